Context: an optimization exercise on an open-source flow, tuned for small area. The choices shown serve that exercise and are no tape-out recipe.
Where RTL was checked, it was by simulation tests only, not by an equivalence proof against the original.
Runs are listed by start time; runs that overlapped did not see each other's results, and the first one shown may already differ from the original design.
The series may have gaps, and a smaller design here may also do less where the tests do not look.
No functional check of the RTL was part of runs 5 to 12.

===== design/flow/run.sh =====
#!/bin/bash
# synth_recipe.tcl (not shown) runs the flow's synth.tcl, then flattens the netlist and writes it again
# the make line also repeats each setting of config.mk as NAME=value (left out here)
make -C /OpenROAD-flow-scripts/flow DESIGN_CONFIG=/design/flow/config.mk WORK_HOME=/design/flow/orfs CLKGATE_MAP_FILE= SYNTH_SCRIPT=/design/flow/synth_recipe.tcl finish

===== design/flow/config.mk =====
export PLATFORM = sky130hd
export DESIGN_NAME = us_ctrl_top
export DESIGN_NICKNAME = us_ctrl_top
export VERILOG_FILES = /design/flow/design.v
export SDC_FILE = /design/flow/constraint.sdc
export NUM_CORES = 4
export LEC_CHECK = 0
export CAP_MARGIN = 20
export CORE_MARGIN = 2
export CORE_UTILIZATION = 40
export SLEW_MARGIN = 20

===== design/flow/constraint.sdc =====
create_clock -name core_clock -period 6.0 [get_ports {clk}]
set_input_delay 1.2000 -clock core_clock [delete_from_list [all_inputs] [get_ports {clk}]]
set_output_delay 1.2000 -clock core_clock [all_outputs]
set_load 0.01 [all_outputs]

===== design/flow/design.v =====
`timescale 1ns/1ps
package us_reg_pkg;
	typedef logic [11:0] apb_addr_t;   
	typedef logic [31:0] apb_data_t;
	typedef logic [10:0] mux_cnt_t;    
	localparam apb_addr_t REG_CTRL     = 12'h000;   
	localparam apb_addr_t REG_STATUS   = 12'h004;   
	localparam apb_addr_t REG_NUM_BITS = 12'h008;   
	localparam apb_addr_t REG_TX0      = 12'h00C;   
	localparam apb_addr_t REG_TX1      = 12'h010;   
	localparam apb_addr_t REG_TX2      = 12'h014;   
	localparam apb_addr_t REG_RX0      = 12'h018;   
	localparam apb_addr_t REG_RX1      = 12'h01C;
	localparam apb_addr_t REG_RX2      = 12'h020;
	localparam apb_addr_t REG_TX_LEN   = 12'h024;   
	localparam apb_addr_t REG_INIT_DLY = 12'h028;   
	localparam apb_addr_t REG_SAMPLES  = 12'h02C;   
	localparam apb_addr_t REG_MUX      = 12'h030;   
	localparam int CTRL_SPI_START   = 0;   
	localparam int CTRL_ACQ_START   = 1;   
	localparam int CTRL_PULSER_EN   = 2;
	localparam int CTRL_TXRX_SPI_EN = 3;
	localparam int CTRL_TXRX_SW_OFF = 4;
	localparam int CTRL_BF_RESET    = 5;
endpackage
`timescale 1ns/1ps
package us_acq_pkg;
	localparam int BF_WORD_W = 70;               
	typedef logic [BF_WORD_W-1:0] bf_word_t;
	typedef logic [7:0]           bit_count_t;   
	typedef logic [31:0]          delay_t;       
	typedef enum logic [1:0] {
		SPI_IDLE,
		SPI_WAIT,    
		SPI_SHIFT,   
		SPI_DONE     
	} spi_state_e;
	typedef enum logic [1:0] {
		ACQ_IDLE,
		ACQ_WAIT,    
		ACQ_RUN      
	} acq_state_e;
endpackage
`timescale 1ns/1ps
module us_reg_decode
(
	input  logic       clk,
	input  logic       rst_n,
	input  logic       psel,
	input  logic       penable,
	input  logic       pwrite,
	input  us_reg_pkg::apb_addr_t  paddr,
	input  us_reg_pkg::apb_data_t  pwdata,
	output logic       spi_start,
	output logic       acq_start,
	output us_acq_pkg::bf_word_t   tx_word,
	output us_acq_pkg::bit_count_t num_bits,
	output us_acq_pkg::delay_t     tx_len,
	output us_acq_pkg::delay_t     init_dly,
	output us_acq_pkg::delay_t     samples,
	output logic       pulser_en,
	output logic       txrx_spi_en,
	output logic       txrx_sw_off,
	output logic       bf_reset,
	output us_reg_pkg::mux_cnt_t   mux_cnt
);
	logic wr_acc;     
	logic wr_ctrl;    
	assign wr_acc  = psel & penable & pwrite;
	assign wr_ctrl = wr_acc && (paddr == us_reg_pkg::REG_CTRL);
	always_ff @(posedge clk or negedge rst_n) begin
		if (!rst_n) begin
			spi_start <= 1'b0;
			acq_start <= 1'b0;
		end else begin
			spi_start <= wr_ctrl & pwdata[us_reg_pkg::CTRL_SPI_START];   
			acq_start <= wr_ctrl & pwdata[us_reg_pkg::CTRL_ACQ_START];
		end
	end
	always_ff @(posedge clk or negedge rst_n) begin
		if (!rst_n) begin
			tx_word     <= '0;
			num_bits    <= '0;
			tx_len      <= '0;
			init_dly    <= '0;
			samples     <= '0;
			pulser_en   <= 1'b0;
			txrx_spi_en <= 1'b0;
			txrx_sw_off <= 1'b0;
			bf_reset    <= 1'b0;
			mux_cnt     <= '0;
		end else if (wr_acc) begin
			case (paddr)
				us_reg_pkg::REG_CTRL: begin                              
					pulser_en   <= pwdata[us_reg_pkg::CTRL_PULSER_EN];
					txrx_spi_en <= pwdata[us_reg_pkg::CTRL_TXRX_SPI_EN];
					txrx_sw_off <= pwdata[us_reg_pkg::CTRL_TXRX_SW_OFF];
					bf_reset    <= pwdata[us_reg_pkg::CTRL_BF_RESET];
				end
				us_reg_pkg::REG_NUM_BITS: num_bits <= us_acq_pkg::bit_count_t'(pwdata);   
				us_reg_pkg::REG_TX0:      tx_word[31:0] <= pwdata;
				us_reg_pkg::REG_TX1:      tx_word[63:32] <= pwdata;
				us_reg_pkg::REG_TX2:      tx_word[us_acq_pkg::BF_WORD_W-1:64] <= pwdata[us_acq_pkg::BF_WORD_W-65:0];
				us_reg_pkg::REG_TX_LEN:   tx_len <= pwdata;
				us_reg_pkg::REG_INIT_DLY: init_dly <= pwdata;
				us_reg_pkg::REG_SAMPLES:  samples <= pwdata;
				us_reg_pkg::REG_MUX:      mux_cnt <= us_reg_pkg::mux_cnt_t'(pwdata);   
				default:      ;                               
			endcase
		end
	end
endmodule
`timescale 1ns/1ps
module bf_spi_master
#(
	parameter int START_DELAY = 10,   
	parameter int SCK_HALF    = 2     
) (
	input  logic       clk,
	input  logic       rst_n,
	input  logic       spi_start,
	input  us_acq_pkg::bf_word_t   tx_word,
	input  us_acq_pkg::bit_count_t num_bits,
	input  logic       sdi,
	output logic       cs_n,
	output logic       sck,
	output logic       sdo,
	output us_acq_pkg::bf_word_t   rx_word,
	output logic       spi_busy,
	output logic       spi_done
);
	localparam int DLY_W  = $clog2(START_DELAY + 1);
	localparam int HALF_W = $clog2(SCK_HALF + 1);
	us_acq_pkg::spi_state_e        state;
	logic [DLY_W-1:0]  dly_cnt;     
	logic [HALF_W-1:0] half_cnt;    
	us_acq_pkg::bit_count_t        bit_cnt;     
	us_acq_pkg::bit_count_t        bit_total;   
	us_acq_pkg::bit_count_t        len_eff;
	us_acq_pkg::bf_word_t          shreg;       
	assign len_eff  = (num_bits == '0 || num_bits > us_acq_pkg::bit_count_t'(us_acq_pkg::BF_WORD_W)) ?
	                  us_acq_pkg::bit_count_t'(us_acq_pkg::BF_WORD_W) : num_bits;
	assign spi_busy = (state != us_acq_pkg::SPI_IDLE);
	always_ff @(posedge clk or negedge rst_n) begin
		if (!rst_n) begin
			state     <= us_acq_pkg::SPI_IDLE;
			dly_cnt   <= '0;
			half_cnt  <= '0;
			bit_cnt   <= '0;
			bit_total <= '0;
			shreg     <= '0;
			rx_word   <= '0;
			cs_n      <= 1'b1;
			sck       <= 1'b0;
			sdo       <= 1'b0;
			spi_done  <= 1'b0;
		end else begin
			spi_done <= 1'b0;
			case (state)
				us_acq_pkg::SPI_IDLE: if (spi_start) begin
					state     <= us_acq_pkg::SPI_WAIT;
					dly_cnt   <= '0;
					bit_cnt   <= '0;
					bit_total <= len_eff;
					shreg     <= tx_word << (us_acq_pkg::BF_WORD_W - int'(len_eff));   
					rx_word   <= '0;                                       
				end
				us_acq_pkg::SPI_WAIT: if (dly_cnt == DLY_W'(START_DELAY - 1)) begin
					state    <= us_acq_pkg::SPI_SHIFT;
					cs_n     <= 1'b0;
					sdo      <= shreg[us_acq_pkg::BF_WORD_W-1];   
					half_cnt <= '0;
				end else begin
					dly_cnt <= dly_cnt + 1'b1;
				end
				us_acq_pkg::SPI_SHIFT: if (half_cnt == HALF_W'(SCK_HALF - 1)) begin
					half_cnt <= '0;
					sck      <= ~sck;
					if (!sck) begin                                
						rx_word <= {rx_word[us_acq_pkg::BF_WORD_W-2:0], sdi};
						bit_cnt <= bit_cnt + 1'b1;
					end else if (bit_cnt == bit_total) begin     
						state    <= us_acq_pkg::SPI_DONE;
						cs_n     <= 1'b1;
						sdo      <= 1'b0;
						spi_done <= 1'b1;
					end else begin                               
						sdo   <= shreg[us_acq_pkg::BF_WORD_W-2];
						shreg <= shreg << 1;
					end
				end else begin
					half_cnt <= half_cnt + 1'b1;
				end
				default: state <= us_acq_pkg::SPI_IDLE;   
			endcase
		end
	end
endmodule
`timescale 1ns/1ps
module acq_sequencer
#(
	parameter int START_DELAY = 10   
) (
	input  logic   clk,
	input  logic   rst_n,
	input  logic   acq_start,
	input  us_acq_pkg::delay_t tx_len,
	input  us_acq_pkg::delay_t init_dly,
	input  us_acq_pkg::delay_t samples,
	output logic   tx_en,
	output logic   fifo_en,
	output logic   acq_busy,
	output logic   acq_done
);
	localparam int DLY_W = $clog2(START_DELAY + 1);
	localparam int RUN_W = 32 + 1;          
	us_acq_pkg::acq_state_e       state;
	logic [DLY_W-1:0] dly_cnt;
	logic [RUN_W-1:0] run_cnt;   
	logic [RUN_W-1:0] tx_end;    
	logic [RUN_W-1:0] win_beg;
	logic [RUN_W-1:0] win_end;   
	logic             run_st;
	assign run_st   = (state == us_acq_pkg::ACQ_RUN);
	assign tx_en    = run_st && (run_cnt < tx_end);
	assign fifo_en  = run_st && (run_cnt >= win_beg) && (run_cnt < win_end);
	assign acq_busy = (state != us_acq_pkg::ACQ_IDLE);
	always_ff @(posedge clk or negedge rst_n) begin
		if (!rst_n) begin
			state    <= us_acq_pkg::ACQ_IDLE;
			dly_cnt  <= '0;
			run_cnt  <= '0;
			tx_end   <= '0;
			win_beg  <= '0;
			win_end  <= '0;
			acq_done <= 1'b0;
		end else begin
			acq_done <= 1'b0;
			case (state)
				us_acq_pkg::ACQ_IDLE: if (acq_start) begin
					state   <= us_acq_pkg::ACQ_WAIT;
					dly_cnt <= '0;
					tx_end  <= RUN_W'(tx_len);
					win_beg <= RUN_W'(init_dly);
					win_end <= (samples == '0) ? '0 : RUN_W'(init_dly) + RUN_W'(samples);
				end
				us_acq_pkg::ACQ_WAIT: if (dly_cnt == DLY_W'(START_DELAY - 1)) begin
					state   <= us_acq_pkg::ACQ_RUN;
					run_cnt <= '0;   
				end else begin
					dly_cnt <= dly_cnt + 1'b1;
				end
				us_acq_pkg::ACQ_RUN: if (run_cnt >= tx_end && run_cnt >= win_end) begin   
					state    <= us_acq_pkg::ACQ_IDLE;
					acq_done <= 1'b1;
				end else begin
					run_cnt <= run_cnt + 1'b1;
				end
				default: state <= us_acq_pkg::ACQ_IDLE;
			endcase
		end
	end
endmodule
`timescale 1ns/1ps
module us_status_result
(
	input  logic       clk,
	input  logic       rst_n,
	input  logic       psel,
	input  logic       penable,
	input  logic       pwrite,
	input  us_reg_pkg::apb_addr_t  paddr,
	input  us_acq_pkg::bf_word_t   rx_word,
	input  logic       spi_busy,
	input  logic       spi_done,
	input  logic       acq_busy,
	input  logic       acq_done,
	input  us_acq_pkg::bit_count_t num_bits,
	input  us_acq_pkg::bf_word_t   tx_word,
	input  us_acq_pkg::delay_t     tx_len,
	input  us_acq_pkg::delay_t     init_dly,
	input  us_acq_pkg::delay_t     samples,
	input  logic       pulser_en,
	input  logic       txrx_spi_en,
	input  logic       txrx_sw_off,
	input  logic       bf_reset,
	input  us_reg_pkg::mux_cnt_t   mux_cnt,
	output us_reg_pkg::apb_data_t  prdata,
	output logic       pslverr
);
	logic      rd_acc;      
	logic      status_rd;
	logic      spi_flag;    
	logic      acq_flag;
	logic      addr_hit;
	us_reg_pkg::apb_data_t rdata;
	assign rd_acc    = psel & penable & ~pwrite;
	assign status_rd = rd_acc && (paddr == us_reg_pkg::REG_STATUS);
	always_ff @(posedge clk or negedge rst_n) begin
		if (!rst_n) begin
			spi_flag <= 1'b0;
			acq_flag <= 1'b0;
		end else begin
			spi_flag <= spi_done | (spi_flag & ~status_rd);
			acq_flag <= acq_done | (acq_flag & ~status_rd);
		end
	end
	always_comb begin
		rdata    = '0;
		addr_hit = 1'b1;
		case (paddr)
			us_reg_pkg::REG_CTRL: begin                            
				rdata[us_reg_pkg::CTRL_PULSER_EN]   = pulser_en;
				rdata[us_reg_pkg::CTRL_TXRX_SPI_EN] = txrx_spi_en;
				rdata[us_reg_pkg::CTRL_TXRX_SW_OFF] = txrx_sw_off;
				rdata[us_reg_pkg::CTRL_BF_RESET]    = bf_reset;
			end
			us_reg_pkg::REG_STATUS:   rdata[3:0] = {acq_busy, spi_busy, acq_flag, spi_flag};
			us_reg_pkg::REG_NUM_BITS: rdata = us_reg_pkg::apb_data_t'(num_bits);
			us_reg_pkg::REG_TX0:      rdata = tx_word[31:0];
			us_reg_pkg::REG_TX1:      rdata = tx_word[63:32];
			us_reg_pkg::REG_TX2:      rdata = us_reg_pkg::apb_data_t'(tx_word[us_acq_pkg::BF_WORD_W-1:64]);
			us_reg_pkg::REG_RX0:      rdata = rx_word[31:0];
			us_reg_pkg::REG_RX1:      rdata = rx_word[63:32];
			us_reg_pkg::REG_RX2:      rdata = us_reg_pkg::apb_data_t'(rx_word[us_acq_pkg::BF_WORD_W-1:64]);
			us_reg_pkg::REG_TX_LEN:   rdata = tx_len;
			us_reg_pkg::REG_INIT_DLY: rdata = init_dly;
			us_reg_pkg::REG_SAMPLES:  rdata = samples;
			us_reg_pkg::REG_MUX:      rdata = us_reg_pkg::apb_data_t'(mux_cnt);
			default:      addr_hit = 1'b0;            
		endcase
	end
	assign prdata  = rd_acc ? rdata : '0;   
	assign pslverr = rd_acc & ~addr_hit;
endmodule
`timescale 1ns/1ps
module us_ctrl_top
#(
	parameter int START_DELAY = 10,   
	parameter int SCK_HALF    = 2     
) (
	input  logic      clk,
	input  logic      rst_n,
	input  logic      psel,
	input  logic      penable,
	input  logic      pwrite,
	input  us_reg_pkg::apb_addr_t paddr,
	input  us_reg_pkg::apb_data_t pwdata,
	output us_reg_pkg::apb_data_t prdata,
	output logic      pready,
	output logic      pslverr,
	output logic      bf_spi_cs_n,
	output logic      bf_spi_sck,
	output logic      bf_spi_sdo,
	input  logic      bf_spi_sdi,
	output logic      bf_tx_en,
	output logic      fifo_en,
	output logic      pulser_en,
	output logic      txrx_spi_en,
	output logic      txrx_sw_off,
	output logic      bf_reset,
	output us_reg_pkg::mux_cnt_t  mux_cnt
);
	logic       spi_start;   
	logic       acq_start;
	us_acq_pkg::bf_word_t   tx_word;
	us_acq_pkg::bit_count_t num_bits;
	us_acq_pkg::delay_t     tx_len;
	us_acq_pkg::delay_t     init_dly;
	us_acq_pkg::delay_t     samples;
	us_acq_pkg::bf_word_t   rx_word;     
	logic       spi_busy;
	logic       spi_done;
	logic       acq_busy;
	logic       acq_done;
	assign pready = 1'b1;   
	us_reg_decode decode_i (.*);
	bf_spi_master #(
		.START_DELAY (START_DELAY),
		.SCK_HALF    (SCK_HALF)
	) spi_i (
		.cs_n (bf_spi_cs_n),
		.sck  (bf_spi_sck),
		.sdo  (bf_spi_sdo),
		.sdi  (bf_spi_sdi),
		.*
	);
	acq_sequencer #(
		.START_DELAY (START_DELAY)
	) acq_i (
		.tx_en (bf_tx_en),
		.*
	);
	us_status_result result_i (.*);
endmodule

==> results.txt, run 1 <==
Iter 0 DRT Violations=3037; Filler cells=6950; Wirelength per Cell=26.1 µm; ratio of cells with drive above 1 in the final layout=17.7%; antenna violations before repair=2; setup repair after global routing missed its margin=no; launching instance or port of the critical path=paddr[1]; Antenna Nets Post-Route=0; most instantiated library cell after synthesis=sky130_fd_sc_hd__dfrtp_1; most numerous cell on the critical path=sky130_fd_sc_hd__clkdlybuf4s50_1; clock sink total=498; Largest delay share family, worst path=buffers and inverters; total gr overflow=0; post-CTS clock slew at the launch and capture registers of the worst setup and hold paths=60 ps; highest fanout seen on the critical path=28; instance count of the mapped netlist=2922; largest net degree at the start of global routing=159; GRT Util Overall=26.4%; Max Fclk=0.183 GHz; vias in the first global route=24967; die area=77600 µm²; global-route wire length before repair=158 mm; Skew-Pair Late Insertion Delay=650 ps; largest stage delay on the critical path=640 ps; register bit total from synthesis=498; total count of max-transition violations in the final report=0; final layout net count=3167; P&R area growth vs syn=13.9%; Setup violations, final=0; largest buffer count on any clock path=3; Placeable Area=74600 µm²; Async SR Flop Fraction=100%; count of flip-flops with a built-in enable after synthesis=0; R2R Path End=spi_i.shreg[67]; type of element capturing the critical path=primary output; number of H-tree branching levels=2; most area-hungry cell type in the Yosys netlist=sky130_fd_sc_hd__dfrtp_1; first-pass detailed-route iteration total=9; Synth Area per Inst=10.3 µm²; cell type of the slowest stage on the worst timing path=sky130_fd_sc_hd__clkdlybuf4s50_1; most used flip-flop cell after synthesis=sky130_fd_sc_hd__dfrtp_1; logic depth of the worst register-to-register path=14; Crit Path Class=input pin to primary output; count of instances resized after the clock tree is built=0; number of distinct library cells after synthesis=82; num ports=104; sequential element share of the synthesized area=41.3%; Required @ worst endpoint=4800 ps; instance count on the critical path=8; Commonest cells post-synth=497 x sky130_fd_sc_hd__dfrtp_1, 273 x sky130_fd_sc_hd__mux2_2, 210 x sky130_fd_sc_hd__nor2_1, 206 x sky130_fd_sc_hd__nand2_1, 148 x sky130_fd_sc_hd__a21oi_1; setup slack on the worst flop-to-flop path=850 ps; height of the die=279 µm; Vias per Instance=6.35; largest cells by area after synthesis=sky130_fd_sc_hd__dfrtp_1 41%, sky130_fd_sc_hd__mux2_2 10%, sky130_fd_sc_hd__ha_1 5.9%; horizontal extent of the die=279 µm; IO Port Bufs=102; site row count=100; TritonCTS clock tree=done; antenna cells=0; crit path to=prdata[16]; transition time of the tightest slew-check pin=1070 ps; crit path cell chain=clkdlybuf4s50_1 -> nor2_1 -> nand3_1 -> nor2_2 -> buf_4 -> a22oi_1 -> a31oi_1 -> clkdlybuf4s50_1; Residual DRC=0; minimum period implied by the final worst setup slack=5480 ps; max_cap viols=0; hold violation count in the final report=0; HPWL after detailed placement=77.1 mm; Inserted Clock Buffers=57; Initial Util=40.5%; worst endpoint data arrival time=4280 ps; Yosys warnings=4; outcome=complete, no violations; total number of vias=25333; worst relative slew slack=28.4%; ratio of final minimum period to clock period=91.3%; final total negative setup slack=0 ps; CP Launch Type=input pin; weighted congestion reported at the end of routability-driven placement=0.970; clock root buffer master=sky130_fd_sc_hd__clkbuf_16; worst-case clock skew=26.5 ps; startpoint of the most critical register-to-register path=decode_i.num_bits[4]; Synthesized Nets=3115; worst hold path class=flop to flop; count of buffer and inverter cells on the critical path=3; cell area after synthesis=30200 µm²; setup bufs post-CTS=0; area share of the largest cell type after synthesis=41.2%; number of buffers inserted for hold repair after clock tree synthesis=0; wire length reported by the detailed router=104 mm
-- layer usage --
layer	share of wire, %	vias up	GRT usage, %
li1	-	11198	-
met5	0.015	-	0
met1	45	12970	38.4
met4	2.6	2	7.17
met3	7.0	159	4.07
met2	46	1004	41.0
-- worst min-delay path by stage --
stage | from | to | slack, ps | cells past startpoint
after floorplan | acq_i.acq_done | result_i.acq_flag | 400 | 1
after global placement | spi_i.shreg[26] | spi_i.shreg[26] | 460 | 2
after detailed placement | spi_i.shreg[26] | spi_i.shreg[26] | 470 | 2
after CTS | spi_i.shreg[26] | spi_i.shreg[26] | 480 | 2
after global routing | spi_i.half_cnt[1] | spi_i.half_cnt[1] | 500 | 1
final | spi_i.shreg[26] | spi_i.shreg[26] | 470 | 2
-- per-stage QoR --
stage          utilization [%]  instances  hold slack (ps)  setup slack [ps]  area (µm²)
5_1_grt                   46.1       3989              504               305       34400
3_5_place_dp              43.4       3883              468               583       32400
3_3_place_gp              43.4       3883              461               603       32400
4_1_cts                   46.1       3988              481               577       34300
6_report                  46.1       3989              473               523       34400
2_1_floorplan                -       2922              404              1560       30200
-- final cells by class --
class | count | area (µm²) | area share [%]
Clock inverter | 27 | 384 | 1.12
Clock buffer | 78 | 1610 | 4.68
Sequential cell | 498 | 12500 | 36.3
Multi-Input combinational cell | 2117 | 16600 | 48.4
Inverter | 131 | 494 | 1.44
Timing Repair Buffer | 169 | 1580 | 4.61
Tap cell | 969 | 1210 | 3.53
-- registers in the layout, indices dropped and copies added (netlist names), 2 cells and up --
register           cells
spi_i.state            2
spi_i.bit_total        8
decode_i.tx_word      70
acq_i.dly_cnt          4
decode_i.samples      32
acq_i.win_beg         32
spi_i.shreg           70
acq_i.run_cnt         33
acq_i.tx_end          32
decode_i.mux_cnt      11
spi_i.bit_cnt          8
acq_i.win_end         33
decode_i.tx_len       32
spi_i.half_cnt         2
spi_i.dly_cnt          4
spi_i.rx_word         70
acq_i.state            2
decode_i.num_bits      8
decode_i.init_dly     32
-- kinds of logic after synthesis --
family / count (synthesis) / share of synthesized area [%]
other cells: 1 / 0.0124
buf+inv: 307 / 4.00
flops: 498 / 41.3
simple gates: 657 / 9.96
xor+xnor: 60 / 1.79
fa+ha+maj: 143 / 5.96
mux: 403 / 16.5
compound gates: 853 / 20.4
-- placed cells by master, fill, tap and decap left out, types with 12 or more instances in the layout --
cell,netlist,layout
sky130_fd_sc_hd__clkbuf_16,0,58
sky130_fd_sc_hd__a211oi_1,16,16
sky130_fd_sc_hd__a221o_1,13,13
sky130_fd_sc_hd__buf_4,7,62
sky130_fd_sc_hd__inv_1,129,129
sky130_fd_sc_hd__o21a_1,16,16
sky130_fd_sc_hd__nor2_1,210,201
sky130_fd_sc_hd__nand2b_1,15,14
sky130_fd_sc_hd__a22o_1,117,117
sky130_fd_sc_hd__nor3_1,44,38
sky130_fd_sc_hd__a22oi_1,100,100
sky130_fd_sc_hd__nor4_1,22,21
sky130_fd_sc_hd__nand4_1,22,22
sky130_fd_sc_hd__o221ai_1,13,13
sky130_fd_sc_hd__and3_1,30,30
sky130_fd_sc_hd__mux2i_1,81,81
sky130_fd_sc_hd__ha_1,142,141
sky130_fd_sc_hd__nor2b_1,14,14
sky130_fd_sc_hd__a21oi_1,148,147
sky130_fd_sc_hd__xnor2_1,37,37
sky130_fd_sc_hd__o21ai_0,100,100
sky130_fd_sc_hd__mux4_2,49,49
sky130_fd_sc_hd__clkbuf_1,143,12
sky130_fd_sc_hd__clkdlybuf4s50_1,0,101
sky130_fd_sc_hd__nand3_1,47,47
sky130_fd_sc_hd__a21o_1,51,49
sky130_fd_sc_hd__a221oi_1,50,49
sky130_fd_sc_hd__xor2_1,21,21
sky130_fd_sc_hd__and2_1,14,14
sky130_fd_sc_hd__a222oi_1,29,29
sky130_fd_sc_hd__dfrtp_1,497,497
sky130_fd_sc_hd__o22ai_1,19,19
sky130_fd_sc_hd__a31oi_1,58,58
sky130_fd_sc_hd__mux2_2,273,273
sky130_fd_sc_hd__o211ai_1,19,19
sky130_fd_sc_hd__nand2_1,206,205
-- worst min-delay path, delay by kind of cell (launching register included) --
kind            cells  cell delay, ps
flops               1             340
simple gates        1              40
compound gates      1              60
Power of run 1 is not shown: the default activity estimate is doubtful for this run.
==> run 2: changes to the inputs <==
==> design/flow/design.v (replaced) <==
`timescale 1ns/1ps
package us_reg_pkg;
	typedef logic [11:0] apb_addr_t;   
	typedef logic [31:0] apb_data_t;
	typedef logic [10:0] mux_cnt_t;    
	localparam apb_addr_t REG_CTRL     = 12'h000;   
	localparam apb_addr_t REG_STATUS   = 12'h004;   
	localparam apb_addr_t REG_NUM_BITS = 12'h008;   
	localparam apb_addr_t REG_TX0      = 12'h00C;   
	localparam apb_addr_t REG_TX1      = 12'h010;   
	localparam apb_addr_t REG_TX2      = 12'h014;   
	localparam apb_addr_t REG_RX0      = 12'h018;   
	localparam apb_addr_t REG_RX1      = 12'h01C;
	localparam apb_addr_t REG_RX2      = 12'h020;
	localparam apb_addr_t REG_TX_LEN   = 12'h024;   
	localparam apb_addr_t REG_INIT_DLY = 12'h028;   
	localparam apb_addr_t REG_SAMPLES  = 12'h02C;   
	localparam apb_addr_t REG_MUX      = 12'h030;   
	localparam int CTRL_SPI_START   = 0;   
	localparam int CTRL_ACQ_START   = 1;   
	localparam int CTRL_PULSER_EN   = 2;
	localparam int CTRL_TXRX_SPI_EN = 3;
	localparam int CTRL_TXRX_SW_OFF = 4;
	localparam int CTRL_BF_RESET    = 5;
endpackage
`timescale 1ns/1ps
package us_acq_pkg;
	localparam int BF_WORD_W = 70;               
	typedef logic [BF_WORD_W-1:0] bf_word_t;
	typedef logic [7:0]           bit_count_t;   
	typedef logic [31:0]          delay_t;       
	typedef enum logic [1:0] {
		SPI_IDLE,
		SPI_WAIT,    
		SPI_SHIFT,   
		SPI_DONE     
	} spi_state_e;
	typedef enum logic [1:0] {
		ACQ_IDLE,
		ACQ_WAIT,    
		ACQ_RUN      
	} acq_state_e;
endpackage
`timescale 1ns/1ps
module us_ctrl_top
#(
	parameter int START_DELAY = 10,   
	parameter int SCK_HALF    = 2     
) (
	input  logic      clk,
	input  logic      rst_n,
	input  logic      psel,
	input  logic      penable,
	input  logic      pwrite,
	input  us_reg_pkg::apb_addr_t paddr,
	input  us_reg_pkg::apb_data_t pwdata,
	output us_reg_pkg::apb_data_t prdata,
	output logic      pready,
	output logic      pslverr,
	output logic      bf_spi_cs_n,
	output logic      bf_spi_sck,
	output logic      bf_spi_sdo,
	input  logic      bf_spi_sdi,
	output logic      bf_tx_en,
	output logic      fifo_en,
	output logic      pulser_en,
	output logic      txrx_spi_en,
	output logic      txrx_sw_off,
	output logic      bf_reset,
	output us_reg_pkg::mux_cnt_t  mux_cnt
);
	localparam int W   = us_acq_pkg::BF_WORD_W;   
	localparam int DLY_W = $clog2(START_DELAY + 1);
	assign pready = 1'b1;   
	logic wr_acc, rd_acc, wr_ctrl, status_rd;
	logic spi_start, acq_start;
	logic [W-1:0] tx_word;
	logic [7:0]   num_bits;
	logic [31:0]  tx_len, init_dly, samples;
	assign wr_acc    = psel & penable & pwrite;
	assign rd_acc    = psel & penable & ~pwrite;
	assign wr_ctrl   = wr_acc && (paddr == us_reg_pkg::REG_CTRL);
	assign status_rd = rd_acc && (paddr == us_reg_pkg::REG_STATUS);
	always_ff @(posedge clk or negedge rst_n) begin
		if (!rst_n) begin
			spi_start <= 1'b0;
			acq_start <= 1'b0;
		end else begin
			spi_start <= wr_ctrl & pwdata[us_reg_pkg::CTRL_SPI_START];
			acq_start <= wr_ctrl & pwdata[us_reg_pkg::CTRL_ACQ_START];
		end
	end
	always_ff @(posedge clk or negedge rst_n) begin
		if (!rst_n) begin
			tx_word     <= '0;
			num_bits    <= '0;
			tx_len      <= '0;
			init_dly    <= '0;
			samples     <= '0;
			pulser_en   <= 1'b0;
			txrx_spi_en <= 1'b0;
			txrx_sw_off <= 1'b0;
			bf_reset    <= 1'b0;
			mux_cnt     <= '0;
		end else if (wr_acc) begin
			case (paddr)
				us_reg_pkg::REG_CTRL: begin
					pulser_en   <= pwdata[us_reg_pkg::CTRL_PULSER_EN];
					txrx_spi_en <= pwdata[us_reg_pkg::CTRL_TXRX_SPI_EN];
					txrx_sw_off <= pwdata[us_reg_pkg::CTRL_TXRX_SW_OFF];
					bf_reset    <= pwdata[us_reg_pkg::CTRL_BF_RESET];
				end
				us_reg_pkg::REG_NUM_BITS: num_bits <= pwdata[7:0];
				us_reg_pkg::REG_TX0:      tx_word[31:0] <= pwdata;
				us_reg_pkg::REG_TX1:      tx_word[63:32] <= pwdata;
				us_reg_pkg::REG_TX2:      tx_word[W-1:64] <= pwdata[W-65:0];
				us_reg_pkg::REG_TX_LEN:   tx_len <= pwdata;
				us_reg_pkg::REG_INIT_DLY: init_dly <= pwdata;
				us_reg_pkg::REG_SAMPLES:  samples <= pwdata;
				us_reg_pkg::REG_MUX:      mux_cnt <= pwdata[10:0];
				default: ;
			endcase
		end
	end
	typedef enum logic [1:0] {
		SPI_IDLE  = 2'b00,
		SPI_WAIT  = 2'b01,
		SPI_SHIFT = 2'b11,
		SPI_DONE  = 2'b10
	} spi_st_e;
	spi_st_e      spi_st;
	logic [DLY_W-1:0] spi_dly;
	logic         half;       
	logic [6:0]   bit_cnt;    
	logic [6:0]   bit_total;  
	logic [W-1:0] sreg;       
	logic [W:0]   sreg_x;
	logic [6:0]   len_eff;
	logic         spi_sel;    
	logic         spi_rise, spi_fall, spi_last;
	logic         spi_busy, spi_done;
	assign len_eff  = (num_bits == 8'd0 || num_bits > 8'(W)) ? 7'(W) : num_bits[6:0];
	assign sreg_x   = {sreg, 1'b0};
	assign spi_sel  = sreg_x[bit_total];
	assign spi_rise = (spi_st == SPI_SHIFT) & half & ~bf_spi_sck;
	assign spi_fall = (spi_st == SPI_SHIFT) & half & bf_spi_sck;
	assign spi_last = (bit_cnt == bit_total);
	assign spi_busy = (spi_st != SPI_IDLE);
	assign spi_done = (spi_st == SPI_DONE);
	assign bf_spi_cs_n = (spi_st != SPI_SHIFT);
	always_ff @(posedge clk or negedge rst_n) begin
		if (!rst_n) begin
			spi_st     <= SPI_IDLE;
			half       <= 1'b0;
			bf_spi_sck <= 1'b0;
			bf_spi_sdo <= 1'b0;
			bit_cnt    <= '0;
		end else begin
			case (spi_st)
				SPI_IDLE: if (spi_start) begin
					spi_st  <= SPI_WAIT;
					bit_cnt <= '0;
				end
				SPI_WAIT: if (spi_dly == DLY_W'(START_DELAY - 1)) begin
					spi_st     <= SPI_SHIFT;
					bf_spi_sdo <= spi_sel;
				end
				SPI_SHIFT: begin
					half <= ~half;
					if (half) begin
						bf_spi_sck <= ~bf_spi_sck;
						if (!bf_spi_sck) begin
							bit_cnt <= bit_cnt + 1'b1;
						end else if (spi_last) begin
							spi_st     <= SPI_DONE;
							bf_spi_sdo <= 1'b0;
						end else begin
							bf_spi_sdo <= spi_sel;
						end
					end
				end
				default: spi_st <= SPI_IDLE;
			endcase
		end
	end
	always_ff @(posedge clk) begin
		if (spi_st == SPI_IDLE && spi_start) begin
			sreg      <= tx_word;
			bit_total <= len_eff;
			spi_dly   <= '0;
		end else begin
			if (spi_st == SPI_WAIT)
				spi_dly <= spi_dly + 1'b1;
			if (spi_rise)
				sreg <= {sreg[W-2:0], bf_spi_sdi};
		end
	end
	logic [W-1:0] rx_word;
	always_comb begin
		for (int i = 0; i < W; i++)
			rx_word[i] = sreg[i] & (bit_cnt > 7'(i));
	end
	typedef enum logic [1:0] {
		ACQ_IDLE = 2'b00,
		ACQ_WAIT = 2'b01,
		ACQ_RUN  = 2'b11,
		ACQ_DONE = 2'b10    
	} acq_st_e;
	acq_st_e      acq_st;
	logic [DLY_W-1:0] acq_dly;
	logic [31:0]  tx_rem, dly_rem, smp_rem;
	logic         tx_nz, dly_nz, smp_nz, acq_run;
	logic         acq_busy, acq_done, acq_go;
	assign tx_nz    = (tx_rem != '0);
	assign dly_nz   = (dly_rem != '0);
	assign smp_nz   = (smp_rem != '0);
	assign acq_run  = (acq_st == ACQ_RUN);
	assign acq_busy = acq_st[0];
	assign acq_done = (acq_st == ACQ_DONE);
	assign acq_go   = ~acq_st[0] & acq_start;
	assign bf_tx_en = acq_run & tx_nz;
	assign fifo_en  = acq_run & ~dly_nz & smp_nz;
	always_ff @(posedge clk or negedge rst_n) begin
		if (!rst_n) begin
			acq_st <= ACQ_IDLE;
		end else begin
			case (acq_st)
				ACQ_WAIT: if (acq_dly == DLY_W'(START_DELAY - 1)) acq_st <= ACQ_RUN;
				ACQ_RUN:  if (!tx_nz && !smp_nz) acq_st <= ACQ_DONE;
				default:  acq_st <= acq_start ? ACQ_WAIT : ACQ_IDLE;
			endcase
		end
	end
	always_ff @(posedge clk) begin
		if (acq_go) begin
			tx_rem  <= tx_len;
			dly_rem <= init_dly;
			smp_rem <= samples;
			acq_dly <= '0;
		end else begin
			if (acq_st == ACQ_WAIT)
				acq_dly <= acq_dly + 1'b1;
			if (acq_run) begin
				if (tx_nz) tx_rem <= tx_rem - 1'b1;
				if (dly_nz) dly_rem <= dly_rem - 1'b1;
				else if (smp_nz) smp_rem <= smp_rem - 1'b1;
			end
		end
	end
	logic spi_flag, acq_flag, addr_hit;
	us_reg_pkg::apb_data_t rdata;
	always_ff @(posedge clk or negedge rst_n) begin
		if (!rst_n) begin
			spi_flag <= 1'b0;
			acq_flag <= 1'b0;
		end else begin
			spi_flag <= spi_done | (spi_flag & ~status_rd);
			acq_flag <= acq_done | (acq_flag & ~status_rd);
		end
	end
	always_comb begin
		rdata    = '0;
		addr_hit = 1'b1;
		case (paddr)
			us_reg_pkg::REG_CTRL: begin
				rdata[us_reg_pkg::CTRL_PULSER_EN]   = pulser_en;
				rdata[us_reg_pkg::CTRL_TXRX_SPI_EN] = txrx_spi_en;
				rdata[us_reg_pkg::CTRL_TXRX_SW_OFF] = txrx_sw_off;
				rdata[us_reg_pkg::CTRL_BF_RESET]    = bf_reset;
			end
			us_reg_pkg::REG_STATUS:   rdata[3:0] = {acq_busy, spi_busy, acq_flag, spi_flag};
			us_reg_pkg::REG_NUM_BITS: rdata[7:0] = num_bits;
			us_reg_pkg::REG_TX0:      rdata = tx_word[31:0];
			us_reg_pkg::REG_TX1:      rdata = tx_word[63:32];
			us_reg_pkg::REG_TX2:      rdata[W-65:0] = tx_word[W-1:64];
			us_reg_pkg::REG_RX0:      rdata = rx_word[31:0];
			us_reg_pkg::REG_RX1:      rdata = rx_word[63:32];
			us_reg_pkg::REG_RX2:      rdata[W-65:0] = rx_word[W-1:64];
			us_reg_pkg::REG_TX_LEN:   rdata = tx_len;
			us_reg_pkg::REG_INIT_DLY: rdata = init_dly;
			us_reg_pkg::REG_SAMPLES:  rdata = samples;
			us_reg_pkg::REG_MUX:      rdata[10:0] = mux_cnt;
			default:                  addr_hit = 1'b0;
		endcase
	end
	assign prdata  = rd_acc ? rdata : '0;
	assign pslverr = rd_acc & ~addr_hit;
endmodule
==> run 2 against run 1 <==
- hold slack gained 19 ps
- first-iteration DRC count shrank 40%
- critical path depth grew 1
- setup slack lost 300 ps
- synthesized area shrank 31%
- die area shrank 30%
- clock skew shrank 6.6 ps
- global-route usage grew 1.1 points
- via count shrank 33%
- register-to-register slack gained 1600 ps
- core utilization grew 1.0 points
- wire length shrank 29%
==> results.txt, run 2 <==
Placeable Area=51500 µm² (-31%); hold violation count in the final report=0 (unchanged); Residual DRC=0 (unchanged); worst relative slew slack=33.4% (+5.0 points); post-CTS clock slew at the launch and capture registers of the worst setup and hold paths=60 ps (about the same); total count of max-transition violations in the final report=0 (unchanged); count of buffer and inverter cells on the critical path=2 (-1); leading registers by flop count=sreg x70, tx_word x70; outcome=complete, no violations; die area=54000 µm² (-30%); Inserted Clock Buffers=43 (-25%); worst endpoint data arrival time=4580 ps (+300 ps); Setup violations, final=0 (unchanged); area share of the largest cell type after synthesis=24.9% (-16 points); Synth Area per Inst=10.4 µm² (+0.48%); weighted congestion reported at the end of routability-driven placement=0.954 (-1.7%); horizontal extent of the die=232 µm (-17%); count of flip-flops with a built-in enable after synthesis=173 (+173); Vias per Instance=6.01 (-5.4%); highest fanout seen on the critical path=11 (-61%); first-pass detailed-route iteration total=7 (-2); wire length reported by the detailed router=74.0 mm (-29%); highest-count cells in the layout ignoring fill and taps=395 x sky130_fd_sc_hd__nand2_1, 207 x sky130_fd_sc_hd__dfrtp_1, 173 x sky130_fd_sc_hd__edfxtp_1, 167 x sky130_fd_sc_hd__mux2_2, 138 x sky130_fd_sc_hd__o21ai_0; met2 routing resource usage after global routing=41.3% (+0.29 points); height of the die=232 µm (-17%); Filler cells=4877 (-30%); TritonCTS clock tree=done; Yosys warnings=1 (-3); Async SR Flop Fraction=53.4% (-47 points); largest net degree at the start of global routing=157 (-1.3%); layer with the highest usage after global routing=met2; Wirelength per Cell=26.3 µm (+0.91%); number of distinct library cells after synthesis=82 (unchanged); P&R area growth vs syn=16.1%; clock sink total=388 (-22%); GRT Util Overall=27.6% (+1.1 points); Max Fclk=0.173 GHz (-5.2%); cell area after synthesis=20900 µm² (-31%); leading cell type in the layout, fill and taps excluded=sky130_fd_sc_hd__nand2_1; worst hold path class=flop to flop; clock root buffer master=sky130_fd_sc_hd__clkbuf_16; site row count=83 (-17%); Iter 0 DRT Violations=1835 (-40%); number of H-tree branching levels=2 (unchanged); HPWL after detailed placement=54.1 mm (-30%); Skew-Pair Late Insertion Delay=580 ps (-70 ps); largest cells by area after synthesis=sky130_fd_sc_hd__edfxtp_1 25%, sky130_fd_sc_hd__dfrtp_1 25%, sky130_fd_sc_hd__mux2_2 9.0%; ratio of cells with drive above 1 in the final layout=17.4% (-0.28 points); final total negative setup slack=0 ps (unchanged); transition time of the tightest slew-check pin=992 ps (-82.0 ps); GR Layer Usage met1=39.8% (+1.3 points); Required @ worst endpoint=4800 ps (about the same); number of buffers inserted for hold repair after clock tree synthesis=0 (unchanged); CP Launch Type=input pin; most instantiated library cell after synthesis=sky130_fd_sc_hd__nand2_1; met3 demand-to-capacity share in global routing=5.55% (+1.5 points); type of element capturing the critical path=primary output; worst-case clock skew=19.9 ps (-6.61 ps); Largest delay share family, worst path=simple AND/OR/NAND/NOR gates; global-route wire length before repair=110 mm (-30%); IO Port Bufs=102 (unchanged); crit path cell chain=clkdlybuf4s50_1 -> or4_4 -> nor3_1 -> and2_1 -> nand3_1 -> o21ai_0 -> a21oi_1 -> a21oi_1 -> clkdlybuf4s50_1; Antenna Nets Post-Route=0 (unchanged); Crit Path Class=input pin to primary output; Commonest cells post-synth=397 x sky130_fd_sc_hd__nand2_1, 207 x sky130_fd_sc_hd__dfrtp_1, 173 x sky130_fd_sc_hd__edfxtp_1, 167 x sky130_fd_sc_hd__mux2_2, 139 x sky130_fd_sc_hd__o21ai_0; register bit total from synthesis=388 (-22%); total gr overflow=0 (unchanged); num ports=104 (unchanged); largest stage delay on the critical path=630 ps (about the same); max_cap viols=0 (unchanged); minimum period implied by the final worst setup slack=5780 ps (+302 ps); ratio of final minimum period to clock period=96.3% (+5.0 points); final layout net count=2158 (-32%); Initial Util=40.5% (+0.086 points); sequential element share of the synthesized area=50.4% (+9.1 points); vias in the first global route=16437 (-34%); setup bufs post-CTS=0 (unchanged); count of instances resized after the clock tree is built=0 (unchanged); Synthesized Nets=2077 (-33%); antenna violations before repair=1 (-1); instance count of the mapped netlist=2013 (-31%); setup repair after global routing missed its margin=no; largest buffer count on any clock path=3 (unchanged); most used flip-flop cell after synthesis=sky130_fd_sc_hd__dfrtp_1; total number of vias=16885 (-33%); cell type of the slowest stage on the worst timing path=sky130_fd_sc_hd__clkdlybuf4s50_1; most area-hungry cell type in the Yosys netlist=sky130_fd_sc_hd__edfxtp_1
## run 2: cell types whose count changed after synthesis, sizes merged, moves of 83 or more
cell / delta
dfrtp: -290
inv: -110
nor2: -90
a22o: -104
ha: -128
nand2: +191
a21oi: -97
a22oi: -83
edfxtp: +173
## run 2: worst min-delay path, cell delays in order (launching register included)
cell	delay (ps)
sky130_fd_sc_hd__dfrtp_1	350
sky130_fd_sc_hd__nand2_1	50
sky130_fd_sc_hd__o21ai_0	60
## run 2: cells by family after synthesis
group           synth area share, %
compound gates                 11.9
other cells                  0.0180
flops                          50.4
xor+xnor                       3.98
buf+inv                        3.05
fa+ha+maj                     0.839
mux                            13.8
simple gates                   16.0
## run 2: layer usage
layer | part of all wire [%] | vias to the layer above
li1 | - | 7530
met4 | 3.6 | 0
met2 | 44 | 743
met5 | 0 | -
met3 | 8.6 | 127
met1 | 44 | 8485
## run 2: path summary, 6_finish.rpt
check / startpoint / cells past startpoint / slack [ps] / end
setup / recovery: paddr[7] / 9 / 220 / prdata[12]
hold / removal: acq_flag / 2 / 490 / acq_flag
setup reg to reg: dly_rem[19] / 7 / 2430 / smp_rem[22]
hold reg to reg: acq_flag / 2 / 490 / acq_flag
max in group asynchronous: rst_n / 2 / 4240 / acq_flag
min in group asynchronous: rst_n / 1 / 520 / tx_word[58]
## run 2: cell type report
type	count	area [µm²]	area share, %
well taps	680	851	3.51
repair buffers	162	1540	6.36
diodes	2	5.00	0.0206
clock inverters	19	184	0.759
inverters	22	82.6	0.341
clock buffers	60	1270	5.25
flip-flops and latches	388	10500	43.4
multi-input cells	1477	9780	40.3
## run 2: stage by stage
step                      cells  hold WS (ps)  area, µm²  utilization, %  setup WS, ps
after floorplan            2013           449      20900               -          1660
after global placement     2728           472      22800            44.2           342
after detailed placement   2728           482      22800            44.2           293
after CTS                  2807           497      24200            47.0           296
after global routing       2808           521      24200            47.1           122
final                      2810           492      24200            47.1           221
Power of run 2 is not shown: the default activity estimate is doubtful for this run.
==> run 3: changes to the inputs <==
--- a/design/flow/design.v
+++ b/design/flow/design.v
@@ -94,7 +94,2 @@
 		if (!rst_n) begin
-			tx_word     <= '0;
-			num_bits    <= '0;
-			tx_len      <= '0;
-			init_dly    <= '0;
-			samples     <= '0;
 			pulser_en   <= 1'b0;
@@ -105,17 +100,25 @@
 		end else if (wr_acc) begin
+			if (paddr == us_reg_pkg::REG_CTRL) begin
+				pulser_en   <= pwdata[us_reg_pkg::CTRL_PULSER_EN];
+				txrx_spi_en <= pwdata[us_reg_pkg::CTRL_TXRX_SPI_EN];
+				txrx_sw_off <= pwdata[us_reg_pkg::CTRL_TXRX_SW_OFF];
+				bf_reset    <= pwdata[us_reg_pkg::CTRL_BF_RESET];
+			end
+			if (paddr == us_reg_pkg::REG_MUX) mux_cnt <= pwdata[10:0];
+		end
+	end
+	logic [31:0] tx0_r, tx1_r, tx_len_r, init_dly_r, samples_r;
+	logic [W-65:0] tx2_r;
+	logic [7:0]  num_bits_r;
+	logic v_tx0, v_tx1, v_tx2, v_nb, v_len, v_dly, v_smp;
+	always_ff @(posedge clk) begin
+		if (wr_acc) begin
 			case (paddr)
-				us_reg_pkg::REG_CTRL: begin
-					pulser_en   <= pwdata[us_reg_pkg::CTRL_PULSER_EN];
-					txrx_spi_en <= pwdata[us_reg_pkg::CTRL_TXRX_SPI_EN];
-					txrx_sw_off <= pwdata[us_reg_pkg::CTRL_TXRX_SW_OFF];
-					bf_reset    <= pwdata[us_reg_pkg::CTRL_BF_RESET];
-				end
-				us_reg_pkg::REG_NUM_BITS: num_bits <= pwdata[7:0];
-				us_reg_pkg::REG_TX0:      tx_word[31:0] <= pwdata;
-				us_reg_pkg::REG_TX1:      tx_word[63:32] <= pwdata;
-				us_reg_pkg::REG_TX2:      tx_word[W-1:64] <= pwdata[W-65:0];
-				us_reg_pkg::REG_TX_LEN:   tx_len <= pwdata;
-				us_reg_pkg::REG_INIT_DLY: init_dly <= pwdata;
-				us_reg_pkg::REG_SAMPLES:  samples <= pwdata;
-				us_reg_pkg::REG_MUX:      mux_cnt <= pwdata[10:0];
+				us_reg_pkg::REG_NUM_BITS: num_bits_r <= pwdata[7:0];
+				us_reg_pkg::REG_TX0:      tx0_r <= pwdata;
+				us_reg_pkg::REG_TX1:      tx1_r <= pwdata;
+				us_reg_pkg::REG_TX2:      tx2_r <= pwdata[W-65:0];
+				us_reg_pkg::REG_TX_LEN:   tx_len_r <= pwdata;
+				us_reg_pkg::REG_INIT_DLY: init_dly_r <= pwdata;
+				us_reg_pkg::REG_SAMPLES:  samples_r <= pwdata;
 				default: ;
@@ -124,2 +127,23 @@
 	end
+	always_ff @(posedge clk or negedge rst_n) begin
+		if (!rst_n) begin
+			{v_tx0, v_tx1, v_tx2, v_nb, v_len, v_dly, v_smp} <= '0;
+		end else if (wr_acc) begin
+			case (paddr)
+				us_reg_pkg::REG_NUM_BITS: v_nb  <= 1'b1;
+				us_reg_pkg::REG_TX0:      v_tx0 <= 1'b1;
+				us_reg_pkg::REG_TX1:      v_tx1 <= 1'b1;
+				us_reg_pkg::REG_TX2:      v_tx2 <= 1'b1;
+				us_reg_pkg::REG_TX_LEN:   v_len <= 1'b1;
+				us_reg_pkg::REG_INIT_DLY: v_dly <= 1'b1;
+				us_reg_pkg::REG_SAMPLES:  v_smp <= 1'b1;
+				default: ;
+			endcase
+		end
+	end
+	assign tx_word  = {tx2_r & {(W-64){v_tx2}}, tx1_r & {32{v_tx1}}, tx0_r & {32{v_tx0}}};
+	assign num_bits = num_bits_r & {8{v_nb}};
+	assign tx_len   = tx_len_r & {32{v_len}};
+	assign init_dly = init_dly_r & {32{v_dly}};
+	assign samples  = samples_r & {32{v_smp}};
 	typedef enum logic [1:0] {
@@ -233,17 +257,25 @@
 	end
+	logic        acq_dec_tx, acq_dec_dly, acq_dec_smp;
+	logic [31:0] tx_tog, dly_tog, smp_tog;
+	assign acq_dec_tx  = acq_run & tx_nz;
+	assign acq_dec_dly = acq_run & dly_nz;
+	assign acq_dec_smp = acq_run & ~dly_nz & smp_nz;
+	always_comb begin
+		tx_tog[0]  = acq_dec_tx;
+		dly_tog[0] = acq_dec_dly;
+		smp_tog[0] = acq_dec_smp;
+		for (int i = 1; i < 32; i++) begin
+			tx_tog[i]  = tx_tog[i-1]  & ~tx_rem[i-1];
+			dly_tog[i] = dly_tog[i-1] & ~dly_rem[i-1];
+			smp_tog[i] = smp_tog[i-1] & ~smp_rem[i-1];
+		end
+	end
 	always_ff @(posedge clk) begin
-		if (acq_go) begin
-			tx_rem  <= tx_len;
-			dly_rem <= init_dly;
-			smp_rem <= samples;
+		tx_rem  <= acq_go ? tx_len   : (tx_rem ^ tx_tog);
+		dly_rem <= acq_go ? init_dly : (dly_rem ^ dly_tog);
+		smp_rem <= acq_go ? samples  : (smp_rem ^ smp_tog);
+		if (acq_go)
 			acq_dly <= '0;
-		end else begin
-			if (acq_st == ACQ_WAIT)
-				acq_dly <= acq_dly + 1'b1;
-			if (acq_run) begin
-				if (tx_nz) tx_rem <= tx_rem - 1'b1;
-				if (dly_nz) dly_rem <= dly_rem - 1'b1;
-				else if (smp_nz) smp_rem <= smp_rem - 1'b1;
-			end
-		end
+		else if (acq_st == ACQ_WAIT)
+			acq_dly <= acq_dly + 1'b1;
 	end
==> run 3 against run 2 <==
- now fails the layout checks on setup timing
- core utilization rose by 3.7 points
- synthesized area fell by 6.5%
- wire length rose by 0.16%
- final area rose by 0.47%
- global-route usage rose by 1.7 points
- final cell count fell by 4.6%
- register-to-register slack got worse by 2800 ps
- sequential cell count rose by 7
- clock skew rose by 5.0 ps
- critical endpoint is now smp_rem[31]
- highest routed layer unchanged
==> results.txt, run 3 <==
outcome=failed layout checks; Fail Reasons=setup timing; Residual DRC=0 (unchanged); setup repair after global routing missed its margin=yes; cell area after synthesis=19500 µm² (-6.5%); Synth Area per Inst=10.1 µm² (-2.2%); type of element capturing the critical path=flop; Synthesized Nets=2076 (-0.048%); hold violation count in the final report=0 (unchanged); worst-case clock skew=24.9 ps (+4.97 ps); first-pass detailed-route iteration total=7 (unchanged); highest-count cells in the layout ignoring fill and taps=253 x sky130_fd_sc_hd__nand2_1, 251 x sky130_fd_sc_hd__edfxtp_1, 230 x sky130_fd_sc_hd__a21oi_1, 151 x sky130_fd_sc_hd__o21ai_0, 108 x sky130_fd_sc_hd__inv_1; num ports=104 (unchanged); post-route cell area=24400 µm² (+0.47%); post-CTS clock slew at the launch and capture registers of the worst setup and hold paths=60 ps (about the same); GRT Util Overall=29.2% (+1.7 points); placed cell area=22300 µm² (-1.8%); total gr overflow=0 (unchanged); P&R area growth vs syn=24.8%; count of flip-flops with a built-in enable after synthesis=251 (+45%); Skew-Pair Late Insertion Delay=590 ps (about the same); largest stage delay on the critical path=340 ps (-290 ps); global-route wire length before repair=108 mm (-2.5%); Vias per Instance=6.15 (+2.3%); horizontal extent of the die=225 µm (-3.2%); number of H-tree branching levels=2 (unchanged); worst endpoint data arrival time=6790 ps (+2210 ps); clock root buffer master=sky130_fd_sc_hd__clkbuf_16; site row count=80 (-3.6%); HPWL after detailed placement=54.8 mm (+1.4%); Required @ worst endpoint=6430 ps (+1630 ps); Biggest register=sreg; number of buffers inserted for hold repair after clock tree synthesis=0 (unchanged); register bit total from synthesis=395 (+1.8%); Wirelength per Cell=27.6 µm (+5.0%); largest net degree at the start of global routing=168 (+7.0%); Setup violations, final=8 (+8); minimum period implied by the final worst setup slack=6360 ps (+580 ps); wire length reported by the detailed router=74.1 mm (+0.16%); ratio of final minimum period to clock period=106% (+9.7 points); most area-hungry cell type in the Yosys netlist=sky130_fd_sc_hd__edfxtp_1; most instantiated library cell after synthesis=sky130_fd_sc_hd__nand2_1; Antenna Nets Post-Route=0 (unchanged); weighted congestion reported at the end of routability-driven placement=0.992 (+4.0%); Max Fclk=0.157 GHz (-9.1%); die area=50600 µm² (-6.4%); Commonest cells post-synth=254 x sky130_fd_sc_hd__nand2_1, 251 x sky130_fd_sc_hd__edfxtp_1, 238 x sky130_fd_sc_hd__a21oi_1, 154 x sky130_fd_sc_hd__o21ai_0, 108 x sky130_fd_sc_hd__inv_1; Placeable Area=47900 µm² (-6.9%); cell type of the slowest stage on the worst timing path=sky130_fd_sc_hd__nor4_2; CP Launch Type=flop; highest fanout seen on the critical path=2 (-9); Initial Util=40.7% (+0.19 points); final layout net count=2180 (+1.0%); largest buffer count on any clock path=3 (unchanged); Largest register FFs=70; max_cap viols=0 (unchanged); pre-CTS setup slack=-535 ps (-827 ps); TritonCTS clock tree=done; Core Util, Final=50.8% (+3.7 points); instance count of the mapped netlist=1925 (-4.4%); Inserted Clock Buffers=45 (+4.7%); transition time of the tightest slew-check pin=1100 ps (+107 ps); worst hold path class=flop to flop; ratio of cells with drive above 1 in the final layout=17.3% (-0.15 points); Crit Path Class=flop to flop; Async SR Flop Fraction=10.1% (-43 points); most used flip-flop cell after synthesis=sky130_fd_sc_hd__edfxtp_1; most numerous cell on the critical path=sky130_fd_sc_hd__ha_4; Iter 0 DRT Violations=2077 (+13%); number of distinct library cells after synthesis=80 (-2.4%); total number of vias=16483 (-2.4%); vias in the first global route=15940 (-3.0%); height of the die=225 µm (-3.2%); Yosys warnings=1 (unchanged); clock sink total=395 (+1.8%); worst relative slew slack=26.7% (-6.7 points); leading cell type in the layout, fill and taps excluded=sky130_fd_sc_hd__nand2_1; antenna violations before repair=1 (unchanged); IO Port Bufs=102 (unchanged); worst path setup slack after routing=-360 ps (-580 ps); Filler cells=4356 (-11%); largest cells by area after synthesis=sky130_fd_sc_hd__edfxtp_1 39%, sky130_fd_sc_hd__dfxtp_1 11%, sky130_fd_sc_hd__ha_1 6.5%; total count of max-transition violations in the final report=0 (unchanged); sequential element share of the synthesized area=54.4% (+3.9 points); area share of the largest cell type after synthesis=38.6% (+14 points)
[run 3: changes by cell type after synthesis, moves of 30 or more]
cell,change
sky130_fd_sc_hd__nand3_1,+33
sky130_fd_sc_hd__inv_1,+89
sky130_fd_sc_hd__xnor2_1,-57
sky130_fd_sc_hd__dfxtp_1,+96
sky130_fd_sc_hd__dfrtp_1,-167
sky130_fd_sc_hd__nand2_1,-143
sky130_fd_sc_hd__edfxtp_1,+78
sky130_fd_sc_hd__a21oi_1,+187
sky130_fd_sc_hd__ha_1,+87
sky130_fd_sc_hd__mux2_4,-30
sky130_fd_sc_hd__mux2_2,-151
[run 3: cell families (layout without fill, tap and decap cells)]
| kind of cell | after synthesis | count (layout) | synth area share [%] |
|---|---|---|---|
| AOI/OAI and AO/OA | 559 | 559 | 16.6 |
| xor gates and xnor gates | 18 | 18 | 0.807 |
| adders and majority gates | 101 | 101 | 6.47 |
| buffers and inverters | 239 | 379 | 4.74 |
| DFF | 395 | 395 | 54.4 |
| muxes | 40 | 40 | 3.11 |
| other | 1 | 2 | 0.0192 |
| and+or+nand+nor | 572 | 572 | 13.8 |
[run 3: repair_timing]
action / CTS / global route
resized for setup: 54 / 16
setup endpoints to repair: 13 / 13
pin swaps: 19 / 13
setup buffers: 3 / 2
[run 3: area by class of cell]
cell class / instances / area [µm²] / share of cell area (%)
timing repair buffer: 187 / 1700 / 7.00
antenna: 1 / 2.50 / 0.0103
inverter: 109 / 409 / 1.68
sequential: 395 / 10600 / 43.7
clock inverter: 16 / 179 / 0.734
tap: 615 / 769 / 3.16
clock buffer: 67 / 1300 / 5.34
multi-input combinational: 1291 / 9360 / 38.4
[run 3: path summary, 6_finish.rpt]
check                                  from     endpoint  slack (ps)  cells after the start
worst max-delay path            smp_rem[26]  smp_rem[31]        -360                     38
worst min-delay path             spi_dly[1]   spi_dly[1]         490                      2
worst max register to register  smp_rem[26]  smp_rem[31]        -360                     38
worst min register to register   spi_dly[1]   spi_dly[1]         490                      2
max in group asynchronous             rst_n        v_dly        4950                      1
min in group asynchronous             rst_n  txrx_sw_off         620                      1
[run 3: layer usage]
| metal | global-route usage, % | part of all wire, % | vias up |
|---|---|---|---|
| met5 | 0 | 0 | - |
| met4 | 10.3 | 3.6 | 0 |
| met3 | 6.71 | 10 | 151 |
| met2 | 44.3 | 44 | 860 |
| met1 | 41.1 | 42 | 8169 |
| li1 | - | - | 7303 |
[run 3: per-stage QoR]
step	setup TNS (ps)	instances	hold WS, ps
after floorplan	-0.437	1925	442
after global placement	-2850	2590	480
after detailed placement	-3930	2591	487
after CTS	-1720	2677	495
after global routing	-3200	2680	535
final	-1700	2681	495
[run 3: worst max-delay path, delay by kind of cell, from the launching register on]
family / cells / cell delay [ps]
AO/OA/AOI/OAI: 2 / 230
XOR/XNOR: 1 / 130
adder cells (fa/ha/maj): 31 / 4770
buffers and inverters: 1 / 190
flip-flops: 1 / 320
AND/OR/NAND/NOR: 3 / 510
Power of run 3 is not shown: the default activity estimate is doubtful for this run.
==> run 4: changes to the inputs <==
--- a/design/flow/config.mk
+++ b/design/flow/config.mk
@@ -7,5 +7,6 @@
 export LEC_CHECK = 0
-export CAP_MARGIN = 20
+export CAP_MARGIN = 5
 export CORE_MARGIN = 2
 export CORE_UTILIZATION = 40
-export SLEW_MARGIN = 20
+export CTS_BUF_LIST = sky130_fd_sc_hd__clkbuf_4
+export SLEW_MARGIN = 5
==> run 4 against run 3 <==
- highest routed layer unchanged
- global-route usage rose by 0.34 points
- fmax rose by 0.28%
- register-to-register slack improved by 20 ps
- non-clock buffer count fell by 1
- synthesized cell count did not move
- still fails the layout checks on setup timing
- wire length rose by 0.62%
- clock skew rose by 51 ps
- core utilization fell by 0.15 points
- critical path depth did not move
- sequential cell count did not move
==> results.txt, run 4 <==
most numerous cell on the critical path=sky130_fd_sc_hd__ha_4; most used flip-flop cell after synthesis=sky130_fd_sc_hd__edfxtp_1; weighted congestion reported at the end of routability-driven placement=0.992 (unchanged); Placeable Area=47900 µm² (unchanged); Fail Reasons=setup timing; setup repair after global routing missed its margin=yes; HPWL after detailed placement=54.7 mm (-0.19%); height of the die=225 µm (unchanged); Commonest cells post-synth=254 x sky130_fd_sc_hd__nand2_1, 251 x sky130_fd_sc_hd__edfxtp_1, 238 x sky130_fd_sc_hd__a21oi_1, 154 x sky130_fd_sc_hd__o21ai_0, 108 x sky130_fd_sc_hd__inv_1; Filler cells=4390 (+0.78%); largest buffer count on any clock path=3 (unchanged); Biggest register=sreg; first-pass detailed-route iteration total=6 (-1); Async SR Flop Fraction=10.1% (unchanged); total number of vias=16871 (+2.4%); total gr overflow=0 (unchanged); max_cap viols=0 (unchanged); IO Port Bufs=102 (unchanged); area of combinational cells with multiple inputs=9360 µm² (about the same); register bit total from synthesis=395 (unchanged); Setup violations, final=8 (unchanged); number of buffers inserted for hold repair after clock tree synthesis=0 (unchanged); Synthesized Nets=2076 (unchanged); count of buffer and inverter cells on the critical path=1 (unchanged); clock sink total=395 (unchanged); Skew-Pair Late Insertion Delay=880 ps (+290 ps); cell type of the slowest stage on the worst timing path=sky130_fd_sc_hd__dfxtp_2; Antenna Nets Post-Route=0 (unchanged); worst endpoint data arrival time=7040 ps (+250 ps); site row count=80 (unchanged); CP Launch Type=flop; most instantiated library cell after synthesis=sky130_fd_sc_hd__nand2_1; GRT Util Overall=29.6% (+0.34 points); num ports=104 (unchanged); outcome=failed layout checks; post-CTS clock slew at the launch and capture registers of the worst setup and hold paths=70 ps (about the same); Crit Path Class=flop to flop; instance count of the mapped netlist=1925 (unchanged); cell area after synthesis=19500 µm² (unchanged); TritonCTS clock tree=done; antenna violations before repair=1 (unchanged); hold violation count in the final report=0 (unchanged); worst hold path class=flop to flop; largest cells by area after synthesis=sky130_fd_sc_hd__edfxtp_1 39%, sky130_fd_sc_hd__dfxtp_1 11%, sky130_fd_sc_hd__ha_1 6.5%; highest fanout seen on the critical path=2 (unchanged); minimum hold slack=499 ps (+3.84 ps); area share of the largest cell type after synthesis=38.6% (unchanged); Residual DRC=0 (unchanged); highest-count cells in the layout ignoring fill and taps=253 x sky130_fd_sc_hd__nand2_1, 251 x sky130_fd_sc_hd__edfxtp_1, 230 x sky130_fd_sc_hd__a21oi_1, 169 x sky130_fd_sc_hd__clkbuf_4, 151 x sky130_fd_sc_hd__o21ai_0; global-route wire length before repair=109 mm (+1.4%); Iter 0 DRT Violations=2184 (+5.2%); worst relative slew slack=15.5% (-11 points); most area-hungry cell type in the Yosys netlist=sky130_fd_sc_hd__edfxtp_1; worst-case clock skew=75.9 ps (+51.0 ps); Largest delay share family, worst path=adder cells; Max Fclk=0.158 GHz (+0.28%); Inserted Clock Buffers=108 (+140%); number of H-tree branching levels=3 (+1); Vias per Instance=6.02 (-2.1%); minimum period implied by the final worst setup slack=6340 ps (-17.7 ps); P&R area growth vs syn=24.4%; Yosys warnings=1 (unchanged); register cell area after layout=10600 µm² (about the same); total count of max-transition violations in the final report=0 (unchanged); largest stage delay on the critical path=320 ps (-20 ps); ratio of final minimum period to clock period=106% (-0.30 points); Synth Area per Inst=10.1 µm² (unchanged); transition time of the tightest slew-check pin=1270 ps (+165 ps); Initial Util=40.7% (unchanged); clock root buffer master=sky130_fd_sc_hd__clkbuf_4; Wirelength per Cell=26.6 µm (-3.7%); leading cell type in the layout, fill and taps excluded=sky130_fd_sc_hd__nand2_1; count of flip-flops with a built-in enable after synthesis=251 (unchanged); ratio of cells with drive above 1 in the final layout=21.2% (+3.9 points); worst path setup slack after routing=-342 ps (+17.7 ps); type of element capturing the critical path=flop; number of distinct library cells after synthesis=80 (unchanged); die area=50600 µm² (unchanged); sequential element share of the synthesized area=54.4% (unchanged); wire length reported by the detailed router=74.6 mm (+0.62%); Required @ worst endpoint=6700 ps (+270 ps); vias in the first global route=16562 (+3.9%); largest net degree at the start of global routing=168 (unchanged); final layout net count=2242 (+2.8%); Core Util, Final=50.7% (-0.15 points); horizontal extent of the die=225 µm (unchanged); Largest register FFs=70 (unchanged)
run 4: path summary, 6_finish.rpt:
path | endpoint | cells past startpoint | from | slack [ps]
worst max-delay path | smp_rem[31] | 38 | smp_rem[16] | -340
worst min-delay path | spi_dly[1] | 2 | spi_dly[1] | 500
worst max register to register | smp_rem[31] | 38 | smp_rem[16] | -340
worst min register to register | spi_dly[1] | 2 | spi_dly[1] | 500
max in group asynchronous | v_len | 1 | rst_n | 4770
min in group asynchronous | v_smp | 1 | rst_n | 520
run 4: area by class of cell:
type	count	share of cell area (%)
Sequential cell	395	43.8
Multi-Input combinational cell	1291	38.5
Timing Repair Buffer	186	6.81
Clock buffer	169	5.22
Tap cell	615	3.17
Inverter	109	1.68
Clock inverter	35	0.757
Antenna cell	2	0.0206
run 4: worst register-to-register path, delay by kind of cell (launching register included):
| family | cells | cell delay, ps |
|---|---|---|
| AOI/OAI and AO/OA | 2 | 290 |
| xor gates and xnor gates | 1 | 120 |
| adders and majority gates | 31 | 4780 |
| buffers and inverters | 1 | 160 |
| DFF | 1 | 320 |
| and+or+nand+nor | 3 | 490 |
run 4: metrics by stage:
stage	setup WS (ps)	instances	setup TNS [ps]	instance area (µm²)
6_report	-342	2802	-1660	24300
5_1_grt	-485	2802	-3220	24300
4_1_cts	-334	2798	-1600	24200
3_5_place_dp	-555	2590	-3900	22300
3_3_place_gp	-480	2590	-2850	22300
2_1_floorplan	-0.437	1925	-0.437	20400
run 4: cell families (layout without fill, tap and decap cells):
kind of cell             Yosys count  count (layout)  share of synthesized area (%)
flip-flops                       395             395                           54.4
other                              1               3                         0.0192
XOR/XNOR                          18              18                          0.807
AND/OR/NAND/NOR                  572             572                           13.8
multiplexers                      40              40                           3.11
buffers and inverters            239             499                           4.74
AO/OA/AOI/OAI                    559             559                           16.6
adder cells (fa/ha/maj)          101             101                           6.47
run 4: what timing repair did:
action	4_1_cts	5_1_grt
resized for setup	56	16
setup buffers	4	2
pin swaps	18	18
endpoints found under the setup margin	13	12
run 4: per-layer routing:
layer / global-route usage, % / vias up / share of wire (%)
met5: 0 / - / 0
met4: 11.5 / 0 / 3.6
met3: 7.73 / 145 / 9.9
met2: 44.6 / 875 / 44
met1: 40.7 / 8357 / 42
li1: - / 7494 / -
Power of run 4 is not shown: the default activity estimate is doubtful for this run.
==> run 5: changes to the inputs <==
--- a/design/flow/design.v
+++ b/design/flow/design.v
@@ -263,9 +263,6 @@
 	always_comb begin
-		tx_tog[0]  = acq_dec_tx;
-		dly_tog[0] = acq_dec_dly;
-		smp_tog[0] = acq_dec_smp;
-		for (int i = 1; i < 32; i++) begin
-			tx_tog[i]  = tx_tog[i-1]  & ~tx_rem[i-1];
-			dly_tog[i] = dly_tog[i-1] & ~dly_rem[i-1];
-			smp_tog[i] = smp_tog[i-1] & ~smp_rem[i-1];
+		for (int i = 0; i < 32; i++) begin
+			tx_tog[i]  = acq_dec_tx  & ((tx_rem  & ((32'd1 << i) - 32'd1)) == '0);
+			dly_tog[i] = acq_dec_dly & ((dly_rem & ((32'd1 << i) - 32'd1)) == '0);
+			smp_tog[i] = acq_dec_smp & ((smp_rem & ((32'd1 << i) - 32'd1)) == '0);
 		end
==> run 5 against run 4 <==
- the run now finishes clean
- critical path depth shrank 30
- core utilization is 3.2 points lower
- final area decreased by 6.6%
- global-route usage fell by 0.77 points
- sequential share of layout area is 3.0 points higher
- count of clock-buffer cells in the layout fell by 5
- non-clock buffer count is 23 lower
- register-to-register slack gained 3000 ps
- via count is 2.1% higher
==> results.txt, run 5 <==
outcome=complete, no violations; Iter 0 DRT Violations=1948 (-11%); total number of vias=17217 (+2.1%); Placeable Area=47800 µm² (-0.21%); height of the die=225 µm (-0.14%); worst path setup slack after routing=364 ps (+706 ps); Inserted Clock Buffers=108 (unchanged); transition time of the tightest slew-check pin=1280 ps (+14.8 ps); TritonCTS clock tree=done; hold violation count in the final report=0 (unchanged); post-layout instance count excluding filler cells=2794 (-0.29%); highest fanout seen on the critical path=17 (+15); Initial Util=40.7% (about the same); synthesized-area fraction occupied by adder cells=0.707% (-5.8 points); Vias per Instance=6.16 (+2.3%); CP Launch Type=input pin; xor-xnor portion of the synthesized cell area=2.43% (+1.6 points); max_cap viols=0 (unchanged); number of buffers inserted for hold repair after clock tree synthesis=0 (unchanged); Crit Path Class=input pin to primary output; Skew-Pair Late Insertion Delay=890 ps (about the same); number of distinct library cells after synthesis=81 (+1.3%); most used flip-flop cell after synthesis=sky130_fd_sc_hd__edfxtp_1; most numerous cell on the critical path=sky130_fd_sc_hd__clkdlybuf4s50_1; GRT Util Overall=28.8% (-0.77 points); Async SR Flop Fraction=10.1% (unchanged); count of instances resized after the clock tree is built=0 (-100%); Largest register FFs=70 (unchanged); area share of the largest cell type after synthesis=38.7% (+0.11 points); Synthesized Nets=2013 (-3.0%); first-pass detailed-route iteration total=5 (-1); fraction of the mapped netlist area in simple logic gates=19.1% (+5.2 points); clock root buffer master=sky130_fd_sc_hd__clkbuf_4; Residual DRC=0 (unchanged); worst endpoint data arrival time=4440 ps (-2600 ps); register bit total from synthesis=395 (unchanged); logic depth of the worst register-to-register path=5 (-87%); Wirelength per Cell=26.0 µm (-2.2%); cell type of the slowest stage on the worst timing path=sky130_fd_sc_hd__or4b_2; Placed Cells incl. Taps=2590 (unchanged); highest-count cells in the layout ignoring fill and taps=251 x sky130_fd_sc_hd__edfxtp_1, 243 x sky130_fd_sc_hd__nand2_1, 181 x sky130_fd_sc_hd__o21ai_0, 177 x sky130_fd_sc_hd__nand3_1, 164 x sky130_fd_sc_hd__clkbuf_4; HPWL after detailed placement=51.9 mm (-5.2%); Synth Area per Inst=9.98 µm² (-1.7%); worst hold path class=input pin to asynchronous set/reset pin; ratio of final minimum period to clock period=93.9% (-12 points); type of element capturing the critical path=primary output; P&R area growth vs syn=16.5%; post-synthesis compound-gate area fraction=17.0% (+0.34 points); Biggest register=sreg; count of buffer and inverter cells on the critical path=3 (+2); setup repair after global routing missed its margin=no; setup bufs post-CTS=0 (-4); die area=50500 µm² (-0.28%); most instantiated library cell after synthesis=sky130_fd_sc_hd__edfxtp_1; R2R Path End=sreg[1]; count of flip-flops with a built-in enable after synthesis=251 (unchanged); weighted congestion reported at the end of routability-driven placement=1.01 (+1.8%); largest buffer count on any clock path=3 (unchanged); launching instance or port of the critical path=paddr[2]; antenna violations before repair=1 (unchanged); worst-case clock skew=83.1 ps (+7.16 ps); final total negative setup slack=0 ps (+1660 ps); Core Util, Final=47.4% (-3.2 points); setup slack on the worst flop-to-flop path=2670 ps (+3010 ps); startpoint of the most critical register-to-register path=spi_st[1]; worst relative slew slack=14.6% (-0.88 points); horizontal extent of the die=225 µm (-0.14%); clock sink total=395 (unchanged); Setup violations, final=0 (-8); num ports=104 (unchanged); total gr overflow=0 (unchanged); number of H-tree branching levels=3 (unchanged); crit path cell chain=clkdlybuf4s50_1 -> or4b_2 -> nor2_1 -> buf_4 -> a32oi_1 -> a41oi_1 -> o31a_1 -> clkdlybuf4s50_1; leading cell type in the layout, fill and taps excluded=sky130_fd_sc_hd__edfxtp_1; instance count of the mapped netlist=1952 (+1.4%); Yosys warnings=1 (unchanged); Largest delay share family, worst path=buffers and inverters; vias in the first global route=16595 (+0.20%); Antenna Nets Post-Route=0 (unchanged); main combinational cell family by area after synthesis=simple AND/OR/NAND/NOR gates; wire length reported by the detailed router=72.7 mm (-2.5%); largest net degree at the start of global routing=92 (-45%); total count of max-transition violations in the final report=0 (unchanged); minimum period implied by the final worst setup slack=5640 ps (-706 ps); post-CTS clock slew at the launch and capture registers of the worst setup and hold paths=60 ps (about the same); ratio of cells with drive above 1 in the final layout=14.7% (-6.5 points); global-route wire length before repair=108 mm (-1.3%); largest cells by area after synthesis=sky130_fd_sc_hd__edfxtp_1 39%, sky130_fd_sc_hd__dfxtp_1 11%, sky130_fd_sc_hd__dfrtp_1 5.1%; final layout net count=2147 (-4.2%); Commonest cells post-synth=251 x sky130_fd_sc_hd__edfxtp_1, 245 x sky130_fd_sc_hd__nand2_1, 181 x sky130_fd_sc_hd__o21ai_0, 177 x sky130_fd_sc_hd__nand3_1, 126 x sky130_fd_sc_hd__clkbuf_1; share of cell area taken by muxes after synthesis=3.12% (about the same); largest stage delay on the critical path=920 ps (+600 ps); Required @ worst endpoint=4800 ps (-1900 ps); pre-CTS setup slack=386 ps (+941 ps); site row count=80 (unchanged); most area-hungry cell type in the Yosys netlist=sky130_fd_sc_hd__edfxtp_1; cell area after synthesis=19500 µm² (-0.28%); IO Port Bufs=102 (unchanged); Max Fclk=0.177 GHz (+13%); sequential element share of the synthesized area=54.5% (+0.15 points)
## run 5: changes by cell type after synthesis, moves of 15 or more
cell and change:
sky130_fd_sc_hd__or3_1 +17, sky130_fd_sc_hd__ha_1 -90, sky130_fd_sc_hd__o211ai_1 +18, sky130_fd_sc_hd__nor2_1 +22, sky130_fd_sc_hd__nand3_1 +100, sky130_fd_sc_hd__o21ai_0 +27, sky130_fd_sc_hd__inv_1 -88, sky130_fd_sc_hd__nor3_1 +25
sky130_fd_sc_hd__clkbuf_1 +24, sky130_fd_sc_hd__o22ai_1 +15, sky130_fd_sc_hd__a21oi_1 -150, sky130_fd_sc_hd__a31oi_1 +44, sky130_fd_sc_hd__xnor2_1 +22
## run 5: routing by layer
| metal | vias up | track usage (%) | wire length [µm] | share of wire [%] |
|---|---|---|---|---|
| li1 | 7745 | - | - | - |
| met1 | 8383 | 40.0 | 30800 | 42 |
| met2 | 945 | 44.8 | 33000 | 45 |
| met3 | 144 | 5.70 | 6710 | 9.2 |
| met4 | 0 | 10.6 | 2220 | 3.0 |
| met5 | - | 0 | 0 | 0 |
## run 5: worst reg2reg max path: cells and delay by family, from the launching register on
| family | cells | cell delay [ps] |
|---|---|---|
| buffers and inverters | 2 | 1130 |
| flip-flops | 1 | 690 |
| AND/OR/NAND/NOR | 3 | 1160 |
## run 5: final cells by class
cell class	instances	area, µm²
multi-input combinational	1396	8330
clock inverter	37	164
antenna	2	5.00
timing repair buffer	163	1480
sequential	395	10600
inverter	22	82.6
fill	4539	25200
clock buffer	164	1230
tap	615	769
## run 5: worst max-delay path by stage
stage / end / cells past startpoint / slack (ps)
global placement: prdata[0] / 8 / 430
floorplan: samples_r[0] / 4 / 1060
finish: prdata[0] / 8 / 360
CTS: prdata[0] / 8 / 390
global route: prdata[0] / 8 / 280
detailed placement: prdata[0] / 8 / 390
## run 5: kinds of logic (layout without fill, tap and decap cells)
family                   Yosys count  in the layout
AO/OA/AOI/OAI                    530            530
XOR/XNOR                          54             54
adder cells (fa/ha/maj)           11             11
buffers and inverters            161            386
flip-flops                       395            395
multiplexers                      43             43
other                              1              3
AND/OR/NAND/NOR                  757            757
## run 5: metrics by stage
stage | hold slack [ps] | cell area (µm²)
global route | 455 | 22700
detailed placement | 472 | 21300
floorplan | 450 | 19500
finish | 430 | 22700
CTS | 403 | 22700
global placement | 466 | 21300
Power of run 5 is not shown: the default activity estimate is doubtful for this run.
==> run 6: changes to the inputs <==
--- a/design/flow/config.mk
+++ b/design/flow/config.mk
@@ -7,6 +7,5 @@
 export LEC_CHECK = 0
-export CAP_MARGIN = 5
+export CAP_MARGIN = 20
 export CORE_MARGIN = 2
 export CORE_UTILIZATION = 40
-export CTS_BUF_LIST = sky130_fd_sc_hd__clkbuf_4
-export SLEW_MARGIN = 5
+export SLEW_MARGIN = 20
==> run 6 against run 5 <==
- setup slack worse by 50 ps
- final cell count is 4.2% lower
- wire length is 0.52% lower
- synthesized cell count stayed put
- count of clock-buffer cells in the layout is 100 lower
- highest routed layer is now met5
==> results.txt, run 6 <==
outcome=complete, no violations; height of the die=225 µm (unchanged); logic depth of the worst register-to-register path=5 (unchanged); vias in the first global route=16149 (-2.7%); register bit total from synthesis=395 (unchanged); crit path to=prdata[2]; most used flip-flop cell after synthesis=sky130_fd_sc_hd__edfxtp_1; worst-case clock skew=24.5 ps (-58.6 ps); total gr overflow=0 (unchanged); number of H-tree branching levels=2 (-1); worst hold path class=flop to flop; antenna cells=0 (-2); GRT Util Overall=28.6% (-0.17 points); final total negative setup slack=0 ps (unchanged); Wirelength per Cell=27.0 µm (+3.8%); TritonCTS clock tree=done; P&R area growth vs syn=17.3%; R2R Path End=sreg[4]; share of cell area taken by muxes after synthesis=3.12% (unchanged); Residual DRC=0 (unchanged); global-route wire length before repair=107 mm (-0.63%); Largest register FFs=70 (unchanged); post-layout instance count excluding filler cells=2677 (-4.2%); Inserted Clock Buffers=45 (-58%); worst endpoint data arrival time=4490 ps (+50 ps); site row count=80 (unchanged); startpoint of the most critical register-to-register path=spi_st[1]; minimum period implied by the final worst setup slack=5690 ps (+49.7 ps); transition time of the tightest slew-check pin=911 ps (-369 ps); type of element capturing the critical path=primary output; first-pass detailed-route iteration total=6 (+1); Yosys warnings=1 (unchanged); largest cells by area after synthesis=sky130_fd_sc_hd__edfxtp_1 39%, sky130_fd_sc_hd__dfxtp_1 11%, sky130_fd_sc_hd__dfrtp_1 5.1%; setup bufs post-CTS=0 (unchanged); most instantiated library cell after synthesis=sky130_fd_sc_hd__edfxtp_1; area share of the largest cell type after synthesis=38.7% (unchanged); Async SR Flop Fraction=10.1% (unchanged); Max Fclk=0.176 GHz (-0.87%); Placeable Area=47800 µm² (unchanged); post-synthesis compound-gate area fraction=17.0% (unchanged); Commonest cells post-synth=251 x sky130_fd_sc_hd__edfxtp_1, 245 x sky130_fd_sc_hd__nand2_1, 181 x sky130_fd_sc_hd__o21ai_0, 177 x sky130_fd_sc_hd__nand3_1, 126 x sky130_fd_sc_hd__clkbuf_1; clock root buffer master=sky130_fd_sc_hd__clkbuf_16; num ports=104 (unchanged); CP Launch Type=input pin; horizontal extent of the die=225 µm (unchanged); largest net degree at the start of global routing=92 (unchanged); register cell area after layout=10600 µm² (unchanged); HPWL after detailed placement=52.0 mm (+0.16%); instance count of the mapped netlist=1952 (unchanged); count of instances resized after the clock tree is built=0 (unchanged); launching instance or port of the critical path=paddr[2]; area of combinational cells with multiple inputs=8340 µm² (+0.12%); die area=50500 µm² (unchanged); hold violation count in the final report=0 (unchanged); Synth Area per Inst=9.98 µm² (unchanged); post-CTS clock slew at the launch and capture registers of the worst setup and hold paths=60 ps (about the same); pre-CTS setup slack=417 ps (+30.8 ps); antenna violations before repair=1 (unchanged); worst relative slew slack=39.1% (+25 points); Skew-Pair Late Insertion Delay=590 ps (-300 ps); final layout net count=2086 (-2.8%); Biggest register=sreg; cell area after synthesis=19500 µm² (unchanged); Vias per Instance=6.29 (+2.1%); leading cell type in the layout, fill and taps excluded=sky130_fd_sc_hd__edfxtp_1; highest fanout seen on the critical path=17 (unchanged); wire length reported by the detailed router=72.3 mm (-0.52%); Iter 0 DRT Violations=2053 (+5.4%); worst path setup slack after routing=314 ps (-49.7 ps); total count of max-transition violations in the final report=0 (unchanged); ratio of final minimum period to clock period=94.8% (+0.83 points); main combinational cell family by area after synthesis=simple AND/OR/NAND/NOR gates; Crit Path Class=input pin to primary output; Antenna Nets Post-Route=0 (unchanged); max_cap viols=0 (unchanged); fraction of the mapped netlist area in simple logic gates=19.1% (unchanged); Synthesized Nets=2013 (unchanged); number of buffers inserted for hold repair after clock tree synthesis=0 (unchanged); Filler cells=4383 (-3.4%); number of distinct library cells after synthesis=81 (unchanged); synthesized-area fraction occupied by adder cells=0.707% (unchanged); count of flip-flops with a built-in enable after synthesis=251 (unchanged); xor-xnor portion of the synthesized cell area=2.43% (unchanged); Setup violations, final=0 (unchanged); HP Start=smp_rem[19]; Required @ worst endpoint=4800 ps (about the same); IO Port Bufs=102 (unchanged); weighted congestion reported at the end of routability-driven placement=1.01 (unchanged); setup repair after global routing missed its margin=no; sequential element share of the synthesized area=54.5% (unchanged); highest-count cells in the layout ignoring fill and taps=251 x sky130_fd_sc_hd__edfxtp_1, 243 x sky130_fd_sc_hd__nand2_1, 181 x sky130_fd_sc_hd__o21ai_0, 177 x sky130_fd_sc_hd__nand3_1, 110 x sky130_fd_sc_hd__nor2_1; setup slack on the worst flop-to-flop path=2740 ps (+70 ps); total number of vias=16843 (-2.2%); Initial Util=40.7% (unchanged); largest buffer count on any clock path=3 (unchanged); clock sink total=395 (unchanged); ratio of cells with drive above 1 in the final layout=10.8% (-3.9 points); most area-hungry cell type in the Yosys netlist=sky130_fd_sc_hd__edfxtp_1; Placed Cells incl. Taps=2590 (unchanged)
## run 6: changes by cell type in the layout (fill, tap and decap cells not counted), sizes merged
cell      change
buf           +2
bufinv        +3
clkbuf      -100
clkinv       -18
clkinvlp      +2
diode         -2
inv           -4
## run 6: logic make-up (layout without fill, tap and decap cells)
logic type	Yosys count	in the layout
compound gates	530	530
xor+xnor	54	54
fa+ha+maj	11	11
buf+inv	161	271
flops	395	395
mux	43	43
other cells	1	1
simple gates	757	757
## run 6: per-stage QoR
stage / util [%] / hold slack [ps] / cell area, µm²
after global placement: 44.5 / 466 / 21300
after global routing: 47.7 / 519 / 22800
final: 47.7 / 480 / 22800
after CTS: 47.6 / 485 / 22800
after floorplan: - / 450 / 19500
after detailed placement: 44.5 / 472 / 21300
## run 6: worst max-delay path, stage by stage
cell	delay, ps
sky130_fd_sc_hd__clkdlybuf4s50_1	700
sky130_fd_sc_hd__or4b_2	930
sky130_fd_sc_hd__nor2_1	150
sky130_fd_sc_hd__buf_4	320
sky130_fd_sc_hd__a32oi_1	170
sky130_fd_sc_hd__a41oi_1	390
sky130_fd_sc_hd__clkdlybuf4s50_1	620
## run 6: cell type report
cell class              count  area share (%)
multi-input cells        1396            36.5
clock buffers              64            5.60
repair buffers            165            6.80
clock inverters            20           0.827
flip-flops and latches    395            46.5
well taps                 615            3.37
inverters                  22           0.362
## run 6: worst min path at each step
| stage | endpoint | slack (ps) | cells past startpoint |
|---|---|---|---|
| after floorplan | smp_rem[19] | 450 | 2 |
| after global placement | smp_rem[19] | 470 | 2 |
| after detailed placement | tx_rem[18] | 470 | 2 |
| after CTS | tx_rem[18] | 480 | 2 |
| after global routing | smp_rem[19] | 520 | 2 |
| final | smp_rem[19] | 480 | 2 |
## run 6: routing by layer
metal | routed length [µm] | part of all wire (%) | GRT usage [%] | vias to the layer above
met4 | 2200 | 3.0 | 9.44 | 2
met1 | 30400 | 42 | 40.1 | 8298
met5 | 18 | 0.025 | 0 | -
met3 | 6470 | 8.9 | 4.95 | 132
met2 | 33200 | 46 | 45.1 | 871
li1 | - | - | - | 7540
Power of run 6 is not shown: the default activity estimate is doubtful for this run.
==> run 7: changes to the inputs <==
--- a/design/flow/design.v
+++ b/design/flow/design.v
@@ -221,6 +221,19 @@
 	end
-	logic [W-1:0] rx_word;
+	logic [1:0]  rx_w;
+	logic        rx_gt, rx_eq;
+	logic [3:0]  rx_gt_h, rx_eq_h;
+	logic [7:0]  rx_gt_l;
+	logic [31:0] rx_mask;
+	assign rx_w  = paddr[5] ? 2'd2 : {1'b0, paddr[2]};
+	assign rx_gt = (bit_cnt[6:5] > rx_w);
+	assign rx_eq = (bit_cnt[6:5] == rx_w);
 	always_comb begin
-		for (int i = 0; i < W; i++)
-			rx_word[i] = sreg[i] & (bit_cnt > 7'(i));
+		for (int h = 0; h < 4; h++) begin
+			rx_gt_h[h] = rx_gt | (rx_eq & (bit_cnt[4:3] > 2'(h)));
+			rx_eq_h[h] = rx_eq & (bit_cnt[4:3] == 2'(h));
+		end
+		for (int l = 0; l < 8; l++)
+			rx_gt_l[l] = (bit_cnt[2:0] > 3'(l));
+		for (int j = 0; j < 32; j++)
+			rx_mask[j] = rx_gt_h[j/8] | (rx_eq_h[j/8] & rx_gt_l[j%8]);
 	end
@@ -304,5 +317,5 @@
 			us_reg_pkg::REG_TX2:      rdata[W-65:0] = tx_word[W-1:64];
-			us_reg_pkg::REG_RX0:      rdata = rx_word[31:0];
-			us_reg_pkg::REG_RX1:      rdata = rx_word[63:32];
-			us_reg_pkg::REG_RX2:      rdata[W-65:0] = rx_word[W-1:64];
+			us_reg_pkg::REG_RX0:      rdata = sreg[31:0] & rx_mask;
+			us_reg_pkg::REG_RX1:      rdata = sreg[63:32] & rx_mask;
+			us_reg_pkg::REG_RX2:      rdata[W-65:0] = sreg[W-1:64] & rx_mask[W-65:0];
 			us_reg_pkg::REG_TX_LEN:   rdata = tx_len;
==> design/flow/flow/run.sh (new file) <==
#!/bin/bash
set -euo pipefail
W=$PWD
rm -rf "$W/abc_scripts"
cp -r "$FLOW_HOME/scripts" "$W/abc_scripts"
cp "$W/flow/abc_area.script" "$W/abc_scripts/abc_area.script"
SCRIPTS_DIR="$W/abc_scripts" bash standard.sh synth > "$W/synth.log" 2>&1
bash standard.sh > "$W/layout.log" 2>&1
==> design/flow/flow/abc_area.script (new file) <==
strash
&get -n
&dch -f
&nf -a -R 1000
&put
==> design/flow/standard.sh (new file) <==
#!/bin/bash
# synth_recipe.tcl (not shown) runs the flow's synth.tcl, then flattens the netlist and writes it again
# the make line also repeats each setting of config.mk as NAME=value (left out here)
make -C /OpenROAD-flow-scripts/flow DESIGN_CONFIG=/design/flow/config.mk WORK_HOME=/design/flow/orfs CLKGATE_MAP_FILE= SYNTH_SCRIPT=/design/flow/synth_recipe.tcl "${@:-finish}"
--- a/design/flow/config.mk
+++ b/design/flow/config.mk
@@ -7,5 +7,10 @@
 export LEC_CHECK = 0
+export ABC_AREA = 1
 export CAP_MARGIN = 20
 export CORE_MARGIN = 2
-export CORE_UTILIZATION = 40
+export CORE_UTILIZATION = 60
+export CTS_BUF_LIST = sky130_fd_sc_hd__clkbuf_16
+export CTS_CLUSTER_DIAMETER = 60
+export CTS_CLUSTER_SIZE = 24
+export PLACE_DENSITY = 0.75
 export SLEW_MARGIN = 20
removed: design/flow/run.sh
==> run 7 against run 6 <==
- count of clock-buffer cells in the layout down 35
- synthesized cell count down 17%
- sequential share of layout area is 5.1 points higher
- critical path depth grew 3
- critical endpoint is now prdata[7]
- final cell count is 18% lower
- core utilization increased by 24 points
- first-iteration DRC count is 24% higher
- synthesized area fell by 9.2%
- still clean on timing, DRC and antenna
- die area shrank 39%
- wire length is 22% lower
- register-to-register slack lost 2100 ps
- final area down 9.9%
==> results.txt, run 7 <==
die area=30800 µm² (-39%); Placeable Area=28900 µm² (-40%); outcome=complete, no violations; post-CTS clock slew at the launch and capture registers of the worst setup and hold paths=70 ps (about the same); P&R area growth vs syn=16.5%; Inserted Clock Buffers=28 (-38%); vias in the first global route=14350 (-11%); TritonCTS clock tree=done; total count of max-transition violations in the final report=0 (unchanged); Biggest register=sreg; GRT Util Overall=36.0% (+7.4 points); most instantiated library cell after synthesis=sky130_fd_sc_hd__edfxtp_1; largest net degree at the start of global routing=88 (-4.3%); Max Fclk=0.173 GHz (-1.7%); Skew-Pair Late Insertion Delay=570 ps (-20 ps); Synth Area per Inst=10.9 µm² (+8.9%); worst-case clock skew=20.6 ps (-3.90 ps); worst relative slew slack=18.2% (-21 points); final total negative setup slack=0 ps (unchanged); ratio of cells with drive above 1 in the final layout=7.10% (-3.7 points); xor-xnor portion of the synthesized cell area=2.77% (+0.35 points); first-pass detailed-route iteration total=6 (unchanged); Antenna Nets Post-Route=0 (unchanged); number of distinct library cells after synthesis=54 (-33%); total number of vias=15119 (-10%); wire length reported by the detailed router=56.1 mm (-22%); worst hold path class=flop to flop; Filler cells=2150 (-51%); antenna cells=0 (unchanged); total gr overflow=0 (unchanged); most used flip-flop cell after synthesis=sky130_fd_sc_hd__edfxtp_1; most area-hungry cell type in the Yosys netlist=sky130_fd_sc_hd__edfxtp_1; Required @ worst endpoint=4800 ps (about the same); area share of the largest cell type after synthesis=42.6% (+3.9 points); number of H-tree branching levels=1 (-1); Setup violations, final=0 (unchanged); highest fanout seen on the critical path=11 (-6); Hold Crit Depth=2 (unchanged); worst endpoint data arrival time=4580 ps (+90 ps); Synthesized Nets=1692 (-16%); Yosys warnings=1 (unchanged); minimum period implied by the final worst setup slack=5780 ps (+96.6 ps); area of combinational cells with multiple inputs=7050 µm² (-16%); fraction of the mapped netlist area in simple logic gates=15.8% (-3.2 points); Wirelength per Cell=25.5 µm (-5.8%); count of flip-flops with a built-in enable after synthesis=251 (unchanged); Residual DRC=0 (unchanged); weighted congestion reported at the end of routability-driven placement=1.01 (-0.13%); final layout net count=1861 (-11%); R2R Path End=smp_rem[27]; CP Launch Type=input pin; cell area after synthesis=17700 µm² (-9.2%); Vias per Instance=6.87 (+9.1%); synthesized-area fraction occupied by adder cells=1.06% (+0.35 points); logic depth of the worst register-to-register path=17 (+12); max_cap viols=0 (unchanged); Iter 0 DRT Violations=2543 (+24%); Largest register FFs=70 (unchanged); Crit Path Class=input pin to primary output; global-route wire length before repair=84.0 mm (-21%); startpoint of the most critical register-to-register path=dly_rem[0]; setup slack on the worst flop-to-flop path=690 ps (-2050 ps); Async SR Flop Fraction=10.1% (unchanged); ratio of final minimum period to clock period=96.4% (+1.6 points); HP Start=smp_rem[13]; Initial Util=61.3% (+21 points); launching instance or port of the critical path=paddr[5]; num ports=104 (unchanged); sequential element share of the synthesized area=60.1% (+5.5 points); worst hold endpoint=smp_rem[13]; transition time of the tightest slew-check pin=1230 ps (+315 ps); share of cell area taken by muxes after synthesis=3.81% (+0.69 points); clock root buffer master=sky130_fd_sc_hd__clkbuf_16; register cell area after layout=10600 µm² (unchanged); Commonest cells post-synth=251 x sky130_fd_sc_hd__edfxtp_1, 195 x sky130_fd_sc_hd__nor2_1, 185 x sky130_fd_sc_hd__a21oi_1, 151 x sky130_fd_sc_hd__nand2_1, 136 x sky130_fd_sc_hd__nand3_1; main combinational cell family by area after synthesis=compound AO/OA/AOI/OAI gates; type of element capturing the critical path=primary output; Core Util, Final=71.3% (+24 points); register bit total from synthesis=395 (unchanged); setup repair after global routing missed its margin=no; horizontal extent of the die=176 µm (-22%); HPWL after detailed placement=37.7 mm (-28%); setup bufs post-CTS=0 (unchanged); antenna violations before repair=1 (unchanged); IO Port Bufs=102 (unchanged); instance count of the mapped netlist=1627 (-17%); post-synthesis compound-gate area fraction=15.9% (-1.1 points); largest buffer count on any clock path=3 (unchanged); largest cells by area after synthesis=sky130_fd_sc_hd__edfxtp_1 43%, sky130_fd_sc_hd__dfxtp_1 12%, sky130_fd_sc_hd__dfrtp_1 5.7%; clock sink total=395 (unchanged); height of the die=176 µm (-22%); site row count=62 (-23%); highest-count cells in the layout ignoring fill and taps=251 x sky130_fd_sc_hd__edfxtp_1, 185 x sky130_fd_sc_hd__nor2_1, 185 x sky130_fd_sc_hd__a21oi_1, 151 x sky130_fd_sc_hd__nand2_1, 136 x sky130_fd_sc_hd__nand3_1; leading cell type in the layout, fill and taps excluded=sky130_fd_sc_hd__edfxtp_1; hold violation count in the final report=0 (unchanged)
==> run 7: area by class of cell <==
type                            count  area share, %
Timing Repair Buffer              140           6.58
Sequential cell                   395           51.6
Clock inverter                     23           1.29
Multi-Input combinational cell   1208           34.2
Tap cell                          384           2.33
Clock buffer                       29           3.53
Inverter                           23          0.432
==> run 7: cells by family (layout without fill, tap and decap cells) <==
logic type / Yosys count / after routing
simple gates: 619 / 619
compound gates: 478 / 478
flops: 395 / 395
xor+xnor: 56 / 56
mux: 39 / 39
buf+inv: 24 / 215
fa+ha+maj: 15 / 15
other cells: 1 / 1
==> run 7: stage by stage <==
step | setup slack [ps] | hold WS [ps] | instances | instance area (µm²)
global route | 90.1 | 495 | 2202 | 20600
CTS | 240 | 473 | 2202 | 20600
global placement | 300 | 446 | 2150 | 19600
floorplan | 15.4 | 432 | 1627 | 17700
detailed placement | 256 | 463 | 2150 | 19600
finish | 218 | 472 | 2202 | 20600
==> run 7: worst max-delay path, stage by stage <==
cell                              delay [ps]
sky130_fd_sc_hd__clkdlybuf4s50_1         580
sky130_fd_sc_hd__nor3_1                  150
sky130_fd_sc_hd__nand3_1                 240
sky130_fd_sc_hd__or2_1                   180
sky130_fd_sc_hd__nand2_1                 140
sky130_fd_sc_hd__o41ai_4                 930
sky130_fd_sc_hd__nand2_1                 320
sky130_fd_sc_hd__a21oi_1                 270
sky130_fd_sc_hd__a21oi_1                  60
sky130_fd_sc_hd__clkdlybuf4s50_1         500
==> run 7: repair_timing <==
action                                 in CTS  in global routing
setup endpoints to repair                   0                  1
resized for setup                           0                  1
endpoints found under the hold margin       0                  0
hold buffers                                0                  0
==> run 7: layer usage <==
metal  track usage [%]  up-vias  wire length (µm)
met4              15.8        2              2670
li1                  -     6595                 -
met5                 0        -                11
met1              51.1     7208             21600
met2              54.7     1130             24900
met3              6.80      184              6940
==> run 7: worst max-delay path by stage <==
stage / to / slack [ps] / cells after the start
after global routing: prdata[31] / 90 / 9
after detailed placement: prdata[31] / 260 / 9
after global placement: prdata[31] / 300 / 9
after floorplan: bit_cnt[3] / 20 / 7
final: prdata[7] / 220 / 10
after CTS: prdata[31] / 240 / 9
Power of run 7 is not shown: the default activity estimate is doubtful for this run.
==> run 8: changes to the inputs <==
--- a/design/flow/flow/run.sh
+++ b/design/flow/flow/run.sh
@@ -7,2 +7,2 @@
 SCRIPTS_DIR="$W/abc_scripts" bash standard.sh synth > "$W/synth.log" 2>&1
-bash standard.sh > "$W/layout.log" 2>&1
+BUFFER_PORTS_ARGS="-buffer_cell sky130_fd_sc_hd__buf_1" bash standard.sh > "$W/layout.log" 2>&1
==> run 8 against run 7 <==
- count of clock-buffer cells in the layout unchanged
- final cell count about the same
- synthesized area unchanged
- via count increased by 0.13%
- still clean on timing, DRC and antenna
- sequential cell count unchanged
- die area unchanged
- largest cell class unchanged
- final area decreased by 3.3%
- hold slack improved by 14 ps
==> results.txt, run 8 <==
instance count of the mapped netlist=1627 (unchanged); Skew-Pair Late Insertion Delay=580 ps (about the same); wire length reported by the detailed router=56.6 mm (+0.90%); number of distinct library cells after synthesis=54 (unchanged); type of element capturing the critical path=primary output; Max Fclk=0.188 GHz (+8.6%); HPWL after detailed placement=38.3 mm (+1.8%); largest stage delay on the critical path=590 ps (-340 ps); transition time of the tightest slew-check pin=1150 ps (-77.2 ps); horizontal extent of the die=176 µm (unchanged); setup bufs post-CTS=0 (unchanged); Biggest register=sreg; sequential element share of the synthesized area=60.1% (unchanged); cell type of the slowest stage on the worst timing path=sky130_fd_sc_hd__or4_1; largest buffer count on any clock path=3 (unchanged); CP Launch Type=input pin; Antenna Nets Post-Route=0 (unchanged); num ports=104 (unchanged); IO Port Bufs=102 (unchanged); register bit total from synthesis=395 (unchanged); most instantiated library cell after synthesis=sky130_fd_sc_hd__edfxtp_1; Async SR Flop Fraction=10.1% (unchanged); Placeable Area=28900 µm² (unchanged); clock sink total=395 (unchanged); highest-count cells in the layout ignoring fill and taps=251 x sky130_fd_sc_hd__edfxtp_1, 185 x sky130_fd_sc_hd__nor2_1, 185 x sky130_fd_sc_hd__a21oi_1, 151 x sky130_fd_sc_hd__nand2_1, 136 x sky130_fd_sc_hd__nand3_1; vias in the first global route=14272 (-0.54%); antenna cells=0 (unchanged); total gr overflow=0 (unchanged); Residual DRC=0 (unchanged); crit path cell chain=buf_1 -> or4_1 -> nor2_1 -> and2_0 -> nand2b_1 -> buf_4 -> nor2_1 -> a31oi_1 -> o221ai_1 -> a311oi_1 -> a21oi_1 -> buf_1; GRT Util Overall=36.3% (+0.33 points); count of flip-flops with a built-in enable after synthesis=251 (unchanged); cell area after synthesis=17700 µm² (unchanged); area share of the largest cell type after synthesis=42.6% (unchanged); worst-case clock skew=23.7 ps (+3.14 ps); count of buffer and inverter cells on the critical path=3 (+1); most area-hungry cell type in the Yosys netlist=sky130_fd_sc_hd__edfxtp_1; worst relative slew slack=23.4% (+5.1 points); Largest register FFs=70 (unchanged); Vias per Instance=6.88 (+0.22%); Yosys warnings=1 (unchanged); global-route wire length before repair=84.6 mm (+0.61%); outcome=complete, no violations; post-CTS clock slew at the launch and capture registers of the worst setup and hold paths=90 ps (+20 ps); Synthesized Nets=1692 (unchanged); worst endpoint data arrival time=4120 ps (-460 ps); Inserted Clock Buffers=28 (unchanged); number of buffers inserted for hold repair after clock tree synthesis=0 (unchanged); Crit Path Class=input pin to primary output; ratio of cells with drive above 1 in the final layout=7.10% (+0.0078 points); most used flip-flop cell after synthesis=sky130_fd_sc_hd__edfxtp_1; Commonest cells post-synth=251 x sky130_fd_sc_hd__edfxtp_1, 195 x sky130_fd_sc_hd__nor2_1, 185 x sky130_fd_sc_hd__a21oi_1, 151 x sky130_fd_sc_hd__nand2_1, 136 x sky130_fd_sc_hd__nand3_1; setup repair after global routing missed its margin=no; Wirelength per Cell=25.7 µm (+0.99%); max_cap viols=0 (unchanged); TritonCTS clock tree=done; total count of max-transition violations in the final report=0 (unchanged); clock root buffer master=sky130_fd_sc_hd__clkbuf_16; Largest delay share family, worst path=simple AND/OR/NAND/NOR gates; final total negative setup slack=0 ps (unchanged); Iter 0 DRT Violations=2304 (-9.4%); hold violation count in the final report=0 (unchanged); Required @ worst endpoint=4800 ps (about the same); Synth Area per Inst=10.9 µm² (unchanged); P&R area growth vs syn=12.6%; first-pass detailed-route iteration total=7 (+1); largest net degree at the start of global routing=90 (+2.3%); weighted congestion reported at the end of routability-driven placement=0.957 (-5.1%); number of H-tree branching levels=1 (unchanged); antenna violations before repair=0 (-1); die area=30800 µm² (unchanged); final layout net count=1859 (-0.11%); minimum period implied by the final worst setup slack=5320 ps (-460 ps); Setup violations, final=0 (unchanged); height of the die=176 µm (unchanged); count of instances resized after the clock tree is built=0 (unchanged); ratio of final minimum period to clock period=88.7% (-7.7 points); Initial Util=61.3% (unchanged); worst hold path class=flop to flop; largest cells by area after synthesis=sky130_fd_sc_hd__edfxtp_1 43%, sky130_fd_sc_hd__dfxtp_1 12%, sky130_fd_sc_hd__dfrtp_1 5.7%; highest fanout seen on the critical path=23 (+12); leading cell type in the layout, fill and taps excluded=sky130_fd_sc_hd__edfxtp_1; total number of vias=15139 (+0.13%); site row count=62 (unchanged)
## run 8: cell counts after synthesis
No cell type changed its count.
## run 8: logic make-up (layout without fill, tap and decap cells)
family          count (synthesis)  after routing  share of synthesized area [%]
fa+ha+maj                      15             15                           1.06
buf+inv                        24            213                          0.531
simple gates                  619            619                           15.8
mux                            39             39                           3.81
xor+xnor                       56             56                           2.77
other cells                     1              1                         0.0212
flops                         395            395                           60.1
compound gates                478            478                           15.9
## run 8: worst paths after layout
| check | slack [ps] | from | end | depth (start not counted) |
|---|---|---|---|---|
| min in group asynchronous | 710 | rst_n | mux_cnt[0] | 2 |
| worst min-delay path | 490 | acq_dly[3] | acq_st[1] | 2 |
| worst min register to register | 490 | acq_dly[3] | acq_st[1] | 2 |
| worst max register to register | 1030 | dly_rem[4] | smp_rem[27] | 17 |
| worst max-delay path | 680 | paddr[9] | prdata[7] | 12 |
| max in group asynchronous | 4830 | rst_n | v_tx1 | 2 |
## run 8: layout make-up
cell class | count | area, µm²
well taps | 384 | 480
fillers | 2220 | 8950
flip-flops and latches | 395 | 10600
inverters | 23 | 88.8
repair buffers | 138 | 654
clock inverters | 23 | 287
multi-input cells | 1208 | 7050
clock buffers | 29 | 726
## run 8: worst reg2reg max path, delay by kind of cell, from the launching register on
kind | cells | cell delay, ps
buffers and inverters | 2 | 440
AO/OA/AOI/OAI | 2 | 260
flip-flops | 1 | 350
AND/OR/NAND/NOR | 13 | 3760
## run 8: routing by layer
metal	part of all wire, %	wire, µm	vias up	GRT usage [%]
li1	-	-	6580	-
met1	39	21800	7271	52.0
met2	44	24900	1083	54.5
met3	12	7010	205	7.34
met4	5.0	2810	0	15.7
met5	0	0	-	0
## run 8: through the flow
step | hold WS [ps] | instances | utilization (%) | setup WS, ps | area (µm²)
2_1_floorplan | 432 | 1627 | - | 15.4 | 17700
3_3_place_gp | 466 | 2148 | 65.5 | 953 | 18900
3_5_place_dp | 476 | 2148 | 65.5 | 859 | 18900
4_1_cts | 493 | 2200 | 69.0 | 839 | 19900
5_1_grt | 503 | 2200 | 69.0 | 650 | 19900
6_report | 485 | 2200 | 69.0 | 678 | 19900
Power of run 8 is not shown: the default activity estimate is doubtful for this run.
==> run 9: changes to the inputs <==
==> design/flow/flow/run.sh (replaced) <==
#!/bin/bash
set -euo pipefail
W=$PWD
rm -rf "$W/abc_scripts"
cp -r "$FLOW_HOME/scripts" "$W/abc_scripts"
cp "$W/flow/abc_area.script" "$W/abc_scripts/abc_area.script"
SCRIPTS_DIR="$W/abc_scripts" bash standard.sh synth > "$W/synth.log" 2>&1
export BUFFER_PORTS_ARGS="-buffer_cell sky130_fd_sc_hd__buf_1"
export CTS_ARGS="-sink_clustering_enable -repair_clock_nets -sink_clustering_size 24 -sink_clustering_max_diameter 60 -buf_list sky130_fd_sc_hd__clkbuf_16 -dont_use_dummy_load"
bash standard.sh > "$W/layout.log" 2>&1
==> run 9 against run 8 <==
- hold slack improved by 0.56 ps
- fmax rose by 0.70%
- core utilization fell by 1.1 points
- first-iteration DRC count rose by 0.22%
- setup slack improved by 37 ps
- register-to-register slack barely moved
- clock skew rose by 18 ps
- final cell count fell by 1.1%
- count of clock-buffer cells in the layout fell by 1
- global-route usage fell by 0.065 points
- critical path type unchanged
- critical endpoint unchanged
==> results.txt, run 9 <==
outcome=complete, no violations; antenna cells=0 (unchanged); site row count=62 (unchanged); worst hold path class=flop to flop; final layout net count=1859 (unchanged); weighted congestion reported at the end of routability-driven placement=0.957 (unchanged); total count of max-transition violations in the final report=0 (unchanged); Antenna Nets Post-Route=0 (unchanged); setup repair after global routing missed its margin=no; wire length reported by the detailed router=56.4 mm (-0.23%); Crit Path Class=input pin to primary output; final total negative setup slack=0 ps (unchanged); highest fanout seen on the critical path=23 (unchanged); first-pass detailed-route iteration total=6 (-1); largest buffer count on any clock path=3 (unchanged); transition time of the tightest slew-check pin=1130 ps (-17.8 ps); ratio of cells with drive above 1 in the final layout=5.92% (-1.2 points); worst-case clock skew=42.1 ps (+18.4 ps); largest stage delay on the critical path=590 ps (about the same); Setup violations, final=0 (unchanged); clock root buffer master=sky130_fd_sc_hd__clkbuf_16; IO Port Bufs=102 (unchanged); total number of vias=15046 (-0.61%); Inserted Clock Buffers=28 (unchanged); Residual DRC=0 (unchanged); area share of the largest cell type after synthesis=42.6% (unchanged); Largest register FFs=70 (unchanged); Skew-Pair Late Insertion Delay=570 ps (about the same); cell area after synthesis=17700 µm² (unchanged); number of buffers inserted for hold repair after clock tree synthesis=0 (unchanged); post-CTS clock slew at the launch and capture registers of the worst setup and hold paths=80 ps (about the same); pre-CTS setup slack=859 ps (unchanged); crit path cell chain=buf_1 -> or4_1 -> nor2_1 -> and2_0 -> nand2b_1 -> buf_4 -> nor2_1 -> a31oi_1 -> o221ai_1 -> a311oi_1 -> a21oi_1 -> buf_1; TritonCTS clock tree=done; setup bufs post-CTS=0 (unchanged); P&R area growth vs syn=10.9%; number of H-tree branching levels=1 (unchanged); antenna violations before repair=0 (unchanged); global-route wire length before repair=84.4 mm (-0.20%); height of the die=176 µm (unchanged); hold violation count in the final report=0 (unchanged); register bit total from synthesis=395 (unchanged); Required @ worst endpoint=4800 ps (about the same); worst path setup slack after routing=715 ps (+36.8 ps); worst endpoint data arrival time=4090 ps (-30 ps); total gr overflow=0 (unchanged); Commonest cells post-synth=251 x sky130_fd_sc_hd__edfxtp_1, 195 x sky130_fd_sc_hd__nor2_1, 185 x sky130_fd_sc_hd__a21oi_1, 151 x sky130_fd_sc_hd__nand2_1, 136 x sky130_fd_sc_hd__nand3_1; CP Launch Type=input pin; largest cells by area after synthesis=sky130_fd_sc_hd__edfxtp_1 43%, sky130_fd_sc_hd__dfxtp_1 12%, sky130_fd_sc_hd__dfrtp_1 5.7%; Placeable Area=28900 µm² (unchanged); highest-count cells in the layout ignoring fill and taps=251 x sky130_fd_sc_hd__edfxtp_1, 185 x sky130_fd_sc_hd__nor2_1, 185 x sky130_fd_sc_hd__a21oi_1, 151 x sky130_fd_sc_hd__nand2_1, 136 x sky130_fd_sc_hd__nand3_1; clock sink total=395 (unchanged); Yosys warnings=1 (unchanged); most instantiated library cell after synthesis=sky130_fd_sc_hd__edfxtp_1; ratio of final minimum period to clock period=88.1% (-0.61 points); Async SR Flop Fraction=10.1% (unchanged); sequential element share of the synthesized area=60.1% (unchanged); type of element capturing the critical path=primary output; cell type of the slowest stage on the worst timing path=sky130_fd_sc_hd__or4_1; Biggest register=sreg; count of flip-flops with a built-in enable after synthesis=251 (unchanged); HPWL after detailed placement=38.3 mm (unchanged); number of distinct library cells after synthesis=54 (unchanged); max_cap viols=0 (unchanged); Synthesized Nets=1692 (unchanged); most used flip-flop cell after synthesis=sky130_fd_sc_hd__edfxtp_1; count of instances resized after the clock tree is built=0 (unchanged); Max Fclk=0.189 GHz (+0.70%); Synth Area per Inst=10.9 µm² (unchanged); Wirelength per Cell=25.9 µm (+0.87%); horizontal extent of the die=176 µm (unchanged); num ports=104 (unchanged); Vias per Instance=6.91 (+0.48%); die area=30800 µm² (unchanged); worst relative slew slack=24.6% (+1.2 points); minimum period implied by the final worst setup slack=5290 ps (-36.8 ps); instance count of the mapped netlist=1627 (unchanged); vias in the first global route=14211 (-0.43%); largest net degree at the start of global routing=90 (unchanged); GRT Util Overall=36.3% (-0.065 points); Iter 0 DRT Violations=2309 (+0.22%); most area-hungry cell type in the Yosys netlist=sky130_fd_sc_hd__edfxtp_1; Initial Util=61.3% (unchanged); leading cell type in the layout, fill and taps excluded=sky130_fd_sc_hd__edfxtp_1
run 9: cell counts after synthesis:
No cell type changed its count.
run 9: area by class of cell:
type                       instances  area, µm²
tap                              384        480
sequential                       395      10600
inverter                          23       88.8
multi-input combinational       1208       7050
clock buffer                      28        701
fill                            2256       9260
timing repair buffer             138        654
run 9: final timing paths:
kind / from / to / slack [ps] / depth (start not counted)
min in group asynchronous: rst_n / mux_cnt[0] / 720 / 2
max reg2reg: dly_rem[4] / smp_rem[27] / 1040 / 17
min reg2reg: acq_dly[3] / acq_st[1] / 490 / 2
max: paddr[9] / prdata[7] / 710 / 12
max in group asynchronous: rst_n / v_tx1 / 4800 / 2
min: acq_dly[3] / acq_st[1] / 490 / 2
run 9: metrics by stage:
stage | hold slack, ps | instances | utilization (%) | instance area (µm²)
after floorplan | 432 | 1627 | - | 17700
after global placement | 466 | 2148 | 65.5 | 18900
after detailed placement | 476 | 2148 | 65.5 | 18900
after CTS | 491 | 2176 | 67.9 | 19600
after global routing | 501 | 2176 | 67.9 | 19600
final | 486 | 2176 | 67.9 | 19600
run 9: critical path: cells and delay by family:
| family | cells | cell delay [ps] |
|---|---|---|
| simple gates | 5 | 1640 |
| compound gates | 4 | 510 |
| buf+inv | 3 | 710 |
run 9: per-layer routing:
metal	GRT usage (%)	up-vias	share of wire, %
met5	0	-	0
li1	-	6539	-
met3	8.10	192	12
met1	51.1	7286	39
met4	14.8	0	4.8
met2	55.1	1029	45
run 9: logic make-up after synthesis:
group	after synthesis	share of synthesized area, %
xor gates and xnor gates	56	2.77
buffers and inverters	24	0.531
and+or+nand+nor	619	15.8
other	1	0.0212
adders and majority gates	15	1.06
muxes	39	3.81
DFF	395	60.1
AOI/OAI and AO/OA	478	15.9
Power of run 9 is not shown: the default activity estimate is doubtful for this run.
==> run 10: changes to the inputs <==
--- a/design/flow/config.mk
+++ b/design/flow/config.mk
@@ -8,3 +8,3 @@
 export ABC_AREA = 1
-export CAP_MARGIN = 20
+export CAP_MARGIN = 0
 export CORE_MARGIN = 2
@@ -15,2 +15,2 @@
 export PLACE_DENSITY = 0.75
-export SLEW_MARGIN = 20
+export SLEW_MARGIN = 0
==> run 10 against run 9 <==
- synthesized area unchanged
- fmax is the same
- final cell count unchanged
- setup slack is the same
- count of clock-buffer cells in the layout unchanged
- first-iteration DRC count stayed put
- via count unchanged
- global-route usage unchanged
- register-to-register slack about the same
- critical path type unchanged
==> results.txt, run 10 <==
antenna violations before repair=0 (unchanged); final total negative setup slack=0 ps (unchanged); register bit total from synthesis=395 (unchanged); number of H-tree branching levels=1 (unchanged); Iter 0 DRT Violations=2309 (unchanged); Placeable Area=28900 µm² (unchanged); worst-case clock skew=42.1 ps (unchanged); number of distinct library cells after synthesis=54 (unchanged); largest buffer count on any clock path=3 (unchanged); cell area after synthesis=17700 µm² (unchanged); antenna cells=0 (unchanged); weighted congestion reported at the end of routability-driven placement=0.957 (unchanged); Async SR Flop Fraction=10.1% (unchanged); Largest register FFs=70 (unchanged); clock root buffer master=sky130_fd_sc_hd__clkbuf_16; Biggest register=sreg; num ports=104 (unchanged); area share of the largest cell type after synthesis=42.6% (unchanged); IO Port Bufs=102 (unchanged); setup bufs post-CTS=0 (unchanged); crit path cell chain=buf_1 -> or4_1 -> nor2_1 -> and2_0 -> nand2b_1 -> buf_4 -> nor2_1 -> a31oi_1 -> o221ai_1 -> a311oi_1 -> a21oi_1 -> buf_1; transition time of the tightest slew-check pin=1130 ps (unchanged); Wirelength per Cell=25.9 µm (unchanged); total gr overflow=0 (unchanged); highest-count cells in the layout ignoring fill and taps=251 x sky130_fd_sc_hd__edfxtp_1, 185 x sky130_fd_sc_hd__nor2_1, 185 x sky130_fd_sc_hd__a21oi_1, 151 x sky130_fd_sc_hd__nand2_1, 136 x sky130_fd_sc_hd__nand3_1; CP Launch Type=input pin; Yosys warnings=1 (unchanged); GRT Util Overall=36.3% (unchanged); ratio of final minimum period to clock period=88.1% (unchanged); leading cell type in the layout, fill and taps excluded=sky130_fd_sc_hd__edfxtp_1; site row count=62 (unchanged); hold violation count in the final report=0 (unchanged); Skew-Pair Late Insertion Delay=570 ps (about the same); Residual DRC=0 (unchanged); Synthesized Nets=1692 (unchanged); TritonCTS clock tree=done; total number of vias=15046 (unchanged); count of flip-flops with a built-in enable after synthesis=251 (unchanged); count of instances resized after the clock tree is built=0 (unchanged); largest cells by area after synthesis=sky130_fd_sc_hd__edfxtp_1 43%, sky130_fd_sc_hd__dfxtp_1 12%, sky130_fd_sc_hd__dfrtp_1 5.7%; first-pass detailed-route iteration total=6 (unchanged); clock sink total=395 (unchanged); worst endpoint data arrival time=4090 ps (about the same); Commonest cells post-synth=251 x sky130_fd_sc_hd__edfxtp_1, 195 x sky130_fd_sc_hd__nor2_1, 185 x sky130_fd_sc_hd__a21oi_1, 151 x sky130_fd_sc_hd__nand2_1, 136 x sky130_fd_sc_hd__nand3_1; wire length reported by the detailed router=56.4 mm (unchanged); Initial Util=61.3% (unchanged); setup slack on the worst flop-to-flop path=1040 ps (about the same); Vias per Instance=6.91 (unchanged); instance count of the mapped netlist=1627 (unchanged); global-route wire length before repair=84.4 mm (unchanged); Antenna Nets Post-Route=0 (unchanged); outcome=complete, no violations; die area=30800 µm² (unchanged); Synth Area per Inst=10.9 µm² (unchanged); most used flip-flop cell after synthesis=sky130_fd_sc_hd__edfxtp_1; number of buffers inserted for hold repair after clock tree synthesis=0 (unchanged); P&R area growth vs syn=10.9% (unchanged); final layout net count=1859 (unchanged); most instantiated library cell after synthesis=sky130_fd_sc_hd__edfxtp_1; largest net degree at the start of global routing=90 (unchanged); largest stage delay on the critical path=590 ps (about the same); horizontal extent of the die=176 µm (unchanged); max_cap viols=0 (unchanged); height of the die=176 µm (unchanged); Required @ worst endpoint=4800 ps (about the same); ratio of cells with drive above 1 in the final layout=5.92% (unchanged); Setup violations, final=0 (unchanged); worst hold path class=flop to flop; HPWL after detailed placement=38.3 mm (unchanged); sequential element share of the synthesized area=60.1% (unchanged); minimum period implied by the final worst setup slack=5290 ps (unchanged); Max Fclk=0.189 GHz (unchanged); worst relative slew slack=24.6% (unchanged); vias in the first global route=14211 (unchanged); highest fanout seen on the critical path=23 (unchanged); most area-hungry cell type in the Yosys netlist=sky130_fd_sc_hd__edfxtp_1; setup repair after global routing missed its margin=no; post-CTS clock slew at the launch and capture registers of the worst setup and hold paths=80 ps (about the same); Crit Path Class=input pin to primary output; cell type of the slowest stage on the worst timing path=sky130_fd_sc_hd__or4_1; total count of max-transition violations in the final report=0 (unchanged); Inserted Clock Buffers=28 (unchanged); type of element capturing the critical path=primary output
[run 10: cell counts after synthesis]
No cell type changed its count.
[run 10: through the flow]
stage               cell area (µm²)  hold slack (ps)  util, %  setup slack, ps  std cells
floorplan                     17700              432        -             15.4       1627
global placement              18900              466     65.5              953       2148
detailed placement            18900              476     65.5              859       2148
CTS                           19600              491     67.9              840       2176
global route                  19600              501     67.9              653       2176
finish                        19600              486     67.9              715       2176
[run 10: logic make-up after synthesis]
kind of cell    Yosys count  synth area share [%]
compound gates          478                  15.9
xor+xnor                 56                  2.77
fa+ha+maj                15                  1.06
buf+inv                  24                 0.531
flops                   395                  60.1
mux                      39                  3.81
other cells               1                0.0212
simple gates            619                  15.8
[run 10: layer usage]
layer	up-vias	track usage [%]	share of wire, %
met3	192	8.10	12
met4	0	14.8	4.8
met1	7286	51.1	39
met5	-	0	0
li1	6539	-	-
met2	1029	55.1	45
[run 10: layout make-up]
class / count / area [µm²]
timing repair buffer: 138 / 654
fill: 2256 / 9260
inverter: 23 / 88.8
clock buffer: 28 / 701
multi-input combinational: 1208 / 7050
sequential: 395 / 10600
tap: 384 / 480
[run 10: worst paths after layout]
| check | start | endpoint | cells past startpoint |
|---|---|---|---|
| setup / recovery | paddr[9] | prdata[7] | 12 |
| hold / removal | acq_dly[3] | acq_st[1] | 2 |
| setup reg to reg | dly_rem[4] | smp_rem[27] | 17 |
| hold reg to reg | acq_dly[3] | acq_st[1] | 2 |
| max in group asynchronous | rst_n | v_tx1 | 2 |
| min in group asynchronous | rst_n | mux_cnt[0] | 2 |
[run 10: worst max-delay path: cells and delay by family]
kind	cells	cell delay [ps]
and+or+nand+nor	5	1640
buffers and inverters	3	710
AOI/OAI and AO/OA	4	510
Power of run 10 is not shown: the default activity estimate is doubtful for this run.
==> run 11: changes to the inputs <==
==> design/flow/flow/run.sh (replaced) <==
#!/bin/bash
set -euo pipefail
W=$PWD
rm -rf "$W/abc_scripts"
cp -r "$FLOW_HOME/scripts" "$W/abc_scripts"
cp "$W/flow/abc_area.script" "$W/abc_scripts/abc_area.script"
SCRIPTS_DIR="$W/abc_scripts" bash standard.sh synth > "$W/synth.log" 2>&1
export BUFFER_PORTS_ARGS="-buffer_cell sky130_fd_sc_hd__buf_1"
export CTS_ARGS="-sink_clustering_enable -repair_clock_nets -sink_clustering_size 32 -sink_clustering_max_diameter 50 -buf_list sky130_fd_sc_hd__clkbuf_16 -dont_use_dummy_load"
bash standard.sh > "$W/layout.log" 2>&1
--- a/design/flow/config.mk
+++ b/design/flow/config.mk
@@ -8,3 +8,3 @@
 export ABC_AREA = 1
-export CAP_MARGIN = 0
+export CAP_MARGIN = 20
 export CORE_MARGIN = 2
@@ -15,2 +15,2 @@
 export PLACE_DENSITY = 0.75
-export SLEW_MARGIN = 0
+export SLEW_MARGIN = 20
==> run 11 against run 10 <==
- sequential cell count is the same
- final area up 1.3%
- critical path depth is 2 lower
- wire length increased by 0.74%
- highest routed layer is now met5
==> results.txt, run 11 <==
outcome=complete, no violations; largest net degree at the start of global routing=90 (unchanged); Inserted Clock Buffers=38 (+36%); number of distinct library cells after synthesis=54 (unchanged); final total negative setup slack=0 ps (unchanged); Synthesized Nets=1692 (unchanged); cell area after synthesis=17700 µm² (unchanged); ratio of cells with drive above 1 in the final layout=6.44% (+0.52 points); IO Port Bufs=102 (unchanged); number of buffers inserted for hold repair after clock tree synthesis=0 (unchanged); area share of the largest cell type after synthesis=42.6% (unchanged); Biggest register=sreg; Vias per Instance=6.93 (+0.24%); Required @ worst endpoint=4800 ps (about the same); worst relative slew slack=25.0% (+0.47 points); worst endpoint data arrival time=4100 ps (about the same); highest-count cells in the layout ignoring fill and taps=251 x sky130_fd_sc_hd__edfxtp_1, 185 x sky130_fd_sc_hd__nor2_1, 185 x sky130_fd_sc_hd__a21oi_1, 151 x sky130_fd_sc_hd__nand2_1, 136 x sky130_fd_sc_hd__nand3_1; post-CTS clock slew at the launch and capture registers of the worst setup and hold paths=70 ps (about the same); most used flip-flop cell after synthesis=sky130_fd_sc_hd__edfxtp_1; max_cap viols=0 (unchanged); GRT Util Overall=36.8% (+0.47 points); worst hold path class=flop to flop; height of the die=176 µm (unchanged); leading cell type in the layout, fill and taps excluded=sky130_fd_sc_hd__edfxtp_1; number of H-tree branching levels=2 (+1); total count of max-transition violations in the final report=0 (unchanged); total gr overflow=0 (unchanged); sequential element share of the synthesized area=60.1% (unchanged); count of instances resized after the clock tree is built=0 (unchanged); most instantiated library cell after synthesis=sky130_fd_sc_hd__edfxtp_1; ratio of final minimum period to clock period=88.3% (+0.20 points); weighted congestion reported at the end of routability-driven placement=0.957 (unchanged); TritonCTS clock tree=done; clock root buffer master=sky130_fd_sc_hd__clkbuf_16; Commonest cells post-synth=251 x sky130_fd_sc_hd__edfxtp_1, 195 x sky130_fd_sc_hd__nor2_1, 185 x sky130_fd_sc_hd__a21oi_1, 151 x sky130_fd_sc_hd__nand2_1, 136 x sky130_fd_sc_hd__nand3_1; Residual DRC=0 (unchanged); Iter 0 DRT Violations=2323 (+0.61%); Max Fclk=0.189 GHz (-0.23%); most area-hungry cell type in the Yosys netlist=sky130_fd_sc_hd__edfxtp_1; register bit total from synthesis=395 (unchanged); wire length reported by the detailed router=56.8 mm (+0.74%); HPWL after detailed placement=38.3 mm (unchanged); largest cells by area after synthesis=sky130_fd_sc_hd__edfxtp_1 43%, sky130_fd_sc_hd__dfxtp_1 12%, sky130_fd_sc_hd__dfrtp_1 5.7%; post-layout instance count excluding filler cells=2186 (+0.46%); Filler cells=2231 (-1.1%); Largest register FFs=70 (unchanged); Synth Area per Inst=10.9 µm² (unchanged); Placed Cells incl. Taps=2148 (unchanged); CP Launch Type=input pin; largest buffer count on any clock path=3 (unchanged); setup bufs post-CTS=0 (unchanged); antenna violations before repair=1 (+1); highest fanout seen on the critical path=21 (-8.7%); hold violation count in the final report=0 (unchanged); vias in the first global route=14265 (+0.38%); Initial Util=61.3% (unchanged); count of flip-flops with a built-in enable after synthesis=251 (unchanged); setup repair after global routing missed its margin=no; first-pass detailed-route iteration total=10 (+4); Antenna Nets Post-Route=0 (unchanged); antenna cells=0 (unchanged); global-route wire length before repair=85.0 mm (+0.70%); site row count=62 (unchanged); clock sink total=395 (unchanged); total number of vias=15151 (+0.70%); num ports=104 (unchanged); die area=30800 µm² (unchanged); Crit Path Class=input pin to primary output; minimum period implied by the final worst setup slack=5300 ps (+12.2 ps); type of element capturing the critical path=primary output; Skew-Pair Late Insertion Delay=540 ps (-30 ps); worst-case clock skew=40.5 ps (-1.64 ps); P&R area growth vs syn=12.3%; transition time of the tightest slew-check pin=1120 ps (-6.99 ps); instance count of the mapped netlist=1627 (unchanged); Placeable Area=28900 µm² (unchanged); horizontal extent of the die=176 µm (unchanged); Async SR Flop Fraction=10.1% (unchanged); final layout net count=1869 (+0.54%); Wirelength per Cell=26.0 µm (+0.28%); Setup violations, final=0 (unchanged); Yosys warnings=1 (unchanged)
-- run 11: cell counts after synthesis --
Identical to the previous run, type by type.
-- run 11: cell families (layout without fill, tap and decap cells) --
kind of cell,Yosys count,count (layout),synth area share [%]
mux,39,39,3.81
compound gates,478,478,15.9
buf+inv,24,199,0.531
flops,395,395,60.1
xor+xnor,56,56,2.77
simple gates,619,619,15.8
other cells,1,1,0.0212
fa+ha+maj,15,15,1.06
-- run 11: area by class of cell --
| type | instances | area (µm²) | area share (%) |
|---|---|---|---|
| Tap cell | 384 | 480 | 2.42 |
| Multi-Input combinational cell | 1208 | 7050 | 35.5 |
| Sequential cell | 395 | 10600 | 53.5 |
| Timing Repair Buffer | 138 | 654 | 3.30 |
| Clock buffer | 38 | 951 | 4.79 |
| Inverter | 23 | 88.8 | 0.448 |
-- run 11: metal layers --
metal	track usage, %	vias up	share of wire [%]
li1	-	6575	-
met1	51.6	7257	38
met2	55.4	1113	45
met3	8.38	204	12
met4	16.0	2	4.8
met5	0	-	0.025
-- run 11: metrics by stage --
| step | hold WS (ps) | area, µm² | util (%) | worst slack [ps] |
|---|---|---|---|---|
| after floorplan | 432 | 17700 | - | 15.4 |
| after global placement | 466 | 18900 | 65.5 | 953 |
| after detailed placement | 476 | 18900 | 65.5 | 859 |
| after CTS | 486 | 19800 | 68.8 | 840 |
| after global routing | 500 | 19800 | 68.8 | 654 |
| final | 484 | 19800 | 68.8 | 703 |
-- run 11: path summary, 6_finish.rpt --
kind / depth (start not counted) / endpoint / from / slack, ps
max: 10 / prdata[31] / paddr[9] / 700
min: 2 / acq_st[1] / acq_dly[3] / 480
max reg2reg: 17 / smp_rem[27] / dly_rem[4] / 1060
min reg2reg: 2 / acq_st[1] / acq_dly[3] / 480
max in group asynchronous: 2 / v_smp / rst_n / 4770
min in group asynchronous: 2 / spi_flag / rst_n / 750
-- run 11: worst max-delay path, cell delays in order --
cell and delay (ps):
sky130_fd_sc_hd__buf_1 80, sky130_fd_sc_hd__or4_1 590, sky130_fd_sc_hd__nor2_1 230, sky130_fd_sc_hd__and2_0 230
sky130_fd_sc_hd__nand2b_1 440, sky130_fd_sc_hd__nand2_1 330, sky130_fd_sc_hd__o41ai_4 120, sky130_fd_sc_hd__buf_4 300
sky130_fd_sc_hd__a31oi_1 380, sky130_fd_sc_hd__buf_1 190
Power of run 11 is not shown: the default activity estimate is doubtful for this run.
==> run 12: changes to the inputs <==
==> design/flow/flow/run.sh (replaced) <==
#!/bin/bash
set -euo pipefail
W=$PWD
rm -rf "$W/abc_scripts"
cp -r "$FLOW_HOME/scripts" "$W/abc_scripts"
cp "$W/flow/abc_area.script" "$W/abc_scripts/abc_area.script"
SCRIPTS_DIR="$W/abc_scripts" bash standard.sh synth > "$W/synth.log" 2>&1
export BUFFER_PORTS_ARGS="-buffer_cell sky130_fd_sc_hd__buf_1"
export CTS_ARGS="-sink_clustering_enable -repair_clock_nets -sink_clustering_size 16 -sink_clustering_max_diameter 40 -buf_list sky130_fd_sc_hd__clkbuf_8 -dont_use_dummy_load"
bash standard.sh > "$W/layout.log" 2>&1
==> run 12 against run 11 <==
- sequential share of layout area up 0.79 points
- still clean
- non-clock buffer count unchanged
- fmax about the same
- final cell count up 0.46%
- highest routed layer is now met4
- register-to-register slack worse by 60 ps
- wire length up 0.18%
==> results.txt, run 12 <==
Placeable Area=28900 µm² (unchanged); Biggest register=sreg; met3 demand-to-capacity share in global routing=8.23% (-0.15 points); worst-case clock skew=79.5 ps (+39.0 ps); final layout net count=1879 (+0.54%); HPWL after detailed placement=38.3 mm (unchanged); instance count of the mapped netlist=1627 (unchanged); global-route wire length before repair=84.7 mm (-0.32%); TritonCTS clock tree=done; total gr overflow=0 (unchanged); most used flip-flop cell after synthesis=sky130_fd_sc_hd__edfxtp_1; largest net degree at the start of global routing=90 (unchanged); final total negative setup slack=0 ps (unchanged); Synth Area per Inst=10.9 µm² (unchanged); clock sink total=395 (unchanged); Vias per Instance=6.91 (-0.30%); cell type of the slowest stage on the worst timing path=sky130_fd_sc_hd__or4_1; most instantiated library cell after synthesis=sky130_fd_sc_hd__edfxtp_1; setup bufs post-CTS=0 (unchanged); height of the die=176 µm (unchanged); GR Layer Usage met1=51.5% (-0.10 points); worst hold path class=flop to flop; highest fanout seen on the critical path=21 (unchanged); Setup violations, final=0 (unchanged); hold violation count in the final report=0 (unchanged); Yosys warnings=1 (unchanged); most numerous cell on the critical path=sky130_fd_sc_hd__buf_1; num ports=104 (unchanged); Filler cells=2308 (+3.5%); placed cell area=18900 µm² (unchanged); register bit total from synthesis=395 (unchanged); Commonest cells post-synth=251 x sky130_fd_sc_hd__edfxtp_1, 195 x sky130_fd_sc_hd__nor2_1, 185 x sky130_fd_sc_hd__a21oi_1, 151 x sky130_fd_sc_hd__nand2_1, 136 x sky130_fd_sc_hd__nand3_1; worst relative slew slack=24.9% (-0.12 points); Largest delay share family, worst path=simple AND/OR/NAND/NOR gates; highest-count cells in the layout ignoring fill and taps=251 x sky130_fd_sc_hd__edfxtp_1, 185 x sky130_fd_sc_hd__nor2_1, 185 x sky130_fd_sc_hd__a21oi_1, 151 x sky130_fd_sc_hd__nand2_1, 136 x sky130_fd_sc_hd__nand3_1; antenna cells=0 (unchanged); number of distinct library cells after synthesis=54 (unchanged); Required @ worst endpoint=4800 ps (about the same); worst endpoint data arrival time=4100 ps (about the same); ratio of cells with drive above 1 in the final layout=6.95% (+0.52 points); total count of max-transition violations in the final report=0 (unchanged); Wirelength per Cell=25.9 µm (-0.27%); minimum hold slack=480 ps (-4.81 ps); site row count=62 (unchanged); largest cells by area after synthesis=sky130_fd_sc_hd__edfxtp_1 43%, sky130_fd_sc_hd__dfxtp_1 12%, sky130_fd_sc_hd__dfrtp_1 5.7%; count of buffer and inverter cells on the critical path=3 (unchanged); most area-hungry cell type in the Yosys netlist=sky130_fd_sc_hd__edfxtp_1; post-route cell area=19600 µm² (-1.5%); Initial Util=61.3% (unchanged); Inserted Clock Buffers=48 (+26%); crit path cell chain=buf_1 -> or4_1 -> nor2_1 -> and2_0 -> nand2b_1 -> nand2_1 -> o41ai_4 -> buf_4 -> a31oi_1 -> buf_1; IO Port Bufs=102 (unchanged); antenna violations before repair=0 (-1); ratio of final minimum period to clock period=88.3% (about the same); Antenna Nets Post-Route=0 (unchanged); leading cell type in the layout, fill and taps excluded=sky130_fd_sc_hd__edfxtp_1; largest buffer count on any clock path=3 (unchanged); wire length reported by the detailed router=57.0 mm (+0.18%); CP Launch Type=input pin; P&R area growth vs syn=10.6%; count of instances resized after the clock tree is built=0 (unchanged); weighted congestion reported at the end of routability-driven placement=0.957 (unchanged); count of flip-flops with a built-in enable after synthesis=251 (unchanged); layer with the highest usage after global routing=met2; vias in the first global route=14349 (+0.59%); GRT Util Overall=36.6% (-0.16 points); type of element capturing the critical path=primary output; outcome=complete, no violations; setup repair after global routing missed its margin=no; die area=30800 µm² (unchanged); post-CTS clock slew at the launch and capture registers of the worst setup and hold paths=100 ps (+30 ps); Synthesized Nets=1692 (unchanged); number of buffers inserted for hold repair after clock tree synthesis=0 (unchanged); Largest register FFs=70 (unchanged); max_cap viols=0 (unchanged); clock root buffer master=sky130_fd_sc_hd__clkbuf_8; area share of the largest cell type after synthesis=42.6% (unchanged); sequential element share of the synthesized area=60.1% (unchanged); horizontal extent of the die=176 µm (unchanged); Crit Path Class=input pin to primary output; Skew-Pair Late Insertion Delay=630 ps (+90 ps); total number of vias=15175 (+0.16%); cell area after synthesis=17700 µm² (unchanged); minimum period implied by the final worst setup slack=5300 ps (-0.124 ps); Residual DRC=0 (unchanged); first-pass detailed-route iteration total=9 (-1); Iter 0 DRT Violations=2211 (-4.8%); transition time of the tightest slew-check pin=1130 ps (+1.86 ps); number of H-tree branching levels=2 (unchanged); largest stage delay on the critical path=590 ps (about the same); met2 routing resource usage after global routing=54.5% (-0.97 points); Async SR Flop Fraction=10.1% (unchanged); Max Fclk=0.189 GHz (about the same)
-- run 12: cell counts after synthesis --
No cell type changed its count.
-- run 12: metal layers --
| layer | part of all wire [%] | vias up |
|---|---|---|
| li1 | - | 6589 |
| met1 | 38 | 7233 |
| met2 | 44 | 1140 |
| met3 | 13 | 213 |
| met4 | 4.9 | 0 |
| met5 | 0 | - |
-- run 12: cells by family after synthesis --
kind of cell | Yosys count | synth area share, %
buffers and inverters | 24 | 0.531
adder cells (fa/ha/maj) | 15 | 1.06
flip-flops | 395 | 60.1
XOR/XNOR | 56 | 2.77
multiplexers | 39 | 3.81
AO/OA/AOI/OAI | 478 | 15.9
AND/OR/NAND/NOR | 619 | 15.8
other | 1 | 0.0212
-- run 12: layout make-up --
| class | count | area (µm²) | area share, % |
|---|---|---|---|
| flip-flops and latches | 395 | 10600 | 54.3 |
| well taps | 384 | 480 | 2.46 |
| repair buffers | 138 | 654 | 3.35 |
| inverters | 23 | 88.8 | 0.454 |
| multi-input cells | 1208 | 7050 | 36.0 |
| clock buffers | 48 | 661 | 3.38 |
-- run 12: path summary, 6_finish.rpt --
kind	startpoint	to	slack, ps	cells after the start
worst max-delay path	paddr[9]	prdata[31]	700	10
worst max register to register	dly_rem[4]	smp_rem[27]	1000	17
worst min register to register	init_dly_r[14]	dly_rem[14]	480	2
worst min-delay path	init_dly_r[14]	dly_rem[14]	480	2
max in group asynchronous	rst_n	v_len	4840	2
min in group asynchronous	rst_n	bit_cnt[6]	670	2
-- run 12: per-stage QoR --
stage | setup slack [ps] | std cells | util (%)
2_1_floorplan | 15.4 | 1627 | -
3_3_place_gp | 953 | 2148 | 65.5
3_5_place_dp | 859 | 2148 | 65.5
4_1_cts | 839 | 2196 | 67.8
5_1_grt | 646 | 2196 | 67.8
6_report | 703 | 2196 | 67.8
-- run 12: worst register-to-register path, stage by stage (launching register included) --
cell and delay (ps):
sky130_fd_sc_hd__dfxtp_1 360, sky130_fd_sc_hd__nor3_1 240, sky130_fd_sc_hd__nand3_1 230, sky130_fd_sc_hd__nor2_1 210
sky130_fd_sc_hd__nor4b_1 260, sky130_fd_sc_hd__buf_4 210, sky130_fd_sc_hd__nand3_1 190, sky130_fd_sc_hd__or4_1 600
sky130_fd_sc_hd__clkinv_1 240, sky130_fd_sc_hd__nand2_1 170, sky130_fd_sc_hd__or3_1 380, sky130_fd_sc_hd__or2_0 300
sky130_fd_sc_hd__nor2_1 200, sky130_fd_sc_hd__nand2_1 160, sky130_fd_sc_hd__or3_1 410, sky130_fd_sc_hd__or3_1 390
sky130_fd_sc_hd__o21ai_0 160, sky130_fd_sc_hd__a31oi_1 100
Power of run 12 is not shown: the default activity estimate is doubtful for this run.
==> run 13: changes to the inputs <==
--- a/design/flow/design.v
+++ b/design/flow/design.v
@@ -154,5 +154,6 @@
 	} spi_st_e;
+	localparam logic [8:0] C_LOAD = 9'(2 - START_DELAY);
+	localparam logic [8:0] C_WEND = 9'(1);
 	spi_st_e      spi_st;
-	logic [DLY_W-1:0] spi_dly;
-	logic         half;       
+	logic [8:0]   spi_c;
 	logic [6:0]   bit_cnt;    
@@ -163,13 +164,16 @@
 	logic         spi_sel;    
-	logic         spi_rise, spi_fall, spi_last;
+	logic         spi_shift, spi_rise, spi_fall, spi_last;
 	logic         spi_busy, spi_done;
-	assign len_eff  = (num_bits == 8'd0 || num_bits > 8'(W)) ? 7'(W) : num_bits[6:0];
-	assign sreg_x   = {sreg, 1'b0};
-	assign spi_sel  = sreg_x[bit_total];
-	assign spi_rise = (spi_st == SPI_SHIFT) & half & ~bf_spi_sck;
-	assign spi_fall = (spi_st == SPI_SHIFT) & half & bf_spi_sck;
-	assign spi_last = (bit_cnt == bit_total);
-	assign spi_busy = (spi_st != SPI_IDLE);
-	assign spi_done = (spi_st == SPI_DONE);
-	assign bf_spi_cs_n = (spi_st != SPI_SHIFT);
+	assign len_eff   = (num_bits == 8'd0 || num_bits > 8'(W)) ? 7'(W) : num_bits[6:0];
+	assign sreg_x    = {sreg, 1'b0};
+	assign spi_sel   = sreg_x[bit_total];
+	assign bit_cnt   = spi_c[8:2];
+	assign spi_shift = (spi_st == SPI_SHIFT);
+	assign spi_rise  = spi_shift & (spi_c[1:0] == 2'b11);
+	assign spi_fall  = spi_shift & (spi_c[1:0] == 2'b01);
+	assign spi_last  = (bit_cnt == bit_total);
+	assign spi_busy  = (spi_st != SPI_IDLE);
+	assign spi_done  = (spi_st == SPI_DONE);
+	assign bf_spi_cs_n = ~spi_shift;
+	assign bf_spi_sck  = spi_shift & ~spi_c[1];
 	always_ff @(posedge clk or negedge rst_n) begin
@@ -177,6 +181,4 @@
 			spi_st     <= SPI_IDLE;
-			half       <= 1'b0;
-			bf_spi_sck <= 1'b0;
 			bf_spi_sdo <= 1'b0;
-			bit_cnt    <= '0;
+			spi_c      <= '0;
 		end else begin
@@ -184,16 +186,16 @@
 				SPI_IDLE: if (spi_start) begin
-					spi_st  <= SPI_WAIT;
-					bit_cnt <= '0;
+					spi_st <= SPI_WAIT;
+					spi_c  <= C_LOAD;
 				end
-				SPI_WAIT: if (spi_dly == DLY_W'(START_DELAY - 1)) begin
-					spi_st     <= SPI_SHIFT;
-					bf_spi_sdo <= spi_sel;
+				SPI_WAIT: begin
+					spi_c <= spi_c + 1'b1;
+					if (spi_c == C_WEND) begin
+						spi_st     <= SPI_SHIFT;
+						bf_spi_sdo <= spi_sel;
+					end
 				end
 				SPI_SHIFT: begin
-					half <= ~half;
-					if (half) begin
-						bf_spi_sck <= ~bf_spi_sck;
-						if (!bf_spi_sck) begin
-							bit_cnt <= bit_cnt + 1'b1;
-						end else if (spi_last) begin
+					spi_c <= spi_c + 1'b1;
+					if (spi_fall) begin
+						if (spi_last) begin
 							spi_st     <= SPI_DONE;
@@ -209,13 +211,11 @@
 	end
+	logic spi_ld, spi_hold;
+	assign spi_ld   = (spi_st == SPI_IDLE) & spi_start;
+	assign spi_hold = ~spi_ld & ~spi_rise;
 	always_ff @(posedge clk) begin
-		if (spi_st == SPI_IDLE && spi_start) begin
-			sreg      <= tx_word;
+		sreg <= ({W{spi_ld}} & tx_word)
+		      | ({W{spi_rise}} & {sreg[W-2:0], bf_spi_sdi})
+		      | ({W{spi_hold}} & sreg);
+		if (spi_ld)
 			bit_total <= len_eff;
-			spi_dly   <= '0;
-		end else begin
-			if (spi_st == SPI_WAIT)
-				spi_dly <= spi_dly + 1'b1;
-			if (spi_rise)
-				sreg <= {sreg[W-2:0], bf_spi_sdi};
-		end
 	end
@@ -227,4 +227,4 @@
 	assign rx_w  = paddr[5] ? 2'd2 : {1'b0, paddr[2]};
-	assign rx_gt = (bit_cnt[6:5] > rx_w);
-	assign rx_eq = (bit_cnt[6:5] == rx_w);
+	assign rx_gt = (spi_st != SPI_WAIT) & (bit_cnt[6:5] > rx_w);
+	assign rx_eq = (spi_st != SPI_WAIT) & (bit_cnt[6:5] == rx_w);
 	always_comb begin
==> design/flow/flow/abc_area.script (replaced) <==
strash
&get -n
&deepsyn -T 60
&dch -f
&nf -a -p -R 1000
&put
==> run 13 against run 12 <==
- still clean on timing, DRC and antenna
- sequential share of layout area decreased by 0.20 points
- hold slack got worse by 17 ps
- final cell count decreased by 11%
- critical path depth increased by 4
- clock skew decreased by 32 ps
- die area decreased by 7.6%
- highest routed layer is now met5
==> results.txt, run 13 <==
max_cap viols=0 (unchanged); total number of vias=13831 (-8.9%); number of H-tree branching levels=2 (unchanged); TritonCTS clock tree=done; Vias per Instance=7.08 (+2.4%); worst endpoint data arrival time=4490 ps (+390 ps); highest-count cells in the layout ignoring fill and taps=181 x sky130_fd_sc_hd__edfxtp_1, 170 x sky130_fd_sc_hd__dfxtp_1, 148 x sky130_fd_sc_hd__nand2_1, 111 x sky130_fd_sc_hd__o21ai_0, 101 x sky130_fd_sc_hd__buf_1; leading cell type in the layout, fill and taps excluded=sky130_fd_sc_hd__edfxtp_1; crit path cell chain=buf_1 -> nand2_1 -> clkinv_1 -> ha_1 -> clkinv_1 -> a21boi_0 -> o21ai_0 -> nor3b_1 -> buf_4 -> nor2_1 -> nand2_1 -> o21ai_0 -> a31oi_1 -> buf_1; number of buffers inserted for hold repair after clock tree synthesis=0 (unchanged); transition time of the tightest slew-check pin=1010 ps (-119 ps); startpoint of the most critical register-to-register path=tx_rem[3]; Antenna Nets Post-Route=0 (unchanged); Biggest register=sreg; outcome=complete, no violations; Filler cells=2132 (-7.6%); height of the die=169 µm (-3.9%); met1 wire length=21.2 mm (-3.2%); Inserted Clock Buffers=48 (unchanged); largest stage delay on the critical path=620 ps (+30 ps); Skew-Pair Late Insertion Delay=580 ps (-50 ps); final layout net count=1674 (-11%); antenna cells=0 (unchanged); sequential element share of the synthesized area=60.4% (+0.27 points); Commonest cells post-synth=181 x sky130_fd_sc_hd__edfxtp_1, 170 x sky130_fd_sc_hd__dfxtp_1, 148 x sky130_fd_sc_hd__nand2_1, 111 x sky130_fd_sc_hd__o21ai_0, 96 x sky130_fd_sc_hd__a222oi_1; GRT Util Overall=36.9% (+0.32 points); most instantiated library cell after synthesis=sky130_fd_sc_hd__edfxtp_1; Wirelength per Cell=27.3 µm (+5.4%); Crit Path Class=input pin to primary output; Required @ worst endpoint=4800 ps (about the same); HP Start=sreg[68]; setup repair after global routing missed its margin=no; wire length reported by the detailed router=53.4 mm (-6.2%); instance count on the critical path=14 (+4); ratio of cells with drive above 1 in the final layout=6.57% (-0.38 points); DR WL met2=23.3 mm (-6.7%); post-CTS clock slew at the launch and capture registers of the worst setup and hold paths=70 ps (-30 ps); weighted congestion reported at the end of routability-driven placement=0.982 (+2.6%); die area=28500 µm² (-7.6%); CP Launch Type=input pin; antenna violations before repair=2 (+2); clock sink total=391 (-1.0%); Synth Area per Inst=11.4 µm² (+5.3%); count of flip-flops with a built-in enable after synthesis=181 (-28%); cell area after synthesis=16300 µm² (-7.8%); routed length on met3=6.88 mm (-6.8%); Largest register FFs=70 (unchanged); Async SR Flop Fraction=10.2% (+0.10 points); largest buffer count on any clock path=3 (unchanged); number of distinct library cells after synthesis=52 (-3.7%); ratio of final minimum period to clock period=94.8% (+6.5 points); largest net degree at the start of global routing=72 (-20%); highest fanout seen on the critical path=9 (-57%); hold violation count in the final report=0 (unchanged); launching instance or port of the critical path=paddr[2]; horizontal extent of the die=169 µm (-3.9%); first-pass detailed-route iteration total=9 (unchanged); total gr overflow=0 (unchanged); worst-case clock skew=47.7 ps (-31.8 ps); IO Port Bufs=102 (unchanged); most area-hungry cell type in the Yosys netlist=sky130_fd_sc_hd__edfxtp_1; Placeable Area=26800 µm² (-7.1%); Setup violations, final=0 (unchanged); top metal layer carrying routed signals=met5; global-route wire length before repair=79.3 mm (-6.4%); count of buffer and inverter cells on the critical path=5 (+2); Largest delay share family, worst path=compound AO/OA/AOI/OAI gates; area share of the largest cell type after synthesis=33.3% (-9.3 points); most used flip-flop cell after synthesis=sky130_fd_sc_hd__edfxtp_1; Max Fclk=0.176 GHz (-6.8%); num ports=104 (unchanged); site row count=60 (-3.2%); Iter 0 DRT Violations=2543 (+15%); total count of max-transition violations in the final report=0 (unchanged); P&R area growth vs syn=11.5%; instance count of the mapped netlist=1425 (-12%); worst relative slew slack=32.5% (+7.5 points); register bit total from synthesis=391 (-1.0%); Residual DRC=0 (unchanged); logic depth of the worst register-to-register path=19 (+2); Hold Crit Depth=2 (unchanged); setup slack on the worst flop-to-flop path=460 ps (-540 ps); Synthesized Nets=1484 (-12%); cell type of the slowest stage on the worst timing path=sky130_fd_sc_hd__o21ai_0; Yosys warnings=1 (unchanged); Initial Util=60.8% (-0.42 points); clock root buffer master=sky130_fd_sc_hd__clkbuf_8; final total negative setup slack=0 ps (unchanged); minimum period implied by the final worst setup slack=5690 ps (+388 ps); worst hold path class=flop to flop; largest cells by area after synthesis=sky130_fd_sc_hd__edfxtp_1 33%, sky130_fd_sc_hd__dfxtp_1 21%, sky130_fd_sc_hd__dfrtp_1 6.1%; type of element capturing the critical path=primary output; HPWL after detailed placement=36.8 mm (-3.9%); vias in the first global route=13159 (-8.3%)
run 13: cell count changes in the layout (fill, tap and decap cells not counted), moves of 21 or more:
cell,before,now
sky130_fd_sc_hd__mux4_2,21,0
sky130_fd_sc_hd__nand3_1,136,24
sky130_fd_sc_hd__a21o_1,2,28
sky130_fd_sc_hd__dfxtp_1,104,170
sky130_fd_sc_hd__edfxtp_1,251,181
sky130_fd_sc_hd__a31oi_1,59,14
sky130_fd_sc_hd__a222oi_1,6,96
sky130_fd_sc_hd__a22o_1,5,34
sky130_fd_sc_hd__clkinv_1,21,83
sky130_fd_sc_hd__nor2_1,185,50
sky130_fd_sc_hd__a21oi_1,185,75
sky130_fd_sc_hd__a22oi_1,17,38
run 13: worst register-to-register path, delay by kind of cell (launching register included):
kind	cells	cell delay (ps)
AND/OR/NAND/NOR	17	4600
AO/OA/AOI/OAI	2	440
flip-flops	1	420
run 13: what timing repair did:
action / CTS / global route
endpoints found under the setup margin: 0 / 6
setup buffers: 0 / 0
gates resized for setup: 0 / 4
run 13: final timing paths:
check                                  end
worst max-delay path            prdata[10]
worst min-delay path              sreg[69]
worst max register to register  tx_rem[31]
worst min register to register    sreg[69]
max in group asynchronous         spi_c[3]
min in group asynchronous       mux_cnt[6]
run 13: kinds of logic (layout without fill, tap and decap cells):
| kind of cell | Yosys count | in the layout | synth area share [%] |
|---|---|---|---|
| AO/OA/AOI/OAI | 477 | 477 | 21.2 |
| flip-flops | 391 | 391 | 60.4 |
| AND/OR/NAND/NOR | 390 | 390 | 11.7 |
| buffers and inverters | 84 | 272 | 1.96 |
| XOR/XNOR | 58 | 58 | 3.12 |
| multiplexers | 15 | 15 | 1.04 |
| adder cells (fa/ha/maj) | 9 | 9 | 0.691 |
| other | 1 | 1 | 0.0230 |
run 13: final cells by class:
type | count | area, µm² | share of cell area (%)
timing repair buffer | 141 | 677 | 3.72
multi-input combinational | 950 | 6260 | 34.4
inverter | 83 | 312 | 1.71
clock buffer | 48 | 661 | 3.63
tap | 341 | 427 | 2.35
sequential | 391 | 9840 | 54.1
run 13: metal layers:
| metal | GRT usage, % | vias up |
|---|---|---|
| li1 | - | 5983 |
| met1 | 53.6 | 6695 |
| met2 | 54.7 | 1002 |
| met3 | 8.00 | 149 |
| met4 | 14.1 | 2 |
| met5 | 0 | - |
run 13: stage by stage:
| stage | worst slack [ps] | area, µm² | util [%] | std cells | hold slack, ps |
|---|---|---|---|---|---|
| after floorplan | 572 | 16300 | - | 1425 | 439 |
| after global placement | 479 | 17500 | 65.3 | 1906 | 462 |
| after detailed placement | 302 | 17500 | 65.3 | 1906 | 470 |
| after CTS | 274 | 18100 | 67.7 | 1954 | 462 |
| after global routing | 22.2 | 18200 | 67.8 | 1954 | 485 |
| final | 315 | 18200 | 67.8 | 1954 | 462 |
Power of run 13 is not shown: the default activity estimate is doubtful for this run.
==> run 14: changes to the inputs <==
==> design/flow/flow/run.sh (replaced) <==
#!/bin/bash
set -euo pipefail
W=$PWD
rm -rf "$W/abc_scripts"
cp -r "$FLOW_HOME/scripts" "$W/abc_scripts"
cp "$W/flow/abc_area.script" "$W/abc_scripts/abc_area.script"
SCRIPTS_DIR="$W/abc_scripts" bash standard.sh synth > "$W/synth.log" 2>&1
export BUFFER_PORTS_ARGS="-buffer_cell sky130_fd_sc_hd__buf_1"
export CTS_ARGS="-sink_clustering_enable -repair_clock_nets -sink_clustering_size 16 -sink_clustering_max_diameter 60 -buf_list sky130_fd_sc_hd__clkbuf_8 -dont_use_dummy_load"
bash standard.sh > "$W/layout.log" 2>&1
==> design/flow/flow/abc_area.script (replaced) <==
strash
&get -n
&dch -f
&nf -a -p -R 1000
&put
==> run 14 against run 13 <==
- still clean on timing, DRC and antenna
- synthesized area grew 4.5%
- count of clock-buffer cells in the layout fell by 17
- non-clock buffer count down 2
- sequential share of layout area is 1.5 points lower
- die area rose by 4.4%
- synthesized cell count rose by 11%
- core utilization is 0.74 points lower
- wire length increased by 5.1%
- final area grew 2.8%
- largest cell class unchanged
==> results.txt, run 14 <==
outcome=complete, no violations; Hold Crit Depth=2 (unchanged); worst-case clock skew=44.5 ps (-3.15 ps); CP Launch Type=flop; Synth Area per Inst=10.8 µm² (-5.6%); Iter 0 DRT Violations=2207 (-13%); Max Fclk=0.184 GHz (+4.4%); Biggest register=sreg; wire length reported by the detailed router=56.2 mm (+5.1%); setup repair after global routing missed its margin=no; height of the die=173 µm (+2.2%); HPWL after detailed placement=38.1 mm (+3.4%); vias in the first global route=14083 (+7.0%); largest buffer count on any clock path=3 (unchanged); P&R area growth vs syn=9.66%; most used flip-flop cell after synthesis=sky130_fd_sc_hd__edfxtp_1; worst hold endpoint=sreg[25]; Skew-Pair Late Insertion Delay=630 ps (+50 ps); register bit total from synthesis=391 (unchanged); transition time of the tightest slew-check pin=1220 ps (+211 ps); Yosys warnings=1 (unchanged); weighted congestion reported at the end of routability-driven placement=0.987 (+0.50%); total gr overflow=0 (unchanged); IO Port Bufs=102 (unchanged); largest cells by area after synthesis=sky130_fd_sc_hd__edfxtp_1 32%, sky130_fd_sc_hd__dfxtp_1 20%, sky130_fd_sc_hd__dfrtp_1 5.9%; first-pass detailed-route iteration total=6 (-3); worst hold path class=flop to flop; setup bufs post-CTS=0 (unchanged); instance count of the mapped netlist=1578 (+11%); final layout net count=1808 (+8.0%); Filler cells=2209 (+3.6%); Crit Path Class=flop to primary output; ratio of final minimum period to clock period=90.7% (-4.0 points); sequential element share of the synthesized area=57.7% (-2.6 points); clock root buffer master=sky130_fd_sc_hd__clkbuf_8; Residual DRC=0 (unchanged); post-CTS clock slew at the launch and capture registers of the worst setup and hold paths=90 ps (+20 ps); setup slack on the worst flop-to-flop path=960 ps (+500 ps); number of distinct library cells after synthesis=53 (+1.9%); clock sink total=391 (unchanged); total number of vias=14936 (+8.0%); highest fanout seen on the critical path=4 (-5); number of H-tree branching levels=1 (-1); launching instance or port of the critical path=dly_rem[2]; max_cap viols=0 (unchanged); leading cell type in the layout, fill and taps excluded=sky130_fd_sc_hd__edfxtp_1; TritonCTS clock tree=done; logic depth of the worst register-to-register path=15 (-4); highest-count cells in the layout ignoring fill and taps=181 x sky130_fd_sc_hd__edfxtp_1, 170 x sky130_fd_sc_hd__dfxtp_1, 154 x sky130_fd_sc_hd__nand2_1, 152 x sky130_fd_sc_hd__o21ai_0, 132 x sky130_fd_sc_hd__nor2_1; num ports=104 (unchanged); antenna violations before repair=1 (-1); Synthesized Nets=1637 (+10%); type of element capturing the critical path=primary output; Placeable Area=27900 µm² (+3.9%); Async SR Flop Fraction=10.2% (unchanged); HP Start=sreg[25]; Initial Util=61.2% (+0.35 points); worst relative slew slack=18.7% (-14 points); count of instances resized after the clock tree is built=0 (unchanged); most instantiated library cell after synthesis=sky130_fd_sc_hd__edfxtp_1; R2R Path End=smp_rem[30]; total count of max-transition violations in the final report=0 (unchanged); site row count=61 (+1.7%); Setup violations, final=0 (unchanged); most area-hungry cell type in the Yosys netlist=sky130_fd_sc_hd__edfxtp_1; Antenna Nets Post-Route=0 (unchanged); Commonest cells post-synth=181 x sky130_fd_sc_hd__edfxtp_1, 170 x sky130_fd_sc_hd__dfxtp_1, 155 x sky130_fd_sc_hd__nand2_1, 153 x sky130_fd_sc_hd__o21ai_0, 141 x sky130_fd_sc_hd__nor2_1; cell area after synthesis=17000 µm² (+4.5%); worst endpoint data arrival time=4240 ps (-250 ps); final total negative setup slack=0 ps (unchanged); number of buffers inserted for hold repair after clock tree synthesis=0 (unchanged); startpoint of the most critical register-to-register path=dly_rem[2]; global-route wire length before repair=85.2 mm (+7.5%); worst path setup slack after routing=556 ps (+242 ps); Largest register FFs=70 (unchanged); minimum period implied by the final worst setup slack=5440 ps (-242 ps); Required @ worst endpoint=4800 ps (about the same); horizontal extent of the die=173 µm (+2.2%); Vias per Instance=7.03 (-0.75%); count of flip-flops with a built-in enable after synthesis=181 (unchanged); largest net degree at the start of global routing=89 (+24%); Wirelength per Cell=26.4 µm (-3.4%); hold violation count in the final report=0 (unchanged); die area=29800 µm² (+4.4%); GRT Util Overall=37.0% (+0.13 points); ratio of cells with drive above 1 in the final layout=6.30% (-0.28 points); Inserted Clock Buffers=31 (-35%); pre-CTS setup slack=831 ps (+529 ps); area share of the largest cell type after synthesis=31.9% (-1.4 points)
==> run 14: cell types whose count changed in the layout (fill, tap and decap cells not counted), sizes merged, moves of 20 or more <==
cell,previous run,this run
mux4,0,21
clkinv,83,16
nor2,55,141
a22o,34,10
nand3,24,105
a32oi,6,29
o21ai,111,153
a21o,28,8
a222oi,96,6
a31oi,14,100
==> run 14: per-stage QoR <==
| stage | instances | util, % | area, µm² | hold slack, ps |
|---|---|---|---|---|
| 6_report | 2126 | 67.1 | 18700 | 483 |
| 5_1_grt | 2125 | 67.1 | 18700 | 499 |
| 4_1_cts | 2125 | 67.1 | 18700 | 480 |
| 3_5_place_dp | 2094 | 65.5 | 18300 | 470 |
| 3_3_place_gp | 2094 | 65.5 | 18300 | 462 |
| 2_1_floorplan | 1578 | - | 17000 | 431 |
==> run 14: cell type report <==
type                            instances  area (µm²)  share of cell area, %
Antenna cell                            1        2.50                 0.0134
Clock buffer                           31         427                   2.28
Inverter                               16        60.1                  0.321
Multi-Input combinational cell       1170        7220                   38.6
Sequential cell                       391        9840                   52.7
Tap cell                              378         473                   2.53
Timing Repair Buffer                  139         662                   3.54
==> run 14: cell families (layout without fill, tap and decap cells) <==
family | after synthesis | after routing | synth area share, %
multiplexers | 40 | 40 | 4.01
XOR/XNOR | 58 | 58 | 2.98
adder cells (fa/ha/maj) | 9 | 9 | 0.661
other | 1 | 2 | 0.0220
buffers and inverters | 17 | 186 | 0.397
AO/OA/AOI/OAI | 513 | 513 | 19.2
AND/OR/NAND/NOR | 549 | 549 | 15.0
flip-flops | 391 | 391 | 57.7
==> run 14: routing by layer <==
metal	part of all wire, %	up-vias	wire, µm	global-route usage [%]
met1	40	7205	22200	52.4
met4	4.0	0	2260	12.8
met5	0	-	0	0
li1	-	6516	-	-
met2	45	1048	25100	57.0
met3	12	167	6640	8.00
==> run 14: critical path, stage by stage (launching register included) <==
cell	delay [ps]
sky130_fd_sc_hd__dfxtp_1	340
sky130_fd_sc_hd__or4_1	550
sky130_fd_sc_hd__or4_1	510
sky130_fd_sc_hd__nor2_1	240
sky130_fd_sc_hd__nand4_1	370
sky130_fd_sc_hd__or3_1	570
sky130_fd_sc_hd__or2_0	290
sky130_fd_sc_hd__nor3_1	530
sky130_fd_sc_hd__buf_1	210
==> run 14: worst max-delay path by stage <==
stage	to	slack [ps]
after floorplan	prdata[2]	540
after global placement	prdata[6]	880
after detailed placement	prdata[6]	830
after CTS	fifo_en	620
after global routing	fifo_en	430
final	fifo_en	560
Power of run 14 is not shown: the default activity estimate is doubtful for this run.
==> run 15: changes to the inputs <==
==> design/flow/flow/run.sh (replaced) <==
#!/bin/bash
set -euo pipefail
W=$PWD
rm -rf "$W/abc_scripts"
cp -r "$FLOW_HOME/scripts" "$W/abc_scripts"
cp "$W/flow/abc_area.script" "$W/abc_scripts/abc_area.script"
SCRIPTS_DIR="$W/abc_scripts" bash standard.sh synth > "$W/synth.log" 2>&1
export BUFFER_PORTS_ARGS="-buffer_cell sky130_fd_sc_hd__buf_1"
export CTS_ARGS="-sink_clustering_enable -repair_clock_nets -sink_clustering_size 10 -sink_clustering_max_diameter 40 -buf_list sky130_fd_sc_hd__clkbuf_4 -dont_use_dummy_load"
bash standard.sh > "$W/layout.log" 2>&1
==> run 15 against run 14 <==
- global-route usage is 0.42 points higher
- critical path type unchanged
- first-iteration DRC count is 1.0% higher
- critical path depth stayed put
- still clean
- critical endpoint unchanged
- register-to-register slack worse by 40 ps
- sequential share of layout area is 0.095 points higher
==> results.txt, run 15 <==
worst relative slew slack=20.7% (+2.0 points); Async SR Flop Fraction=10.2% (unchanged); launching instance or port of the critical path=dly_rem[0]; met2 routing resource usage after global routing=56.5% (-0.55 points); sequential element share of the synthesized area=57.7% (unchanged); most numerous cell on the critical path=sky130_fd_sc_hd__or4_1; global-route wire length before repair=85.6 mm (+0.49%); largest buffer count on any clock path=3 (unchanged); Crit Path Class=flop to primary output; startpoint of the most critical register-to-register path=dly_rem[0]; Skew-Pair Late Insertion Delay=740 ps (+110 ps); GR Layer Usage met1=52.5% (about the same); most used flip-flop cell after synthesis=sky130_fd_sc_hd__edfxtp_1; Setup violations, final=0 (unchanged); Biggest register=sreg; largest stage delay on the critical path=570 ps (about the same); highest-count cells in the layout ignoring fill and taps=181 x sky130_fd_sc_hd__edfxtp_1, 170 x sky130_fd_sc_hd__dfxtp_1, 154 x sky130_fd_sc_hd__nand2_1, 152 x sky130_fd_sc_hd__o21ai_0, 132 x sky130_fd_sc_hd__nor2_1; leading cell type in the layout, fill and taps excluded=sky130_fd_sc_hd__edfxtp_1; die area=29800 µm² (unchanged); Placeable Area=27900 µm² (unchanged); worst endpoint data arrival time=4370 ps (+130 ps); Synth Area per Inst=10.8 µm² (unchanged); setup bufs post-CTS=0 (unchanged); R2R Path End=smp_rem[30]; Antenna Nets Post-Route=0 (unchanged); weighted congestion reported at the end of routability-driven placement=0.987 (unchanged); share of cell area taken by muxes after synthesis=4.01% (unchanged); ratio of final minimum period to clock period=92.9% (+2.2 points); count of instances resized after the clock tree is built=0 (unchanged); Largest register FFs=70 (unchanged); hold violation count in the final report=0 (unchanged); fraction of the mapped netlist area in simple logic gates=15.0% (unchanged); Vias per Instance=7.01 (-0.28%); register bit total from synthesis=391 (unchanged); most instantiated library cell after synthesis=sky130_fd_sc_hd__edfxtp_1; outcome=complete, no violations; main combinational cell family by area after synthesis=compound AO/OA/AOI/OAI gates; num ports=104 (unchanged); GRT Util Overall=37.5% (+0.42 points); HP Start=spi_flag; Commonest cells post-synth=181 x sky130_fd_sc_hd__edfxtp_1, 170 x sky130_fd_sc_hd__dfxtp_1, 155 x sky130_fd_sc_hd__nand2_1, 153 x sky130_fd_sc_hd__o21ai_0, 141 x sky130_fd_sc_hd__nor2_1; Yosys warnings=1 (unchanged); vias in the first global route=14208 (+0.89%); cell area after synthesis=17000 µm² (unchanged); IO Port Bufs=102 (unchanged); largest cells by area after synthesis=sky130_fd_sc_hd__edfxtp_1 32%, sky130_fd_sc_hd__dfxtp_1 20%, sky130_fd_sc_hd__dfrtp_1 5.9%; cell type of the slowest stage on the worst timing path=sky130_fd_sc_hd__or4_1; horizontal extent of the die=173 µm (unchanged); height of the die=173 µm (unchanged); setup repair after global routing missed its margin=no; Inserted Clock Buffers=52 (+68%); site row count=61 (unchanged); post-CTS clock slew at the launch and capture registers of the worst setup and hold paths=100 ps (about the same); final layout net count=1829 (+1.2%); highest fanout seen on the critical path=4 (unchanged); antenna violations before repair=2 (+1); transition time of the tightest slew-check pin=1190 ps (-29.8 ps); layer with the highest usage after global routing=met2; clock sink total=391 (unchanged); met3 demand-to-capacity share in global routing=9.08% (+1.1 points); worst hold endpoint=spi_flag; crit path cell chain=or4_1 -> or4_1 -> nor2_1 -> nand4_1 -> or3_1 -> or2_0 -> nor3_1 -> buf_1; Synthesized Nets=1637 (unchanged); area share of the largest cell type after synthesis=31.9% (unchanged); synthesized-area fraction occupied by adder cells=0.661% (unchanged); number of distinct library cells after synthesis=53 (unchanged); worst-case clock skew=83.2 ps (+38.7 ps); Initial Util=61.2% (unchanged); setup slack on the worst flop-to-flop path=920 ps (-40 ps); total gr overflow=0 (unchanged); type of element capturing the critical path=primary output; post-synthesis compound-gate area fraction=19.2% (unchanged); clock root buffer master=sky130_fd_sc_hd__clkbuf_4; xor-xnor portion of the synthesized cell area=2.98% (unchanged); Residual DRC=0 (unchanged); max_cap viols=0 (unchanged); Wirelength per Cell=26.3 µm (-0.49%); CP Launch Type=flop; P&R area growth vs syn=9.46%; wire length reported by the detailed router=56.5 mm (+0.54%); count of flip-flops with a built-in enable after synthesis=181 (unchanged); minimum period implied by the final worst setup slack=5570 ps (+130 ps); Max Fclk=0.179 GHz (-2.3%); instance count of the mapped netlist=1578 (unchanged); worst hold path class=flop to flop; number of H-tree branching levels=2 (+1); most area-hungry cell type in the Yosys netlist=sky130_fd_sc_hd__edfxtp_1; Required @ worst endpoint=4800 ps (about the same); ratio of cells with drive above 1 in the final layout=7.41% (+1.1 points); TritonCTS clock tree=done; logic depth of the worst register-to-register path=15 (unchanged); final total negative setup slack=0 ps (unchanged); total number of vias=15049 (+0.76%); HPWL after detailed placement=38.1 mm (unchanged); Iter 0 DRT Violations=2229 (+1.0%); Hold Crit Depth=1 (-1); number of buffers inserted for hold repair after clock tree synthesis=0 (unchanged); first-pass detailed-route iteration total=12 (+6); largest net degree at the start of global routing=89 (unchanged); total count of max-transition violations in the final report=0 (unchanged)
-- run 15: cell counts after synthesis --
No cell type changed its count.
-- run 15: kinds of logic (layout without fill, tap and decap cells) --
family          count (synthesis)  after routing
other cells                     1              3
simple gates                  549            549
mux                            40             40
buf+inv                        17            207
flops                         391            391
compound gates                513            513
xor+xnor                       58             58
fa+ha+maj                       9              9
-- run 15: worst max-delay path by stage --
stage                end  slack [ps]  cells after the start
2_1_floorplan  prdata[2]         540                      8
3_5_place_dp   prdata[6]         830                     11
3_3_place_gp   prdata[6]         880                     11
4_1_cts          fifo_en         480                      8
6_report         fifo_en         430                      8
5_1_grt          fifo_en         250                      8
-- run 15: cell type report --
type | instances | area [µm²]
sequential | 391 | 9840
fill | 2233 | 9200
multi-input combinational | 1170 | 7220
timing repair buffer | 139 | 662
tap | 378 | 473
clock buffer | 52 | 390
inverter | 16 | 60.1
antenna | 2 | 5.00
-- run 15: worst max-delay path, delay by kind of cell, from the launching register on --
family / cells / cell delay [ps]
buffers and inverters: 1 / 210
DFF: 1 / 340
and+or+nand+nor: 7 / 3090
-- run 15: layer usage --
metal  vias to the layer above  wire length, µm
met5                         -                0
met4                         0             2580
met3                       193             7120
met2                      1078            24700
met1                      7211            22100
li1                       6567                -
-- run 15: per-stage QoR --
stage | worst slack [ps] | util (%) | hold slack (ps) | instance area, µm² | instances
6_report | 427 | 67.0 | 487 | 18700 | 2148
5_1_grt | 250 | 67.0 | 500 | 18700 | 2148
3_5_place_dp | 831 | 65.5 | 470 | 18300 | 2094
4_1_cts | 477 | 66.9 | 486 | 18600 | 2146
2_1_floorplan | 542 | - | 431 | 17000 | 1578
3_3_place_gp | 880 | 65.5 | 462 | 18300 | 2094
Power of run 15 is not shown: the default activity estimate is doubtful for this run.
==> run 16: changes to the inputs <==
==> design/flow/flow/run.sh (replaced) <==
#!/bin/bash
set -euo pipefail
W=$PWD
rm -rf "$W/abc_scripts"
cp -r "$FLOW_HOME/scripts" "$W/abc_scripts"
cp "$W/flow/abc_area.script" "$W/abc_scripts/abc_area.script"
SCRIPTS_DIR="$W/abc_scripts" bash standard.sh synth > "$W/synth.log" 2>&1
export BUFFER_PORTS_ARGS="-buffer_cell sky130_fd_sc_hd__buf_1"
export CTS_ARGS="-sink_clustering_enable -repair_clock_nets -sink_clustering_size 16 -sink_clustering_max_diameter 60 -buf_list sky130_fd_sc_hd__clkbuf_8 -dont_use_dummy_load"
bash standard.sh > "$W/layout.log" 2>&1
--- a/design/flow/config.mk
+++ b/design/flow/config.mk
@@ -10,7 +10,4 @@
 export CORE_MARGIN = 2
-export CORE_UTILIZATION = 60
-export CTS_BUF_LIST = sky130_fd_sc_hd__clkbuf_16
-export CTS_CLUSTER_DIAMETER = 60
-export CTS_CLUSTER_SIZE = 24
-export PLACE_DENSITY = 0.75
+export CORE_UTILIZATION = 72
+export PLACE_DENSITY = 0.85
 export SLEW_MARGIN = 20
==> run 16 against run 15 <==
- still clean
- sequential share of layout area up 0.16 points
- sequential cell count is the same
- count of clock-buffer cells in the layout decreased by 22
- synthesized cell count did not move
- non-clock buffer count decreased by 2
- final cell count fell by 4.0%
- setup slack got worse by 53 ps
- clock skew fell by 53 ps
- first-iteration DRC count grew 41%
- via count grew 3.1%
- critical endpoint unchanged
==> results.txt, run 16 <==
outcome=complete, no violations; leading cell type in the layout, fill and taps excluded=sky130_fd_sc_hd__edfxtp_1; vias in the first global route=14302 (+0.66%); minimum period implied by the final worst setup slack=5630 ps (+53.2 ps); largest buffer count on any clock path=3 (unchanged); Filler cells=1518 (-32%); register bit total from synthesis=391 (unchanged); Required @ worst endpoint=4800 ps (about the same); largest cells by area after synthesis=sky130_fd_sc_hd__edfxtp_1 32%, sky130_fd_sc_hd__dfxtp_1 20%, sky130_fd_sc_hd__dfrtp_1 5.9%; IO Port Bufs=102 (unchanged); Crit Path Class=flop to primary output; post-synthesis compound-gate area fraction=19.2% (unchanged); TritonCTS clock tree=done; number of H-tree branching levels=1 (-1); site row count=56 (-8.2%); Setup violations, final=0 (unchanged); most instantiated library cell after synthesis=sky130_fd_sc_hd__edfxtp_1; Residual DRC=0 (unchanged); minimum hold slack=472 ps (-14.8 ps); cell area after synthesis=17000 µm² (unchanged); largest net degree at the start of global routing=89 (unchanged); startpoint of the most critical register-to-register path=dly_rem[0]; clock sink total=391 (unchanged); Initial Util=73.0% (+12 points); post-layout instance count excluding filler cells=2063 (-4.0%); Inserted Clock Buffers=30 (-42%); worst relative slew slack=14.1% (-6.6 points); count of instances resized after the clock tree is built=0 (unchanged); first-pass detailed-route iteration total=9 (-3); Wirelength per Cell=27.8 µm (+5.6%); fraction of the mapped netlist area in simple logic gates=15.0% (unchanged); wire length reported by the detailed router=57.3 mm (+1.4%); P&R area growth vs syn=9.13%; setup repair after global routing missed its margin=no; most area-hungry cell type in the Yosys netlist=sky130_fd_sc_hd__edfxtp_1; logic depth of the worst register-to-register path=15 (unchanged); R2R Path End=smp_rem[30]; Placed Cells incl. Taps=2033 (-2.9%); Iter 0 DRT Violations=3138 (+41%); number of buffers inserted for hold repair after clock tree synthesis=0 (unchanged); Yosys warnings=1 (unchanged); HP Start=sreg[69]; number of distinct library cells after synthesis=53 (unchanged); setup slack on the worst flop-to-flop path=790 ps (-130 ps); num ports=104 (unchanged); Skew-Pair Late Insertion Delay=620 ps (-120 ps); Max Fclk=0.178 GHz (-0.95%); final layout net count=1805 (-1.3%); instance count of the mapped netlist=1578 (unchanged); Placeable Area=23300 µm² (-16%); antenna cells=0 (-2); total count of max-transition violations in the final report=0 (unchanged); ratio of cells with drive above 1 in the final layout=6.02% (-1.4 points); Biggest register=sreg; ratio of final minimum period to clock period=93.8% (+0.89 points); antenna violations before repair=2 (unchanged); worst hold path class=flop to flop; highest-count cells in the layout ignoring fill and taps=181 x sky130_fd_sc_hd__edfxtp_1, 170 x sky130_fd_sc_hd__dfxtp_1, 154 x sky130_fd_sc_hd__nand2_1, 152 x sky130_fd_sc_hd__o21ai_0, 132 x sky130_fd_sc_hd__nor2_1; Antenna Nets Post-Route=0 (unchanged); global-route wire length before repair=84.7 mm (-1.0%); transition time of the tightest slew-check pin=1290 ps (+99.1 ps); HPWL after detailed placement=38.3 mm (+0.45%); highest fanout seen on the critical path=4 (unchanged); total gr overflow=0 (unchanged); xor-xnor portion of the synthesized cell area=2.98% (unchanged); area share of the largest cell type after synthesis=31.9% (unchanged); setup bufs post-CTS=0 (unchanged); type of element capturing the critical path=primary output; main combinational cell family by area after synthesis=compound AO/OA/AOI/OAI gates; Hold Crit Depth=2 (+1); total number of vias=15516 (+3.1%); Core Util, Final=79.7% (+13 points); Vias per Instance=7.52 (+7.4%); height of the die=158 µm (-8.5%); Async SR Flop Fraction=10.2% (unchanged); CP Launch Type=flop; weighted congestion reported at the end of routability-driven placement=1.10 (+11%); die area=24900 µm² (-16%); final total negative setup slack=0 ps (unchanged); post-CTS clock slew at the launch and capture registers of the worst setup and hold paths=90 ps (about the same); Synth Area per Inst=10.8 µm² (unchanged); Commonest cells post-synth=181 x sky130_fd_sc_hd__edfxtp_1, 170 x sky130_fd_sc_hd__dfxtp_1, 155 x sky130_fd_sc_hd__nand2_1, 153 x sky130_fd_sc_hd__o21ai_0, 141 x sky130_fd_sc_hd__nor2_1; sequential element share of the synthesized area=57.7% (unchanged); worst-case clock skew=30.5 ps (-52.7 ps); hold violation count in the final report=0 (unchanged); clock root buffer master=sky130_fd_sc_hd__clkbuf_8; horizontal extent of the die=158 µm (-8.5%); worst endpoint data arrival time=4430 ps (+60 ps); Synthesized Nets=1637 (unchanged); share of cell area taken by muxes after synthesis=4.01% (unchanged); count of flip-flops with a built-in enable after synthesis=181 (unchanged); synthesized-area fraction occupied by adder cells=0.661% (unchanged); GRT Util Overall=45.9% (+8.4 points); max_cap viols=0 (unchanged); Largest register FFs=70 (unchanged); most used flip-flop cell after synthesis=sky130_fd_sc_hd__edfxtp_1; worst hold endpoint=sreg[69]
run 16: cell counts after synthesis:
No cell type changed its count.
run 16: kinds of logic after synthesis:
logic type               after synthesis
XOR/XNOR                              58
adder cells (fa/ha/maj)                9
flip-flops                           391
other                                  1
AO/OA/AOI/OAI                        513
buffers and inverters                 17
AND/OR/NAND/NOR                      549
multiplexers                          40
run 16: worst max path at each step:
stage	start	to	slack (ps)	depth (start not counted)
2_1_floorplan	paddr[9]	prdata[2]	540	8
3_3_place_gp	paddr[5]	prdata[6]	910	12
3_5_place_dp	paddr[5]	prdata[6]	810	12
4_1_cts	dly_rem[0]	fifo_en	570	8
5_1_grt	dly_rem[0]	fifo_en	340	8
6_report	dly_rem[0]	fifo_en	370	8
run 16: layout make-up:
class / instances / area (µm²) / area share (%)
flip-flops and latches: 391 / 9840 / 52.9
multi-input cells: 1170 / 7220 / 38.8
repair buffers: 137 / 659 / 3.55
clock buffers: 30 / 413 / 2.22
well taps: 319 / 399 / 2.15
inverters: 16 / 60.1 / 0.323
run 16: critical path, cell delays in order (launching register included):
cell and delay [ps]:
sky130_fd_sc_hd__dfxtp_1 350, sky130_fd_sc_hd__or4_1 560, sky130_fd_sc_hd__or4_1 520, sky130_fd_sc_hd__nor2_1 270, sky130_fd_sc_hd__nand4_1 370, sky130_fd_sc_hd__or3_1 620
sky130_fd_sc_hd__or2_0 300, sky130_fd_sc_hd__nor3_1 620, sky130_fd_sc_hd__buf_1 210
run 16: layer usage:
| layer | GRT usage, % | share of wire, % | wire length (µm) |
|---|---|---|---|
| met4 | 22.8 | 5.9 | 3380 |
| met1 | 63.0 | 34 | 19700 |
| met2 | 68.1 | 43 | 24800 |
| met5 | 0 | 0.026 | 15 |
| met3 | 12.0 | 16 | 9340 |
run 16: through the flow:
step	cell area [µm²]	setup slack [ps]
2_1_floorplan	17000	542
3_3_place_gp	18200	906
3_5_place_dp	18200	811
4_1_cts	18600	569
5_1_grt	18600	340
6_report	18600	373
Power of run 16 is not shown: the default activity estimate is doubtful for this run.
==> run 17: changes to the inputs <==
--- a/design/flow/config.mk
+++ b/design/flow/config.mk
@@ -10,4 +10,5 @@
 export CORE_MARGIN = 2
-export CORE_UTILIZATION = 72
-export PLACE_DENSITY = 0.85
+export CORE_UTILIZATION = 60
+export GPL_TIMING_DRIVEN = 0
+export PLACE_DENSITY = 0.75
 export SLEW_MARGIN = 20
==> run 17 against run 16 <==
- die area grew 19%
- first-iteration DRC count down 33%
- still clean
- critical endpoint is now bf_tx_en
- largest cell class unchanged
- non-clock buffer count is 4 lower
- global-route usage is 9.7 points lower
- critical path depth stayed put
- fmax down 4.5%
- hold slack better by 8.4 ps
- critical path type unchanged
==> results.txt, run 17 <==
num ports=104 (unchanged); post-CTS clock slew at the launch and capture registers of the worst setup and hold paths=100 ps (about the same); count of flip-flops with a built-in enable after synthesis=181 (unchanged); Crit Path Class=flop to primary output; first-pass detailed-route iteration total=6 (-3); horizontal extent of the die=173 µm (+9.3%); worst-case clock skew=44.5 ps (+14.0 ps); clock sink total=391 (unchanged); max_cap viols=0 (unchanged); die area=29800 µm² (+19%); cell area after synthesis=17000 µm² (unchanged); transition time of the tightest slew-check pin=1160 ps (-130 ps); minimum period implied by the final worst setup slack=5890 ps (+267 ps); global-route wire length before repair=83.0 mm (-2.0%); site row count=61 (+8.9%); GRT Util Overall=36.2% (-9.7 points); wire length reported by the detailed router=54.8 mm (-4.3%); instance count of the mapped netlist=1578 (unchanged); IO Port Bufs=102 (unchanged); largest cells by area after synthesis=sky130_fd_sc_hd__edfxtp_1 32%, sky130_fd_sc_hd__dfxtp_1 20%, sky130_fd_sc_hd__dfrtp_1 5.9%; worst relative slew slack=22.5% (+8.4 points); TritonCTS clock tree=done; Antenna Nets Post-Route=0 (unchanged); height of the die=173 µm (+9.3%); weighted congestion reported at the end of routability-driven placement=0.934 (-15%); area share of the largest cell type after synthesis=31.9% (unchanged); most numerous cell on the critical path=sky130_fd_sc_hd__or4_1; setup bufs post-CTS=0 (unchanged); highest-count cells in the layout ignoring fill and taps=181 x sky130_fd_sc_hd__edfxtp_1, 170 x sky130_fd_sc_hd__dfxtp_1, 154 x sky130_fd_sc_hd__nand2_1, 152 x sky130_fd_sc_hd__o21ai_0, 131 x sky130_fd_sc_hd__nor2_1; hold violation count in the final report=0 (unchanged); Inserted Clock Buffers=34 (+13%); total number of vias=14876 (-4.1%); Setup violations, final=0 (unchanged); type of element capturing the critical path=primary output; total gr overflow=0 (unchanged); Skew-Pair Late Insertion Delay=570 ps (-50 ps); largest stage delay on the critical path=760 ps (+140 ps); Iter 0 DRT Violations=2111 (-33%); Vias per Instance=7.01 (-6.8%); cell type of the slowest stage on the worst timing path=sky130_fd_sc_hd__or2_0; antenna violations before repair=0 (-2); setup repair after global routing missed its margin=no; Max Fclk=0.170 GHz (-4.5%); P&R area growth vs syn=12.3%; largest buffer count on any clock path=3 (unchanged); ratio of final minimum period to clock period=98.2% (+4.4 points); vias in the first global route=13946 (-2.5%); most used flip-flop cell after synthesis=sky130_fd_sc_hd__edfxtp_1; most area-hungry cell type in the Yosys netlist=sky130_fd_sc_hd__edfxtp_1; number of H-tree branching levels=2 (+1); worst hold path class=flop to flop; HPWL after detailed placement=38.3 mm (about the same); largest net degree at the start of global routing=63 (-29%); sequential element share of the synthesized area=57.7% (unchanged); most instantiated library cell after synthesis=sky130_fd_sc_hd__edfxtp_1; clock root buffer master=sky130_fd_sc_hd__clkbuf_8; Synth Area per Inst=10.8 µm² (unchanged); Required @ worst endpoint=4800 ps (about the same); total count of max-transition violations in the final report=0 (unchanged); Filler cells=2160 (+42%); number of distinct library cells after synthesis=53 (unchanged); pre-CTS setup slack=119 ps (-692 ps); worst path setup slack after routing=106 ps (-267 ps); ratio of cells with drive above 1 in the final layout=6.48% (+0.46 points); count of instances resized after the clock tree is built=0 (unchanged); Synthesized Nets=1637 (unchanged); leading cell type in the layout, fill and taps excluded=sky130_fd_sc_hd__edfxtp_1; highest fanout seen on the critical path=7 (+3); Async SR Flop Fraction=10.2% (unchanged); register bit total from synthesis=391 (unchanged); Yosys warnings=1 (unchanged); Initial Util=61.2% (-12 points); outcome=complete, no violations; CP Launch Type=flop; Placeable Area=27900 µm² (+19%); number of buffers inserted for hold repair after clock tree synthesis=0 (unchanged); Residual DRC=0 (unchanged); worst endpoint data arrival time=4690 ps (+260 ps); Commonest cells post-synth=181 x sky130_fd_sc_hd__edfxtp_1, 170 x sky130_fd_sc_hd__dfxtp_1, 155 x sky130_fd_sc_hd__nand2_1, 153 x sky130_fd_sc_hd__o21ai_0, 141 x sky130_fd_sc_hd__nor2_1; final layout net count=1805 (unchanged); Biggest register=sreg; crit path cell chain=or4_1 -> or4_1 -> nor2_1 -> nand2_1 -> nor4_1 -> or2_0 -> clkinv_1 -> buf_1; Wirelength per Cell=25.8 µm (-7.0%); Largest register FFs=70 (unchanged)
[run 17: area by class of cell]
type	count	area, µm²	area share (%)
antenna	1	2.50	0.0131
inverter	16	61.3	0.320
multi-input combinational	1170	7250	37.9
tap	378	473	2.47
sequential	391	9850	51.5
timing repair buffer	132	1020	5.34
clock buffer	34	468	2.45
buffer	1	7.51	0.0392
[run 17: worst max-delay path: cells and delay by family (launching register included)]
family | cells | cell delay, ps
buf+inv | 2 | 780
simple gates | 6 | 3010
flops | 1 | 350
[run 17: stage by stage]
stage	area [µm²]	hold slack [ps]	utilization [%]	instances	setup TNS, ps
global route	19100	505	68.7	2122	0
finish	19100	480	68.7	2123	0
CTS	19100	479	68.6	2119	0
detailed placement	18600	464	66.9	2085	0
floorplan	17000	431	-	1578	0
global placement	17900	456	64.2	2058	-292230
[run 17: per-layer routing]
layer / track usage [%] / vias to the layer above / wire [µm]
met2: 55.1 / 1024 / 24300
met4: 14.2 / 0 / 2130
met5: 0 / - / 0
li1: - / 6502 / -
met3: 7.21 / 141 / 6350
met1: 51.4 / 7209 / 22000
[run 17: cell families (layout without fill, tap and decap cells)]
family | Yosys count | in the layout | synth area share [%]
simple gates | 549 | 549 | 15.0
compound gates | 513 | 513 | 19.2
other cells | 1 | 2 | 0.0220
fa+ha+maj | 9 | 9 | 0.661
mux | 40 | 40 | 4.01
xor+xnor | 58 | 58 | 2.98
flops | 391 | 391 | 57.7
buf+inv | 17 | 183 | 0.397
[run 17: final timing paths]
kind	cells after the start	start	slack, ps	to
setup / recovery	8	tx_rem[0]	110	bf_tx_en
hold / removal	2	sreg[65]	480	sreg[65]
setup reg to reg	14	dly_rem[0]	350	smp_rem[30]
hold reg to reg	2	sreg[65]	480	sreg[65]
max in group asynchronous	2	rst_n	4780	txrx_sw_off
min in group asynchronous	1	rst_n	650	mux_cnt[9]
Power of run 17 is not shown: the default activity estimate is doubtful for this run.
==> run 18: changes to the inputs <==
--- a/design/flow/design.v
+++ b/design/flow/design.v
@@ -239,10 +239,7 @@
 	end
-	typedef enum logic [1:0] {
-		ACQ_IDLE = 2'b00,
-		ACQ_WAIT = 2'b01,
-		ACQ_RUN  = 2'b11,
-		ACQ_DONE = 2'b10    
-	} acq_st_e;
-	acq_st_e      acq_st;
-	logic [DLY_W-1:0] acq_dly;
+	localparam logic [3:0] ACQ_IDLE = 4'd0;
+	localparam logic [3:0] ACQ_DONE = 4'd1;
+	localparam logic [3:0] ACQ_W0   = 4'(15 - START_DELAY);
+	localparam logic [3:0] ACQ_RUN  = 4'd15;
+	logic [3:0]   acq_st;
 	logic [31:0]  tx_rem, dly_rem, smp_rem;
@@ -254,5 +251,5 @@
 	assign acq_run  = (acq_st == ACQ_RUN);
-	assign acq_busy = acq_st[0];
+	assign acq_busy = (acq_st[3:1] != 3'd0);
 	assign acq_done = (acq_st == ACQ_DONE);
-	assign acq_go   = ~acq_st[0] & acq_start;
+	assign acq_go   = ~acq_busy & acq_start;
 	assign bf_tx_en = acq_run & tx_nz;
@@ -263,7 +260,8 @@
 		end else begin
-			case (acq_st)
-				ACQ_WAIT: if (acq_dly == DLY_W'(START_DELAY - 1)) acq_st <= ACQ_RUN;
-				ACQ_RUN:  if (!tx_nz && !smp_nz) acq_st <= ACQ_DONE;
-				default:  acq_st <= acq_start ? ACQ_WAIT : ACQ_IDLE;
-			endcase
+			if (!acq_busy)
+				acq_st <= acq_start ? ACQ_W0 : ACQ_IDLE;
+			else if (acq_run) begin
+				if (!tx_nz && !smp_nz) acq_st <= ACQ_DONE;
+			end else
+				acq_st <= acq_st + 1'b1;
 		end
@@ -283,9 +281,5 @@
 	always_ff @(posedge clk) begin
-		tx_rem  <= acq_go ? tx_len   : (tx_rem ^ tx_tog);
-		dly_rem <= acq_go ? init_dly : (dly_rem ^ dly_tog);
-		smp_rem <= acq_go ? samples  : (smp_rem ^ smp_tog);
-		if (acq_go)
-			acq_dly <= '0;
-		else if (acq_st == ACQ_WAIT)
-			acq_dly <= acq_dly + 1'b1;
+		tx_rem  <= ({32{acq_go & v_len}} & tx_len_r)   | ({32{~acq_go}} & (tx_rem ^ tx_tog));
+		dly_rem <= ({32{acq_go & v_dly}} & init_dly_r) | ({32{~acq_go}} & (dly_rem ^ dly_tog));
+		smp_rem <= ({32{acq_go & v_smp}} & samples_r)  | ({32{~acq_go}} & (smp_rem ^ smp_tog));
 	end
@@ -302,28 +296,24 @@
 	end
+	logic base_ok;
+	logic [12:0] rsel;
+	assign base_ok = rd_acc & (paddr[11:6] == 6'd0) & (paddr[1:0] == 2'd0);
 	always_comb begin
-		rdata    = '0;
-		addr_hit = 1'b1;
-		case (paddr)
-			us_reg_pkg::REG_CTRL: begin
-				rdata[us_reg_pkg::CTRL_PULSER_EN]   = pulser_en;
-				rdata[us_reg_pkg::CTRL_TXRX_SPI_EN] = txrx_spi_en;
-				rdata[us_reg_pkg::CTRL_TXRX_SW_OFF] = txrx_sw_off;
-				rdata[us_reg_pkg::CTRL_BF_RESET]    = bf_reset;
-			end
-			us_reg_pkg::REG_STATUS:   rdata[3:0] = {acq_busy, spi_busy, acq_flag, spi_flag};
-			us_reg_pkg::REG_NUM_BITS: rdata[7:0] = num_bits;
-			us_reg_pkg::REG_TX0:      rdata = tx_word[31:0];
-			us_reg_pkg::REG_TX1:      rdata = tx_word[63:32];
-			us_reg_pkg::REG_TX2:      rdata[W-65:0] = tx_word[W-1:64];
-			us_reg_pkg::REG_RX0:      rdata = sreg[31:0] & rx_mask;
-			us_reg_pkg::REG_RX1:      rdata = sreg[63:32] & rx_mask;
-			us_reg_pkg::REG_RX2:      rdata[W-65:0] = sreg[W-1:64] & rx_mask[W-65:0];
-			us_reg_pkg::REG_TX_LEN:   rdata = tx_len;
-			us_reg_pkg::REG_INIT_DLY: rdata = init_dly;
-			us_reg_pkg::REG_SAMPLES:  rdata = samples;
-			us_reg_pkg::REG_MUX:      rdata[10:0] = mux_cnt;
-			default:                  addr_hit = 1'b0;
-		endcase
+		for (int r = 0; r < 13; r++)
+			rsel[r] = base_ok & (paddr[5:2] == 4'(r));
 	end
-	assign prdata  = rd_acc ? rdata : '0;
+	assign addr_hit = (paddr[11:6] == 6'd0) & (paddr[1:0] == 2'd0) & (paddr[5:2] <= 4'd12);
+	assign rdata = ({32{rsel[0]}}  & {26'd0, bf_reset, txrx_sw_off, txrx_spi_en, pulser_en, 2'b00})
+	             | ({32{rsel[1]}}  & {28'd0, acq_busy, spi_busy, acq_flag, spi_flag})
+	             | ({32{rsel[2]  & v_nb}}  & {24'd0, num_bits_r})
+	             | ({32{rsel[3]  & v_tx0}} & tx0_r)
+	             | ({32{rsel[4]  & v_tx1}} & tx1_r)
+	             | ({32{rsel[5]  & v_tx2}} & {26'd0, tx2_r})
+	             | ({32{rsel[6]}}  & sreg[31:0] & rx_mask)
+	             | ({32{rsel[7]}}  & sreg[63:32] & rx_mask)
+	             | ({32{rsel[8]}}  & {26'd0, sreg[W-1:64] & rx_mask[W-65:0]})
+	             | ({32{rsel[9]  & v_len}} & tx_len_r)
+	             | ({32{rsel[10] & v_dly}} & init_dly_r)
+	             | ({32{rsel[11] & v_smp}} & samples_r)
+	             | ({32{rsel[12]}} & {21'd0, mux_cnt});
+	assign prdata  = rdata;
 	assign pslverr = rd_acc & ~addr_hit;
==> design/flow/flow/run.sh (replaced) <==
#!/bin/bash
# Own flow: the standard ORFS layout (standard.sh) with three changes:
#  - synthesis maps logic with an area-oriented ABC script
#    (flow/abc_area.script, selected by ABC_AREA=1 in config.mk); the Yosys
#    passes, flip-flop mapping and everything else in synthesis are standard;
#  - port buffers are buf_1 cells instead of the default choice;
#  - CTS uses clkbuf_8 with small sink clusters and no dummy loads.
# Each tool's output goes to a log file in this folder.
set -euo pipefail
W=$PWD
rm -rf "$W/abc_scripts"
cp -r "$FLOW_HOME/scripts" "$W/abc_scripts"
cp "$W/flow/abc_area.script" "$W/abc_scripts/abc_area.script"
SCRIPTS_DIR="$W/abc_scripts" bash standard.sh synth > "$W/synth.log" 2>&1
export BUFFER_PORTS_ARGS="-buffer_cell sky130_fd_sc_hd__buf_1"
export CTS_ARGS="-sink_clustering_enable -repair_clock_nets -sink_clustering_size 16 -sink_clustering_max_diameter 50 -buf_list sky130_fd_sc_hd__clkbuf_8 -dont_use_dummy_load"
bash standard.sh > "$W/layout.log" 2>&1
==> design/flow/flow/abc_area.script (replaced) <==
strash
&get -n
&deepsyn -T 60
&dch -f
&nf -a -p -R 1000
&put
--- a/design/flow/config.mk
+++ b/design/flow/config.mk
@@ -11,3 +11,2 @@
 export CORE_UTILIZATION = 60
-export GPL_TIMING_DRIVEN = 0
 export PLACE_DENSITY = 0.75
==> run 18 against run 17 <==
- clock skew increased by 5.9 ps
- global-route usage increased by 0.65 points
- final cell count decreased by 9.0%
- sequential cell count decreased by 2
- first-iteration DRC count increased by 26%
- sequential share of layout area increased by 3.4 points
- critical path type is now input pin to primary output
- highest routed layer unchanged
==> results.txt, run 18 <==
outcome=complete, no violations; Iter 0 DRT Violations=2668 (+26%); die area=28400 µm² (-4.6%); layer with the highest usage after global routing=met2; site row count=60 (-1.6%); minimum period implied by the final worst setup slack=5400 ps (-495 ps); largest buffer count on any clock path=3 (unchanged); Biggest register=sreg; R2R Path End=smp_rem[29]; setup slack on the worst flop-to-flop path=850 ps (+500 ps); GRT Util Overall=36.8% (+0.65 points); largest net degree at the start of global routing=94 (+49%); hold violation count in the final report=0 (unchanged); most used flip-flop cell after synthesis=sky130_fd_sc_hd__edfxtp_1; number of H-tree branching levels=2 (unchanged); met2 routing resource usage after global routing=59.1% (+4.0 points); total count of max-transition violations in the final report=0 (unchanged); GR Layer Usage met1=48.9% (-2.5 points); Placeable Area=26800 µm² (-3.8%); clock root buffer master=sky130_fd_sc_hd__clkbuf_8; Inserted Clock Buffers=37 (+8.8%); worst hold endpoint=dly_rem[29]; ratio of cells with drive above 1 in the final layout=5.28% (-1.2 points); register bit total from synthesis=389 (-0.51%); most numerous cell on the critical path=sky130_fd_sc_hd__buf_1; cell type of the slowest stage on the worst timing path=sky130_fd_sc_hd__o311ai_0; highest fanout seen on the critical path=9 (+2); Yosys warnings=1 (unchanged); Synth Area per Inst=11.4 µm² (+5.7%); HPWL after detailed placement=35.9 mm (-6.3%); pre-CTS setup slack=763 ps (+644 ps); Skew-Pair Late Insertion Delay=550 ps (-20 ps); largest cells by area after synthesis=sky130_fd_sc_hd__edfxtp_1 33%, sky130_fd_sc_hd__dfxtp_1 20%, sky130_fd_sc_hd__dfrtp_1 6.5%; final total negative setup slack=0 ps (unchanged); number of buffers inserted for hold repair after clock tree synthesis=0 (unchanged); antenna violations before repair=1 (+1); instance count of the mapped netlist=1423 (-9.8%); Placed Cells incl. Taps=1894 (-9.2%); transition time of the tightest slew-check pin=1200 ps (+41.1 ps); worst-case clock skew=50.4 ps (+5.86 ps); IO Port Bufs=102 (unchanged); clock sink total=389 (-0.51%); Setup violations, final=0 (unchanged); global-route wire length before repair=78.8 mm (-5.0%); post-CTS clock slew at the launch and capture registers of the worst setup and hold paths=80 ps (-20 ps); Vias per Instance=7.19 (+2.6%); count of flip-flops with a built-in enable after synthesis=181 (unchanged); ratio of final minimum period to clock period=90.0% (-8.3 points); type of element capturing the critical path=primary output; largest stage delay on the critical path=700 ps (-60 ps); max_cap viols=0 (unchanged); Initial Util=60.6% (-0.57 points); P&R area growth vs syn=10.1%; height of the die=169 µm (-2.3%); highest-count cells in the layout ignoring fill and taps=181 x sky130_fd_sc_hd__edfxtp_1, 166 x sky130_fd_sc_hd__dfxtp_1, 139 x sky130_fd_sc_hd__nand2_1, 115 x sky130_fd_sc_hd__o21ai_0, 101 x sky130_fd_sc_hd__buf_1; setup repair after global routing missed its margin=no; Filler cells=2080 (-3.7%); Commonest cells post-synth=181 x sky130_fd_sc_hd__edfxtp_1, 166 x sky130_fd_sc_hd__dfxtp_1, 139 x sky130_fd_sc_hd__nand2_1, 115 x sky130_fd_sc_hd__o21ai_0, 98 x sky130_fd_sc_hd__a222oi_1; TritonCTS clock tree=done; sequential element share of the synthesized area=60.4% (+2.7 points); weighted congestion reported at the end of routability-driven placement=0.961 (+2.9%); Required @ worst endpoint=4800 ps (about the same); num ports=104 (unchanged); Max Fclk=0.185 GHz (+9.2%); most area-hungry cell type in the Yosys netlist=sky130_fd_sc_hd__edfxtp_1; CP Launch Type=input pin; Crit Path Class=input pin to primary output; first-pass detailed-route iteration total=10 (+4); logic depth of the worst register-to-register path=16 (+2); Hold Crit Depth=2 (unchanged); number of distinct library cells after synthesis=51 (-3.8%); cell area after synthesis=16200 µm² (-4.7%); area share of the largest cell type after synthesis=33.5% (+1.6 points); met3 demand-to-capacity share in global routing=6.94% (-0.27 points); post-layout instance count excluding filler cells=1932 (-9.0%); setup bufs post-CTS=0 (unchanged); Largest register FFs=70 (unchanged); Wirelength per Cell=27.5 µm (+6.7%); worst path setup slack after routing=602 ps (+495 ps); most instantiated library cell after synthesis=sky130_fd_sc_hd__edfxtp_1; vias in the first global route=13124 (-5.9%); worst endpoint data arrival time=4200 ps (-490 ps); startpoint of the most critical register-to-register path=dly_rem[4]; crit path cell chain=buf_1 -> nor4_1 -> nand2_1 -> or3_1 -> or2_0 -> nor2_2 -> a22oi_1 -> o311ai_0 -> buf_1; worst relative slew slack=19.3% (-3.2 points); Residual DRC=0 (unchanged); total number of vias=13886 (-6.7%); horizontal extent of the die=169 µm (-2.3%); count of instances resized after the clock tree is built=0 (unchanged); total gr overflow=0 (unchanged); Synthesized Nets=1482 (-9.5%); Async SR Flop Fraction=10.8% (+0.57 points); worst hold path class=flop to flop; leading cell type in the layout, fill and taps excluded=sky130_fd_sc_hd__edfxtp_1; HP Start=init_dly_r[29]; wire length reported by the detailed router=53.2 mm (-2.9%); final layout net count=1651 (-8.5%); Antenna Nets Post-Route=0 (unchanged)
run 18: cell count changes in the layout (fill, tap and decap cells not counted), sizes merged, moves of 22 or more:
cell and change:
a222oi +92, a221o -23, nand3 -90, o21ai -38, clkinv +63, a32oi -22, a21oi -40, a31oi -91
nor2 -64
run 18: worst max-delay path by stage:
stage / from / endpoint / slack (ps) / depth (start not counted)
2_1_floorplan: paddr[7] / prdata[9] / 5 / 9
3_3_place_gp: paddr[7] / prdata[30] / 850 / 9
3_5_place_dp: paddr[7] / prdata[30] / 760 / 9
4_1_cts: paddr[7] / prdata[30] / 760 / 9
5_1_grt: paddr[11] / prdata[30] / 470 / 9
6_report: paddr[11] / prdata[30] / 600 / 9
run 18: cell type report:
type	count	area, µm²	share of cell area (%)
sequential	389	9810	54.8
multi-input combinational	954	6210	34.7
timing repair buffer	131	639	3.57
clock buffer	37	509	2.85
tap	341	427	2.38
inverter	79	297	1.66
antenna	1	2.50	0.0140
run 18: layer usage:
metal,share of wire (%),routed length (µm)
met5,0,0
met4,5.2,2790
met3,13,6840
met2,46,24300
met1,36,19300
run 18: cell families after synthesis:
group | synth area share (%)
AO/OA/AOI/OAI | 20.6
XOR/XNOR | 3.34
adder cells (fa/ha/maj) | 0.693
buffers and inverters | 1.87
flip-flops | 60.4
multiplexers | 1.04
other | 0.0231
AND/OR/NAND/NOR | 12.0
run 18: metrics by stage:
stage               hold WS, ps  instance area, µm²  util, %
floorplan                   433               16200        -
global placement            457               17400     64.8
detailed placement          460               17400     64.8
CTS                         478               17900     66.7
global route                483               17900     66.7
finish                      475               17900     66.8
run 18: critical path: cells and delay by family:
kind / cells / cell delay, ps
compound gates: 2 / 840
simple gates: 5 / 1850
buf+inv: 2 / 300
Power of run 18 is not shown: the default activity estimate is doubtful for this run.
==> run 19: changes to the inputs <==
--- a/design/flow/flow/run.sh
+++ b/design/flow/flow/run.sh
@@ -15,3 +15,3 @@
 export BUFFER_PORTS_ARGS="-buffer_cell sky130_fd_sc_hd__buf_1"
-export CTS_ARGS="-sink_clustering_enable -repair_clock_nets -sink_clustering_size 16 -sink_clustering_max_diameter 50 -buf_list sky130_fd_sc_hd__clkbuf_8 -dont_use_dummy_load"
+export CTS_ARGS="-sink_clustering_enable -repair_clock_nets -sink_clustering_size 16 -sink_clustering_max_diameter 60 -buf_list sky130_fd_sc_hd__clkbuf_8 -dont_use_dummy_load"
 bash standard.sh > "$W/layout.log" 2>&1
==> design/flow/flow/abc_area.script (replaced) <==
strash
&get -n
&deepsyn -T 60
&dch -f
&nf -a -p -R 1000
&dch -f
&nf -a -p -R 1000
&put
==> run 19 against run 18 <==
- still clean
- clock skew down 14 ps
- critical endpoint is now smp_rem[30]
- via count down 2.6%
- final area is 0.87% lower
- highest routed layer is now met5
- sequential share of layout area increased by 0.48 points
- final cell count fell by 1.4%
- largest cell class unchanged
==> results.txt, run 19 <==
worst hold path class=flop to flop; crit path to=smp_rem[30]; Residual DRC=0 (unchanged); Placed Cells incl. Taps=1872 (-1.2%); number of H-tree branching levels=1 (-1); antenna violations before repair=2 (+1); final layout net count=1623 (-1.7%); Filler cells=2102 (+1.1%); wire length reported by the detailed router=51.6 mm (-3.0%); weighted congestion reported at the end of routability-driven placement=0.949 (-1.2%); area of combinational cells with multiple inputs=6130 µm² (-1.3%); largest buffer count on any clock path=3 (unchanged); worst relative slew slack=14.2% (-5.1 points); main combinational cell family by area after synthesis=compound AO/OA/AOI/OAI gates; ratio of final minimum period to clock period=92.2% (+2.2 points); register cell area after layout=9810 µm² (unchanged); area share of the largest cell type after synthesis=33.6% (+0.17 points); Initial Util=60.5% (-0.14 points); P&R area growth vs syn=9.75%; Biggest register=sreg; height of the die=168 µm (-0.25%); Inserted Clock Buffers=31 (-16%); most instantiated library cell after synthesis=sky130_fd_sc_hd__edfxtp_1; post-route cell area=17700 µm² (-0.87%); Largest register FFs=70 (unchanged); Max Fclk=0.181 GHz (-2.4%); global-route wire length before repair=78.0 mm (-1.1%); first-pass detailed-route iteration total=11 (+1); Vias per Instance=7.11 (-1.1%); type of element capturing the critical path=flop; synthesized-area fraction occupied by adder cells=0.697% (+0.0036 points); launching instance or port of the critical path=acq_st[0]; count of flip-flops with a built-in enable after synthesis=181 (unchanged); worst path setup slack after routing=468 ps (-134 ps); ratio of cells with drive above 1 in the final layout=4.93% (-0.35 points); setup slack on the worst flop-to-flop path=470 ps (-380 ps); total gr overflow=0 (unchanged); vias in the first global route=13393 (+2.0%); R2R Path End=smp_rem[30]; highest fanout seen on the critical path=7 (-2); die area=28300 µm² (-0.50%); leading cell type in the layout, fill and taps excluded=sky130_fd_sc_hd__edfxtp_1; outcome=complete, no violations; Wirelength per Cell=27.1 µm (-1.6%); number of distinct library cells after synthesis=50 (-2.0%); post-layout instance count excluding filler cells=1904 (-1.4%); minimum period implied by the final worst setup slack=5530 ps (+134 ps); clock sink total=389 (unchanged); highest-count cells in the layout ignoring fill and taps=181 x sky130_fd_sc_hd__edfxtp_1, 166 x sky130_fd_sc_hd__dfxtp_1, 130 x sky130_fd_sc_hd__nand2_1, 117 x sky130_fd_sc_hd__o21ai_0, 101 x sky130_fd_sc_hd__buf_1; TritonCTS clock tree=done; clock root buffer master=sky130_fd_sc_hd__clkbuf_8; worst endpoint data arrival time=5980 ps (+1780 ps); final total negative setup slack=0 ps (unchanged); HP Start=sreg[66]; startpoint of the most critical register-to-register path=acq_st[0]; Async SR Flop Fraction=10.8% (unchanged); Antenna Nets Post-Route=0 (unchanged); xor-xnor portion of the synthesized cell area=3.58% (+0.23 points); register bit total from synthesis=389 (unchanged); Crit Path Class=flop to flop; Synthesized Nets=1459 (-1.6%); Commonest cells post-synth=181 x sky130_fd_sc_hd__edfxtp_1, 166 x sky130_fd_sc_hd__dfxtp_1, 130 x sky130_fd_sc_hd__nand2_1, 117 x sky130_fd_sc_hd__o21ai_0, 98 x sky130_fd_sc_hd__a222oi_1; total number of vias=13528 (-2.6%); setup repair after global routing missed its margin=no; site row count=60 (unchanged); cell area after synthesis=16200 µm² (-0.52%); GRT Util Overall=36.2% (-0.62 points); post-CTS clock slew at the launch and capture registers of the worst setup and hold paths=100 ps (+20 ps); Placeable Area=26700 µm² (-0.28%); fraction of the mapped netlist area in simple logic gates=11.4% (-0.65 points); logic depth of the worst register-to-register path=19 (+3); CP Launch Type=flop; Setup violations, final=0 (unchanged); IO Port Bufs=102 (unchanged); num ports=104 (unchanged); instance count of the mapped netlist=1400 (-1.6%); sequential element share of the synthesized area=60.7% (+0.31 points); placed cell area=17300 µm² (-0.42%); Iter 0 DRT Violations=2303 (-14%); Synth Area per Inst=11.5 µm² (+1.1%); Skew-Pair Late Insertion Delay=630 ps (+80 ps); HPWL after detailed placement=35.5 mm (-1.1%); pre-CTS setup slack=426 ps (-337 ps); hold violation count in the final report=0 (unchanged); max_cap viols=0 (unchanged); horizontal extent of the die=168 µm (-0.25%); Yosys warnings=1 (unchanged); most area-hungry cell type in the Yosys netlist=sky130_fd_sc_hd__edfxtp_1; largest cells by area after synthesis=sky130_fd_sc_hd__edfxtp_1 34%, sky130_fd_sc_hd__dfxtp_1 21%, sky130_fd_sc_hd__dfrtp_1 6.5%; share of cell area taken by muxes after synthesis=1.05% (+0.0054 points); transition time of the tightest slew-check pin=1280 ps (+76.9 ps); most used flip-flop cell after synthesis=sky130_fd_sc_hd__edfxtp_1; total count of max-transition violations in the final report=0 (unchanged); Required @ worst endpoint=6450 ps (+1650 ps); post-synthesis compound-gate area fraction=20.7% (+0.084 points); worst-case clock skew=36.2 ps (-14.2 ps); largest net degree at the start of global routing=72 (-23%)
-- run 19: cell count changes in the layout (fill, tap and decap cells not counted), sizes merged, moves of 4 or more --
| cell | previous run | this run |
|---|---|---|
| or4 | 4 | 9 |
| nor2 | 77 | 71 |
| a22o | 10 | 14 |
| nand2 | 139 | 130 |
| nor3 | 42 | 35 |
| xnor2 | 30 | 36 |
| or3 | 21 | 17 |
| nand3 | 15 | 20 |
| clkbuf | 38 | 32 |
-- run 19: cell type report --
type                    instances  area share [%]
flip-flops and latches        389            55.3
multi-input cells             931            34.5
repair buffers                132            3.65
clock buffers                  31            2.41
well taps                     341            2.41
inverters                      79            1.67
diodes                          1          0.0141
-- run 19: timing repair --
action	in CTS	in global routing
gates resized for setup	0	1
hold buffers	0	0
setup buffers	0	0
endpoints found under the setup margin	0	1
-- run 19: cells by family (layout without fill, tap and decap cells) --
family,Yosys count,after routing
other,1,2
muxes,15,15
adders and majority gates,9,9
AOI/OAI and AO/OA,461,461
xor gates and xnor gates,66,66
and+or+nand+nor,379,379
DFF,389,389
buffers and inverters,80,242
-- run 19: worst min-delay path by stage --
stage / endpoint / depth (start not counted)
6_report: sreg[67] / 2
2_1_floorplan: smp_rem[10] / 2
3_3_place_gp: sreg[22] / 2
4_1_cts: sreg[65] / 2
3_5_place_dp: smp_rem[16] / 2
5_1_grt: sreg[65] / 2
-- run 19: critical path, stage by stage, from the launching register on --
cell and delay [ps]:
sky130_fd_sc_hd__dfrtp_1 450, sky130_fd_sc_hd__ha_1 260, sky130_fd_sc_hd__nand3_1 130, sky130_fd_sc_hd__or4_1 440
sky130_fd_sc_hd__nor3_1 280, sky130_fd_sc_hd__nand2_1 140, sky130_fd_sc_hd__nor2_1 160, sky130_fd_sc_hd__nand3_1 130
sky130_fd_sc_hd__or3_1 440, sky130_fd_sc_hd__or3b_1 460, sky130_fd_sc_hd__nor3_1 210, sky130_fd_sc_hd__nand2_1 150
sky130_fd_sc_hd__or3_1 460, sky130_fd_sc_hd__nand2b_1 280, sky130_fd_sc_hd__nor4_2 290, sky130_fd_sc_hd__clkinv_1 140
sky130_fd_sc_hd__or3_1 400, sky130_fd_sc_hd__nor3_1 270, sky130_fd_sc_hd__xnor2_1 160, sky130_fd_sc_hd__o21ai_0 110
-- run 19: through the flow --
step / utilization (%) / hold WS (ps)
after CTS: 66.3 / 458
after global routing: 66.3 / 478
after global placement: 64.6 / 456
after floorplan: - / 441
final: 66.4 / 469
after detailed placement: 64.7 / 464
-- run 19: metal layers --
layer | global-route usage, % | wire length [µm]
met2 | 58.5 | 23800
met4 | 19.1 | 2880
met1 | 46.5 | 19000
met3 | 7.40 | 5860
met5 | 0 | 8
Power of run 19 is not shown: the default activity estimate is doubtful for this run.

-- re-timing with driven ports --
The results above use ideal ports. As a check the final layouts listed here were re-extracted and re-timed, cells and wires unchanged. Step 1: set_driving_cell puts a clkbuf_16 on clk and a buf_2 on each other input, an assumption about the parent block. Step 2 adds t to the input delays and takes it off the output delays; t is the mean of the earliest and latest rising clock arrival at the registers after step 1. Input paths then give back, and output paths get back, about the clock's delay inside the block. Three values: ideal, step 1, step 2; two values: the first two.
run | t (ns) | slack for setup (ns) | worst hold slack (ns) | slew at the worst register clock pin (ns) | pins driven straight from the clock port
run 1 | 0.696 | 0.523 / 0.502 / 0.502 | 0.473 / 0.473 / 0.473 | 0.07 / 0.07 | 1
run 2 | 0.631 | 0.221 / 0.200 / 0.200 | 0.492 / 0.492 / 0.492 | 0.07 / 0.07 | 1
run 3 | 0.633 | -0.360 / -0.360 / -0.360 | 0.495 / 0.495 / 0.495 | 0.06 / 0.06 | 1
run 4 | 0.890 | -0.342 / -0.342 / -0.342 | 0.499 / 0.499 / 0.499 | 0.07 / 0.07 | 1
run 5 | 0.911 | 0.364 / 0.340 / 0.340 | 0.430 / 0.396 / 0.477 | 0.08 / 0.08 | 1
run 6 | 0.639 | 0.314 / 0.290 / 0.290 | 0.480 / 0.480 / 0.480 | 0.07 / 0.07 | 1
run 7 | 0.617 | 0.218 / 0.193 / 0.193 | 0.472 / 0.472 / 0.472 | 0.09 / 0.09 | 1
run 8 | 0.623 | 0.678 / 0.657 / 0.657 | 0.485 / 0.485 / 0.485 | 0.10 / 0.10 | 1
run 9 | 0.605 | 0.715 / 0.694 / 0.694 | 0.486 / 0.486 / 0.486 | 0.09 / 0.09 | 1
run 10 | 0.605 | 0.715 / 0.694 / 0.694 | 0.486 / 0.486 / 0.486 | 0.09 / 0.09 | 1
run 11 | 0.573 | 0.703 / 0.681 / 0.681 | 0.484 / 0.484 / 0.484 | 0.08 / 0.08 | 1
run 12 | 0.635 | 0.703 / 0.682 / 0.682 | 0.480 / 0.480 / 0.480 | 0.10 / 0.10 | 1
run 13 | 0.608 | 0.315 / 0.292 / 0.292 | 0.462 / 0.462 / 0.462 | 0.08 / 0.08 | 1
run 14 | 0.660 | 0.556 / 0.507 / 0.666 | 0.483 / 0.483 / 0.483 | 0.11 / 0.11 | 1
run 15 | 0.749 | 0.427 / 0.378 / 0.647 | 0.487 / 0.487 / 0.487 | 0.12 / 0.12 | 1
run 16 | 0.651 | 0.373 / 0.328 / 0.521 | 0.472 / 0.472 / 0.472 | 0.10 / 0.10 | 1
run 17 | 0.594 | 0.106 / 0.056 / 0.346 | 0.480 / 0.480 / 0.480 | 0.10 / 0.10 | 1
run 18 | 0.579 | 0.602 / 0.582 / 0.582 | 0.475 / 0.475 / 0.475 | 0.10 / 0.10 | 1
run 19 | 0.659 | 0.468 / 0.468 / 0.468 | 0.469 / 0.469 / 0.469 | 0.10 / 0.10 | 1
For run 7, which loses most, drivers alone change the setup slack by -0.025 ns; drivers and shift together by -0.025 ns.
